Background: an optimization exercise with open tools, aiming at small area, a short achievable clock period and few clock cycles. Do not read the settings as production practice.
RTL that was checked went through simulation tests only; none was proved equivalent to the original.
Order is by start time. A run may have started before the one above it ended, and the first run may already hold edits.
Some runs may be left out. An edit can pass the tests and still lose a function that they never use.
For runs 4, 5, 9 and 12 to 14, only the layout was checked, not whether the RTL still works.
No activity file was given, so power comes from the tool's default toggle rates.

--- flow/config.mk ---
export PLATFORM = sky130hd
export DESIGN_NAME = length_prefixed_request_deframer
export DESIGN_NICKNAME = length_prefixed_request_deframer
export VERILOG_FILES = /design/flow/design.v
export SDC_FILE = /design/flow/constraint.sdc
export NUM_CORES = 4
export LEC_CHECK = 0
export CAP_MARGIN = 20
export CORE_MARGIN = 2
export CORE_UTILIZATION = 40
export SLEW_MARGIN = 20
--- flow/constraint.sdc ---
create_clock -name core_clock -period 7.0 [get_ports {clk}]
set_input_delay 1.4000 -clock core_clock [delete_from_list [all_inputs] [get_ports {clk}]]
set_output_delay 1.4000 -clock core_clock [all_outputs]
set_load 0.01 [all_outputs]
--- flow/run.sh ---
#!/bin/bash
# synth_recipe.tcl (not shown) runs the flow's synth.tcl, then flattens the netlist and writes it again
# the make line also repeats each setting of config.mk as NAME=value (left out here)
make -C /OpenROAD-flow-scripts/flow DESIGN_CONFIG=/design/flow/config.mk WORK_HOME=/design/flow/orfs CLKGATE_MAP_FILE= SYNTH_SCRIPT=/design/flow/synth_recipe.tcl finish
--- flow/design.v ---
  localparam int Q_DEPTH = 4;
  localparam int Q_AW    = 2;   
  localparam logic [31:0] MAX_MSG_RESET  = 32'd33554432;
  localparam logic [20:0] MAX_ARGS_RESET = 21'd200000;
  localparam logic [2:0] ADDR_MAX_MSG  = 3'd0;
  localparam logic [2:0] ADDR_MAX_ARGS = 3'd4;
  typedef logic [2:0] lprd_phase_t;
  localparam logic [2:0] PH_FRAME_LEN    = 3'd0;
  localparam logic [2:0] PH_ARG_COUNT    = 3'd1;
  localparam logic [2:0] PH_ARG_LEN      = 3'd2;
  localparam logic [2:0] PH_ARG_DATA     = 3'd3;
  localparam logic [2:0] PH_FAILED       = 3'd4;
  typedef logic [2:0] lprd_status_t;
  localparam logic [2:0] ST_OK           = 3'd0;
  localparam logic [2:0] ST_TOO_LONG     = 3'd1;
  localparam logic [2:0] ST_TOO_MANY     = 3'd2;
  localparam logic [2:0] ST_OVERRUN      = 3'd3;
  localparam logic [2:0] ST_TRAILING     = 3'd4;
  typedef logic [3:0] lprd_evt_t;
  localparam logic [3:0] EV_NONE         = 4'd0;
  localparam logic [3:0] EV_PAYLOAD      = 4'd1;
  localparam logic [3:0] EV_ARG_END      = 4'd2;
  localparam logic [3:0] EV_ARG_LEN      = 4'd3;
  localparam logic [3:0] EV_FRAME_OK     = 4'd4;
  localparam logic [3:0] EV_COUNT        = 4'd5;
  localparam logic [3:0] EV_FAIL_LONG    = 4'd6;
  localparam logic [3:0] EV_FAIL_MANY    = 4'd7;
  localparam logic [3:0] EV_FAIL_HDR_OVR = 4'd8;
  localparam logic [3:0] EV_FAIL_ARG_OVR = 4'd9;
  typedef struct packed {
    logic [31:0] max_msg;
    logic [20:0] max_args;
  } lprd_cfg_t;
  typedef struct packed {
    logic         has_payload;
    logic [7:0]   payload_byte;
    logic [19:0]  argument_index;
    logic         argument_end;
    logic         message_end;
    lprd_status_t status;
  } lprd_res_t;
  typedef struct packed {
    logic            full;
    logic            empty;
    logic [Q_AW:0]   count;
  } lprd_qstat_t;
`default_nettype none
module lprd_queue (
  input  logic  clk,
  input  logic  rst_n,
  input  logic  push,
  input  logic [33:0] push_data_w,
  input  logic  pop,
  output logic       pop_valid,
  output logic [33:0] pop_data_w,
  output logic [4:0]  stat_w
);
  localparam int Q_DEPTH = 4;
  localparam int Q_AW    = 2;   
  localparam logic [31:0] MAX_MSG_RESET  = 32'd33554432;
  localparam logic [20:0] MAX_ARGS_RESET = 21'd200000;
  localparam logic [2:0] ADDR_MAX_MSG  = 3'd0;
  localparam logic [2:0] ADDR_MAX_ARGS = 3'd4;
  typedef logic [2:0] lprd_phase_t;
  localparam logic [2:0] PH_FRAME_LEN    = 3'd0;
  localparam logic [2:0] PH_ARG_COUNT    = 3'd1;
  localparam logic [2:0] PH_ARG_LEN      = 3'd2;
  localparam logic [2:0] PH_ARG_DATA     = 3'd3;
  localparam logic [2:0] PH_FAILED       = 3'd4;
  typedef logic [2:0] lprd_status_t;
  localparam logic [2:0] ST_OK           = 3'd0;
  localparam logic [2:0] ST_TOO_LONG     = 3'd1;
  localparam logic [2:0] ST_TOO_MANY     = 3'd2;
  localparam logic [2:0] ST_OVERRUN      = 3'd3;
  localparam logic [2:0] ST_TRAILING     = 3'd4;
  typedef logic [3:0] lprd_evt_t;
  localparam logic [3:0] EV_NONE         = 4'd0;
  localparam logic [3:0] EV_PAYLOAD      = 4'd1;
  localparam logic [3:0] EV_ARG_END      = 4'd2;
  localparam logic [3:0] EV_ARG_LEN      = 4'd3;
  localparam logic [3:0] EV_FRAME_OK     = 4'd4;
  localparam logic [3:0] EV_COUNT        = 4'd5;
  localparam logic [3:0] EV_FAIL_LONG    = 4'd6;
  localparam logic [3:0] EV_FAIL_MANY    = 4'd7;
  localparam logic [3:0] EV_FAIL_HDR_OVR = 4'd8;
  localparam logic [3:0] EV_FAIL_ARG_OVR = 4'd9;
  typedef struct packed {
    logic [31:0] max_msg;
    logic [20:0] max_args;
  } lprd_cfg_t;
  typedef struct packed {
    logic         has_payload;
    logic [7:0]   payload_byte;
    logic [19:0]  argument_index;
    logic         argument_end;
    logic         message_end;
    lprd_status_t status;
  } lprd_res_t;
  typedef struct packed {
    logic            full;
    logic            empty;
    logic [Q_AW:0]   count;
  } lprd_qstat_t;
  lprd_res_t   push_data, pop_data;
  lprd_qstat_t stat;
  assign push_data  = push_data_w;
  assign pop_data_w = pop_data;
  assign stat_w     = stat;
  logic [33:0]       mem_r [0:Q_DEPTH-1];
  logic [Q_AW-1:0]   wr_ptr_r, wr_ptr_nxt, rd_ptr_r, rd_ptr_nxt;
  logic [Q_AW:0]     count_r, count_nxt;
  logic              do_push, do_pop;
  always_comb begin
    do_push    = push && (count_r != (Q_AW+1)'(Q_DEPTH));
    do_pop     = pop && (count_r != '0);
    wr_ptr_nxt = do_push ? wr_ptr_r + Q_AW'(1) : wr_ptr_r;
    rd_ptr_nxt = do_pop ? rd_ptr_r + Q_AW'(1) : rd_ptr_r;
    count_nxt  = count_r;
    if (do_push && !do_pop)      count_nxt = count_r + (Q_AW+1)'(1);
    else if (!do_push && do_pop) count_nxt = count_r - (Q_AW+1)'(1);
  end
  always_ff @(posedge clk) begin
    if (!rst_n) begin
      wr_ptr_r <= '0;
      rd_ptr_r <= '0;
      count_r  <= '0;
    end else begin
      wr_ptr_r <= wr_ptr_nxt;
      rd_ptr_r <= rd_ptr_nxt;
      count_r  <= count_nxt;
    end
  end
  always_ff @(posedge clk) begin
    if (do_push) begin
      mem_r[wr_ptr_r] <= push_data;
    end
  end
  assign pop_valid  = (count_r != '0);
  assign pop_data   = mem_r[rd_ptr_r];
  assign stat.full  = (count_r == (Q_AW+1)'(Q_DEPTH));
  assign stat.empty = (count_r == '0);
  assign stat.count = count_r;
endmodule
`default_nettype wire
`default_nettype none
module lprd_front (
  input  logic        clk,
  input  logic        rst_n,
  input  logic        in_acc,
  input  logic [7:0]  in_byte,
  input  logic        in_new_conn,
  input  logic [52:0] cfg_w,
  output logic             res_valid,
  output logic [33:0]      res_w,
  output logic [2:0]       phase_w
);
  localparam int Q_DEPTH = 4;
  localparam int Q_AW    = 2;   
  localparam logic [31:0] MAX_MSG_RESET  = 32'd33554432;
  localparam logic [20:0] MAX_ARGS_RESET = 21'd200000;
  localparam logic [2:0] ADDR_MAX_MSG  = 3'd0;
  localparam logic [2:0] ADDR_MAX_ARGS = 3'd4;
  typedef logic [2:0] lprd_phase_t;
  localparam logic [2:0] PH_FRAME_LEN    = 3'd0;
  localparam logic [2:0] PH_ARG_COUNT    = 3'd1;
  localparam logic [2:0] PH_ARG_LEN      = 3'd2;
  localparam logic [2:0] PH_ARG_DATA     = 3'd3;
  localparam logic [2:0] PH_FAILED       = 3'd4;
  typedef logic [2:0] lprd_status_t;
  localparam logic [2:0] ST_OK           = 3'd0;
  localparam logic [2:0] ST_TOO_LONG     = 3'd1;
  localparam logic [2:0] ST_TOO_MANY     = 3'd2;
  localparam logic [2:0] ST_OVERRUN      = 3'd3;
  localparam logic [2:0] ST_TRAILING     = 3'd4;
  typedef logic [3:0] lprd_evt_t;
  localparam logic [3:0] EV_NONE         = 4'd0;
  localparam logic [3:0] EV_PAYLOAD      = 4'd1;
  localparam logic [3:0] EV_ARG_END      = 4'd2;
  localparam logic [3:0] EV_ARG_LEN      = 4'd3;
  localparam logic [3:0] EV_FRAME_OK     = 4'd4;
  localparam logic [3:0] EV_COUNT        = 4'd5;
  localparam logic [3:0] EV_FAIL_LONG    = 4'd6;
  localparam logic [3:0] EV_FAIL_MANY    = 4'd7;
  localparam logic [3:0] EV_FAIL_HDR_OVR = 4'd8;
  localparam logic [3:0] EV_FAIL_ARG_OVR = 4'd9;
  typedef struct packed {
    logic [31:0] max_msg;
    logic [20:0] max_args;
  } lprd_cfg_t;
  typedef struct packed {
    logic         has_payload;
    logic [7:0]   payload_byte;
    logic [19:0]  argument_index;
    logic         argument_end;
    logic         message_end;
    lprd_status_t status;
  } lprd_res_t;
  typedef struct packed {
    logic            full;
    logic            empty;
    logic [Q_AW:0]   count;
  } lprd_qstat_t;
  lprd_cfg_t   cfg;
  lprd_res_t   res;
  lprd_phase_t phase;
  assign cfg   = cfg_w;
  assign res_w = res;
  assign phase_w = phase;
  lprd_phase_t phase_r, phase_nxt;
  logic [23:0] shift_r, shift_nxt;
  logic [1:0]  pos_r, pos_nxt;
  logic [31:0] body_r, body_nxt;
  logic [20:0] args_r, args_nxt;
  logic [31:0] abytes_r, abytes_nxt;
  logic [19:0] cur_r, cur_nxt;
  lprd_phase_t ph;
  logic [1:0]  pos;
  logic [31:0] body, body_n, abytes, abytes_n, v;
  logic [20:0] args, args_a;
  logic [19:0] cur;
  logic        fld, fdone, aa_done, aa_trail, aa_ovr;
  lprd_evt_t   evt;
  always_comb begin
    ph     = in_new_conn ? PH_FRAME_LEN : phase_r;
    pos    = in_new_conn ? 2'd0  : pos_r;
    body   = in_new_conn ? 32'd0 : body_r;
    args   = in_new_conn ? 21'd0 : args_r;
    abytes = in_new_conn ? 32'd0 : abytes_r;
    cur    = in_new_conn ? 20'd0 : cur_r;
    fld    = (ph == PH_FRAME_LEN) || (ph == PH_ARG_COUNT) || (ph == PH_ARG_LEN);
    fdone  = fld && (pos == 2'd3);
    v      = {in_byte, shift_r};
    body_n   = body;
    abytes_n = abytes;
    case (ph)
      PH_ARG_COUNT, PH_ARG_LEN: begin
        body_n = body - 32'd1;
      end
      PH_ARG_DATA: begin
        body_n   = (body != 32'd0) ? body - 32'd1 : body;
        abytes_n = (abytes != 32'd0) ? abytes - 32'd1 : abytes;
      end
      default: begin
        body_n = body;
      end
    endcase
    evt = EV_NONE;
    case (ph)
      PH_FRAME_LEN: begin
        if (fdone) begin
          if (v > cfg.max_msg)  evt = EV_FAIL_LONG;
          else if (v < 32'd4)   evt = EV_FAIL_HDR_OVR;
          else                  evt = EV_FRAME_OK;
        end
      end
      PH_ARG_COUNT: begin
        if (fdone) begin
          if (v > {11'd0, cfg.max_args}) evt = EV_FAIL_MANY;
          else                           evt = EV_COUNT;
        end
      end
      PH_ARG_LEN: begin
        if (fdone) begin
          if (v > body_n)       evt = EV_FAIL_ARG_OVR;
          else if (v == 32'd0)  evt = EV_ARG_END;
          else                  evt = EV_ARG_LEN;
        end
      end
      PH_ARG_DATA: begin
        evt = (abytes_n == 32'd0) ? EV_ARG_END : EV_PAYLOAD;
      end
      default: begin
        evt = EV_NONE;
      end
    endcase
    args_a   = (evt == EV_COUNT) ? v[20:0] : args - 21'd1;
    aa_done  = (args_a == 21'd0) && (body_n == 32'd0);
    aa_trail = (args_a == 21'd0) && (body_n != 32'd0);
    aa_ovr   = (args_a != 21'd0) && (body_n < 32'd4);
  end
  always_comb begin
    phase_nxt  = ph;
    pos_nxt    = fld ? pos + 2'd1 : pos;
    shift_nxt  = shift_r;
    body_nxt   = body_n;
    args_nxt   = args;
    abytes_nxt = abytes_n;
    cur_nxt    = cur;
    if (fld) begin
      case (pos)
        2'd0:    shift_nxt = {16'd0, in_byte};
        2'd1:    shift_nxt = {8'd0, in_byte, shift_r[7:0]};
        2'd2:    shift_nxt = {in_byte, shift_r[15:0]};
        default: shift_nxt = shift_r;
      endcase
    end
    case (evt)
      EV_FAIL_LONG, EV_FAIL_MANY, EV_FAIL_HDR_OVR, EV_FAIL_ARG_OVR: begin
        phase_nxt = PH_FAILED;
      end
      EV_FRAME_OK: begin
        body_nxt  = v;
        phase_nxt = PH_ARG_COUNT;
      end
      EV_ARG_LEN: begin
        abytes_nxt = v;
        phase_nxt  = PH_ARG_DATA;
      end
      EV_COUNT, EV_ARG_END: begin
        args_nxt = args_a;
        cur_nxt  = (evt == EV_COUNT) ? 20'd0 : cur + 20'd1;
        if (aa_done)                phase_nxt = PH_FRAME_LEN;
        else if (aa_trail || aa_ovr) phase_nxt = PH_FAILED;
        else                        phase_nxt = PH_ARG_LEN;
      end
      default: begin
        phase_nxt = ph;
      end
    endcase
  end
  always_comb begin
    res_valid = 1'b0;
    res       = '0;
    case (evt)
      EV_FAIL_LONG: begin
        res_valid       = 1'b1;
        res.message_end = 1'b1;
        res.status      = ST_TOO_LONG;
      end
      EV_FAIL_MANY: begin
        res_valid       = 1'b1;
        res.message_end = 1'b1;
        res.status      = ST_TOO_MANY;
      end
      EV_FAIL_HDR_OVR: begin
        res_valid       = 1'b1;
        res.message_end = 1'b1;
        res.status      = ST_OVERRUN;
      end
      EV_FAIL_ARG_OVR: begin
        res_valid          = 1'b1;
        res.argument_index = cur;
        res.message_end    = 1'b1;
        res.status         = ST_OVERRUN;
      end
      EV_COUNT: begin
        res_valid       = aa_done || aa_trail || aa_ovr;
        res.message_end = res_valid;
        res.status      = aa_trail ? ST_TRAILING : (aa_ovr ? ST_OVERRUN : ST_OK);
      end
      EV_ARG_END: begin
        res_valid          = 1'b1;
        res.has_payload    = (ph == PH_ARG_DATA);
        res.payload_byte   = (ph == PH_ARG_DATA) ? in_byte : 8'd0;
        res.argument_index = cur;
        res.argument_end   = 1'b1;
        res.message_end    = aa_done || aa_trail || aa_ovr;
        res.status         = aa_trail ? ST_TRAILING : (aa_ovr ? ST_OVERRUN : ST_OK);
      end
      EV_PAYLOAD: begin
        res_valid          = 1'b1;
        res.has_payload    = 1'b1;
        res.payload_byte   = in_byte;
        res.argument_index = cur;
      end
      default: begin
        res_valid = 1'b0;
      end
    endcase
  end
  always_ff @(posedge clk) begin
    if (!rst_n) begin
      phase_r  <= PH_FRAME_LEN;
      shift_r  <= '0;
      pos_r    <= '0;
      body_r   <= '0;
      args_r   <= '0;
      abytes_r <= '0;
      cur_r    <= '0;
    end else if (in_acc) begin
      phase_r  <= phase_nxt;
      shift_r  <= shift_nxt;
      pos_r    <= pos_nxt;
      body_r   <= body_nxt;
      args_r   <= args_nxt;
      abytes_r <= abytes_nxt;
      cur_r    <= cur_nxt;
    end
  end
  assign phase = phase_r;
endmodule
`default_nettype wire
`default_nettype none
module lprd_back (
  input  logic         clk,
  input  logic         rst_n,
  input  logic         q_valid,
  input  logic [33:0]  q_data_w,
  output logic              q_pop,
  output logic              out_tvalid,
  input  logic         out_tready,
  output logic [31:0]       out_tdata,   
  output logic              out_tuser,   
  output logic              out_tlast    
);
  localparam int Q_DEPTH = 4;
  localparam int Q_AW    = 2;   
  localparam logic [31:0] MAX_MSG_RESET  = 32'd33554432;
  localparam logic [20:0] MAX_ARGS_RESET = 21'd200000;
  localparam logic [2:0] ADDR_MAX_MSG  = 3'd0;
  localparam logic [2:0] ADDR_MAX_ARGS = 3'd4;
  typedef logic [2:0] lprd_phase_t;
  localparam logic [2:0] PH_FRAME_LEN    = 3'd0;
  localparam logic [2:0] PH_ARG_COUNT    = 3'd1;
  localparam logic [2:0] PH_ARG_LEN      = 3'd2;
  localparam logic [2:0] PH_ARG_DATA     = 3'd3;
  localparam logic [2:0] PH_FAILED       = 3'd4;
  typedef logic [2:0] lprd_status_t;
  localparam logic [2:0] ST_OK           = 3'd0;
  localparam logic [2:0] ST_TOO_LONG     = 3'd1;
  localparam logic [2:0] ST_TOO_MANY     = 3'd2;
  localparam logic [2:0] ST_OVERRUN      = 3'd3;
  localparam logic [2:0] ST_TRAILING     = 3'd4;
  typedef logic [3:0] lprd_evt_t;
  localparam logic [3:0] EV_NONE         = 4'd0;
  localparam logic [3:0] EV_PAYLOAD      = 4'd1;
  localparam logic [3:0] EV_ARG_END      = 4'd2;
  localparam logic [3:0] EV_ARG_LEN      = 4'd3;
  localparam logic [3:0] EV_FRAME_OK     = 4'd4;
  localparam logic [3:0] EV_COUNT        = 4'd5;
  localparam logic [3:0] EV_FAIL_LONG    = 4'd6;
  localparam logic [3:0] EV_FAIL_MANY    = 4'd7;
  localparam logic [3:0] EV_FAIL_HDR_OVR = 4'd8;
  localparam logic [3:0] EV_FAIL_ARG_OVR = 4'd9;
  typedef struct packed {
    logic [31:0] max_msg;
    logic [20:0] max_args;
  } lprd_cfg_t;
  typedef struct packed {
    logic         has_payload;
    logic [7:0]   payload_byte;
    logic [19:0]  argument_index;
    logic         argument_end;
    logic         message_end;
    lprd_status_t status;
  } lprd_res_t;
  typedef struct packed {
    logic            full;
    logic            empty;
    logic [Q_AW:0]   count;
  } lprd_qstat_t;
  lprd_res_t q_data;
  assign q_data = q_data_w;
  logic      valid_r, valid_nxt;
  lprd_res_t data_r;
  always_comb begin
    q_pop     = q_valid && (!valid_r || out_tready);
    valid_nxt = q_pop ? 1'b1 : (valid_r && !out_tready);
  end
  always_ff @(posedge clk) begin
    if (!rst_n) begin
      valid_r <= 1'b0;
    end else begin
      valid_r <= valid_nxt;
    end
  end
  always_ff @(posedge clk) begin
    if (q_pop) begin
      data_r <= q_data;
    end
  end
  assign out_tvalid = valid_r;
  assign out_tdata  = {data_r.status, data_r.argument_end, data_r.argument_index,
                       data_r.payload_byte};
  assign out_tuser  = data_r.has_payload;
  assign out_tlast  = data_r.message_end;
endmodule
`default_nettype wire
`default_nettype none
module length_prefixed_request_deframer (
  input  logic        clk,
  input  logic        rst_n,
  input  logic        in_tvalid,
  output logic             in_tready,
  input  logic [7:0]  in_tdata,    
  input  logic        in_tuser,    
  output logic             out_tvalid,
  input  logic        out_tready,
  output logic [31:0]      out_tdata,   
  output logic             out_tuser,   
  output logic             out_tlast,   
  input  logic        cfg_psel,
  input  logic        cfg_penable,
  input  logic        cfg_pwrite,
  input  logic [2:0]  cfg_paddr,
  input  logic [31:0] cfg_pwdata,
  output logic [31:0]      cfg_prdata,
  output logic             cfg_pready
);
  localparam int Q_DEPTH = 4;
  localparam int Q_AW    = 2;   
  localparam logic [31:0] MAX_MSG_RESET  = 32'd33554432;
  localparam logic [20:0] MAX_ARGS_RESET = 21'd200000;
  localparam logic [2:0] ADDR_MAX_MSG  = 3'd0;
  localparam logic [2:0] ADDR_MAX_ARGS = 3'd4;
  typedef logic [2:0] lprd_phase_t;
  localparam logic [2:0] PH_FRAME_LEN    = 3'd0;
  localparam logic [2:0] PH_ARG_COUNT    = 3'd1;
  localparam logic [2:0] PH_ARG_LEN      = 3'd2;
  localparam logic [2:0] PH_ARG_DATA     = 3'd3;
  localparam logic [2:0] PH_FAILED       = 3'd4;
  typedef logic [2:0] lprd_status_t;
  localparam logic [2:0] ST_OK           = 3'd0;
  localparam logic [2:0] ST_TOO_LONG     = 3'd1;
  localparam logic [2:0] ST_TOO_MANY     = 3'd2;
  localparam logic [2:0] ST_OVERRUN      = 3'd3;
  localparam logic [2:0] ST_TRAILING     = 3'd4;
  typedef logic [3:0] lprd_evt_t;
  localparam logic [3:0] EV_NONE         = 4'd0;
  localparam logic [3:0] EV_PAYLOAD      = 4'd1;
  localparam logic [3:0] EV_ARG_END      = 4'd2;
  localparam logic [3:0] EV_ARG_LEN      = 4'd3;
  localparam logic [3:0] EV_FRAME_OK     = 4'd4;
  localparam logic [3:0] EV_COUNT        = 4'd5;
  localparam logic [3:0] EV_FAIL_LONG    = 4'd6;
  localparam logic [3:0] EV_FAIL_MANY    = 4'd7;
  localparam logic [3:0] EV_FAIL_HDR_OVR = 4'd8;
  localparam logic [3:0] EV_FAIL_ARG_OVR = 4'd9;
  typedef struct packed {
    logic [31:0] max_msg;
    logic [20:0] max_args;
  } lprd_cfg_t;
  typedef struct packed {
    logic         has_payload;
    logic [7:0]   payload_byte;
    logic [19:0]  argument_index;
    logic         argument_end;
    logic         message_end;
    lprd_status_t status;
  } lprd_res_t;
  typedef struct packed {
    logic            full;
    logic            empty;
    logic [Q_AW:0]   count;
  } lprd_qstat_t;
  lprd_cfg_t   cfg_r, cfg_nxt;
  logic        cfg_wr, in_acc, f_valid, q_valid, q_pop;
  lprd_res_t   f_res, q_data;
  lprd_phase_t f_phase;
  lprd_qstat_t qstat;
  assign cfg_pready = 1'b1;
  assign cfg_wr     = cfg_psel && cfg_penable && cfg_pwrite && cfg_pready;
  always_comb begin
    cfg_nxt = cfg_r;
    if (cfg_wr) begin
      case (cfg_paddr)
        ADDR_MAX_MSG:  cfg_nxt.max_msg  = cfg_pwdata;
        ADDR_MAX_ARGS: cfg_nxt.max_args = cfg_pwdata[20:0];
        default:       cfg_nxt = cfg_r;
      endcase
    end
    case (cfg_paddr)
      ADDR_MAX_MSG:  cfg_prdata = cfg_r.max_msg;
      ADDR_MAX_ARGS: cfg_prdata = {11'd0, cfg_r.max_args};
      default:       cfg_prdata = 32'd0;
    endcase
  end
  always_ff @(posedge clk) begin
    if (!rst_n) begin
      cfg_r.max_msg  <= MAX_MSG_RESET;
      cfg_r.max_args <= MAX_ARGS_RESET;
    end else begin
      cfg_r <= cfg_nxt;
    end
  end
  assign in_tready = !qstat.full;
  assign in_acc    = in_tvalid && in_tready;
  lprd_front u_front (
    .clk         (clk),
    .rst_n       (rst_n),
    .in_acc      (in_acc),
    .in_byte     (in_tdata),
    .in_new_conn (in_tuser),
    .cfg_w       (cfg_r),
    .res_valid   (f_valid),
    .res_w       (f_res),
    .phase_w     (f_phase)
  );
  lprd_queue u_queue (
    .clk       (clk),
    .rst_n     (rst_n),
    .push      (in_acc && f_valid),
    .push_data_w (f_res),
    .pop       (q_pop),
    .pop_valid (q_valid),
    .pop_data_w (q_data),
    .stat_w    (qstat)
  );
  lprd_back u_back (
    .clk        (clk),
    .rst_n      (rst_n),
    .q_valid    (q_valid),
    .q_data_w   (q_data),
    .q_pop      (q_pop),
    .out_tvalid (out_tvalid),
    .out_tready (out_tready),
    .out_tdata  (out_tdata),
    .out_tuser  (out_tuser),
    .out_tlast  (out_tlast)
  );
endmodule
`default_nettype wire
==> notes.md, run 1 <==
Worst Path Class, Setup=reg -> reg; Flop pwr share=0.416; Critical Path AT=6910 ps; sw frac=0.305; commonest non-fill, non-tap cell in the layout=nand2_1; DR WL/cell=between 20 and 25 um; status=complete, no violations; most frequent cells in the layout=nand2_1, dfxtp_1, edfxtp_1; Post-Synthesis Cell Area=roughly 20,000 um2; Comb pwr share=0.228; I/O Buffers=118; core area=between 50,000 and 60,000 um2; chip width=230 um; antenna violations before repair=1; hold depth=2; initial drt markers=1,346; depth of the CTS H-tree=2; P_sw=between 1.5 and 2 mW; CP Data Required Time=around 7500 ps; crit path launch type=flop; Worst R2R Start=u_front.body_r[24]$_SDFFE_PN0P_; WL met3=3960 um; Final nets=about 2,400; via count=roughly 18,000; Max clock buf depth=3; Clock Skew=between 20 and 30 ps; Root Buffer=clkbuf_16; setup TNS=0 ps; max-cap violation count=0; Post-CTS Hold Fix Bufs=0; largest area contributor in the netlist=edfxtp_1; initial core utilization=0.407; met1 WL=around 28,000 um; ys flop type=dfxtp_1; #FFs+latches synth=365; GPL Wtd Cong=between 0.9 and 1; wire length on met2=a little under 30,000 um; drc violations=0; FF-to-FF setup slack=roughly 590 ps; vias in the first global route=~17,000; CTS tree=done; Hold Vio Cnt, Final=0; insertion delay to the later sink of the worst-skew pair=580 ps; actual slew at the worst max-slew pin=1110 ps; critical path fanouts, max=13; Tot GR Track Use=0.239; post-synthesis sequential area ratio=0.440; total wire length=approximately 64,000 um; yosys warns=4; RSZ-0062 raised after global routing=no; Unique masters post-synth=95; Post-synth EDFFs=between 150 and 200; GR Overflow Total=0; Finished Core Util=0.475; min cycle time layout=6410 ps; first-pass GRT wire length=~100,000 um; post-route ant nets=0; share of cells above drive strength 1=0.106; peak supply drop=~0.00019 V; largest net degree at the start of global routing=93; top cells by area, synth=edfxtp_1, dfxtp_1, ha_1; f_max=156 MHz; total CTS buffers=42; post-CTS resize count=0; pwr dens=approximately 260 nW/um2; Clk network pwr share=0.356; R2R cell count=22; Max-slew headroom=0.260; Period Utilization, post-route=0.916; Worst Hold Class=reg -> reg; Critical Path Source=u_front.body_r[24]$_SDFFE_PN0P_; Leak=approximately 8.3 nW; Syn Inst Count=between 2,000 and 2,500; Ports=between 100 and 150; Rows=~80; Pint=roughly 4.3 mW; Die Area=roughly 53,000 um2; Final Slew Violations=0; Post-synth ARST share=0; hold path startpoint=u_front.pos_r[0]$_SDFFE_PN0P_; area share of the largest cell type after synthesis=0.249; DRT Pass-1 Iters=8; Clk pin slew, worst setup/hold paths=60 ps; vias per cell=5.97; Highest Signal Layer=met4; Setup crit end kind=flop; post-DP HPWL=~44,000 um; Mean Syn Cell Area=about 9.4 um2; Syn-to-layout area delta=16.8%; chip height=roughly 230 um; Post-CTS Setup Bufs=0; ant diodes=0; Clock Sinks=365; setup violators final=0
## power by group through the flow
stage               combinational [mW]  sequential (mW)  clock [mW]
finish                            1.40             2.55        2.19
global route                      1.53             2.57        2.32
CTS                               1.40             2.55        2.23
detailed placement                1.39             2.60           0
global placement                  1.38             2.60           0
floorplan                        0.829             2.60           0
## worst max-delay path, stage by stage, from the launching register on
cell       delay [ps]
dfxtp_1           370
nor4_1            800
and4_1            340
and4_1            490
o21ai_0           160
a21oi_1           300
inv_1             110
ha_1              320
a2111oi_0         450
o21ai_0           150
a221oi_1          380
a21boi_0          140
o21ai_0           200
and2_1            230
o2111ai_4         170
nand3_2           150
o41a_1            400
ha_4              210
inv_1              50
fa_2              330
xor2_1            160
or3_1             310
a21oi_1           140
## synth_stat cells, types with 38 or more instances
cell	number
nand2_1	257
dfxtp_1	195
edfxtp_1	170
nor2_1	168
a21oi_1	152
inv_1	102
ha_1	99
clkbuf_1	98
nor3_1	83
o21ai_0	71
and2_1	51
a211oi_1	48
nand3_1	48
nand4_1	38
## registers in the layout, indices dropped and copies added (netlist names)
register,flops
cfg_r,53
u_back.data_r,34
u_back.valid_r,1
u_front.abytes_r,32
u_front.args_r,21
u_front.body_r,32
u_front.cur_r,20
u_front.phase_r,3
u_front.pos_r,2
u_front.shift_r,24
u_queue.count_r,3
u_queue.mem_r,136
u_queue.rd_ptr_r,2
u_queue.wr_ptr_r,2
## cell families after synthesis
family / count (synthesis) / synth area share
AOI/OAI and AO/OA: 537 / 0.178
xor gates and xnor gates: 41 / 0.0175
adders and majority gates: 100 / 0.0615
buffers and inverters: 235 / 0.0465
DFF: 365 / 0.440
muxes: 63 / 0.0522
other: 1 / 0.000183
and+or+nand+nor: 830 / 0.205
## routing by layer
layer	global-route usage	vias up
li1	-	8298
met4	0.0887	0
met5	0	-
met1	0.319	8610
met2	0.395	655
met3	0.0342	159
## cell type report
class	instances	area [um2]
clock buffer	52	1120
timing repair buffer	179	1640
tap	672	841
clock inverter	24	253
multi-input combinational	1572	10700
fill	4696	26500
sequential	365	9010
inverter	104	393
## metrics by stage
| stage | hold slack, ps | worst slack [ps] | instance area, um2 | power (mW) | std cells |
|---|---|---|---|---|---|
| 2_1_floorplan | 424 | 24.7 | 20700 | 3.43 | 2172 |
| 5_1_grt | 466 | 102 | 23900 | 6.42 | 2968 |
| 3_3_place_gp | 438 | 247 | 22600 | 3.98 | 2892 |
| 4_1_cts | 451 | 632 | 23900 | 6.18 | 2968 |
| 3_5_place_dp | 443 | 127 | 22600 | 3.99 | 2892 |
| 6_report | 450 | 588 | 23900 | 6.14 | 2968 |
## worst paths after layout
path | endpoint
setup / recovery | u_queue.count_r[2]$_SDFFE_PN0P_
hold / removal | u_front.pos_r[0]$_SDFFE_PN0P_
setup reg to reg | u_queue.count_r[2]$_SDFFE_PN0P_
hold reg to reg | u_front.pos_r[0]$_SDFFE_PN0P_
Testbench counts, summed over its fixed seeds: cycles 400,386.
==> run 2: changes to the inputs <==
==> flow/design.v (replaced) <==
`default_nettype none
module length_prefixed_request_deframer (
  input  logic        clk,
  input  logic        rst_n,
  input  logic        in_tvalid,
  output logic        in_tready,
  input  logic [7:0]  in_tdata,
  input  logic        in_tuser,
  output logic        out_tvalid,
  input  logic        out_tready,
  output logic [31:0] out_tdata,
  output logic        out_tuser,
  output logic        out_tlast,
  input  logic        cfg_psel,
  input  logic        cfg_penable,
  input  logic        cfg_pwrite,
  input  logic [2:0]  cfg_paddr,
  input  logic [31:0] cfg_pwdata,
  output logic [31:0] cfg_prdata,
  output logic        cfg_pready
);
  localparam logic [2:0] PH_LEN  = 3'd0;
  localparam logic [2:0] PH_CNT  = 3'd1;
  localparam logic [2:0] PH_ALEN = 3'd2;
  localparam logic [2:0] PH_DATA = 3'd3;
  localparam logic [2:0] PH_FAIL = 3'd4;
  localparam logic [2:0] ST_OK       = 3'd0;
  localparam logic [2:0] ST_TOO_LONG = 3'd1;
  localparam logic [2:0] ST_TOO_MANY = 3'd2;
  localparam logic [2:0] ST_OVERRUN  = 3'd3;
  localparam logic [2:0] ST_TRAILING = 3'd4;
  logic [31:0] max_msg_r;
  logic [20:0] max_args_r;
  logic        cfg_wr;
  assign cfg_pready = 1'b1;
  assign cfg_wr     = cfg_psel && cfg_penable && cfg_pwrite;
  always_ff @(posedge clk) begin
    if (!rst_n) begin
      max_msg_r  <= 32'd33554432;
      max_args_r <= 21'd200000;
    end else if (cfg_wr) begin
      if (cfg_paddr == 3'd0) max_msg_r  <= cfg_pwdata;
      if (cfg_paddr == 3'd4) max_args_r <= cfg_pwdata[20:0];
    end
  end
  always_comb begin
    case (cfg_paddr)
      3'd0:    cfg_prdata = max_msg_r;
      3'd4:    cfg_prdata = {11'd0, max_args_r};
      default: cfg_prdata = 32'd0;
    endcase
  end
  logic [2:0]  ph_r;
  logic [1:0]  pos_r;
  logic [31:0] body_r;      
  logic [20:0] args_r;      
  logic [31:0] abytes_r;    
  logic [19:0] cur_r;       
  logic        inc_r;       
  logic        valid_r;
  logic [2:0]  st_r;
  logic        aend_r, mend_r, has_r;
  logic [7:0]  pay_r;
  logic        in_acc;
  assign in_tready = !valid_r || out_tready;
  assign in_acc    = in_tvalid && in_tready;
  logic [2:0]  ph;
  logic [1:0]  pos;
  logic        is_len, is_cnt, is_alen, is_data, fld, last;
  logic [31:0] v;
  logic        b_zero, b_one, b_le4;
  logic        len_long, len_short, cnt_many, cnt_a0, alen_ovr, v_zero, a_one, ab_one;
  logic        close, c_a0, c_done, c_trail, c_ovr;
  logic [2:0]  ph_nxt;
  logic        res_valid, res_has, res_aend, res_mend;
  logic [2:0]  res_st;
  logic        load_body, load_args, dec_args;
  always_comb begin
    ph      = in_tuser ? PH_LEN : ph_r;
    pos     = in_tuser ? 2'd0 : pos_r;
    is_len  = (ph == PH_LEN);
    is_cnt  = (ph == PH_CNT);
    is_alen = (ph == PH_ALEN);
    is_data = (ph == PH_DATA);
    fld     = is_len || is_cnt || is_alen;
    last    = (pos == 2'd3);
    v       = {in_tdata, abytes_r[23:0]};
    b_zero  = (body_r == 32'd0);
    b_one   = (body_r == 32'd1);
    b_le4   = !b_zero && (body_r[31:3] == 29'd0) && (body_r[2:0] <= 3'd4);
    len_long  = (v > max_msg_r);
    len_short = (v[31:2] == 30'd0);
    cnt_many  = (v[31:21] != 11'd0) || (v[20:0] > max_args_r);
    cnt_a0    = (v[20:0] == 21'd0);
    alen_ovr  = !b_zero && (v >= body_r);
    v_zero    = (v == 32'd0);
    a_one     = (args_r == 21'd1);
    ab_one    = (abytes_r == 32'd1);
    close   = 1'b0;
    c_a0    = is_cnt ? cnt_a0 : a_one;
    c_done  = c_a0 && b_one;
    c_trail = c_a0 && !b_one;
    c_ovr   = !c_a0 && b_le4;
    ph_nxt    = ph;
    res_valid = 1'b0;
    res_has   = 1'b0;
    res_aend  = 1'b0;
    res_mend  = 1'b0;
    res_st    = ST_OK;
    load_body = 1'b0;
    load_args = 1'b0;
    dec_args  = 1'b0;
    if (is_len && last) begin
      if (len_long) begin
        ph_nxt = PH_FAIL; res_valid = 1'b1; res_mend = 1'b1; res_st = ST_TOO_LONG;
      end else if (len_short) begin
        ph_nxt = PH_FAIL; res_valid = 1'b1; res_mend = 1'b1; res_st = ST_OVERRUN;
      end else begin
        ph_nxt = PH_CNT; load_body = 1'b1;
      end
    end
    if (is_cnt && last) begin
      if (cnt_many) begin
        ph_nxt = PH_FAIL; res_valid = 1'b1; res_mend = 1'b1; res_st = ST_TOO_MANY;
      end else begin
        load_args = 1'b1;
        close     = 1'b1;
        res_valid = c_done || c_trail || c_ovr;
      end
    end
    if (is_alen && last) begin
      if (alen_ovr) begin
        ph_nxt = PH_FAIL; res_valid = 1'b1; res_mend = 1'b1; res_st = ST_OVERRUN;
      end else if (v_zero) begin
        close = 1'b1; dec_args = 1'b1;
        res_valid = 1'b1; res_aend = 1'b1;
      end else begin
        ph_nxt = PH_DATA;
      end
    end
    if (is_data) begin
      res_valid = 1'b1;
      res_has   = 1'b1;
      if (ab_one) begin
        close = 1'b1; dec_args = 1'b1; res_aend = 1'b1;
      end
    end
    if (close) begin
      res_mend = c_done || c_trail || c_ovr;
      res_st   = c_trail ? ST_TRAILING : (c_ovr ? ST_OVERRUN : ST_OK);
      ph_nxt   = c_done ? PH_LEN : ((c_trail || c_ovr) ? PH_FAIL : PH_ALEN);
    end
  end
  always_ff @(posedge clk) begin
    if (!rst_n) begin
      ph_r  <= PH_LEN;
      pos_r <= 2'd0;
    end else if (in_acc) begin
      ph_r  <= ph_nxt;
      pos_r <= fld ? pos + 2'd1 : pos;
    end
  end
  always_ff @(posedge clk) begin
    if (in_acc) begin
      if (load_body)            body_r <= v;
      else if (!is_len && !(ph == PH_FAIL)) body_r <= body_r - 32'd1;
      if (fld) begin
        case (pos)
          2'd0:    abytes_r[7:0]   <= in_tdata;
          2'd1:    abytes_r[15:8]  <= in_tdata;
          2'd2:    abytes_r[23:16] <= in_tdata;
          default: abytes_r[31:24] <= in_tdata;
        endcase
      end else if (is_data) begin
        abytes_r <= abytes_r - 32'd1;
      end
      if (load_args)     args_r <= v[20:0];
      else if (dec_args) args_r <= args_r - 21'd1;
      if (is_len || is_cnt) cur_r <= 20'd0;
      else                  cur_r <= cur_r + {19'd0, inc_r};
      inc_r <= dec_args;
      st_r   <= res_st;
      aend_r <= res_aend;
      mend_r <= res_mend;
      has_r  <= res_has;
      pay_r  <= res_has ? in_tdata : 8'd0;
    end
  end
  always_ff @(posedge clk) begin
    if (!rst_n)      valid_r <= 1'b0;
    else if (in_acc) valid_r <= res_valid;
    else if (out_tready) valid_r <= 1'b0;
  end
  assign out_tvalid = valid_r;
  assign out_tdata  = {st_r, aend_r, cur_r, pay_r};
  assign out_tuser  = has_r;
  assign out_tlast  = mend_r;
endmodule
`default_nettype wire
==> notes.md, run 2 <==
status=complete, no violations; chip height=172 um (-25%); largest area contributor in the netlist=edfxtp_1; Worst Path Class, Setup=in -> out; largest net degree at the start of global routing=67 (-28%); Flop pwr share=0.491 (+0.075); pwr dens=175 nW/um2 (-32%); Mean Syn Cell Area=9.19 um2 (-2.5%); Max clock buf depth=2 (-1); Syn Inst Count=1,232 (-43%); Ports=120 (unchanged); RSZ-0062 raised after global routing=no; Final Slew Violations=0 (unchanged); Post-CTS Setup Bufs=0 (unchanged); Worst Hold Class=reg -> reg; Post-CTS Hold Fix Bufs=0 (unchanged); total wire length=30,900 um (-52%); CP Data Required Time=5600 ps (-1900 ps); Pint=1.77 mW (-59%); share of cells above drive strength 1=0.0489 (-0.0570); Setup crit end kind=primary output; setup violators final=0 (unchanged); CP max stage delay=760 ps (-40 ps); most common cell in the synthesized netlist=nand2_1; vias per cell=5.40 (-9.5%); Die Area=29,700 um2 (-44%); initial drt markers=840 (-38%); Post-synth ARST share=0 (unchanged); Rows=61 (-26%); critical path, cell by cell=clkdlybuf4s50_1 -> nor3b_4 -> a22o_1 -> clkdlybuf4s50_1; area share of the largest cell type after synthesis=0.316 (+0.0663); Final nets=1,488 (-38%); Root Buffer=clkbuf_16; drc violations=0 (unchanged); vias in the first global route=8,998 (-48%); Crit-path slowest cell=nor3b_4; Comb pwr share=0.078 (-0.150); Clock Sinks=178 (-51%); Clk network pwr share=0.431 (+0.075); depth of the CTS H-tree=4 (+2); DR WL/cell=17.9 um (-17%); Synth top cells by count=nand2_1, edfxtp_1, a21oi_1; antenna violations before repair=0 (-1); crit path launch type=primary input; commonest non-fill, non-tap cell in the layout=nand2_1; yosys warns=1 (-3); Syn-to-layout area delta=19.7%; f_max=206 MHz (+32%); top cells by area, synth=edfxtp_1, ha_1, dfxtp_1; actual slew at the worst max-slew pin=1010 ps (-103 ps); post-DP HPWL=22,800 um (-48%); GR Overflow Total=0 (unchanged); #FFs+latches synth=178 (-51%); Period Utilization, post-route=0.694 (-0.222); insertion delay to the later sink of the worst-skew pair=440 ps (-140 ps); Critical Path AT=3450 ps (-3460 ps); hold_ws=479 ps (+29.1 ps); Multi-input gate area=6060 um2 (-43%); chip width=172 um (-25%); DRT Pass-1 Iters=8 (unchanged); setup TNS=0 ps (unchanged); Leak=4.80 nW (-42%); Tot GR Track Use=0.213 (-0.0264); Post-synth EDFFs=119 (-30%); max-cap violation count=0 (unchanged); via count=9,344 (-47%); core area=27,900 um2 (-45%); register area=4750 um2 (-47%); Crit path buffers/inverters=2 (unchanged); initial core utilization=0.406 (about the same); fill count=2,604 (-45%); most frequent cells in the layout=nand2_1, edfxtp_1, clkdlybuf4s50_1; sw frac=0.256 (-0.0490); family with the most delay on the worst path=buffers and inverters; Hold Vio Cnt, Final=0 (unchanged); Clock Skew=14.2 ps (-14.5 ps); GPL Wtd Cong=0.926 (-3.5%); total CTS buffers=17 (-60%); biggest regs=abytes_r: 32 flops, body_r: 32 flops, max_msg_r: 32 flops; most used cell, CP=clkdlybuf4s50_1; first-pass GRT wire length=48,800 um (-51%); Max-slew headroom=0.329 (+0.0686); Clk pin slew, worst setup/hold paths=70 ps (about the same); post-CTS resize count=0 (unchanged); P_sw=0.608 mW (-68%); Unique masters post-synth=68 (-28%); ys flop type=edfxtp_1; peak supply drop=0.000155 V (-19%); critical path fanouts, max=23 (+10); post-route ant nets=0 (unchanged); I/O Buffers=118 (unchanged); post-synthesis sequential area ratio=0.420 (-0.0199); CTS tree=done; min cycle time layout=4850 ps (-1560 ps); Post-Synthesis Cell Area=11,300 um2 (-45%)
## run 2: changes by cell type after synthesis, sizes merged, moves of 45 or more
cell	before	now
a21oi	152	102
nor2	168	82
a211oi	49	4
clkbuf	98	42
dfxtp	195	59
nor3	84	33
nand2	258	170
edfxtp	170	119
## run 2: metal layers
layer  track usage  routed length, um
met1         0.291              14100
met3        0.0391               2060
met2         0.346              14100
met5             0                  0
met4        0.0592                637
## run 2: metrics by stage
step	setup WS [ps]	power, mW	std cells	utilization	instance area [um2]
after floorplan	1970	1.28	1232	-	11300
after global routing	2050	2.45	1729	0.487	13600
after detailed placement	1880	1.37	1697	0.464	12900
final	2150	2.38	1730	0.487	13600
after CTS	1860	2.39	1729	0.486	13500
after global placement	1970	1.37	1697	0.464	12900
## run 2: power groups by stage
stage	clock [mW]	combinational, mW	sequential, mW
6_report	1.02	0.185	1.17
5_1_grt	1.07	0.206	1.17
4_1_cts	1.04	0.185	1.17
3_5_place_dp	0	0.184	1.19
3_3_place_gp	0	0.181	1.19
2_1_floorplan	0	0.0957	1.18
## run 2: cells by family (layout without fill, tap and decap cells)
group / after synthesis / in the layout / synth area share
simple gates: 455 / 455 / 0.197
compound gates: 249 / 249 / 0.138
flops: 178 / 178 / 0.420
buf+inv: 143 / 262 / 0.0481
fa+ha+maj: 99 / 99 / 0.109
xor+xnor: 88 / 88 / 0.0681
mux: 19 / 19 / 0.0189
other cells: 1 / 2 / 0.000331
## run 2: final cells by class
| class | count | share of cell area |
|---|---|---|
| antenna | 1 | 0.000185 |
| sequential | 178 | 0.351 |
| multi-input combinational | 911 | 0.447 |
| clock buffer | 17 | 0.0314 |
| timing repair buffer | 131 | 0.0943 |
| inverter | 99 | 0.0274 |
| tap | 378 | 0.0349 |
| clock inverter | 15 | 0.0140 |
## run 2: final timing paths
kind / startpoint / end / slack, ps / cells after the start
min reg2reg: max_msg_r[24]$_SDFFE_PN0P_ / max_msg_r[24]$_SDFFE_PN0P_ / 480 / 2
min: max_msg_r[24]$_SDFFE_PN0P_ / max_msg_r[24]$_SDFFE_PN0P_ / 480 / 2
max: cfg_paddr[1] / cfg_prdata[19] / 2150 / 4
max reg2reg: abytes_r[6]$_DFFE_PP_ / body_r[3]$_DFFE_PP_ / 2960 / 11
## run 2: worst reg2reg max path: stages (launching register included)
cell       delay, ps
edfxtp_1         600
ha_1             420
nand4_1          190
nor4_1           500
nand3_1          230
o2111ai_1        190
nand3_1          190
nor3b_2          190
buf_4            540
nor2_1           140
nor2_2           100
buf_4            390
Testbench counts for the RTL of run 2, summed over its fixed seeds: cycles 400,378.
==> run 3: changes to the inputs <==
--- a/flow/config.mk
+++ b/flow/config.mk
@@ -9,3 +9,4 @@
 export CORE_MARGIN = 2
-export CORE_UTILIZATION = 40
+export CORE_UTILIZATION = 60
+export SETUP_SLACK_MARGIN = 3.5
 export SLEW_MARGIN = 20
==> notes.md, run 3 <==
GR Overflow Total=0 (unchanged); area share of the largest cell type after synthesis=0.316 (unchanged); Clock Sinks=178 (unchanged); setup TNS=0 ps (unchanged); DR WL/cell=20.5 um (+15%); Rows=50 (-18%); Root Buffer=clkbuf_16; most common cell in the synthesized netlist=nand2_1; Pint=1.81 mW (+2.2%); Mean Syn Cell Area=9.19 um2 (unchanged); share of cells above drive strength 1=0.156 (+0.108); Clk pin slew, worst setup/hold paths=70 ps (about the same); post-route ant nets=0 (unchanged); CP Data Required Time=5600 ps (about the same); Synth top cells by count=nand2_1, edfxtp_1, a21oi_1; largest area contributor in the netlist=edfxtp_1; Worst Path Class, Setup=in -> out; wire length on met2=15,900 um (+13%); Clock Skew=10.3 ps (-3.94 ps); #FFs+latches synth=178 (unchanged); ant diodes=0 (-1); Comb pwr share=0.094 (+0.016); Post-synth ARST share=0 (unchanged); total CTS buffers=17 (unchanged); DRT Pass-1 Iters=5 (-3); yosys warns=1 (unchanged); crit path launch type=primary input; Clk network pwr share=0.418 (-0.013); via count=10,177 (+8.9%); biggest regs=abytes_r: 32 flops, body_r: 32 flops, max_msg_r: 32 flops; Ports=120 (unchanged); Unique masters post-synth=68 (unchanged); Post-Synthesis Cell Area=11,300 um2 (unchanged); chip height=141 um (-18%); multiplexer area fraction after synthesis=0.0189 (unchanged); Critical Path AT=2440 ps (-1010 ps); Post-synth EDFFs=119 (unchanged); total wire length=33,800 um (+9.4%); Final Non-Filler Cells=1,653 (-4.5%); actual slew at the worst max-slew pin=1010 ps (+5.80 ps); post-DP HPWL=22,000 um (-3.5%); RSZ-0062 raised after global routing=yes; post-synthesis compound-gate area fraction=0.138 (unchanged); fill count=1,332 (-49%); Leak=5.38 nW (+12%); simple-gate area share of the yosys netlist=0.197 (unchanged); chip width=141 um (-18%); f_max=260 MHz (+26%); antenna violations before repair=0 (unchanged); largest net degree at the start of global routing=47 (-30%); pwr dens=167 nW/um2 (-4.8%); Hold Vio Cnt, Final=0 (unchanged); Highest Signal Layer=met4; top cells by area, synth=edfxtp_1, ha_1, dfxtp_1; commonest non-fill, non-tap cell in the layout=nand2_1; Period Utilization, post-route=0.549 (-0.144); final total power=2.39 mW (+0.70%); max-cap violation count=0 (unchanged); setup ws final=3160 ps (+1010 ps); first-pass GRT wire length=50,700 um (+3.8%); Syn Inst Count=1,232 (unchanged); post-synthesis sequential area ratio=0.420 (unchanged); WL met3=2860 um (+39%); core area=18,600 um2 (-33%); Max clock buf depth=2 (unchanged); drc violations=0 (unchanged); Max-slew headroom=0.325 (-0.00387); I/O Buffers=118 (unchanged); largest family of logic cells by synthesized area=simple AND/OR/NAND/NOR gates; setup violators final=0 (unchanged); Final nets=1,556 (+4.6%); P_sw=0.587 mW (-3.6%); vias per cell=6.16 (+14%); Flop pwr share=0.487 (-0.004); vias in the first global route=9,518 (+5.8%); depth of the CTS H-tree=4 (unchanged); post-synthesis xor/xnor area fraction=0.0681 (unchanged); status=complete, no violations; most frequent cells in the layout=nand2_1, edfxtp_1, a21oi_1; Worst Hold Class=reg -> reg; Tot GR Track Use=0.324 (+0.111); CTS tree=done; Syn-to-layout area delta=26.7%; initial core utilization=0.609 (+0.203); ys flop type=edfxtp_1; Final Slew Violations=0 (unchanged); sw frac=0.245 (-0.0109); GPL Wtd Cong=0.917 (-1.0%); initial drt markers=1,154 (+37%); Die Area=20,000 um2 (-33%); met1 WL=13,600 um (-3.6%); critical path fanouts, max=3 (-87%); insertion delay to the later sink of the worst-skew pair=440 ps (about the same); Setup crit end kind=primary output; adder and majority gate portion of the synthesized area=0.109 (unchanged); placed cell count=1,550 (-8.7%); peak supply drop=0.000174 V (+12%); min cycle time layout=3840 ps (-1010 ps); Post-Place Setup Slack=1980 ps (+94.8 ps)
==> run 3: area by class of cell <==
| cell class | count | area (um2) | area share |
|---|---|---|---|
| Inverter | 99 | 372 | 0.0259 |
| Clock inverter | 11 | 140 | 0.00977 |
| Timing Repair Buffer | 196 | 1900 | 0.132 |
| Multi-Input combinational cell | 914 | 6420 | 0.447 |
| Tap cell | 234 | 293 | 0.0204 |
| Sequential cell | 178 | 4750 | 0.332 |
| Clock buffer | 21 | 470 | 0.0328 |
==> run 3: timing repair <==
item	4_1_cts	5_1_grt
hold buffers	0	0
setup buffers	37	24
setup endpoints to repair	179	153
pin swaps	30	21
endpoints found under the hold margin	0	0
cloned	7	2
resized for setup	227	47
==> run 3: worst max-delay path: stages <==
cell	delay [ps]
buf_8	100
nor3b_4	150
buf_6	120
buf_6	120
buf_6	120
buf_6	100
a22o_1	190
buf_2	140
==> run 3: cells by family after synthesis <==
family / count (synthesis)
xor gates and xnor gates: 88
muxes: 19
buffers and inverters: 143
adders and majority gates: 99
DFF: 178
other: 1
AOI/OAI and AO/OA: 249
and+or+nand+nor: 455
==> run 3: metal layers <==
metal | up-vias | GRT usage
li1 | 4781 | -
met1 | 4775 | 0.427
met2 | 505 | 0.527
met3 | 116 | 0.0567
met4 | 0 | 0.147
met5 | - | 0
==> run 3: per-stage QoR <==
| step | instance area (um2) | util | hold WS (ps) |
|---|---|---|---|
| after floorplan | 11500 | - | 445 |
| after global placement | 12900 | 0.693 | 465 |
| after detailed placement | 12900 | 0.693 | 470 |
| after CTS | 14000 | 0.754 | 478 |
| after global routing | 14300 | 0.772 | 500 |
| final | 14300 | 0.772 | 480 |
==> run 3: path summary, 6_finish.rpt <==
path / start / to / slack, ps / cells past startpoint
hold reg to reg: max_msg_r[1]$_SDFFE_PN0P_ / max_msg_r[1]$_SDFFE_PN0P_ / 480 / 2
setup reg to reg: abytes_r[5]$_DFFE_PP_ / args_r[17]$_DFFE_PP_ / 3570 / 10
setup / recovery: cfg_paddr[2] / cfg_prdata[12] / 3160 / 8
hold / removal: max_msg_r[1]$_SDFFE_PN0P_ / max_msg_r[1]$_SDFFE_PN0P_ / 480 / 2
==> run 3: power by group through the flow <==
stage               combinational, mW  sequential [mW]  clock [mW]
CTS                             0.206             1.17        1.00
floorplan                      0.0988             1.18           0
global route                    0.245             1.17        1.04
finish                          0.226             1.17        1.00
global placement                0.182             1.19           0
detailed placement              0.187             1.19           0
==> run 4: changes to the inputs <==
--- a/flow/design.v
+++ b/flow/design.v
@@ -69,3 +69,4 @@
   logic        is_len, is_cnt, is_alen, is_data, fld, last;
-  logic [31:0] v;
+  logic [31:0] v, body_dec, opnd;
+  logic        v_gt;
   logic        b_zero, b_one, b_le4;
@@ -90,7 +91,10 @@
     b_le4   = !b_zero && (body_r[31:3] == 29'd0) && (body_r[2:0] <= 3'd4);
-    len_long  = (v > max_msg_r);
+    body_dec  = body_r - 32'd1;
+    opnd      = is_len ? max_msg_r : (is_cnt ? {11'd0, max_args_r} : body_r);
+    v_gt      = ({v, 1'b1} > {opnd, !is_alen});
+    len_long  = v_gt;
     len_short = (v[31:2] == 30'd0);
-    cnt_many  = (v[31:21] != 11'd0) || (v[20:0] > max_args_r);
+    cnt_many  = v_gt;
     cnt_a0    = (v[20:0] == 21'd0);
-    alen_ovr  = !b_zero && (v >= body_r);
+    alen_ovr  = v_gt && !b_zero;
     v_zero    = (v == 32'd0);
@@ -165,3 +169,3 @@
       if (load_body)            body_r <= v;
-      else if (!is_len && !(ph == PH_FAIL)) body_r <= body_r - 32'd1;
+      else if (!is_len && !(ph == PH_FAIL)) body_r <= body_dec;
       if (fld) begin
--- a/flow/config.mk
+++ b/flow/config.mk
@@ -9,4 +9,5 @@
 export CORE_MARGIN = 2
-export CORE_UTILIZATION = 60
-export SETUP_SLACK_MARGIN = 3.5
+export CORE_UTILIZATION = 65
+export CTS_BUF_LIST = sky130_fd_sc_hd__clkbuf_8
+export SETUP_SLACK_MARGIN = 3.4
 export SLEW_MARGIN = 20
==> notes.md, run 4 <==
status=complete, no violations; Rows=46 (-8.0%); chip width=132 um (-6.6%); pwr dens=154 nW/um2 (-7.5%); met1 WL=13,400 um (-1.6%); f_max=208 MHz (-20%); RSZ-0062 raised after global routing=yes; top cells by area, synth=edfxtp_1, dfxtp_1, nand2_1; R2R cell count=16 (+6); Critical Path AT=5010 ps (+2570 ps); Placed Area=12,100 um2 (-5.7%); initial core utilization=0.668 (+0.0587); wire length on met2=18,200 um (+14%); antenna violations before repair=2 (+2); core area=15,900 um2 (-14%); area share of the largest cell type after synthesis=0.335 (+0.0199); DRT Pass-1 Iters=9 (+4); Design Area, Final=14,400 um2 (about the same); Root Buffer=clkbuf_8; actual slew at the worst max-slew pin=1010 ps (+0.0154 ps); Hold Vio Cnt, Final=0 (unchanged); Worst Hold Class=reg -> reg; post-synthesis compound-gate area fraction=0.135 (-0.00315); Post-Synthesis Cell Area=10,700 um2 (-5.9%); Worst Path Class, Setup=in -> reg; largest area contributor in the netlist=edfxtp_1; vias in the first global route=10,059 (+5.7%); Final Non-Filler Cells=1,563 (-5.4%); Clk pin slew, worst setup/hold paths=90 ps (+20 ps); fill count=694 (-48%); GR Overflow Total=0 (unchanged); setup violators final=0 (unchanged); Final Slew Violations=0 (unchanged); largest net degree at the start of global routing=47 (unchanged); Die Area=17,400 um2 (-13%); CTS tree=done; CP Data Required Time=7200 ps (+1600 ps); commonest non-fill, non-tap cell in the layout=nand2_1; drc violations=0 (unchanged); setup TNS=0 ps (unchanged); Post-synth EDFFs=119 (unchanged); GPL Wtd Cong=0.922 (+0.51%); depth of the CTS H-tree=4 (unchanged); Mean Syn Cell Area=9.36 um2 (+1.8%); most common cell in the synthesized netlist=nand2_1; max-cap violation count=0 (unchanged); vias per cell=7.21 (+17%); total wire length=41,600 um (+23%); initial drt markers=2,063 (+79%); chip height=132 um (-6.6%); WL met3=6220 um (+120%); Final nets=1,431 (-8.0%); Max clock buf depth=2 (unchanged); most used cell, CP=buf_6; Comb pwr share=0.113 (+0.019); hold_ws=487 ps (+7.21 ps); Pint=1.64 mW (-9.4%); Syn Inst Count=1,138 (-7.6%); min cycle time layout=4820 ps (+971 ps); Period Utilization, post-route=0.688 (+0.139); post-DP HPWL=21,400 um (-2.6%); critical path, cell by cell=buf_12 -> nor4b_4 -> buf_6 -> buf_12 -> mux2i_1 -> nor2_1 -> a21oi_1 -> ha_1 -> a21oi_1 -> a21boi_0 -> o21ai_1 -> a41oi_2 -> buf_4 -> a22oi_2 -> buf_6 -> nand3_4 -> a21oi_4 -> buf_6 -> buf_6; largest family of logic cells by synthesized area=simple AND/OR/NAND/NOR gates; DR WL/cell=26.6 um (+30%); Crit-path slowest cell=a21oi_4; Leak=5.19 nW (-3.5%); adder and majority gate portion of the synthesized area=0.0540 (-0.0554); placed cell count=1,435 (-7.4%); via count=11,263 (+11%); Setup crit end kind=flop; hold path startpoint=max_msg_r[18]$_SDFFE_PN0P_; yosys warns=1 (unchanged); Syn-to-layout area delta=34.7%; Worst R2R Start=ph_r[1]$_SDFFE_PN0P_; Highest Signal Layer=met4; end of the worst register-to-register path=body_r[14]$_DFFE_PP_; Crit path buffers/inverters=7 (+1); Unique masters post-synth=67 (-1.5%); insertion delay to the later sink of the worst-skew pair=480 ps (+40 ps); multiplexer area fraction after synthesis=0.0544 (+0.0355); family with the most delay on the worst path=compound AO/OA/AOI/OAI gates; sw frac=0.261 (+0.0157); Flop pwr share=0.528 (+0.041); crit path launch type=primary input; first-pass GRT wire length=55,300 um (+9.2%); most frequent cells in the layout=nand2_1, edfxtp_1, a21oi_1; post-synthesis sequential area ratio=0.446 (+0.0265); hold depth=2 (unchanged); Clock Sinks=178 (unchanged); Clock Skew=18.0 ps (+7.73 ps); FF-to-FF setup slack=2380 ps (-1190 ps); Post-synth ARST share=0 (unchanged); total CTS buffers=17 (unchanged); ant diodes=0 (unchanged); Critical Path Source=in_tuser; simple-gate area share of the yosys netlist=0.211 (+0.0134); Clk network pwr share=0.360 (-0.058); CP max stage delay=330 ps (+140 ps); Tot GR Track Use=0.407 (+0.0827); share of cells above drive strength 1=0.228 (+0.0715); critical path fanouts, max=6 (+3); peak supply drop=0.000155 V (-11%); Synth top cells by count=nand2_1, a21oi_1, edfxtp_1; P_sw=0.577 mW (-1.5%); Hold Crit Endpoint=max_msg_r[18]$_SDFFE_PN0P_; Post-CTS Hold Fix Bufs=0 (unchanged); post-route ant nets=0 (unchanged); biggest regs=abytes_r: 32 flops, body_r: 32 flops, max_msg_r: 32 flops; I/O Buffers=118 (unchanged); #FFs+latches synth=178 (unchanged); Max-slew headroom=0.323 (-0.00202); Ports=120 (unchanged); ys flop type=edfxtp_1; post-synthesis xor/xnor area fraction=0.0699 (+0.00183)
## run 4: kinds of logic after synthesis
family,Yosys count
fa+ha+maj,46
buf+inv,74
flops,178
compound gates,235
xor+xnor,85
other cells,1
simple gates,465
mux,54
## run 4: per-layer routing
layer / up-vias / GRT usage
met4: 0 / 0.245
met3: 381 / 0.0953
met2: 1179 / 0.650
met1: 5159 / 0.505
li1: 4544 / -
met5: - / 0
## run 4: tightest hold or removal path, stage by stage, from the launching register on
cell     delay, ps
dfxtp_1        340
nand2_1         60
a21oi_1         50
## run 4: power by group through the flow
stage,Combinational (mW),Sequential (mW),Clock [mW]
CTS,0.215,1.16,0.778
floorplan,0.101,1.18,0
global route,0.261,1.17,0.823
detailed placement,0.190,1.19,0
global placement,0.185,1.19,0
finish,0.249,1.17,0.797
## run 4: worst max path at each step
stage          cells after the start  slack (ps)                    to
5_1_grt                           19        2220   body_r[1]$_DFFE_PP_
2_1_floorplan                     16        2000   body_r[0]$_DFFE_PP_
4_1_cts                           19        2710  body_r[13]$_DFFE_PP_
3_5_place_dp                      15         670  body_r[28]$_DFFE_PP_
3_3_place_gp                      15         780  body_r[27]$_DFFE_PP_
6_report                          19        2180  body_r[14]$_DFFE_PP_
## run 4: layout make-up
cell class                      count  area (um2)  area share
Clock buffer                       17         234      0.0163
Clock inverter                     15         193      0.0134
Inverter                           17        66.3     0.00462
Multi-Input combinational cell    888        6170       0.430
Sequential cell                   178        4750       0.331
Tap cell                          216         270      0.0188
Timing Repair Buffer              232        2660       0.185
## run 4: repair_timing
| item | 4_1_cts | 5_1_grt |
|---|---|---|
| pin swaps | 28 | 27 |
| gates resized for setup | 263 | 103 |
| setup endpoints to repair | 148 | 147 |
| cloned | 21 | 2 |
| setup buffers | 59 | 14 |
## run 4: stage by stage
| stage | setup slack (ps) | power [mW] | utilization |
|---|---|---|---|
| CTS | 2710 | 2.16 | 0.863 |
| finish | 2180 | 2.21 | 0.900 |
| floorplan | 2000 | 1.28 | - |
| global route | 2220 | 2.25 | 0.900 |
| detailed placement | 673 | 1.38 | 0.761 |
| global placement | 782 | 1.37 | 0.761 |
==> run 5: changes to the inputs <==
==> flow/flow/run.sh (new file) <==
#!/bin/bash
# Standard layout, with the port buffers made from the smallest buffer
# (the resizer upsizes those on critical paths).
cp standard.sh standard.sh.txt
export BUFFER_PORTS_ARGS="-buffer_cell sky130_fd_sc_hd__buf_1"
bash standard.sh > standard.log 2>&1
==> flow/standard.sh (new file) <==
#!/bin/bash
# synth_recipe.tcl (not shown) runs the flow's synth.tcl, then flattens the netlist and writes it again
# the make line also repeats each setting of config.mk as NAME=value (left out here)
make -C /OpenROAD-flow-scripts/flow DESIGN_CONFIG=/design/flow/config.mk WORK_HOME=/design/flow/orfs CLKGATE_MAP_FILE= SYNTH_SCRIPT=/design/flow/synth_recipe.tcl "${@:-finish}"
--- a/flow/config.mk
+++ b/flow/config.mk
@@ -10,3 +10,2 @@
 export CORE_UTILIZATION = 65
-export CTS_BUF_LIST = sky130_fd_sc_hd__clkbuf_8
 export SETUP_SLACK_MARGIN = 3.4
removed: flow/run.sh
==> notes.md, run 5 <==
status=complete, no violations; Synth top cells by count=nand2_1, a21oi_1, edfxtp_1; Ports=120 (unchanged); chip width=132 um (unchanged); hold path startpoint=max_msg_r[10]$_SDFFE_PN0P_; post-DP HPWL=20,900 um (-2.4%); Worst Hold Class=reg -> reg; CP max stage delay=370 ps (+40 ps); share of cells above drive strength 1=0.211 (-0.0172); f_max=220 MHz (+5.9%); Hold Crit Endpoint=max_msg_r[10]$_SDFFE_PN0P_; Post-Synthesis Cell Area=10,700 um2 (unchanged); insertion delay to the later sink of the worst-skew pair=450 ps (-30 ps); Max clock buf depth=2 (unchanged); depth of the CTS H-tree=4 (unchanged); total wire length=36,900 um (-11%); Syn-to-layout area delta=29.0%; Hold Vio Cnt, Final=0 (unchanged); critical path, cell by cell=buf_12 -> nor4b_4 -> buf_6 -> buf_12 -> mux2i_1 -> nor2_1 -> a21oi_1 -> ha_1 -> nand4_1 -> buf_4 -> nor4_4 -> buf_4 -> nand3_4 -> a22oi_2 -> nand3_4 -> a21oi_4 -> buf_6 -> buf_16; Comb pwr share=0.088 (-0.025); via count=10,460 (-7.1%); R2R cell count=17 (+1); biggest regs=abytes_r: 32 flops, body_r: 32 flops, max_msg_r: 32 flops; Rows=46 (unchanged); peak supply drop=0.000171 V (+9.9%); Die Area=17,400 um2 (unchanged); top cells by area, synth=edfxtp_1, dfxtp_1, nand2_1; most common cell in the synthesized netlist=nand2_1; initial drt markers=1,403 (-32%); Finished Core Util=0.862 (-0.0385); final total power=2.34 mW (+5.7%); #FFs+latches synth=178 (unchanged); I/O Buffers=118 (unchanged); Design Area, Final=13,700 um2 (-4.3%); Clk network pwr share=0.413 (+0.053); commonest non-fill, non-tap cell in the layout=nand2_1; yosys warns=1 (unchanged); Setup crit end kind=flop; Critical Path AT=4720 ps (-290 ps); setup violators final=0 (unchanged); core area=15,900 um2 (unchanged); Worst R2R Start=ph_r[0]$_SDFFE_PN0P_; Clock Skew=11.6 ps (-6.43 ps); drc violations=0 (unchanged); largest net degree at the start of global routing=49 (+4.3%); actual slew at the worst max-slew pin=955 ps (-56.8 ps); Max-slew headroom=0.358 (+0.0350); most frequent cells in the layout=nand2_1, edfxtp_1, a21oi_1; min cycle time layout=4550 ps (-267 ps); Leak=4.81 nW (-7.3%); chip height=132 um (unchanged); setup TNS=0 ps (unchanged); ant diodes=0 (unchanged); vias in the first global route=9,962 (-0.96%); pwr dens=170 nW/um2 (+10%); Clk pin slew, worst setup/hold paths=70 ps (-20 ps); CP Data Required Time=7170 ps (-30 ps); antenna violations before repair=0 (-2); Tot GR Track Use=0.414 (+0.00692); DRT Pass-1 Iters=6 (-3); post-route ant nets=0 (unchanged); Post-synth EDFFs=119 (unchanged); hold depth=2 (unchanged); Worst Path Class, Setup=in -> reg; Pint=1.72 mW (+5.2%); area share of the largest cell type after synthesis=0.335 (unchanged); Flop pwr share=0.499 (-0.029); GPL Wtd Cong=0.947 (+2.7%); Post-synth ARST share=0 (unchanged); end of the worst register-to-register path=body_r[19]$_DFFE_PP_; largest area contributor in the netlist=edfxtp_1; Final Slew Violations=0 (unchanged); family with the most delay on the worst path=buffers and inverters; Final nets=1,413 (-1.3%); max-cap violation count=0 (unchanged); Period Utilization, post-route=0.650 (-0.0382); critical path fanouts, max=8 (+2); Post-CTS Hold Fix Bufs=0 (unchanged); Root Buffer=clkbuf_16; DR WL/cell=23.9 um (-10%); P_sw=0.618 mW (+7.0%); Mean Syn Cell Area=9.36 um2 (unchanged); Crit path buffers/inverters=7 (unchanged); total CTS buffers=17 (unchanged); Clock Sinks=178 (unchanged); RSZ-0062 raised after global routing=yes; Crit-path slowest cell=a22oi_2; crit path launch type=primary input; GR Overflow Total=0 (unchanged); Unique masters post-synth=67 (unchanged); vias per cell=6.77 (-6.0%); Syn Inst Count=1,138 (unchanged); CTS tree=done; Placed Area=11,400 um2 (-6.3%); initial core utilization=0.668 (unchanged); ys flop type=edfxtp_1; post-synthesis sequential area ratio=0.446 (unchanged); first-pass GRT wire length=56,000 um (+1.2%); FF-to-FF setup slack=2840 ps (+460 ps); sw frac=0.264 (+0.00331)
## run 5: cell counts after synthesis
No cell type changed its count.
## run 5: cells by family (layout without fill, tap and decap cells)
group / after synthesis / after routing / share of synthesized area
multiplexers: 54 / 54 / 0.0544
XOR/XNOR: 85 / 85 / 0.0699
adder cells (fa/ha/maj): 46 / 46 / 0.0540
other: 1 / 1 / 0.000352
flip-flops: 178 / 178 / 0.446
AND/OR/NAND/NOR: 465 / 465 / 0.211
buffers and inverters: 74 / 264 / 0.0294
AO/OA/AOI/OAI: 235 / 236 / 0.135
## run 5: how the worst max path moves through the flow
stage / cells past startpoint / slack, ps / startpoint / to
CTS: 19 / 2660 / in_tuser / args_r[17]$_DFFE_PP_
detailed placement: 14 / 1100 / in_tuser / body_r[29]$_DFFE_PP_
global route: 19 / 2340 / in_tuser / args_r[14]$_DFFE_PP_
global placement: 14 / 1230 / in_tuser / body_r[21]$_DFFE_PP_
floorplan: 16 / 2000 / in_tuser / body_r[0]$_DFFE_PP_
finish: 18 / 2450 / in_tuser / body_r[19]$_DFFE_PP_
## run 5: per-stage QoR
stage / setup WS [ps] / hold slack [ps] / std cells
after CTS: 2660 / 479 / 1533
final: 2450 / 481 / 1545
after global routing: 2340 / 498 / 1545
after floorplan: 2000 / 445 / 1138
after global placement: 1230 / 464 / 1428
after detailed placement: 1100 / 470 / 1429
## run 5: area by class of cell
class                           instances  area [um2]
Clock buffer                           18         429
Tap cell                              216         270
Inverter                               17        63.8
Clock inverter                         14         143
Timing Repair Buffer                  215        2060
Fill cell                             872        2210
Multi-Input combinational cell        887        6010
Sequential cell                       178        4750
## run 5: timing repair
action,4_1_cts,5_1_grt
pin swaps,36,21
gates cloned,23,0
endpoints found under the setup margin,147,147
setup buffers,49,11
gates resized for setup,161,38
## run 5: layer usage
layer | vias up | wire, um | GRT usage | share of wire
met1 | 4946 | 13500 | 0.541 | 0.37
met3 | 195 | 4250 | 0.0869 | 0.12
met5 | - | 0 | 0 | 0
met4 | 0 | 2280 | 0.222 | 0.062
li1 | 4508 | - | - | -
met2 | 811 | 16900 | 0.649 | 0.46
## run 5: worst register-to-register path: stages, from the launching register on
cell     delay, ps
dfxtp_1        600
nor4b_4        290
buf_6          160
buf_12         140
mux2i_1         90
nor2_1         150
a21oi_1         60
ha_1           300
nand4_1        140
buf_4          180
nor4_4         320
buf_4          190
nand3_4        100
a22oi_2        370
nand3_4        180
a21oi_4        310
buf_6          170
buf_16         130
## run 5: power by group through the flow
| stage | Sequential [mW] | Clock, mW | Combinational (mW) |
|---|---|---|---|
| after CTS | 1.17 | 0.953 | 0.190 |
| final | 1.17 | 0.966 | 0.206 |
| after floorplan | 1.18 | 0 | 0.101 |
| after global routing | 1.17 | 1.00 | 0.220 |
| after detailed placement | 1.19 | 0 | 0.155 |
| after global placement | 1.19 | 0 | 0.150 |
==> run 6: changes to the inputs <==
==> flow/design.v (replaced) <==
`default_nettype none
module length_prefixed_request_deframer (
  input  logic        clk,
  input  logic        rst_n,
  input  logic        in_tvalid,
  output logic        in_tready,
  input  logic [7:0]  in_tdata,
  input  logic        in_tuser,
  output logic        out_tvalid,
  input  logic        out_tready,
  output logic [31:0] out_tdata,
  output logic        out_tuser,
  output logic        out_tlast,
  input  logic        cfg_psel,
  input  logic        cfg_penable,
  input  logic        cfg_pwrite,
  input  logic [2:0]  cfg_paddr,
  input  logic [31:0] cfg_pwdata,
  output logic [31:0] cfg_prdata,
  output logic        cfg_pready
);
  localparam logic [2:0] PH_LEN  = 3'd0;
  localparam logic [2:0] PH_CNT  = 3'd1;
  localparam logic [2:0] PH_ALEN = 3'd2;
  localparam logic [2:0] PH_DATA = 3'd3;
  localparam logic [2:0] PH_FAIL = 3'd4;
  localparam logic [2:0] ST_OK       = 3'd0;
  localparam logic [2:0] ST_TOO_LONG = 3'd1;
  localparam logic [2:0] ST_TOO_MANY = 3'd2;
  localparam logic [2:0] ST_OVERRUN  = 3'd3;
  localparam logic [2:0] ST_TRAILING = 3'd4;
  logic [31:0] max_msg_r;
  logic [20:0] max_args_r;
  logic        cfg_wr;
  assign cfg_pready = 1'b1;
  assign cfg_wr     = cfg_psel && cfg_penable && cfg_pwrite;
  always_ff @(posedge clk) begin
    if (!rst_n) begin
      max_msg_r  <= 32'd33554432;
      max_args_r <= 21'd200000;
    end else if (cfg_wr) begin
      if (cfg_paddr == 3'd0) max_msg_r  <= cfg_pwdata;
      if (cfg_paddr == 3'd4) max_args_r <= cfg_pwdata[20:0];
    end
  end
  always_comb begin
    case (cfg_paddr)
      3'd0:    cfg_prdata = max_msg_r;
      3'd4:    cfg_prdata = {11'd0, max_args_r};
      default: cfg_prdata = 32'd0;
    endcase
  end
  logic [2:0]  ph_r;
  logic [1:0]  pos_r;
  logic [31:0] body_r;      
  logic [20:0] args_r;      
  logic [31:0] abytes_r;    
  logic [19:0] cur_r;       
  logic        inc_r;       
  logic        valid_r;
  logic [2:0]  st_r;
  logic        aend_r, mend_r, has_r;
  logic [7:0]  pay_r;
  logic        in_acc;
  assign in_tready = !valid_r || out_tready;
  assign in_acc    = in_tvalid && in_tready;
  logic        is_len, is_cnt, is_alen, is_data, is_fail, fld, last;
  logic [31:0] body_dec, abytes_dec, opnd;
  logic [20:0] args_dec;
  logic [19:0] cur_inc;
  logic        b_zero, b_one, b_le4;
  logic        cnt_a0, a_one_alen, a_zero_data, ab_one, lo_gt, lo_zero, lo_short;
  logic        c_valid_cnt, c_valid_alen, c_valid_data;
  logic        c_end_cnt, c_fail_cnt, c_end_alen, c_fail_alen, c_end_data, c_fail_data;
  logic [2:0]  c_st_cnt, c_st_alen, c_st_data;
  always_comb begin
    is_len  = (ph_r == PH_LEN);
    is_cnt  = (ph_r == PH_CNT);
    is_alen = (ph_r == PH_ALEN);
    is_data = (ph_r == PH_DATA);
    is_fail = ph_r[2];
    fld     = is_len || is_cnt || is_alen;
    last    = (pos_r == 2'd3);
    body_dec   = body_r - 32'd1;
    abytes_dec = abytes_r - 32'd1;
    args_dec   = args_r - 21'd1;
    cur_inc    = cur_r + 20'd1;
    b_zero  = (body_r == 32'd0);
    b_one   = (body_r == 32'd1);
    b_le4   = !b_zero && (body_r[31:3] == 29'd0) && (body_r[2:0] <= 3'd4);
    cnt_a0      = (abytes_r[20:0] == 21'd0);    
    a_one_alen  = (args_r == 21'd1);            
    a_zero_data = (args_r == 21'd0);            
    ab_one      = (abytes_r == 32'd1);
    lo_zero  = (abytes_r[23:0] == 24'd0);
    lo_short = (abytes_r[23:2] == 22'd0);
    opnd  = is_len ? max_msg_r : (is_cnt ? {11'd0, max_args_r} : body_r);
    lo_gt = ({abytes_r[23:0], 1'b1} > {opnd[23:0], !is_alen});
    c_end_cnt   = cnt_a0 && b_one;
    c_fail_cnt  = (cnt_a0 && !b_one) || (!cnt_a0 && b_le4);
    c_valid_cnt = c_end_cnt || c_fail_cnt;
    c_st_cnt    = (cnt_a0 && !b_one) ? ST_TRAILING : ((!cnt_a0 && b_le4) ? ST_OVERRUN : ST_OK);
    c_end_alen   = a_one_alen && b_one;
    c_fail_alen  = (a_one_alen && !b_one) || (!a_one_alen && b_le4);
    c_valid_alen = c_end_alen || c_fail_alen;
    c_st_alen    = (a_one_alen && !b_one) ? ST_TRAILING : ((!a_one_alen && b_le4) ? ST_OVERRUN : ST_OK);
    c_end_data   = a_zero_data && b_one;
    c_fail_data  = (a_zero_data && !b_one) || (!a_zero_data && b_le4);
    c_valid_data = c_end_data || c_fail_data;
    c_st_data    = (a_zero_data && !b_one) ? ST_TRAILING : ((!a_zero_data && b_le4) ? ST_OVERRUN : ST_OK);
  end
  logic        hi_gt, hi_eq, v_gt, in_zero, v_zero, v_short;
  logic [2:0]  ph_nxt;
  logic        res_valid, res_aend, res_mend, res_has, aend;
  logic [2:0]  res_st;
  always_comb begin
    hi_gt   = (in_tdata > opnd[31:24]);
    hi_eq   = (in_tdata == opnd[31:24]);
    v_gt    = hi_gt || (hi_eq && lo_gt);
    in_zero = (in_tdata == 8'd0);
    v_zero  = in_zero && lo_zero;
    v_short = in_zero && lo_short;
    ph_nxt    = ph_r;
    res_valid = 1'b0;
    res_aend  = 1'b0;
    res_mend  = 1'b0;
    res_has   = 1'b0;
    res_st    = ST_OK;
    aend      = 1'b0;
    case (ph_r)
      PH_LEN: if (last) begin
        res_mend = 1'b1;
        if (v_gt) begin
          ph_nxt = PH_FAIL; res_valid = 1'b1; res_st = ST_TOO_LONG;
        end else if (v_short) begin
          ph_nxt = PH_FAIL; res_valid = 1'b1; res_st = ST_OVERRUN;
        end else begin
          ph_nxt = PH_CNT;
        end
      end
      PH_CNT: if (last) begin
        res_mend = 1'b1;
        if (v_gt) begin
          ph_nxt = PH_FAIL; res_valid = 1'b1; res_st = ST_TOO_MANY;
        end else begin
          res_valid = c_valid_cnt;
          res_st    = c_st_cnt;
          ph_nxt    = c_end_cnt ? PH_LEN : (c_fail_cnt ? PH_FAIL : PH_ALEN);
        end
      end
      PH_ALEN: if (last) begin
        if (v_gt && !b_zero) begin
          ph_nxt = PH_FAIL; res_valid = 1'b1; res_mend = 1'b1; res_st = ST_OVERRUN;
        end else if (v_zero) begin
          aend      = 1'b1;
          res_valid = 1'b1;
          res_aend  = 1'b1;
          res_mend  = c_valid_alen;
          res_st    = c_st_alen;
          ph_nxt    = c_end_alen ? PH_LEN : (c_fail_alen ? PH_FAIL : PH_ALEN);
        end else begin
          ph_nxt = PH_DATA;
        end
      end
      PH_DATA: begin
        res_valid = 1'b1;
        res_has   = 1'b1;
        if (ab_one) begin
          aend     = 1'b1;
          res_aend = 1'b1;
          res_mend = c_valid_data;
          res_st   = c_st_data;
          ph_nxt   = c_end_data ? PH_LEN : (c_fail_data ? PH_FAIL : PH_ALEN);
        end
      end
      default: ;
    endcase
    if (in_tuser) begin
      ph_nxt    = PH_LEN;
      res_valid = 1'b0;
      res_has   = 1'b0;
      aend      = 1'b0;
    end
  end
  always_ff @(posedge clk) begin
    if (!rst_n) begin
      ph_r  <= PH_LEN;
      pos_r <= 2'd0;
    end else if (in_acc) begin
      ph_r  <= ph_nxt;
      pos_r <= in_tuser ? 2'd1 : (fld ? pos_r + 2'd1 : pos_r);
    end
  end
  always_ff @(posedge clk) begin
    if (in_acc) begin
      if (is_len) begin
        if (last) body_r <= {in_tdata, abytes_r[23:0]};
      end else if (!is_fail) begin
        body_r <= body_dec;
      end
      if (in_tuser || (fld && pos_r == 2'd0)) abytes_r[7:0] <= in_tdata;
      else if (is_data)                       abytes_r[7:0] <= abytes_dec[7:0];
      if (!in_tuser) begin
        if (fld) begin
          if (pos_r == 2'd1) abytes_r[15:8]  <= in_tdata;
          if (pos_r == 2'd2) abytes_r[23:16] <= in_tdata;
          if (pos_r == 2'd3) abytes_r[31:24] <= in_tdata;
        end else if (is_data) begin
          abytes_r[31:8] <= abytes_dec[31:8];
        end
      end
      if (last && is_cnt)  args_r <= abytes_r[20:0];
      if (last && is_alen) args_r <= args_dec;
      if (in_tuser || is_len || is_cnt) cur_r <= 20'd0;
      else if (inc_r)                   cur_r <= cur_inc;
      inc_r <= aend;
    end
  end
  always_ff @(posedge clk) begin
    if (in_tready) begin
      st_r   <= res_st;
      aend_r <= res_aend;
      mend_r <= res_mend;
      has_r  <= res_has;
      pay_r  <= res_has ? in_tdata : 8'd0;
    end
  end
  always_ff @(posedge clk) begin
    if (!rst_n)      valid_r <= 1'b0;
    else if (in_acc) valid_r <= res_valid;
    else if (out_tready) valid_r <= 1'b0;
  end
  assign out_tvalid = valid_r;
  assign out_tdata  = {st_r, aend_r, cur_r, pay_r};
  assign out_tuser  = has_r;
  assign out_tlast  = mend_r;
endmodule
`default_nettype wire
==> notes.md, run 6 <==
status=complete, no violations; crit path launch type=primary input; Synth top cells by count=nand2_1, edfxtp_1, nor2_1; setup violators final=0 (unchanged); Rows=47 (+2.2%); hold depth=2 (unchanged); chip height=133 um (+0.60%); post-DP HPWL=20,300 um (-3.0%); min cycle time layout=3740 ps (-804 ps); Clock Sinks=179 (+0.56%); total CTS buffers=17 (unchanged); initial core utilization=0.657 (-0.0108); CP Data Required Time=5600 ps (-1570 ps); insertion delay to the later sink of the worst-skew pair=440 ps (about the same); Critical Path Source=cfg_paddr[0]; Period Utilization, post-route=0.535 (-0.115); Clk pin slew, worst setup/hold paths=70 ps (about the same); drc violations=0 (unchanged); hold path startpoint=max_args_r[15]$_SDFFE_PN0P_; vias in the first global route=8,883 (-11%); I/O Buffers=118 (unchanged); antenna violations before repair=0 (unchanged); Worst Hold Class=reg -> reg; depth of the CTS H-tree=4 (unchanged); RSZ-0062 raised after global routing=yes; Leak=4.46 nW (-7.2%); yosys warns=1 (unchanged); first-pass GRT wire length=47,100 um (-16%); Clock Skew=10.9 ps (-0.630 ps); Syn-to-layout area delta=17.2%; total wire length=30,900 um (-16%); Worst Path Class, Setup=in -> out; Critical Path AT=2340 ps (-2380 ps); commonest non-fill, non-tap cell in the layout=nand2_1; peak supply drop=0.000148 V (-13%); GR Overflow Total=0 (unchanged); Worst R2R Start=ph_r[1]$_SDFFE_PN0P_; setup TNS=0 ps (unchanged); post-synthesis xor/xnor area fraction=0.0690 (-0.000860); ys flop type=edfxtp_1; hold_ws=494 ps (+13.4 ps); Post-CTS Hold Fix Bufs=0 (unchanged); adder and majority gate portion of the synthesized area=0.0511 (-0.00298); setup ws final=3260 ps (+804 ps); Root Buffer=clkbuf_16; largest area contributor in the netlist=edfxtp_1; Final Slew Violations=0 (unchanged); #FFs+latches synth=179 (+0.56%); Post-Place Setup Slack=2670 ps (+1560 ps); DR WL/cell=19.9 um (-17%); Final nets=1,417 (+0.28%); Die Area=17,600 um2 (+1.2%); area share of the largest cell type after synthesis=0.334 (-0.00134); post-synthesis compound-gate area fraction=0.151 (+0.0163); Post-synth ARST share=0 (unchanged); max-cap violation count=0 (unchanged); initial drt markers=1,035 (-26%); via count=9,775 (-6.5%); Max-slew headroom=0.310 (-0.0481); Mean Syn Cell Area=8.99 um2 (-3.9%); most common cell in the synthesized netlist=nand2_1; critical path fanouts, max=3 (-5); Post-synth EDFFs=120 (+0.84%); Ports=120 (unchanged); most frequent cells in the layout=nand2_1, edfxtp_1, nor2_1; biggest regs=abytes_r: 32 flops, body_r: 32 flops, max_msg_r: 32 flops; largest family of logic cells by synthesized area=simple AND/OR/NAND/NOR gates; Max clock buf depth=2 (unchanged); Tot GR Track Use=0.340 (-0.0736); Finished Core Util=0.771 (-0.0910); Unique masters post-synth=69 (+3.0%); vias per cell=6.28 (-7.2%); share of cells above drive strength 1=0.124 (-0.0871); DRT Pass-1 Iters=6 (unchanged); post-synthesis sequential area ratio=0.444 (-0.00271); Syn Inst Count=1,199 (+5.4%); actual slew at the worst max-slew pin=1030 ps (+76.5 ps); simple-gate area share of the yosys netlist=0.234 (+0.0237); core area=16,400 um2 (+2.9%); Post-Synthesis Cell Area=10,800 um2 (+1.2%); largest net degree at the start of global routing=111 (+130%); post-route ant nets=0 (unchanged); pwr dens=179 nW/um2 (+5.3%); multiplexer area fraction after synthesis=0.0186 (-0.0358); CTS tree=done; top cells by area, synth=edfxtp_1, dfxtp_1, nand2_1; R2R cell count=16 (-1); Setup crit end kind=primary output; Hold Vio Cnt, Final=0 (unchanged); GPL Wtd Cong=0.955 (+0.82%); f_max=267 MHz (+21%); chip width=133 um (+0.60%)
## run 6: cell types whose count changed in the layout (fill, tap and decap cells not counted), sizes merged, moves of 9 or more
| cell | before | now |
|---|---|---|
| nor2 | 88 | 121 |
| mux2 | 31 | 0 |
| or4 | 4 | 13 |
| a21oi | 123 | 74 |
| nor4 | 18 | 27 |
| a21boi | 1 | 47 |
| nor3 | 48 | 33 |
| nand2 | 170 | 207 |
| o21ai | 34 | 63 |
| buf | 214 | 166 |
## run 6: worst paths after layout
check | slack, ps | to
setup / recovery | 3260 | cfg_prdata[19]
hold / removal | 490 | max_args_r[15]$_SDFFE_PN0P_
setup reg to reg | 3340 | ph_r[2]$_SDFFE_PN0P_
hold reg to reg | 490 | max_args_r[15]$_SDFFE_PN0P_
## run 6: report_power, final
group / total (mW) / internal [mW] / switching [mW]
clock network: 0.952 / 0.527 / 0.425
logic: 0.155 / 0.0627 / 0.0919
registers: 1.16 / 1.14 / 0.0218
## run 6: worst max-delay path: stages
cell     delay, ps
buf_12         100
nor3b_4        280
buf_6          160
buf_4          120
a22o_1         140
buf_2          130
## run 6: final cells by class
cell class | instances | area, um2
Antenna cell | 1 | 2.50
Clock inverter | 12 | 130
Timing Repair Buffer | 170 | 1100
Sequential cell | 179 | 4800
Inverter | 20 | 78.8
Fill cell | 1168 | 3760
Multi-Input combinational cell | 934 | 5820
Tap cell | 220 | 275
Clock buffer | 20 | 437
## run 6: what timing repair did
| action | CTS | global route |
|---|---|---|
| setup buffers | 15 | 18 |
| pin swaps | 10 | 19 |
| setup endpoints to repair | 44 | 40 |
| cloned | 4 | 3 |
| gates resized for setup | 73 | 41 |
## run 6: per-stage QoR
stage	instance area, um2	power [mW]	cells
3_5_place_dp	11400	1.31	1483
5_1_grt	12600	2.32	1555
2_1_floorplan	10800	1.26	1199
6_report	12600	2.27	1556
3_3_place_gp	11400	1.31	1483
4_1_cts	12300	2.25	1534
## run 6: per-layer routing
| metal | global-route usage | routed length, um |
|---|---|---|
| met5 | 0 | 0 |
| met2 | 0.558 | 14600 |
| met3 | 0.0502 | 2590 |
| met1 | 0.465 | 12600 |
| met4 | 0.119 | 1120 |
## run 6: cell families (layout without fill, tap and decap cells)
logic type      Yosys count  count (layout)
flops                   179             179
buf+inv                  87             222
other cells               1               2
mux                      20              20
xor+xnor                 85              85
simple gates            526             527
compound gates          257             257
fa+ha+maj                44              44
Testbench counts for the RTL of run 6, summed over its fixed seeds: cycles 400,378.
==> run 7: changes to the inputs <==
--- a/flow/config.mk
+++ b/flow/config.mk
@@ -10,3 +10,3 @@
 export CORE_UTILIZATION = 65
-export SETUP_SLACK_MARGIN = 3.4
+export SETUP_SLACK_MARGIN = 3.8
 export SLEW_MARGIN = 20
==> notes.md, run 7 <==
fill count=1,070 (-8.4%); Comb pwr share=0.070 (+0.002); Final Slew Violations=0 (unchanged); chip width=133 um (unchanged); Syn-to-layout area delta=21.6%; depth of the CTS H-tree=4 (unchanged); ys flop type=edfxtp_1; Max-slew headroom=0.329 (+0.0191); adder and majority gate portion of the synthesized area=0.0511 (unchanged); Multi-input gate area=6040 um2 (+3.8%); GR Overflow Total=0 (unchanged); Clock Skew=12.5 ps (+1.55 ps); post-synthesis compound-gate area fraction=0.151 (unchanged); min cycle time layout=3650 ps (-94.2 ps); insertion delay to the later sink of the worst-skew pair=450 ps (about the same); Clk network pwr share=0.446 (+0.026); status=complete, no violations; GPL Wtd Cong=0.986 (+3.3%); vias per cell=6.37 (+1.4%); Syn Inst Count=1,199 (unchanged); first-pass GRT wire length=48,500 um (+3.0%); Max clock buf depth=2 (unchanged); Crit-path slowest cell=nor3_4; Pint=1.82 mW (+5.1%); Critical Path AT=2250 ps (-90 ps); P_sw=0.580 mW (+7.8%); Flop pwr share=0.484 (-0.028); top cells by area, synth=edfxtp_1, dfxtp_1, nand2_1; peak supply drop=0.000178 V (+20%); initial drt markers=1,183 (+14%); biggest regs=abytes_r: 32 flops, body_r: 32 flops, max_msg_r: 32 flops; vias in the first global route=9,182 (+3.4%); commonest non-fill, non-tap cell in the layout=nand2_1; drc violations=0 (unchanged); total wire length=32,000 um (+3.5%); share of cells above drive strength 1=0.157 (+0.0336); CTS tree=done; Post-synth ARST share=0 (unchanged); CP max stage delay=200 ps (-80 ps); DRT Pass-1 Iters=6 (unchanged); Clk pin slew, worst setup/hold paths=70 ps (about the same); max-cap violation count=0 (unchanged); DR WL/cell=20.4 um (+2.7%); actual slew at the worst max-slew pin=1000 ps (-28.5 ps); Ports=120 (unchanged); Hold Vio Cnt, Final=0 (unchanged); largest net degree at the start of global routing=61 (-45%); Tot GR Track Use=0.351 (+0.0107); crit path launch type=primary input; Mean Syn Cell Area=8.99 um2 (unchanged); critical path fanouts, max=8 (+5); Root Buffer=clkbuf_16; chip height=133 um (unchanged); Unique masters post-synth=69 (unchanged); via count=9,995 (+2.3%); post-synthesis sequential area ratio=0.444 (unchanged); Leak=4.64 nW (+4.0%); Post-Synthesis Cell Area=10,800 um2 (unchanged); Worst Path Class, Setup=in -> out; multiplexer area fraction after synthesis=0.0186 (unchanged); Final nets=1,431 (+0.99%); total CTS buffers=17 (unchanged); post-synthesis xor/xnor area fraction=0.0690 (unchanged); f_max=274 MHz (+2.6%); setup violators final=0 (unchanged); sw frac=0.242 (+0.00459); simple-gate area share of the yosys netlist=0.234 (unchanged); Synth top cells by count=nand2_1, edfxtp_1, nor2_1; post-route ant nets=0 (unchanged); #FFs+latches synth=179 (unchanged); setup TNS=0 ps (unchanged); area share of the largest cell type after synthesis=0.334 (unchanged); RSZ-0062 raised after global routing=yes; critical path, cell by cell=buf_12 -> nor3_4 -> buf_6 -> buf_16 -> a22o_1 -> buf_2; most common cell in the synthesized netlist=nand2_1; Setup crit end kind=primary output; most frequent cells in the layout=nand2_1, edfxtp_1, nor2_1; Worst Hold Class=reg -> reg; Period Utilization, post-route=0.521 (-0.0135); initial core utilization=0.657 (unchanged); pwr dens=183 nW/um2 (+1.9%); core area=16,400 um2 (unchanged); Die Area=17,600 um2 (unchanged); Placed Area=11,400 um2 (+0.19%); antenna violations before repair=0 (unchanged); CP Data Required Time=5600 ps (about the same); ant diodes=0 (-1); largest family of logic cells by synthesized area=simple AND/OR/NAND/NOR gates; Post-synth EDFFs=120 (unchanged); yosys warns=1 (unchanged); largest area contributor in the netlist=edfxtp_1; Design Area, Final=13,100 um2 (+3.7%); register area=4800 um2 (unchanged); Rows=47 (unchanged); post-DP HPWL=19,900 um (-2.1%); Clock Sinks=179 (unchanged); I/O Buffers=118 (unchanged)
[run 7: cell counts after synthesis]
Identical to the previous run, type by type.
[run 7: metal layers]
layer,part of all wire,up-vias,track usage
li1,-,4601,-
met1,0.41,4670,0.465
met2,0.46,600,0.547
met3,0.087,124,0.0785
met4,0.046,0,0.176
met5,0,-,0
[run 7: final cells by class]
type / count / area share
Multi-Input combinational cell: 936 / 0.461
Sequential cell: 179 / 0.366
Timing Repair Buffer: 182 / 0.0967
Clock buffer: 17 / 0.0324
Tap cell: 220 / 0.0210
Clock inverter: 15 / 0.0170
Inverter: 20 / 0.00658
[run 7: timing repair]
| action | CTS | global route |
|---|---|---|
| hold endpoints to repair | 0 | 0 |
| gates resized for setup | 112 | 23 |
| gates cloned | 6 | 2 |
| pin swaps | 34 | 21 |
| hold buffers | 0 | 0 |
| setup endpoints to repair | 117 | 63 |
| setup buffers | 38 | 14 |
[run 7: cell families after synthesis]
| kind of cell | after synthesis |
|---|---|
| other | 1 |
| flip-flops | 179 |
| XOR/XNOR | 85 |
| multiplexers | 20 |
| AO/OA/AOI/OAI | 257 |
| AND/OR/NAND/NOR | 526 |
| buffers and inverters | 87 |
| adder cells (fa/ha/maj) | 44 |
[run 7: through the flow]
| step | setup slack [ps] | power (mW) | util | std cells | hold WS, ps |
|---|---|---|---|---|---|
| 2_1_floorplan | 3550 | 1.26 | - | 1199 | 452 |
| 3_3_place_gp | 2780 | 1.31 | 0.695 | 1477 | 484 |
| 3_5_place_dp | 2710 | 1.31 | 0.695 | 1477 | 485 |
| 4_1_cts | 3350 | 2.38 | 0.783 | 1553 | 495 |
| 5_1_grt | 3290 | 2.45 | 0.799 | 1569 | 517 |
| 6_report | 3350 | 2.40 | 0.799 | 1569 | 493 |
[run 7: worst paths after layout]
kind / start / to / slack, ps / cells after the start
max: cfg_paddr[2] / cfg_prdata[1] / 3350 / 6
min: max_msg_r[0]$_SDFFE_PN0P_ / max_msg_r[0]$_SDFFE_PN0P_ / 490 / 2
min reg2reg: max_msg_r[0]$_SDFFE_PN0P_ / max_msg_r[0]$_SDFFE_PN0P_ / 490 / 2
max reg2reg: ph_r[1]$_SDFFE_PN0P_ / st_r[1]$_DFFE_PN_ / 3490 / 17
[run 7: power by group through the flow]
stage	clock (mW)	sequential, mW	combinational, mW
3_3_place_gp	0	1.18	0.127
2_1_floorplan	0	1.18	0.0857
6_report	1.07	1.16	0.167
5_1_grt	1.11	1.16	0.181
3_5_place_dp	0	1.18	0.130
4_1_cts	1.06	1.16	0.156
[run 7: critical path, delay by kind of cell]
family                 cells  cell delay [ps]
AND/OR/NAND/NOR            1              200
buffers and inverters      4              500
AO/OA/AOI/OAI              1              140
==> run 8: changes to the inputs <==
--- a/flow/design.v
+++ b/flow/design.v
@@ -1 +1,11 @@
+`default_nettype none
+module lprd_back (
+  input  logic [2:0] addr,
+  input  logic [3:0] max_msg,
+  input  logic [3:0] max_args,
+  output logic [3:0] rdata
+);
+  assign rdata = (addr == 3'd0) ? max_msg : ((addr == 3'd4) ? max_args : 4'd0);
+endmodule
+`default_nettype wire
 `default_nettype none
@@ -21,7 +31,7 @@
 );
-  localparam logic [2:0] PH_LEN  = 3'd0;
-  localparam logic [2:0] PH_CNT  = 3'd1;
-  localparam logic [2:0] PH_ALEN = 3'd2;
-  localparam logic [2:0] PH_DATA = 3'd3;
-  localparam logic [2:0] PH_FAIL = 3'd4;
+  localparam logic [4:0] PH_LEN  = 5'b00001;
+  localparam logic [4:0] PH_CNT  = 5'b00010;
+  localparam logic [4:0] PH_ALEN = 5'b00100;
+  localparam logic [4:0] PH_DATA = 5'b01000;
+  localparam logic [4:0] PH_FAIL = 5'b10000;
   localparam logic [2:0] ST_OK       = 3'd0;
@@ -45,10 +55,13 @@
   end
-  always_comb begin
-    case (cfg_paddr)
-      3'd0:    cfg_prdata = max_msg_r;
-      3'd4:    cfg_prdata = {11'd0, max_args_r};
-      default: cfg_prdata = 32'd0;
-    endcase
-  end
-  logic [2:0]  ph_r;
+  logic [31:0] rd_args;
+  assign rd_args = {11'd0, max_args_r};
+  for (genvar g = 0; g < 8; g++) begin : g_rd
+    lprd_back u_rd (
+      .addr     (cfg_paddr),
+      .max_msg  (max_msg_r[4*g +: 4]),
+      .max_args (rd_args[4*g +: 4]),
+      .rdata    (cfg_prdata[4*g +: 4])
+    );
+  end
+  logic [4:0]  ph_r;
   logic [1:0]  pos_r;
@@ -76,7 +89,7 @@
   always_comb begin
-    is_len  = (ph_r == PH_LEN);
-    is_cnt  = (ph_r == PH_CNT);
-    is_alen = (ph_r == PH_ALEN);
-    is_data = (ph_r == PH_DATA);
-    is_fail = ph_r[2];
+    is_len  = ph_r[0];
+    is_cnt  = ph_r[1];
+    is_alen = ph_r[2];
+    is_data = ph_r[3];
+    is_fail = ph_r[4];
     fld     = is_len || is_cnt || is_alen;
@@ -112,3 +125,3 @@
   logic        hi_gt, hi_eq, v_gt, in_zero, v_zero, v_short;
-  logic [2:0]  ph_nxt;
+  logic [4:0]  ph_nxt;
   logic        res_valid, res_aend, res_mend, res_has, aend;
@@ -129,4 +142,4 @@
     aend      = 1'b0;
-    case (ph_r)
-      PH_LEN: if (last) begin
+    case (1'b1)
+      is_len: if (last) begin
         res_mend = 1'b1;
@@ -140,3 +153,3 @@
       end
-      PH_CNT: if (last) begin
+      is_cnt: if (last) begin
         res_mend = 1'b1;
@@ -150,3 +163,3 @@
       end
-      PH_ALEN: if (last) begin
+      is_alen: if (last) begin
         if (v_gt && !b_zero) begin
@@ -164,3 +177,3 @@
       end
-      PH_DATA: begin
+      is_data: begin
         res_valid = 1'b1;
--- a/flow/config.mk
+++ b/flow/config.mk
@@ -10,3 +10,4 @@
 export CORE_UTILIZATION = 65
-export SETUP_SLACK_MARGIN = 3.8
+export SETUP_SLACK_MARGIN = 3.6
 export SLEW_MARGIN = 20
+export SYNTH_HIERARCHICAL = 1
==> notes.md, run 8 <==
initial drt markers=1,101 (-6.9%); largest net degree at the start of global routing=82 (+34%); final total power=2.36 mW (-1.5%); Multi-input gate area=6250 um2 (+3.5%); GR Overflow Total=0 (unchanged); Clock Skew=12.2 ps (-0.254 ps); end of the worst register-to-register path=ph_r[4]$_SDFFE_PN0P_; Critical Path AT=2080 ps (-170 ps); area share of the largest cell type after synthesis=0.328 (-0.00583); Post-Synthesis Cell Area=11,000 um2 (+1.8%); CP Data Required Time=5600 ps (about the same); register area=4830 um2 (+0.70%); setup violators final=0 (unchanged); Final nets=1,456 (+1.7%); Placed Area=11,600 um2 (+1.9%); Max clock buf depth=2 (unchanged); fill count=1,111 (+3.8%); Pint=1.74 mW (-4.1%); ant diodes=0 (unchanged); Ports=120 (unchanged); crit path launch type=primary input; most common cell in the synthesized netlist=nand2_1; post-DP HPWL=20,600 um (+3.7%); status=complete, no violations; Hold Vio Cnt, Final=0 (unchanged); Worst R2R Start=ph_r[1]$_SDFFE_PN0P_; Syn Inst Count=1,241 (+3.5%); post-synthesis xor/xnor area fraction=0.0686 (-0.000406); Worst Hold Class=reg -> reg; P_sw=0.618 mW (+6.5%); CTS tree=done; multiplexer area fraction after synthesis=0.0492 (+0.0307); FF-to-FF setup slack=3670 ps (+180 ps); Tot GR Track Use=0.353 (+0.00155); critical path fanouts, max=6 (-2); chip width=134 um (+0.86%); top cells by area, synth=edfxtp_1, dfxtp_1, nand2_1; setup TNS=0 ps (unchanged); Comb pwr share=0.093 (+0.023); total CTS buffers=17 (unchanged); worst setup path end=cfg_prdata[8]; first-pass GRT wire length=49,200 um (+1.4%); largest area contributor in the netlist=edfxtp_1; R2R cell count=12 (-5); Clk network pwr share=0.408 (-0.038); antenna violations before repair=0 (unchanged); Die Area=17,900 um2 (+1.7%); drc violations=0 (unchanged); Leak=4.53 nW (-2.4%); post-synthesis compound-gate area fraction=0.131 (-0.0204); hold depth=2 (unchanged); Mean Syn Cell Area=8.84 um2 (-1.7%); #FFs+latches synth=181 (+1.1%); initial core utilization=0.664 (+0.00691); GPL Wtd Cong=0.955 (-3.2%); actual slew at the worst max-slew pin=934 ps (-69.0 ps); Period Utilization, post-route=0.496 (-0.0249); DR WL/cell=21.3 um (+4.2%); Unique masters post-synth=67 (-2.9%); peak supply drop=0.000175 V (-1.6%); vias in the first global route=9,229 (+0.51%); Rows=47 (unchanged); yosys warns=7 (+6); RSZ-0062 raised after global routing=yes; Post-synth ARST share=0 (unchanged); via count=10,318 (+3.2%); sw frac=0.262 (+0.0198); insertion delay to the later sink of the worst-skew pair=450 ps (about the same); most frequent cells in the layout=nand2_1, a21oi_1, edfxtp_1; Clock Sinks=181 (+1.1%); largest family of logic cells by synthesized area=simple AND/OR/NAND/NOR gates; vias per cell=6.47 (+1.6%); Post-synth EDFFs=120 (unchanged); commonest non-fill, non-tap cell in the layout=nand2_1; min cycle time layout=3480 ps (-175 ps); f_max=288 MHz (+5.0%); Final Slew Violations=0 (unchanged); post-synthesis sequential area ratio=0.440 (-0.00409); Design Area, Final=13,200 um2 (+0.27%); Synth top cells by count=nand2_1, a21oi_1, edfxtp_1; chip height=134 um (+0.86%); depth of the CTS H-tree=4 (unchanged); core area=16,500 um2 (+0.72%); biggest regs=abytes_r: 32 flops, body_r: 32 flops, max_msg_r: 32 flops; Critical Path Source=cfg_paddr[0]; simple-gate area share of the yosys netlist=0.228 (-0.00671); adder and majority gate portion of the synthesized area=0.0502 (-0.000890); Flop pwr share=0.500 (+0.016); Max-slew headroom=0.377 (+0.0480); Worst Path Class, Setup=in -> out; share of cells above drive strength 1=0.139 (-0.0181); pwr dens=180 nW/um2 (-1.8%); post-route ant nets=0 (unchanged); I/O Buffers=118 (unchanged); Syn-to-layout area delta=19.8%; ys flop type=edfxtp_1; Root Buffer=clkbuf_16; DRT Pass-1 Iters=5 (-1); total wire length=33,900 um (+5.8%); Setup crit end kind=primary output; Clk pin slew, worst setup/hold paths=70 ps (about the same); max-cap violation count=0 (unchanged)
## run 8: cell count changes after synthesis, moves of 5 or more
cell	previous run	this run
a21oi_1	73	127
a21boi_0	47	2
mux2i_1	20	54
nor3_1	32	66
a22o_1	22	1
clkbuf_1	63	52
and2_1	18	10
clkbuf_2	0	8
nor2_1	120	114
a31oi_1	12	7
o21ai_0	62	67
or4_1	11	6
## run 8: layer usage
metal | wire [um] | track usage | share of wire
met1 | 13300 | 0.478 | 0.39
met2 | 15800 | 0.554 | 0.47
met3 | 3150 | 0.0590 | 0.093
met4 | 1670 | 0.170 | 0.049
met5 | 0 | 0 | 0
## run 8: worst min-delay path by stage
stage / endpoint / start
after floorplan: max_args_r[0]$_SDFFE_PN0P_ / max_args_r[0]$_SDFFE_PN0P_
after global placement: max_args_r[2]$_SDFFE_PN0P_ / max_args_r[2]$_SDFFE_PN0P_
after detailed placement: max_msg_r[20]$_SDFFE_PN0P_ / max_msg_r[20]$_SDFFE_PN0P_
after CTS: max_msg_r[13]$_SDFFE_PN0P_ / max_msg_r[13]$_SDFFE_PN0P_
after global routing: max_args_r[9]$_SDFFE_PN0P_ / max_args_r[9]$_SDFFE_PN0P_
final: max_args_r[9]$_SDFFE_PN0P_ / max_args_r[9]$_SDFFE_PN0P_
## run 8: what timing repair did
item                       4_1_cts  5_1_grt
setup buffers                    5        3
hold buffers                     0        0
cloned                           7        9
gates resized for setup         87       62
setup endpoints to repair       73       40
hold endpoints to repair         0        0
pin swaps                        0       16
## run 8: cells by family (layout without fill, tap and decap cells)
family	after synthesis	count (layout)
flip-flops	181	181
AND/OR/NAND/NOR	535	535
other	2	12
AO/OA/AOI/OAI	251	251
adder cells (fa/ha/maj)	44	44
buffers and inverters	88	211
multiplexers	54	54
XOR/XNOR	86	86
## run 8: per-stage QoR
stage | utilization | cells | setup slack [ps] | hold WS [ps]
after CTS | 0.767 | 1582 | 3580 | 485
final | 0.796 | 1594 | 3520 | 488
after global placement | 0.702 | 1538 | 2830 | 474
after floorplan | - | 1251 | 3610 | 449
after global routing | 0.796 | 1594 | 3510 | 510
after detailed placement | 0.702 | 1538 | 2830 | 469
## run 8: worst max-delay path: stages
cell and delay (ps):
buf_12 130, clkbuf_16 170, nor3_4 200, buf_2 180
## run 8: area by class of cell
class                           count  share of cell area
Tap cell                          220              0.0209
Multi-Input combinational cell    982               0.475
Clock inverter                     14              0.0110
Clock buffer                       18              0.0326
Sequential cell                   181               0.367
Timing Repair Buffer              158              0.0869
Inverter                           21             0.00599
## run 8: Yosys stat by module (local to each module, per instance)
module | cells | times used | flops+latches
length_prefixed_request_deframer | 1169 | 1 | 181
lprd_back | 9 | 8 | 0
## run 8: power groups by stage
stage	registers (mW)	logic (mW)	clock network, mW
CTS	1.18	0.187	0.960
global route	1.18	0.236	0.998
finish	1.18	0.219	0.962
floorplan	1.20	0.102	0
detailed placement	1.20	0.162	0
global placement	1.20	0.156	0
Testbench counts for the RTL of run 8, summed over its fixed seeds: cycles 400,378.
==> run 9: changes to the inputs <==
--- a/flow/design.v
+++ b/flow/design.v
@@ -31,7 +31,7 @@
 );
-  localparam logic [4:0] PH_LEN  = 5'b00001;
-  localparam logic [4:0] PH_CNT  = 5'b00010;
-  localparam logic [4:0] PH_ALEN = 5'b00100;
-  localparam logic [4:0] PH_DATA = 5'b01000;
-  localparam logic [4:0] PH_FAIL = 5'b10000;
+  localparam logic [2:0] PH_LEN  = 3'd0;
+  localparam logic [2:0] PH_CNT  = 3'd1;
+  localparam logic [2:0] PH_ALEN = 3'd2;
+  localparam logic [2:0] PH_DATA = 3'd3;
+  localparam logic [2:0] PH_FAIL = 3'd4;
   localparam logic [2:0] ST_OK       = 3'd0;
@@ -65,3 +65,3 @@
   end
-  logic [4:0]  ph_r;
+  logic [2:0]  ph_r;
   logic [1:0]  pos_r;
@@ -89,7 +89,7 @@
   always_comb begin
-    is_len  = ph_r[0];
-    is_cnt  = ph_r[1];
-    is_alen = ph_r[2];
-    is_data = ph_r[3];
-    is_fail = ph_r[4];
+    is_len  = (ph_r == PH_LEN);
+    is_cnt  = (ph_r == PH_CNT);
+    is_alen = (ph_r == PH_ALEN);
+    is_data = (ph_r == PH_DATA);
+    is_fail = ph_r[2];
     fld     = is_len || is_cnt || is_alen;
@@ -125,3 +125,3 @@
   logic        hi_gt, hi_eq, v_gt, in_zero, v_zero, v_short;
-  logic [4:0]  ph_nxt;
+  logic [2:0]  ph_nxt;
   logic        res_valid, res_aend, res_mend, res_has, aend;
@@ -142,4 +142,4 @@
     aend      = 1'b0;
-    case (1'b1)
-      is_len: if (last) begin
+    case (ph_r)
+      PH_LEN: if (last) begin
         res_mend = 1'b1;
@@ -153,3 +153,3 @@
       end
-      is_cnt: if (last) begin
+      PH_CNT: if (last) begin
         res_mend = 1'b1;
@@ -163,3 +163,3 @@
       end
-      is_alen: if (last) begin
+      PH_ALEN: if (last) begin
         if (v_gt && !b_zero) begin
@@ -177,3 +177,3 @@
       end
-      is_data: begin
+      PH_DATA: begin
         res_valid = 1'b1;
==> notes.md, run 9 <==
max-cap violation count=0 (unchanged); Leak=4.73 nW (+4.4%); Synth top cells by count=nand2_1, edfxtp_1, a21oi_1; CP Data Required Time=5600 ps (about the same); Clock Sinks=179 (-1.1%); final total power=2.35 mW (-0.56%); most common cell in the synthesized netlist=nand2_1; drc violations=0 (unchanged); commonest non-fill, non-tap cell in the layout=nand2_1; Syn Inst Count=1,238 (-0.24%); area share of the largest cell type after synthesis=0.328 (about the same); Ports=120 (unchanged); Flop pwr share=0.494 (-0.006); Clk pin slew, worst setup/hold paths=70 ps (about the same); hold depth=2 (unchanged); RSZ-0062 raised after global routing=yes; Root Buffer=clkbuf_16; Critical Path Source=cfg_paddr[2]; Setup crit end kind=primary output; DRT Pass-1 Iters=7 (+2); post-DP HPWL=20,200 um (-1.8%); setup TNS=0 ps (unchanged); Post-synth ARST share=0 (unchanged); sw frac=0.241 (-0.0205); Worst Path Class, Setup=in -> out; Worst Hold Class=reg -> reg; Design Area, Final=13,000 um2 (-0.90%); fill count=1,155 (+4.0%); share of cells above drive strength 1=0.131 (-0.00807); end of the worst register-to-register path=st_r[0]$_DFFE_PN_; top cells by area, synth=edfxtp_1, dfxtp_1, nand2_1; via count=9,985 (-3.2%); status=complete, no violations; GR Overflow Total=0 (unchanged); ant diodes=0 (unchanged); antenna violations before repair=0 (unchanged); Rows=47 (unchanged); post-route ant nets=0 (unchanged); f_max=272 MHz (-5.5%); insertion delay to the later sink of the worst-skew pair=440 ps (about the same); crit path launch type=primary input; vias per cell=6.20 (-4.2%); setup violators final=0 (unchanged); DR WL/cell=19.2 um (-9.6%); actual slew at the worst max-slew pin=1040 ps (+101 ps); largest net degree at the start of global routing=61 (-26%); Post-synth EDFFs=120 (unchanged); peak supply drop=0.000170 V (-2.5%); depth of the CTS H-tree=4 (unchanged); Worst R2R Start=ph_r[2]$_SDFFE_PN0P_; Period Utilization, post-route=0.525 (+0.0289); chip height=134 um (about the same); Final Slew Violations=0 (unchanged); Post-Synthesis Cell Area=11,000 um2 (about the same); Syn-to-layout area delta=18.7%; pwr dens=180 nW/um2 (+0.35%); Pint=1.78 mW (+2.2%); largest area contributor in the netlist=edfxtp_1; Clk network pwr share=0.430 (+0.022); Max clock buf depth=2 (unchanged); min cycle time layout=3680 ps (+203 ps); ys flop type=edfxtp_1; Die Area=17,900 um2 (about the same); yosys warns=7 (unchanged); Max-slew headroom=0.310 (-0.0674); I/O Buffers=118 (unchanged); Hold Vio Cnt, Final=0 (unchanged); first-pass GRT wire length=46,500 um (-5.5%); vias in the first global route=8,939 (-3.1%); Hold Crit Endpoint=max_args_r[18]$_SDFFE_PN0P_; Comb pwr share=0.075 (-0.018); initial drt markers=1,386 (+26%); Placed Area=11,600 um2 (+0.26%); hold path startpoint=max_args_r[18]$_SDFFE_PN0P_; most frequent cells in the layout=nand2_1, edfxtp_1, nor2_1; Final nets=1,472 (+1.1%); #FFs+latches synth=179 (-1.1%); P_sw=0.567 mW (-8.3%); Critical Path AT=2280 ps (+200 ps); biggest regs=abytes_r: 32 flops, body_r: 32 flops, max_msg_r: 32 flops; Tot GR Track Use=0.329 (-0.0234); total wire length=30,900 um (-8.7%); Unique masters post-synth=67 (unchanged); post-synthesis sequential area ratio=0.436 (-0.00360); R2R cell count=15 (+3); GPL Wtd Cong=0.933 (-2.2%); CTS tree=done; critical path fanouts, max=4 (-2); Mean Syn Cell Area=8.86 um2 (+0.23%); Clock Skew=10.9 ps (-1.30 ps); total CTS buffers=17 (unchanged); initial core utilization=0.664 (about the same); core area=16,500 um2 (unchanged); chip width=134 um (about the same); hold_ws=486 ps (-1.48 ps); FF-to-FF setup slack=3540 ps (-130 ps)
-- run 9: logic make-up (layout without fill, tap and decap cells) --
logic type / count (synthesis) / after routing / share of synthesized area
AND/OR/NAND/NOR: 544 / 547 / 0.235
AO/OA/AOI/OAI: 260 / 261 / 0.145
flip-flops: 179 / 179 / 0.436
other: 2 / 12 / 0.000684
multiplexers: 34 / 34 / 0.0311
buffers and inverters: 87 / 225 / 0.0314
adder cells (fa/ha/maj): 44 / 44 / 0.0502
XOR/XNOR: 88 / 88 / 0.0702
-- run 9: repair_timing --
item	in CTS	in global routing
endpoints found under the setup margin	43	42
setup buffers	16	22
resized for setup	69	30
hold buffers	0	0
pin swaps	16	34
cloned	6	3
-- run 9: worst max path at each step --
stage,to,slack (ps),cells after the start
finish,cfg_prdata[14],3320,6
global route,cfg_prdata[28],3280,6
CTS,cfg_prdata[30],3350,6
detailed placement,ph_r[2]$_SDFFE_PN0P_,2340,11
global placement,ph_r[2]$_SDFFE_PN0P_,2450,11
floorplan,mend_r$_DFFE_PN_,3610,17
-- run 9: layout make-up --
cell class | count | area (um2) | area share
multi-input cells | 986 | 6150 | 0.472
flip-flops and latches | 179 | 4800 | 0.368
repair buffers | 177 | 1150 | 0.0880
clock buffers | 19 | 433 | 0.0332
well taps | 220 | 275 | 0.0211
clock inverters | 13 | 170 | 0.0131
inverters | 16 | 60.1 | 0.00461
-- run 9: worst max-delay path, cell delays in order --
cell and delay (ps):
clkbuf_16 140, buf_12 130, clkbuf_16 150, mux2i_1 120
nor3_1 160, buf_2 170
-- run 9: metrics by stage --
| step | setup WS [ps] | utilization | cells |
|---|---|---|---|
| after floorplan | 3610 | - | 1248 |
| final | 3320 | 0.789 | 1610 |
| after global placement | 2450 | 0.704 | 1531 |
| after detailed placement | 2340 | 0.704 | 1531 |
| after global routing | 3280 | 0.789 | 1610 |
| after CTS | 3350 | 0.767 | 1585 |
-- run 9: power by group through the flow --
stage               Clock (mW)  Combinational (mW)  Sequential (mW)
floorplan                    0              0.0931             1.18
global placement             0               0.145             1.18
detailed placement           0               0.149             1.18
CTS                       1.01               0.164             1.16
global route              1.04               0.191             1.16
finish                    1.01               0.177             1.16
-- run 9: layer usage --
layer / GRT usage / wire, um / vias to the layer above
met5: 0 / 0 / -
met3: 0.0457 / 2640 / 103
met2: 0.509 / 14100 / 548
met1: 0.454 / 12800 / 4627
li1: - / - / 4707
met4: 0.172 / 1340 / 0
-- run 9: Yosys stat by module, one instance, submodules excluded --
module,times used,flip-flops and latches
length_prefixed_request_deframer,1,179
lprd_back,8,0
==> run 10: changes to the inputs <==
--- a/flow/design.v
+++ b/flow/design.v
@@ -31,7 +31,7 @@
 );
-  localparam logic [2:0] PH_LEN  = 3'd0;
-  localparam logic [2:0] PH_CNT  = 3'd1;
-  localparam logic [2:0] PH_ALEN = 3'd2;
-  localparam logic [2:0] PH_DATA = 3'd3;
-  localparam logic [2:0] PH_FAIL = 3'd4;
+  localparam logic [4:0] PH_LEN  = 5'b00001;
+  localparam logic [4:0] PH_CNT  = 5'b00010;
+  localparam logic [4:0] PH_ALEN = 5'b00100;
+  localparam logic [4:0] PH_DATA = 5'b01000;
+  localparam logic [4:0] PH_FAIL = 5'b10000;
   localparam logic [2:0] ST_OK       = 3'd0;
@@ -65,3 +65,3 @@
   end
-  logic [2:0]  ph_r;
+  logic [4:0]  ph_r;
   logic [1:0]  pos_r;
@@ -89,7 +89,7 @@
   always_comb begin
-    is_len  = (ph_r == PH_LEN);
-    is_cnt  = (ph_r == PH_CNT);
-    is_alen = (ph_r == PH_ALEN);
-    is_data = (ph_r == PH_DATA);
-    is_fail = ph_r[2];
+    is_len  = ph_r[0];
+    is_cnt  = ph_r[1];
+    is_alen = ph_r[2];
+    is_data = ph_r[3];
+    is_fail = ph_r[4];
     fld     = is_len || is_cnt || is_alen;
@@ -125,3 +125,3 @@
   logic        hi_gt, hi_eq, v_gt, in_zero, v_zero, v_short;
-  logic [2:0]  ph_nxt;
+  logic [4:0]  ph_nxt;
   logic        res_valid, res_aend, res_mend, res_has, aend;
@@ -142,4 +142,4 @@
     aend      = 1'b0;
-    case (ph_r)
-      PH_LEN: if (last) begin
+    case (1'b1)
+      is_len: if (last) begin
         res_mend = 1'b1;
@@ -153,3 +153,3 @@
       end
-      PH_CNT: if (last) begin
+      is_cnt: if (last) begin
         res_mend = 1'b1;
@@ -163,3 +163,3 @@
       end
-      PH_ALEN: if (last) begin
+      is_alen: if (last) begin
         if (v_gt && !b_zero) begin
@@ -177,3 +177,3 @@
       end
-      PH_DATA: begin
+      is_data: begin
         res_valid = 1'b1;
--- a/flow/config.mk
+++ b/flow/config.mk
@@ -10,2 +10,4 @@
 export CORE_UTILIZATION = 65
+export CTS_CLUSTER_DIAMETER = 100
+export CTS_CLUSTER_SIZE = 40
 export SETUP_SLACK_MARGIN = 3.6
==> notes.md, run 10 <==
I/O Buffers=118 (unchanged); Leak=4.53 nW (-4.2%); Critical Path AT=2080 ps (-200 ps); Hold Vio Cnt, Final=0 (unchanged); Top Usage Layer GRT=met2; GPL Wtd Cong=0.955 (+2.3%); area share of the largest cell type after synthesis=0.328 (about the same); FF-to-FF setup slack=3670 ps (+130 ps); ant diodes=0 (unchanged); crit path launch type=primary input; actual slew at the worst max-slew pin=934 ps (-101 ps); Syn Inst Count=1,241 (+0.24%); Die Area=17,900 um2 (about the same); ys flop type=edfxtp_1; Mean Syn Cell Area=8.84 um2 (-0.23%); f_max=288 MHz (+5.8%); largest net degree at the start of global routing=82 (+34%); hold_ws=488 ps (+1.48 ps); most common cell in the synthesized netlist=nand2_1; insertion delay to the later sink of the worst-skew pair=450 ps (about the same); pwr dens=180 nW/um2 (-0.35%); CP Data Required Time=5600 ps (about the same); total CTS buffers=17 (unchanged); met1 GRT Util=0.478 (+0.0242); chip height=134 um (about the same); setup violators final=0 (unchanged); Max-slew headroom=0.377 (+0.0674); core area=16,500 um2 (unchanged); Worst R2R Start=ph_r[1]$_SDFFE_PN0P_; Max clock buf depth=2 (unchanged); largest area contributor in the netlist=edfxtp_1; Final nets=1,456 (-1.1%); via count=10,318 (+3.3%); setup TNS=0 ps (unchanged); max-cap violation count=0 (unchanged); post-route ant nets=0 (unchanged); initial drt markers=1,101 (-21%); yosys warns=7 (unchanged); total wire length=33,900 um (+9.6%); most frequent cells in the layout=nand2_1, a21oi_1, edfxtp_1; post-DP HPWL=20,600 um (+1.8%); R2R cell count=12 (-3); commonest non-fill, non-tap cell in the layout=nand2_1; Post-synth ARST share=0 (unchanged); share of cells above drive strength 1=0.139 (+0.00807); peak supply drop=0.000175 V (+2.5%); initial core utilization=0.664 (about the same); Root Buffer=clkbuf_16; final total power=2.36 mW (+0.56%); first-pass GRT wire length=49,200 um (+5.9%); Syn-to-layout area delta=19.8%; Period Utilization, post-route=0.496 (-0.0289); Multi-input gate area=6250 um2 (+1.6%); min cycle time layout=3480 ps (-203 ps); drc violations=0 (unchanged); vias per cell=6.47 (+4.4%); fill count=1,111 (-3.8%); Unique masters post-synth=67 (unchanged); Clk pin slew, worst setup/hold paths=70 ps (about the same); Setup crit end kind=primary output; status=complete, no violations; Worst Hold Class=reg -> reg; Clock Sinks=181 (+1.1%); antenna violations before repair=0 (unchanged); #FFs+latches synth=181 (+1.1%); depth of the CTS H-tree=4 (unchanged); DR WL/cell=21.3 um (+11%); top cells by area, synth=edfxtp_1, dfxtp_1, nand2_1; RSZ-0062 raised after global routing=yes; critical path fanouts, max=6 (+2); Tot GR Track Use=0.353 (+0.0234); Post-Synthesis Cell Area=11,000 um2 (about the same); GR Overflow Total=0 (unchanged); met2 Track Usage GR=0.554 (+0.0453); Critical Path Source=cfg_paddr[0]; M3 GR Usage=0.0590 (+0.0132); Worst Path Class, Setup=in -> out; DRT Pass-1 Iters=5 (-2); Ports=120 (unchanged); end of the worst register-to-register path=ph_r[4]$_SDFFE_PN0P_; Synth top cells by count=nand2_1, a21oi_1, edfxtp_1; Rows=47 (unchanged); Final Slew Violations=0 (unchanged); worst setup path end=cfg_prdata[8]; Post-synth EDFFs=120 (unchanged); vias in the first global route=9,229 (+3.2%); post-synthesis sequential area ratio=0.440 (+0.00360); biggest regs=abytes_r: 32 flops, body_r: 32 flops, max_msg_r: 32 flops; Post-CTS Hold Fix Bufs=0 (unchanged); CTS tree=done; Clock Skew=12.2 ps (+1.30 ps); chip width=134 um (about the same); register area=4830 um2 (+0.70%)
run 10: cell count changes in the layout (fill, tap and decap cells not counted), moves of 23 or more:
cell	delta
nand2_1	-24
a21boi_0	-51
a21oi_1	+36
nor2_1	+23
nor3_1	-29
run 10: logic make-up (layout without fill, tap and decap cells):
| group | after synthesis | in the layout | share of synthesized area |
|---|---|---|---|
| AO/OA/AOI/OAI | 251 | 251 | 0.131 |
| flip-flops | 181 | 181 | 0.440 |
| other | 2 | 12 | 0.000684 |
| multiplexers | 54 | 54 | 0.0492 |
| XOR/XNOR | 86 | 86 | 0.0686 |
| adder cells (fa/ha/maj) | 44 | 44 | 0.0502 |
| buffers and inverters | 88 | 211 | 0.0332 |
| AND/OR/NAND/NOR | 535 | 535 | 0.228 |
run 10: how the worst min path moves through the flow:
stage / start / endpoint / cells past startpoint
after detailed placement: max_msg_r[20]$_SDFFE_PN0P_ / max_msg_r[20]$_SDFFE_PN0P_ / 2
after CTS: max_msg_r[13]$_SDFFE_PN0P_ / max_msg_r[13]$_SDFFE_PN0P_ / 2
final: max_args_r[9]$_SDFFE_PN0P_ / max_args_r[9]$_SDFFE_PN0P_ / 2
after global routing: max_args_r[9]$_SDFFE_PN0P_ / max_args_r[9]$_SDFFE_PN0P_ / 2
after global placement: max_args_r[2]$_SDFFE_PN0P_ / max_args_r[2]$_SDFFE_PN0P_ / 2
after floorplan: max_args_r[0]$_SDFFE_PN0P_ / max_args_r[0]$_SDFFE_PN0P_ / 2
run 10: per-layer routing:
| metal | share of wire | wire length (um) |
|---|---|---|
| met1 | 0.39 | 13300 |
| met2 | 0.47 | 15800 |
| met3 | 0.093 | 3150 |
| met4 | 0.049 | 1670 |
| met5 | 0 | 0 |
run 10: what timing repair did:
item,in CTS,in global routing
resized for setup,87,62
pin swaps,0,16
gates cloned,7,9
endpoints found under the setup margin,73,40
setup buffers,5,3
run 10: power by group:
group	switching [mW]	total [mW]	leakage, nW	internal [mW]
clock	0.460	0.962	0.278	0.502
sequential	0.0254	1.18	1.65	1.15
combinational	0.132	0.219	2.60	0.0870
run 10: worst max-delay path, cell delays in order:
cell       delay, ps
buf_12           130
clkbuf_16        170
nor3_4           200
buf_2            180
run 10: modules after synthesis (local to each module, per instance):
module | copies in the design | cells | cell area, um2
lprd_back | 8 | 9 | 65.1
length_prefixed_request_deframer | 1 | 1169 | 10500
run 10: final cells by class:
type                       instances  share of cell area
multi-input combinational        982               0.475
timing repair buffer             158              0.0869
clock inverter                    14              0.0110
inverter                          21             0.00599
clock buffer                      18              0.0326
tap                              220              0.0209
sequential                       181               0.367
run 10: per-stage QoR:
| stage | worst slack [ps] | instance area [um2] | std cells | utilization |
|---|---|---|---|---|
| final | 3520 | 13200 | 1594 | 0.796 |
| after global routing | 3510 | 13200 | 1594 | 0.796 |
| after CTS | 3580 | 12700 | 1582 | 0.767 |
| after detailed placement | 2830 | 11600 | 1538 | 0.702 |
| after global placement | 2830 | 11600 | 1538 | 0.702 |
| after floorplan | 3610 | 11000 | 1251 | - |
Testbench counts for the RTL of run 10, summed over its fixed seeds: cycles 400,378.
==> run 11: changes to the inputs <==
--- a/flow/config.mk
+++ b/flow/config.mk
@@ -10,4 +10,5 @@
 export CORE_UTILIZATION = 65
-export CTS_CLUSTER_DIAMETER = 100
-export CTS_CLUSTER_SIZE = 40
+export CTS_BUF_LIST = sky130_fd_sc_hd__clkbuf_8
+export CTS_CLUSTER_DIAMETER = 60
+export CTS_CLUSTER_SIZE = 30
 export SETUP_SLACK_MARGIN = 3.6
==> notes.md, run 11 <==
status=complete, no violations; fill count=1,139 (+2.5%); Synth top cells by count=nand2_1, a21oi_1, edfxtp_1; via count=10,180 (-1.3%); hold path startpoint=max_msg_r[13]$_SDFFE_PN0P_; total CTS buffers=17 (unchanged); Finished Core Util=0.783 (-0.0132); Critical Path AT=2050 ps (-30 ps); ys flop type=edfxtp_1; insertion delay to the later sink of the worst-skew pair=480 ps (+30 ps); actual slew at the worst max-slew pin=935 ps (+0.788 ps); Post-CTS Hold Fix Bufs=0 (unchanged); largest net degree at the start of global routing=82 (unchanged); vias per cell=6.39 (-1.3%); first-pass GRT wire length=48,600 um (-1.2%); Clock Skew=13.6 ps (+1.36 ps); biggest regs=abytes_r: 32 flops, body_r: 32 flops, max_msg_r: 32 flops; top cells by area, synth=edfxtp_1, dfxtp_1, nand2_1; Worst Path Class, Setup=in -> out; initial core utilization=0.664 (unchanged); Worst R2R Start=body_r[17]$_DFFE_PP_; hold_ws=491 ps (+3.63 ps); post-route ant nets=0 (unchanged); setup TNS=0 ps (unchanged); Final nets=1,455 (-0.069%); most common cell in the synthesized netlist=nand2_1; peak supply drop=0.000161 V (-7.7%); share of cells above drive strength 1=0.136 (-0.00281); Leak=4.43 nW (-2.1%); Mean Syn Cell Area=8.84 um2 (unchanged); CTS tree=done; I/O Buffers=118 (unchanged); end of the worst register-to-register path=st_r[1]$_DFFE_PN_; drc violations=0 (unchanged); Die Area=17,900 um2 (unchanged); antenna violations before repair=0 (unchanged); post-synthesis sequential area ratio=0.440 (unchanged); area share of the largest cell type after synthesis=0.328 (unchanged); Post-Place Setup Slack=2830 ps (unchanged); critical path, cell by cell=buf_6 -> mux2i_1 -> nor3_2 -> buf_2; Crit path buffers/inverters=2 (-1); setup ws final=3550 ps (+28.8 ps); Setup crit end kind=primary output; Hold Vio Cnt, Final=0 (unchanged); critical path fanouts, max=7 (+1); CP max stage delay=220 ps (+20 ps); Syn-to-layout area delta=17.8%; family with the most delay on the worst path=buffers and inverters; Root Buffer=clkbuf_8; CP Data Required Time=5600 ps (about the same); Syn Inst Count=1,241 (unchanged); Post-synth ARST share=0 (unchanged); Rows=47 (unchanged); Unique masters post-synth=67 (unchanged); chip width=134 um (unchanged); total wire length=33,000 um (-2.7%); chip height=134 um (unchanged); post-DP HPWL=20,600 um (unchanged); DRT Pass-1 Iters=6 (+1); Clk pin slew, worst setup/hold paths=90 ps (+20 ps); Comb pwr share=0.101 (+0.008); Max-slew headroom=0.377 (-0.000526); Clk network pwr share=0.341 (-0.067); GPL Wtd Cong=0.955 (unchanged); max-cap violation count=0 (unchanged); Period Utilization, post-route=0.492 (-0.00412); ant diodes=0 (unchanged); hold depth=2 (unchanged); most frequent cells in the layout=nand2_1, a21oi_1, edfxtp_1; f_max=290 MHz (+0.84%); R2R cell count=8 (-4); Max clock buf depth=2 (unchanged); commonest non-fill, non-tap cell in the layout=nand2_1; #FFs+latches synth=181 (unchanged); pwr dens=163 nW/um2 (-9.0%); Post-Synthesis Cell Area=11,000 um2 (unchanged); Flop pwr share=0.558 (+0.058); min cycle time layout=3450 ps (-28.8 ps); initial drt markers=1,068 (-3.0%); yosys warns=7 (unchanged); crit path launch type=primary input; RSZ-0062 raised after global routing=yes; GR Overflow Total=0 (unchanged); depth of the CTS H-tree=4 (unchanged); Crit-path slowest cell=nor3_2; Worst Hold Class=reg -> reg; DR WL/cell=20.7 um (-2.6%); FF-to-FF setup slack=3630 ps (-40 ps); Hold Crit Endpoint=max_msg_r[13]$_SDFFE_PN0P_; vias in the first global route=9,128 (-1.1%); P_sw=0.584 mW (-5.5%); Final Slew Violations=0 (unchanged); largest area contributor in the netlist=edfxtp_1; Clock Sinks=181 (unchanged); core area=16,500 um2 (unchanged); Pint=1.53 mW (-12%); setup violators final=0 (unchanged); Tot GR Track Use=0.346 (-0.00651); Ports=120 (unchanged); Post-synth EDFFs=120 (unchanged); sw frac=0.276 (+0.0145)
-- run 11: cell counts after synthesis --
No cell type changed its count.
-- run 11: Yosys stat by module, one instance, submodules excluded --
module                            times used  cell area (um2)  cells
length_prefixed_request_deframer           1            10500   1169
lprd_back                                  8             65.1      9
-- run 11: final cells by class --
type	instances	area, um2	area share
well taps	220	275	0.0213
repair buffers	157	1120	0.0863
clock buffers	17	234	0.0181
flip-flops and latches	181	4830	0.373
clock inverters	15	149	0.0115
multi-input cells	982	6250	0.483
inverters	21	78.8	0.00610
-- run 11: worst register-to-register path: cells and delay by family, from the launching register on --
kind / cells / cell delay [ps]
AO/OA/AOI/OAI: 2 / 380
flip-flops: 1 / 510
AND/OR/NAND/NOR: 6 / 2310
-- run 11: what timing repair did --
item	4_1_cts	5_1_grt
gates resized for setup	84	63
setup buffers	3	5
pin swaps	0	16
gates cloned	7	8
endpoints found under the setup margin	73	45
-- run 11: how the worst max path moves through the flow --
stage	from	end	slack (ps)	depth (start not counted)
2_1_floorplan	in_tdata[7]	ph_r[4]$_SDFFE_PN0P_	3610	9
3_3_place_gp	ph_r[1]$_SDFFE_PN0P_	st_r[1]$_DFFE_PN_	2830	11
3_5_place_dp	cfg_paddr[2]	cfg_prdata[17]	2830	4
4_1_cts	ph_r[0]$_SDFFE_PN1P_	st_r[1]$_DFFE_PN_	3500	11
5_1_grt	cfg_paddr[1]	cfg_prdata[12]	3540	4
6_report	cfg_paddr[2]	cfg_prdata[14]	3550	4
-- run 11: cells by family after synthesis --
| group | synth area share |
|---|---|
| compound gates | 0.131 |
| xor+xnor | 0.0686 |
| fa+ha+maj | 0.0502 |
| buf+inv | 0.0332 |
| flops | 0.440 |
| mux | 0.0492 |
| other cells | 0.000684 |
| simple gates | 0.228 |
-- run 11: power by group through the flow --
stage	sequential (mW)	combinational [mW]	clock [mW]
3_3_place_gp	1.20	0.156	0
6_report	1.18	0.213	0.722
2_1_floorplan	1.20	0.102	0
5_1_grt	1.18	0.231	0.754
3_5_place_dp	1.20	0.162	0
4_1_cts	1.18	0.186	0.714
-- run 11: routing by layer --
layer | share of wire | global-route usage | vias to the layer above
met1 | 0.39 | 0.469 | 4769
met2 | 0.47 | 0.548 | 621
li1 | - | - | 4691
met4 | 0.045 | 0.157 | 0
met5 | 0 | 0 | -
met3 | 0.094 | 0.0593 | 99
-- run 11: per-stage QoR --
step	power [mW]	std cells	instance area (um2)
2_1_floorplan	1.30	1251	11000
3_3_place_gp	1.36	1538	11600
3_5_place_dp	1.36	1538	11600
4_1_cts	2.08	1580	12500
5_1_grt	2.17	1593	12900
6_report	2.11	1593	12900
==> run 12: changes to the inputs <==
--- a/flow/design.v
+++ b/flow/design.v
@@ -1,9 +1,16 @@
 `default_nettype none
-module lprd_back (
-  input  logic [2:0] addr,
-  input  logic [3:0] max_msg,
-  input  logic [3:0] max_args,
-  output logic [3:0] rdata
+module lprd_back #(parameter int W = 4) (
+  input  logic [2:0]   addr,
+  input  logic [W-1:0] max_msg,
+  input  logic [W-1:0] max_args,
+  output logic [W-1:0] rdata
 );
-  assign rdata = (addr == 3'd0) ? max_msg : ((addr == 3'd4) ? max_args : 4'd0);
+  assign rdata = (addr == 3'd0) ? max_msg : ((addr == 3'd4) ? max_args : '0);
+endmodule
+module lprd_back_msg #(parameter int W = 4) (
+  input  logic [2:0]   addr,
+  input  logic [W-1:0] max_msg,
+  output logic [W-1:0] rdata
+);
+  assign rdata = (addr == 3'd0) ? max_msg : '0;
 endmodule
@@ -55,10 +62,26 @@
   end
-  logic [31:0] rd_args;
-  assign rd_args = {11'd0, max_args_r};
-  for (genvar g = 0; g < 8; g++) begin : g_rd
-    lprd_back u_rd (
+  for (genvar g = 0; g < 5; g++) begin : g_rd
+    lprd_back #(.W(4)) u_rd (
       .addr     (cfg_paddr),
       .max_msg  (max_msg_r[4*g +: 4]),
-      .max_args (rd_args[4*g +: 4]),
+      .max_args (max_args_r[4*g +: 4]),
       .rdata    (cfg_prdata[4*g +: 4])
+    );
+  end
+  lprd_back #(.W(1)) u_rd20 (
+    .addr     (cfg_paddr),
+    .max_msg  (max_msg_r[20]),
+    .max_args (max_args_r[20]),
+    .rdata    (cfg_prdata[20])
+  );
+  lprd_back_msg #(.W(3)) u_rd21 (
+    .addr     (cfg_paddr),
+    .max_msg  (max_msg_r[23:21]),
+    .rdata    (cfg_prdata[23:21])
+  );
+  for (genvar g = 0; g < 2; g++) begin : g_rdm
+    lprd_back_msg #(.W(4)) u_rd (
+      .addr     (cfg_paddr),
+      .max_msg  (max_msg_r[24+4*g +: 4]),
+      .rdata    (cfg_prdata[24+4*g +: 4])
     );
--- a/flow/config.mk
+++ b/flow/config.mk
@@ -11,4 +11,2 @@
 export CTS_BUF_LIST = sky130_fd_sc_hd__clkbuf_8
-export CTS_CLUSTER_DIAMETER = 60
-export CTS_CLUSTER_SIZE = 30
 export SETUP_SLACK_MARGIN = 3.6
==> notes.md, run 12 <==
status=complete, no violations; GPL Wtd Cong=0.939 (-1.6%); Worst Hold Class=reg -> reg; area share of the largest cell type after synthesis=0.331 (+0.00249); Hold Crit Endpoint=max_args_r[12]$_SDFFE_PN0P_; largest net degree at the start of global routing=91 (+11%); max-cap violation count=0 (unchanged); via count=10,072 (-1.1%); Post-Synthesis Cell Area=10,900 um2 (-0.75%); most frequent cells in the layout=nand2_1, a21oi_1, edfxtp_1; Final Non-Filler Cells=1,582 (-0.69%); post-synthesis sequential area ratio=0.443 (+0.00333); Max-slew headroom=0.412 (+0.0353); initial drt markers=1,102 (+3.2%); min cycle time layout=3520 ps (+72.0 ps); core area=16,500 um2 (-0.36%); setup TNS=0 ps (unchanged); pwr dens=166 nW/um2 (+1.4%); Clk network pwr share=0.358 (+0.017); Setup crit end kind=primary output; Crit-path slowest cell=nor4b_4; total CTS buffers=17 (unchanged); depth of the CTS H-tree=4 (unchanged); hold depth=2 (unchanged); register area=4830 um2 (about the same); crit path launch type=primary input; ant diodes=0 (unchanged); Hold Vio Cnt, Final=0 (unchanged); end of the worst register-to-register path=st_r[1]$_DFFE_PN_; #FFs+latches synth=181 (unchanged); Period Utilization, post-route=0.503 (+0.0103); largest area contributor in the netlist=edfxtp_1; P_sw=0.567 mW (-2.9%); chip width=133 um (-0.37%); Clk pin slew, worst setup/hold paths=90 ps (about the same); CP max stage delay=250 ps (+30 ps); DR WL/cell=20.6 um (-0.43%); Design Area, Final=13,000 um2 (+0.59%); Ports=120 (unchanged); Clock Sinks=181 (unchanged); chip height=133 um (-0.37%); critical path fanouts, max=8 (+1); Multi-input gate area=6200 um2 (-0.76%); Post-synth EDFFs=120 (unchanged); total wire length=32,600 um (-1.1%); vias per cell=6.37 (-0.37%); Final Slew Violations=0 (unchanged); hold path startpoint=max_args_r[12]$_SDFFE_PN0P_; antenna violations before repair=0 (unchanged); Pint=1.59 mW (+3.8%); final total power=2.16 mW (+2.0%); CTS tree=done; vias in the first global route=9,052 (-0.83%); Mean Syn Cell Area=8.88 um2 (+0.46%); GR Overflow Total=0 (unchanged); Synth top cells by count=nand2_1, a21oi_1, edfxtp_1; Unique masters post-synth=67 (unchanged); Die Area=17,800 um2 (-0.73%); share of cells above drive strength 1=0.145 (+0.00844); post-route ant nets=0 (unchanged); Leak=4.42 nW (-0.22%); Post-synth ARST share=0 (unchanged); placed cell count=1,516 (-1.4%); Root Buffer=clkbuf_8; Tot GR Track Use=0.353 (+0.00702); I/O Buffers=118 (unchanged); first-pass GRT wire length=49,000 um (+0.85%); setup violators final=0 (unchanged); Critical Path AT=2120 ps (+70 ps); Max clock buf depth=2 (unchanged); Syn Inst Count=1,226 (-1.2%); sw frac=0.263 (-0.0133); initial core utilization=0.662 (-0.00264); Clock Skew=16.9 ps (+3.30 ps); actual slew at the worst max-slew pin=882 ps (-53.0 ps); peak supply drop=0.000130 V (-20%); critical path, cell by cell=buf_12 -> buf_16 -> nor4b_4 -> buf_2; most common cell in the synthesized netlist=nand2_1; RSZ-0062 raised after global routing=yes; R2R cell count=8 (unchanged); ys flop type=edfxtp_1; Placed Area=11,500 um2 (-0.81%); Worst R2R Start=body_r[17]$_DFFE_PP_; insertion delay to the later sink of the worst-skew pair=490 ps (about the same); f_max=284 MHz (-2.0%); biggest regs=abytes_r: 32 flops, body_r: 32 flops, max_msg_r: 32 flops; Worst Path Class, Setup=in -> out; top cells by area, synth=edfxtp_1, dfxtp_1, nand2_1; Final nets=1,444 (-0.76%); FF-to-FF setup slack=3710 ps (+80 ps); post-DP HPWL=20,500 um (-0.43%); Rows=47 (unchanged); fill count=1,084 (-4.8%); DRT Pass-1 Iters=7 (+1); Syn-to-layout area delta=19.4%; drc violations=0 (unchanged); yosys warns=7 (unchanged); CP Data Required Time=5600 ps (about the same); commonest non-fill, non-tap cell in the layout=nand2_1; Flop pwr share=0.548 (-0.010); Comb pwr share=0.094 (-0.007)
run 12: cell count changes after synthesis, sizes merged:
| cell | previous run | this run |
|---|---|---|
| nor4b | 2 | 13 |
| nor3 | 68 | 57 |
| clkbuf | 60 | 57 |
| mux2i | 54 | 43 |
| conb | 2 | 1 |
run 12: how the worst max path moves through the flow:
stage	start	to	slack, ps	cells after the start
global placement	ph_r[1]$_SDFFE_PN0P_	st_r[1]$_DFFE_PN_	2640	11
CTS	cfg_paddr[0]	cfg_prdata[28]	3490	4
detailed placement	ph_r[1]$_SDFFE_PN0P_	st_r[0]$_DFFE_PN_	2680	11
floorplan	in_tdata[7]	ph_r[4]$_SDFFE_PN0P_	3610	9
finish	cfg_paddr[1]	cfg_prdata[28]	3480	4
global route	cfg_paddr[0]	cfg_prdata[31]	3470	4
run 12: power by group through the flow:
stage	sequential (mW)	combinational [mW]	clock [mW]
floorplan	1.20	0.0948	0
detailed placement	1.20	0.152	0
CTS	1.18	0.185	0.767
finish	1.18	0.202	0.772
global placement	1.20	0.147	0
global route	1.18	0.218	0.814
run 12: timing repair:
action,CTS,global route
hold buffers,0,0
setup endpoints to repair,50,45
resized for setup,103,46
pin swaps,12,2
endpoints found under the hold margin,0,0
setup buffers,4,18
gates cloned,9,3
run 12: through the flow:
step                utilization  setup WS, ps  hold WS, ps
floorplan                     -          3610          445
global placement          0.699          2640          463
detailed placement        0.699          2680          467
CTS                       0.763          3490          484
global route              0.790          3470          516
finish                    0.790          3480          486
run 12: kinds of logic after synthesis:
group / count (synthesis) / share of synthesized area
simple gates: 535 / 0.234
compound gates: 251 / 0.132
flops: 181 / 0.443
xor+xnor: 86 / 0.0691
buf+inv: 85 / 0.0320
fa+ha+maj: 44 / 0.0505
mux: 43 / 0.0395
other cells: 1 / 0.000344
run 12: per-layer routing:
metal,GRT usage,up-vias,share of wire
li1,-,4665,-
met1,0.492,4706,0.41
met2,0.557,608,0.47
met3,0.0594,93,0.090
met4,0.137,0,0.037
met5,0,-,0
run 12: area by class of cell:
| class | instances | area share |
|---|---|---|
| multi-input cells | 960 | 0.477 |
| flip-flops and latches | 181 | 0.371 |
| repair buffers | 168 | 0.0929 |
| well taps | 220 | 0.0212 |
| clock buffers | 17 | 0.0180 |
| clock inverters | 15 | 0.0137 |
| inverters | 21 | 0.00606 |
run 12: critical path: cells and delay by family:
| family | cells | cell delay [ps] |
|---|---|---|
| simple gates | 1 | 250 |
| buf+inv | 3 | 450 |
==> run 13: changes to the inputs <==
--- a/flow/config.mk
+++ b/flow/config.mk
@@ -11,3 +11,3 @@
 export CTS_BUF_LIST = sky130_fd_sc_hd__clkbuf_8
-export SETUP_SLACK_MARGIN = 3.6
+export SETUP_SLACK_MARGIN = 3.45
 export SLEW_MARGIN = 20
==> notes.md, run 13 <==
largest area contributor in the netlist=edfxtp_1; Post-synth ARST share=0 (unchanged); top cells by area, synth=edfxtp_1, dfxtp_1, nand2_1; commonest non-fill, non-tap cell in the layout=nand2_1; Critical Path Source=cfg_paddr[1]; Syn-to-layout area delta=13.8%; hold_ws=479 ps (-7.16 ps); ant diodes=0 (unchanged); total wire length=31,200 um (-4.4%); Syn Inst Count=1,226 (unchanged); crit path launch type=primary input; initial core utilization=0.662 (unchanged); CP max stage delay=260 ps (about the same); total CTS buffers=17 (unchanged); Clock Skew=13.7 ps (-3.22 ps); chip width=133 um (unchanged); via count=9,835 (-2.4%); ys flop type=edfxtp_1; Period Utilization, post-route=0.507 (+0.00444); depth of the CTS H-tree=4 (unchanged); final total power=2.11 mW (-1.9%); Worst R2R Start=ph_r[1]$_SDFFE_PN0P_; Synth top cells by count=nand2_1, a21oi_1, edfxtp_1; Placed Area=11,500 um2 (-0.37%); biggest regs=abytes_r: 32 flops, body_r: 32 flops, max_msg_r: 32 flops; DR WL/cell=20.0 um (-2.9%); GR Overflow Total=0 (unchanged); Finished Core Util=0.753 (-0.0372); Root Buffer=clkbuf_8; post-route ant nets=0 (unchanged); Rows=47 (unchanged); Unique masters post-synth=67 (unchanged); FF-to-FF setup slack=3560 ps (-150 ps); pwr dens=171 nW/um2 (+2.9%); Levels on crit path=4 (unchanged); RSZ-0062 raised after global routing=yes; vias in the first global route=8,748 (-3.4%); Post-CTS Hold Fix Bufs=0 (unchanged); #FFs+latches synth=181 (unchanged); Die Area=17,800 um2 (unchanged); Post-synth EDFFs=120 (unchanged); vias per cell=6.31 (-0.85%); most frequent cells in the layout=nand2_1, a21oi_1, edfxtp_1; critical path, cell by cell=buf_6 -> clkbuf_16 -> nor3_1 -> buf_1; initial drt markers=1,061 (-3.7%); family with the most delay on the worst path=buffers and inverters; Max clock buf depth=2 (unchanged); Critical Path AT=2150 ps (+30 ps); I/O Buffers=118 (unchanged); yosys warns=7 (unchanged); drc violations=0 (unchanged); insertion delay to the later sink of the worst-skew pair=490 ps (about the same); most common cell in the synthesized netlist=nand2_1; end of the worst register-to-register path=ph_r[4]$_SDFFE_PN0P_; min cycle time layout=3550 ps (+31.1 ps); Clk pin slew, worst setup/hold paths=90 ps (about the same); area share of the largest cell type after synthesis=0.331 (unchanged); f_max=282 MHz (-0.88%); status=complete, no violations; antenna violations before repair=0 (unchanged); Worst Hold Class=reg -> reg; Ports=120 (unchanged); setup TNS=0 ps (unchanged); first-pass GRT wire length=47,100 um (-3.9%); Hold Vio Cnt, Final=0 (unchanged); worst setup path end=cfg_prdata[1]; Crit path buffers/inverters=3 (unchanged); Crit-path slowest cell=nor3_1; Mean Syn Cell Area=8.88 um2 (unchanged); DRT Pass-1 Iters=6 (-1); Design Area, Final=12,400 um2 (-4.7%); Worst Path Class, Setup=in -> out; Max-slew headroom=0.348 (-0.0635); largest net degree at the start of global routing=76 (-16%); critical path fanouts, max=8 (unchanged); core area=16,500 um2 (unchanged); Clock Sinks=181 (unchanged); actual slew at the worst max-slew pin=977 ps (+95.2 ps); CTS tree=done; CP Data Required Time=5600 ps (about the same); Setup crit end kind=primary output; R2R cell count=12 (+4); Leak=4.10 nW (-7.2%); fill count=1,275 (+18%); chip height=133 um (unchanged); max-cap violation count=0 (unchanged); Tot GR Track Use=0.336 (-0.0174); Final nets=1,420 (-1.7%); Post-Synthesis Cell Area=10,900 um2 (unchanged); peak supply drop=0.000138 V (+6.7%); post-DP HPWL=20,800 um (+1.3%); Final Slew Violations=0 (unchanged); GPL Wtd Cong=0.986 (+5.1%); share of cells above drive strength 1=0.0874 (-0.0572); post-synthesis sequential area ratio=0.443 (unchanged); setup violators final=0 (unchanged)
-- run 13: cell families (layout without fill, tap and decap cells) --
kind of cell    Yosys count  in the layout  share of synthesized area
xor+xnor                 86             86                     0.0691
flops                   181            181                      0.443
simple gates            535            535                      0.234
fa+ha+maj                44             44                     0.0505
buf+inv                  85            197                     0.0320
other cells               1              1                   0.000344
compound gates          251            251                      0.132
mux                      43             43                     0.0395
-- run 13: worst min path at each step --
stage	startpoint	slack [ps]	cells after the start	end
finish	max_msg_r[15]$_SDFFE_PN0P_	480	2	max_msg_r[15]$_SDFFE_PN0P_
global route	max_msg_r[9]$_SDFFE_PN0P_	500	2	max_msg_r[9]$_SDFFE_PN0P_
CTS	max_msg_r[20]$_SDFFE_PN0P_	480	2	max_msg_r[20]$_SDFFE_PN0P_
detailed placement	max_msg_r[29]$_SDFFE_PN0P_	470	2	max_msg_r[29]$_SDFFE_PN0P_
global placement	max_msg_r[3]$_SDFFE_PN0P_	460	2	max_msg_r[3]$_SDFFE_PN0P_
floorplan	max_msg_r[24]$_SDFFE_PN0P_	440	2	max_msg_r[24]$_SDFFE_PN0P_
-- run 13: cell type report --
type | instances | area, um2 | area share
clock buffers | 17 | 234 | 0.0189
flip-flops and latches | 181 | 4830 | 0.390
multi-input cells | 960 | 5940 | 0.479
inverters | 21 | 78.8 | 0.00636
repair buffers | 144 | 867 | 0.0699
clock inverters | 15 | 166 | 0.0134
well taps | 220 | 275 | 0.0222
-- run 13: timing repair --
action / 4_1_cts / 5_1_grt
setup buffers: 1 / 5
gates cloned: 0 / 7
resized for setup: 40 / 31
endpoints found under the setup margin: 45 / 36
pin swaps: 0 / 2
-- run 13: routing by layer --
layer / share of wire / track usage / up-vias
li1: - / - / 4607
met1: 0.41 / 0.475 / 4621
met2: 0.47 / 0.528 / 533
met3: 0.095 / 0.0647 / 74
met4: 0.027 / 0.0999 / 0
met5: 0 / 0 / -
-- run 13: power by group --
group          switching (mW)  total (mW)  internal [mW]
Sequential             0.0291        1.18           1.15
Combinational           0.109       0.175         0.0670
Clock                   0.430       0.757          0.326
Total                   0.568        2.11           1.55
-- run 13: worst min-delay path, cell delays in order (launching register included) --
cell and delay [ps]:
dfxtp_1 330, nand2_1 50, a21oi_1 50
-- run 13: metrics by stage --
stage | setup slack (ps) | cells
2_1_floorplan | 3490 | 1226
3_3_place_gp | 2540 | 1513
4_1_cts | 3390 | 1546
6_report | 3450 | 1558
5_1_grt | 3420 | 1558
3_5_place_dp | 2410 | 1513
==> run 14: changes to the inputs <==
--- a/flow/config.mk
+++ b/flow/config.mk
@@ -11,3 +11,3 @@
 export CTS_BUF_LIST = sky130_fd_sc_hd__clkbuf_8
-export SETUP_SLACK_MARGIN = 3.45
+export SETUP_SLACK_MARGIN = 3.3
 export SLEW_MARGIN = 20
==> notes.md, run 14 <==
Max clock buf depth=2 (unchanged); post-synthesis sequential area ratio=0.443 (unchanged); Hold Vio Cnt, Final=0 (unchanged); CP Data Required Time=5600 ps (about the same); most frequent cells in the layout=nand2_1, a21oi_1, edfxtp_1; Final Slew Violations=0 (unchanged); Syn Inst Count=1,226 (unchanged); top cells by area, synth=edfxtp_1, dfxtp_1, nand2_1; CTS tree=done; Period Utilization, post-route=0.522 (+0.0151); Die Area=17,800 um2 (unchanged); Worst Hold Class=reg -> reg; commonest non-fill, non-tap cell in the layout=nand2_1; area share of the largest cell type after synthesis=0.331 (unchanged); ys flop type=edfxtp_1; Synth top cells by count=nand2_1, a21oi_1, edfxtp_1; insertion delay to the later sink of the worst-skew pair=480 ps (about the same); Clk pin slew, worst setup/hold paths=100 ps (about the same); Clock Skew=15.5 ps (+1.85 ps); ant diodes=0 (unchanged); f_max=274 MHz (-2.9%); vias per cell=6.19 (-1.9%); hold_ws=484 ps (+4.57 ps); critical path fanouts, max=33 (+25); Post-CTS Hold Fix Bufs=0 (unchanged); vias in the first global route=8,618 (-1.5%); M3 GR Usage=0.0563 (-0.00837); Leak=3.91 nW (-4.6%); Ports=120 (unchanged); chip height=133 um (unchanged); depth of the CTS H-tree=4 (unchanged); Clock Sinks=181 (unchanged); met1 GRT Util=0.479 (+0.00407); Worst Path Class, Setup=in -> out; Syn-to-layout area delta=10.3%; met2 Track Usage GR=0.496 (-0.0326); Mean Syn Cell Area=8.88 um2 (unchanged); GR Overflow Total=0 (unchanged); Setup crit end kind=primary output; Post-synth ARST share=0 (unchanged); Post-Synthesis Cell Area=10,900 um2 (unchanged); core area=16,500 um2 (unchanged); most common cell in the synthesized netlist=nand2_1; min cycle time layout=3660 ps (+106 ps); RSZ-0062 raised after global routing=yes; total wire length=29,200 um (-6.2%); Root Buffer=clkbuf_8; Post-synth EDFFs=120 (unchanged); Tot GR Track Use=0.327 (-0.00870); pwr dens=175 nW/um2 (+2.6%); Final nets=1,411 (-0.63%); max-cap violation count=0 (unchanged); post-DP HPWL=20,800 um (about the same); status=complete, no violations; chip width=133 um (unchanged); share of cells above drive strength 1=0.0632 (-0.0242); largest area contributor in the netlist=edfxtp_1; Unique masters post-synth=67 (unchanged); total CTS buffers=17 (unchanged); post-route ant nets=0 (unchanged); DRT Pass-1 Iters=6 (unchanged); Max-slew headroom=0.364 (+0.0161); first-pass GRT wire length=45,900 um (-2.6%); I/O Buffers=118 (unchanged); setup TNS=0 ps (unchanged); largest net degree at the start of global routing=76 (unchanged); yosys warns=7 (unchanged); drc violations=0 (unchanged); initial drt markers=1,037 (-2.3%); crit path launch type=primary input; setup violators final=0 (unchanged); actual slew at the worst max-slew pin=945 ps (-32.8 ps); #FFs+latches synth=181 (unchanged); Top Usage Layer GRT=met2; GPL Wtd Cong=1.02 (+3.8%); peak supply drop=0.000205 V (+48%); antenna violations before repair=0 (unchanged); Critical Path AT=2260 ps (+110 ps); R2R cell count=10 (-2); biggest regs=abytes_r: 32 flops, body_r: 32 flops, max_msg_r: 32 flops; Rows=47 (unchanged); hold depth=2 (unchanged); via count=9,594 (-2.5%); initial core utilization=0.662 (unchanged); DR WL/cell=18.9 um (-5.6%)
run 14: cell counts after synthesis:
No cell type changed its count.
run 14: what timing repair did:
action | CTS | global route
setup buffers | 0 | 1
pin swaps | 0 | 0
gates cloned | 0 | 0
gates resized for setup | 9 | 10
setup endpoints to repair | 44 | 16
run 14: cell type report:
| type | count | area (um2) |
|---|---|---|
| fill | 1312 | 4450 |
| clock inverter | 15 | 183 |
| clock buffer | 17 | 234 |
| multi-input combinational | 960 | 5810 |
| sequential | 181 | 4830 |
| inverter | 21 | 78.8 |
| timing repair buffer | 135 | 604 |
| tap | 220 | 275 |
run 14: worst paths after layout:
kind	to	startpoint	slack, ps
setup / recovery	cfg_prdata[26]	cfg_paddr[1]	3340
hold / removal	max_msg_r[11]$_SDFFE_PN0P_	max_msg_r[11]$_SDFFE_PN0P_	480
setup reg to reg	st_r[0]$_DFFE_PN_	ph_r[0]$_SDFFE_PN1P_	3450
hold reg to reg	max_msg_r[11]$_SDFFE_PN0P_	max_msg_r[11]$_SDFFE_PN0P_	480
run 14: logic make-up after synthesis:
logic type                 after synthesis  synth area share
and+or+nand+nor                        535             0.234
buffers and inverters                   85            0.0320
xor gates and xnor gates                86            0.0691
DFF                                    181             0.443
adders and majority gates               44            0.0505
other                                    1          0.000344
muxes                                   43            0.0395
AOI/OAI and AO/OA                      251             0.132
run 14: report_power, final:
| part | switching (mW) | leakage (nW) | internal, mW | total, mW |
|---|---|---|---|---|
| Sequential | 0.0296 | 1.65 | 1.15 | 1.18 |
| Clock | 0.432 | 0.209 | 0.334 | 0.765 |
| Combinational | 0.100 | 2.05 | 0.0540 | 0.154 |
| Total | 0.562 | 3.91 | 1.54 | 2.10 |
run 14: worst max-delay path, stage by stage:
cell     delay [ps]
buf_1            70
buf_4           240
nor4b_2         350
buf_1           180
run 14: routing by layer:
layer  vias up  share of wire
li1       4595              -
met5         -              0
met4         0          0.029
met1      4437           0.44
met3        56          0.090
met2       506           0.44
run 14: stage by stage:
step                utilization  setup slack (ps)  cells  power, mW  instance area [um2]
floorplan                     -              3320   1226       1.29                10900
global route              0.730              3290   1549       2.16                12000
CTS                       0.725              3290   1548       2.10                11900
detailed placement        0.698              2680   1516       1.35                11500
finish                    0.730              3340   1549       2.10                12000
global placement          0.698              2820   1516       1.35                11500
==> run 15: changes to the inputs <==
--- a/flow/design.v
+++ b/flow/design.v
@@ -1,16 +1,9 @@
 `default_nettype none
-module lprd_back #(parameter int W = 4) (
-  input  logic [2:0]   addr,
-  input  logic [W-1:0] max_msg,
-  input  logic [W-1:0] max_args,
-  output logic [W-1:0] rdata
+module lprd_back (
+  input  logic [2:0] addr,
+  input  logic [3:0] max_msg,
+  input  logic [3:0] max_args,
+  output logic [3:0] rdata
 );
-  assign rdata = (addr == 3'd0) ? max_msg : ((addr == 3'd4) ? max_args : '0);
-endmodule
-module lprd_back_msg #(parameter int W = 4) (
-  input  logic [2:0]   addr,
-  input  logic [W-1:0] max_msg,
-  output logic [W-1:0] rdata
-);
-  assign rdata = (addr == 3'd0) ? max_msg : '0;
+  assign rdata = (addr == 3'd0) ? max_msg : ((addr == 3'd4) ? max_args : 4'd0);
 endmodule
@@ -62,26 +55,10 @@
   end
-  for (genvar g = 0; g < 5; g++) begin : g_rd
-    lprd_back #(.W(4)) u_rd (
+  logic [31:0] rd_args;
+  assign rd_args = {11'd0, max_args_r};
+  for (genvar g = 0; g < 8; g++) begin : g_rd
+    lprd_back u_rd (
       .addr     (cfg_paddr),
       .max_msg  (max_msg_r[4*g +: 4]),
-      .max_args (max_args_r[4*g +: 4]),
+      .max_args (rd_args[4*g +: 4]),
       .rdata    (cfg_prdata[4*g +: 4])
-    );
-  end
-  lprd_back #(.W(1)) u_rd20 (
-    .addr     (cfg_paddr),
-    .max_msg  (max_msg_r[20]),
-    .max_args (max_args_r[20]),
-    .rdata    (cfg_prdata[20])
-  );
-  lprd_back_msg #(.W(3)) u_rd21 (
-    .addr     (cfg_paddr),
-    .max_msg  (max_msg_r[23:21]),
-    .rdata    (cfg_prdata[23:21])
-  );
-  for (genvar g = 0; g < 2; g++) begin : g_rdm
-    lprd_back_msg #(.W(4)) u_rd (
-      .addr     (cfg_paddr),
-      .max_msg  (max_msg_r[24+4*g +: 4]),
-      .rdata    (cfg_prdata[24+4*g +: 4])
     );
--- a/flow/config.mk
+++ b/flow/config.mk
@@ -11,3 +11,3 @@
 export CTS_BUF_LIST = sky130_fd_sc_hd__clkbuf_8
-export SETUP_SLACK_MARGIN = 3.3
+export SETUP_SLACK_MARGIN = 3.45
 export SLEW_MARGIN = 20
==> notes.md, run 15 <==
status=complete, no violations; insertion delay to the later sink of the worst-skew pair=480 ps (about the same); Ports=120 (unchanged); Post-Synthesis Cell Area=11,000 um2 (+0.76%); most frequent cells in the layout=nand2_1, a21oi_1, edfxtp_1; I/O Buffers=118 (unchanged); peak supply drop=0.000169 V (-18%); total wire length=30,000 um (+2.7%); chip height=134 um (+0.37%); M3 GR Usage=0.0665 (+0.0102); Setup crit end kind=primary output; CTS tree=done; met2 Track Usage GR=0.492 (-0.00397); Placed Area=11,600 um2 (+1.0%); Post-synth EDFFs=120 (unchanged); Tot GR Track Use=0.333 (+0.00556); chip width=134 um (+0.37%); Final nets=1,436 (+1.8%); Worst Path Class, Setup=in -> out; Clock Skew=14.8 ps (-0.700 ps); Post-Place Setup Slack=2720 ps (+31.9 ps); share of cells above drive strength 1=0.0679 (+0.00474); largest net degree at the start of global routing=76 (unchanged); initial core utilization=0.664 (+0.00264); actual slew at the worst max-slew pin=961 ps (+16.6 ps); DR WL/cell=19.1 um (+1.0%); crit path launch type=primary input; pwr dens=174 nW/um2 (-0.82%); Syn-to-layout area delta=11.3%; Unique masters post-synth=67 (unchanged); vias in the first global route=8,882 (+3.1%); ant diodes=0 (unchanged); via count=9,735 (+1.5%); Mean Syn Cell Area=8.84 um2 (-0.46%); met1 GRT Util=0.481 (+0.00144); Critical Path Source=out_tready; f_max=286 MHz (+4.6%); Post-synth ARST share=0 (unchanged); area share of the largest cell type after synthesis=0.328 (-0.00249); #FFs+latches synth=181 (unchanged); Max clock buf depth=2 (unchanged); Final Slew Violations=0 (unchanged); post-route ant nets=0 (unchanged); max-cap violation count=0 (unchanged); critical path fanouts, max=18 (-45%); initial drt markers=969 (-6.6%); total CTS buffers=17 (unchanged); first-pass GRT wire length=46,900 um (+2.3%); vias per cell=6.18 (-0.14%); CP Data Required Time=5600 ps (about the same); post-DP HPWL=20,800 um (+0.38%); Period Utilization, post-route=0.499 (-0.0230); Critical Path AT=2090 ps (-170 ps); DRT Pass-1 Iters=6 (unchanged); Worst R2R Start=body_r[17]$_DFFE_PP_; min cycle time layout=3490 ps (-161 ps); end of the worst register-to-register path=st_r[1]$_DFFE_PN_; GR Overflow Total=0 (unchanged); Clk pin slew, worst setup/hold paths=100 ps (about the same); Multi-input gate area=5950 um2 (+2.3%); setup TNS=0 ps (unchanged); core area=16,500 um2 (+0.36%); commonest non-fill, non-tap cell in the layout=nand2_1; Final Non-Filler Cells=1,574 (+1.6%); antenna violations before repair=0 (unchanged); most common cell in the synthesized netlist=nand2_1; Root Buffer=clkbuf_8; Design Area, Final=12,200 um2 (+1.7%); biggest regs=abytes_r: 32 flops, body_r: 32 flops, max_msg_r: 32 flops; Clock Sinks=181 (unchanged); R2R cell count=8 (-2); top cells by area, synth=edfxtp_1, dfxtp_1, nand2_1; FF-to-FF setup slack=3560 ps (+110 ps); post-synthesis sequential area ratio=0.440 (-0.00333); GPL Wtd Cong=0.953 (-7.0%); placed cell count=1,539 (+1.5%); ys flop type=edfxtp_1; Syn Inst Count=1,241 (+1.2%); register area=4830 um2 (unchanged); fill count=1,252 (-4.6%); Worst Hold Class=reg -> reg; Rows=47 (unchanged); Hold Vio Cnt, Final=0 (unchanged); largest area contributor in the netlist=edfxtp_1; yosys warns=7 (unchanged); Die Area=17,900 um2 (+0.74%); depth of the CTS H-tree=4 (unchanged); Max-slew headroom=0.359 (-0.00527); RSZ-0062 raised after global routing=no; drc violations=0 (unchanged); setup violators final=0 (unchanged); worst setup path end=in_tready; Synth top cells by count=nand2_1, a21oi_1, edfxtp_1; hold_ws=483 ps (-0.650 ps); Top Usage Layer GRT=met2; setup ws final=3510 ps (+161 ps); Leak=4.06 nW (+3.7%)
==> run 15: changes by cell type after synthesis, sizes merged <==
cell and delta:
clkbuf +3, conb +1, mux2i +11, nor3 +11, nor4b -11
==> run 15: what timing repair did <==
action,CTS,global route
endpoints found under the setup margin,45,34
setup buffers,1,1
hold buffers,0,0
cloned,0,1
resized for setup,14,17
==> run 15: layout make-up <==
cell class	count	area share
multi-input combinational	982	0.487
clock inverter	15	0.0154
inverter	21	0.00645
timing repair buffer	138	0.0544
tap	220	0.0225
clock buffer	17	0.0192
sequential	181	0.395
==> run 15: kinds of logic after synthesis <==
logic type               after synthesis  share of synthesized area
multiplexers                          54                     0.0492
AO/OA/AOI/OAI                        251                      0.131
buffers and inverters                 88                     0.0332
XOR/XNOR                              86                     0.0686
flip-flops                           181                      0.440
adder cells (fa/ha/maj)               44                     0.0502
other                                  2                   0.000684
AND/OR/NAND/NOR                      535                      0.228
==> run 15: worst min path at each step <==
stage / start / end / slack (ps) / cells after the start
2_1_floorplan: max_args_r[0]$_SDFFE_PN0P_ / max_args_r[0]$_SDFFE_PN0P_ / 450 / 2
3_3_place_gp: max_msg_r[20]$_SDFFE_PN0P_ / max_msg_r[20]$_SDFFE_PN0P_ / 460 / 2
3_5_place_dp: max_msg_r[20]$_SDFFE_PN0P_ / max_msg_r[20]$_SDFFE_PN0P_ / 470 / 2
4_1_cts: max_msg_r[10]$_SDFFE_PN0P_ / max_msg_r[10]$_SDFFE_PN0P_ / 480 / 2
5_1_grt: max_msg_r[17]$_SDFFE_PN0P_ / max_msg_r[17]$_SDFFE_PN0P_ / 510 / 2
6_report: max_msg_r[10]$_SDFFE_PN0P_ / max_msg_r[10]$_SDFFE_PN0P_ / 480 / 2
==> run 15: metrics by stage <==
step / utilization / power [mW]
finish: 0.739 / 2.12
floorplan: - / 1.30
CTS: 0.733 / 2.11
detailed placement: 0.703 / 1.36
global route: 0.739 / 2.17
global placement: 0.702 / 1.36
==> run 15: worst max-delay path, cell delays in order <==
cell and delay [ps]:
buf_1 100, nand2b_2 120, buf_4 280, buf_1 190
==> run 15: report_power, final <==
group	switching, mW	internal (mW)	total (mW)
clock	0.437	0.333	0.771
sequential	0.0262	1.15	1.18
combinational	0.109	0.0603	0.170
total	0.573	1.55	2.12
==> run 15: per-layer routing <==
metal  vias to the layer above  part of all wire
li1                       4646                 -
met1                      4540              0.43
met4                         0             0.038
met5                         -                 0
met2                       476              0.44
met3                        73             0.087
==> run 15: Yosys stat by module (local to each module, per instance) <==
| module | area, um2 | cells | flops+latches |
|---|---|---|---|
| length_prefixed_request_deframer | 10500 | 1169 | 181 |
| lprd_back | 65.1 | 9 | 0 |
Testbench counts for the RTL of run 15, summed over its fixed seeds: cycles 400,378.
==> run 16: changes to the inputs <==
--- a/flow/config.mk
+++ b/flow/config.mk
@@ -11,3 +11,3 @@
 export CTS_BUF_LIST = sky130_fd_sc_hd__clkbuf_8
-export SETUP_SLACK_MARGIN = 3.45
+export SETUP_SLACK_MARGIN = 3.55
 export SLEW_MARGIN = 20
==> notes.md, run 16 <==
status=complete, no violations; CP max stage delay=210 ps (-70 ps); depth of the CTS H-tree=4 (unchanged); Hold Vio Cnt, Final=0 (unchanged); first-pass GRT wire length=46,800 um (-0.29%); Rows=47 (unchanged); post-synthesis sequential area ratio=0.440 (unchanged); largest net degree at the start of global routing=64 (-16%); Period Utilization, post-route=0.495 (-0.00413); largest area contributor in the netlist=edfxtp_1; vias in the first global route=8,874 (-0.090%); total wire length=30,400 um (+1.3%); critical path fanouts, max=33 (+15); Crit-path slowest cell=nor3_2; post-DP HPWL=21,100 um (+1.2%); setup ws final=3530 ps (+28.9 ps); I/O Buffers=118 (unchanged); Post-synth ARST share=0 (unchanged); actual slew at the worst max-slew pin=1090 ps (+127 ps); post-route ant nets=0 (unchanged); Leak=4.23 nW (+4.4%); setup violators final=0 (unchanged); Tot GR Track Use=0.334 (+0.00133); Worst Hold Class=reg -> reg; pwr dens=175 nW/um2 (+0.97%); Clock Sinks=181 (unchanged); Critical Path AT=2070 ps (-20 ps); commonest non-fill, non-tap cell in the layout=nand2_1; f_max=289 MHz (+0.83%); Clock Skew=10.6 ps (-4.27 ps); core area=16,500 um2 (unchanged); min cycle time layout=3470 ps (-28.9 ps); Post-Synthesis Cell Area=11,000 um2 (unchanged); Max clock buf depth=2 (unchanged); share of cells above drive strength 1=0.103 (+0.0347); #FFs+latches synth=181 (unchanged); max-cap violation count=0 (unchanged); ys flop type=edfxtp_1; chip width=134 um (unchanged); initial drt markers=1,077 (+11%); most common cell in the synthesized netlist=nand2_1; Die Area=17,900 um2 (unchanged); setup TNS=0 ps (unchanged); CTS tree=done; area share of the largest cell type after synthesis=0.328 (unchanged); initial core utilization=0.664 (unchanged); FF-to-FF setup slack=3600 ps (+40 ps); Mean Syn Cell Area=8.84 um2 (unchanged); via count=9,804 (+0.71%); insertion delay to the later sink of the worst-skew pair=480 ps (about the same); biggest regs=abytes_r: 32 flops, body_r: 32 flops, max_msg_r: 32 flops; DR WL/cell=19.3 um (+1.3%); total CTS buffers=17 (unchanged); crit path launch type=primary input; Multi-input gate area=6020 um2 (+1.2%); Post-synth EDFFs=120 (unchanged); yosys warns=7 (unchanged); critical path, cell by cell=buf_1 -> buf_12 -> nor3_2 -> buf_2; GPL Wtd Cong=0.941 (-1.3%); Final nets=1,436 (unchanged); DRT Pass-1 Iters=6 (unchanged); Ports=120 (unchanged); Synth top cells by count=nand2_1, a21oi_1, edfxtp_1; peak supply drop=0.000115 V (-32%); Max-slew headroom=0.275 (-0.0844); Post-CTS Hold Fix Bufs=0 (unchanged); Syn Inst Count=1,241 (unchanged); vias per cell=6.23 (+0.71%); register area=4830 um2 (about the same); fill count=1,240 (-0.96%); GR Overflow Total=0 (unchanged); most frequent cells in the layout=nand2_1, a21oi_1, edfxtp_1; ant diodes=0 (unchanged); antenna violations before repair=0 (unchanged); Worst Path Class, Setup=in -> out; Final Slew Violations=0 (unchanged); chip height=134 um (unchanged); Clk pin slew, worst setup/hold paths=100 ps (about the same); Unique masters post-synth=67 (unchanged); top cells by area, synth=edfxtp_1, dfxtp_1, nand2_1; Syn-to-layout area delta=13.1%; CP Data Required Time=5600 ps (about the same); Post-Place Setup Slack=2780 ps (+68.2 ps); RSZ-0062 raised after global routing=yes; Root Buffer=clkbuf_8; Setup crit end kind=primary output; drc violations=0 (unchanged)
==> run 16: cell counts after synthesis <==
Identical to the previous run, type by type.
==> run 16: report_power, final <==
| part | switching (mW) | total, mW | internal (mW) |
|---|---|---|---|
| registers | 0.0287 | 1.18 | 1.15 |
| logic | 0.109 | 0.173 | 0.0643 |
| clock network | 0.421 | 0.820 | 0.399 |
| total | 0.559 | 2.18 | 1.62 |
==> run 16: what timing repair did <==
item,CTS,global route
setup buffers,1,4
gates resized for setup,44,48
endpoints found under the setup margin,57,46
pin swaps,0,1
cloned,2,1
hold endpoints to repair,0,0
==> run 16: metal layers <==
metal	track usage	share of wire	vias to the layer above	routed length [um]
met3	0.0503	0.086	66	2630
met1	0.467	0.42	4610	12700
met2	0.526	0.47	487	14200
met5	0	0	-	0
met4	0.132	0.030	0	911
li1	-	-	4641	-
==> run 16: Yosys stat by module, one instance, submodules excluded <==
module | times used | cells | flops+latches | area (um2)
length_prefixed_request_deframer | 1 | 1169 | 181 | 10500
lprd_back | 8 | 9 | 0 | 65.1
==> run 16: kinds of logic (layout without fill, tap and decap cells) <==
| family | Yosys count | count (layout) | share of synthesized area |
|---|---|---|---|
| multiplexers | 54 | 54 | 0.0492 |
| XOR/XNOR | 86 | 86 | 0.0686 |
| AND/OR/NAND/NOR | 535 | 535 | 0.228 |
| AO/OA/AOI/OAI | 251 | 251 | 0.131 |
| adder cells (fa/ha/maj) | 44 | 44 | 0.0502 |
| other | 2 | 12 | 0.000684 |
| flip-flops | 181 | 181 | 0.440 |
| buffers and inverters | 88 | 191 | 0.0332 |
==> run 16: worst paths after layout <==
kind / startpoint / to / cells past startpoint
hold / removal: max_msg_r[3]$_SDFFE_PN0P_ / max_msg_r[3]$_SDFFE_PN0P_ / 2
hold reg to reg: max_msg_r[3]$_SDFFE_PN0P_ / max_msg_r[3]$_SDFFE_PN0P_ / 2
setup reg to reg: ph_r[0]$_SDFFE_PN1P_ / inc_r$_SDFFCE_PP0P_ / 11
setup / recovery: cfg_paddr[1] / cfg_prdata[25] / 4
==> run 16: cell type report <==
type	count	area share
inverter	21	0.00635
clock buffer	17	0.0188
tap	220	0.0222
clock inverter	15	0.0172
timing repair buffer	138	0.0617
multi-input combinational	982	0.485
sequential	181	0.389
==> run 16: worst max-delay path, delay by kind of cell <==
family / cells / cell delay, ps
AND/OR/NAND/NOR: 1 / 210
buffers and inverters: 3 / 440
==> run 16: per-stage QoR <==
| step | power, mW | hold slack, ps | instance area (um2) | util | instances |
|---|---|---|---|---|---|
| finish | 2.18 | 483 | 12400 | 0.751 | 1574 |
| CTS | 2.17 | 484 | 12200 | 0.739 | 1569 |
| detailed placement | 1.36 | 470 | 11600 | 0.700 | 1534 |
| global route | 2.23 | 497 | 12400 | 0.751 | 1574 |
| global placement | 1.36 | 460 | 11600 | 0.700 | 1534 |
| floorplan | 1.30 | 449 | 11000 | - | 1251 |
==> run 17: changes to the inputs <==
--- a/flow/config.mk
+++ b/flow/config.mk
@@ -11,4 +11,5 @@
 export CTS_BUF_LIST = sky130_fd_sc_hd__clkbuf_8
-export SETUP_SLACK_MARGIN = 3.55
+export SETUP_SLACK_MARGIN = 3.45
 export SLEW_MARGIN = 20
 export SYNTH_HIERARCHICAL = 1
+export TNS_END_PERCENT = 10
==> notes.md, run 17 <==
most frequent cells in the layout=nand2_1, a21oi_1, edfxtp_1; most common cell in the synthesized netlist=nand2_1; max-cap violation count=0 (unchanged); WL met3=2760 um (+5.0%); chip width=134 um (unchanged); Critical Path AT=2150 ps (+80 ps); vias per cell=6.16 (-1.1%); met1 WL=12,600 um (-0.67%); f_max=282 MHz (-2.4%); biggest regs=abytes_r: 32 flops, body_r: 32 flops, max_msg_r: 32 flops; actual slew at the worst max-slew pin=977 ps (-111 ps); Hold Vio Cnt, Final=0 (unchanged); share of cells above drive strength 1=0.0570 (-0.0456); setup ws final=3450 ps (-84.5 ps); Worst R2R Start=ph_r[0]$_SDFFE_PN1P_; Final Non-Filler Cells=1,570 (-0.25%); Hold Crit Endpoint=max_msg_r[11]$_SDFFE_PN0P_; RSZ-0062 raised after global routing=yes; Worst Path Class, Setup=in -> out; hold_ws=480 ps (-3.16 ps); Clock Skew=11.3 ps (+0.739 ps); GPL Wtd Cong=0.937 (-0.40%); Post-synth EDFFs=120 (unchanged); Rows=47 (unchanged); post-route ant nets=0 (unchanged); drc violations=0 (unchanged); ys flop type=edfxtp_1; critical path, cell by cell=buf_1 -> nand2b_2 -> buf_1; Root Buffer=clkbuf_8; top cells by area, synth=edfxtp_1, dfxtp_1, nand2_1; Leak=3.98 nW (-5.9%); largest net degree at the start of global routing=82 (+28%); total CTS buffers=17 (unchanged); Setup crit end kind=primary output; depth of the CTS H-tree=4 (unchanged); #FFs+latches synth=181 (unchanged); Unique masters post-synth=67 (unchanged); Max clock buf depth=2 (unchanged); I/O Buffers=118 (unchanged); most used cell, CP=buf_1; setup violators final=0 (unchanged); Ports=120 (unchanged); largest area contributor in the netlist=edfxtp_1; initial core utilization=0.664 (unchanged); pwr dens=169 nW/um2 (-3.6%); DR WL/cell=18.9 um (-2.0%); Period Utilization, post-route=0.507 (+0.0121); vias in the first global route=8,887 (+0.15%); Syn Inst Count=1,241 (unchanged); initial drt markers=964 (-10%); total wire length=29,700 um (-2.2%); CP max stage delay=430 ps (+220 ps); first-pass GRT wire length=46,800 um (about the same); insertion delay to the later sink of the worst-skew pair=500 ps (+20 ps); core area=16,500 um2 (unchanged); wire length on met2=13,300 um (-6.2%); CTS tree=done; crit path launch type=primary input; Post-Place Setup Slack=2730 ps (-53.7 ps); Mean Syn Cell Area=8.84 um2 (unchanged); chip height=134 um (unchanged); via count=9,674 (-1.3%); Syn-to-layout area delta=9.80%; Post-Synthesis Cell Area=11,000 um2 (unchanged); Synth top cells by count=nand2_1, a21oi_1, edfxtp_1; commonest non-fill, non-tap cell in the layout=nand2_1; antenna violations before repair=0 (unchanged); Tot GR Track Use=0.333 (-0.000490); Post-synth ARST share=0 (unchanged); setup TNS=0 ps (unchanged); Max-slew headroom=0.349 (+0.0740); Clock Sinks=181 (unchanged); Die Area=17,900 um2 (unchanged); Final Slew Violations=0 (unchanged); Final nets=1,432 (-0.28%); ant diodes=0 (unchanged); fill count=1,334 (+7.6%); Crit-path slowest cell=nand2b_2; post-synthesis sequential area ratio=0.440 (unchanged); Clk pin slew, worst setup/hold paths=100 ps (about the same); Multi-input gate area=5900 um2 (-1.9%); FF-to-FF setup slack=3480 ps (-120 ps); CP Data Required Time=5600 ps (about the same); register area=4830 um2 (about the same); family with the most delay on the worst path=simple AND/OR/NAND/NOR gates; status=complete, no violations; end of the worst register-to-register path=st_r[0]$_DFFE_PN_; Post-CTS Hold Fix Bufs=0 (unchanged); critical path fanouts, max=18 (-45%); final total power=2.04 mW (-6.4%); Highest Signal Layer=met4; post-DP HPWL=20,800 um (-1.2%); peak supply drop=0.000150 V (+31%); hold depth=2 (unchanged); area share of the largest cell type after synthesis=0.328 (unchanged); Worst Hold Class=reg -> reg; R2R cell count=10 (-1); GR Overflow Total=0 (unchanged); min cycle time layout=3550 ps (+84.5 ps); Crit path buffers/inverters=2 (-1); yosys warns=7 (unchanged); DRT Pass-1 Iters=8 (+2); placed cell count=1,537 (+0.20%); hold path startpoint=max_msg_r[11]$_SDFFE_PN0P_
-- run 17: final cells by class --
class | instances | share of cell area
Multi-Input combinational cell | 982 | 0.490
Sequential cell | 181 | 0.401
Timing Repair Buffer | 134 | 0.0505
Tap cell | 220 | 0.0228
Clock buffer | 17 | 0.0194
Clock inverter | 15 | 0.0104
Inverter | 21 | 0.00654
-- run 17: logic make-up after synthesis --
group | share of synthesized area
DFF | 0.440
muxes | 0.0492
buffers and inverters | 0.0332
xor gates and xnor gates | 0.0686
other | 0.000684
adders and majority gates | 0.0502
and+or+nand+nor | 0.228
AOI/OAI and AO/OA | 0.131
-- run 17: per-layer routing --
layer,GRT usage,vias to the layer above
li1,-,4644
met1,0.463,4484
met2,0.511,476
met3,0.0695,70
met4,0.139,0
met5,0,-
-- run 17: worst max path at each step --
| stage | end | from | cells past startpoint |
|---|---|---|---|
| floorplan | st_r[0]$_DFFE_PN_ | ph_r[1]$_SDFFE_PN0P_ | 13 |
| global placement | st_r[0]$_DFFE_PN_ | ph_r[1]$_SDFFE_PN0P_ | 11 |
| detailed placement | st_r[0]$_DFFE_PN_ | ph_r[1]$_SDFFE_PN0P_ | 11 |
| CTS | st_r[0]$_DFFE_PN_ | ph_r[1]$_SDFFE_PN0P_ | 12 |
| global route | inc_r$_SDFFCE_PP0P_ | ph_r[1]$_SDFFE_PN0P_ | 12 |
| finish | in_tready | out_tready | 3 |
-- run 17: stage by stage --
stage | cell area (um2) | util
2_1_floorplan | 11000 | -
3_3_place_gp | 11600 | 0.701
3_5_place_dp | 11600 | 0.702
4_1_cts | 12000 | 0.728
5_1_grt | 12100 | 0.729
6_report | 12100 | 0.729
-- run 17: worst reg2reg max path, stage by stage (launching register included) --
cell,delay [ps]
dfxtp_4,570
buf_12,340
a21oi_1,190
ha_1,330
nand4_1,160
nor4_2,460
a211o_1,290
o21bai_2,230
nand2_1,170
or3_1,400
a31oi_1,220
-- run 17: repair_timing --
item | CTS | global route
setup buffers | 1 | 0
hold endpoints to repair | 0 | 0
gates cloned | 0 | 0
resized for setup | 12 | 4
endpoints found under the setup margin | 45 | 46
-- run 17: report_power, final --
part	leakage [nW]	switching, mW	internal (mW)
Combinational	2.15	0.104	0.0578
Sequential	1.65	0.0279	1.15
Clock	0.182	0.436	0.256
Total	3.98	0.568	1.47
-- run 17: per-module statistics from Yosys (local to each module, per instance) --
module,cells inside,area (um2),flip-flops and latches,times used
lprd_back,9,65.1,0,8
length_prefixed_request_deframer,1169,10500,181,1
==> run 18: changes to the inputs <==
--- a/flow/config.mk
+++ b/flow/config.mk
@@ -9,3 +9,3 @@
 export CORE_MARGIN = 2
-export CORE_UTILIZATION = 65
+export CORE_UTILIZATION = 72
 export CTS_BUF_LIST = sky130_fd_sc_hd__clkbuf_8
@@ -14,2 +14 @@
 export SYNTH_HIERARCHICAL = 1
-export TNS_END_PERCENT = 10
==> notes.md, run 18 <==
Final Slew Violations=0 (unchanged); Crit path buffers/inverters=2 (unchanged); Ports=120 (unchanged); Finished Core Util=0.805 (+0.0761); P_sw=0.521 mW (-8.3%); Clock Skew=11.9 ps (+0.594 ps); CP max stage delay=410 ps (-20 ps); Post-synth EDFFs=120 (unchanged); RSZ-0062 raised after global routing=no; Worst Path Class, Setup=in -> out; Flop pwr share=0.571 (-0.010); Worst Hold Class=reg -> reg; hold_ws=490 ps (+10.1 ps); Final nets=1,430 (-0.14%); final total power=2.07 mW (+1.7%); top cells by area, synth=edfxtp_1, dfxtp_1, nand2_1; chip height=127 um (-4.8%); FF-to-FF setup slack=3480 ps (about the same); peak supply drop=0.000188 V (+26%); area share of the largest cell type after synthesis=0.328 (unchanged); critical path, cell by cell=buf_1 -> nand2b_2 -> buf_1; DRT Pass-1 Iters=6 (-2); via count=9,772 (+1.0%); max-cap violation count=0 (unchanged); yosys warns=7 (unchanged); status=complete, no violations; Mean Syn Cell Area=8.84 um2 (unchanged); Rows=45 (-4.3%); depth of the CTS H-tree=4 (unchanged); Comb pwr share=0.080 (about the same); #FFs+latches synth=181 (unchanged); Die Area=16,200 um2 (-9.4%); Max-slew headroom=0.276 (-0.0732); antenna violations before repair=0 (unchanged); most used cell, CP=buf_1; Syn Inst Count=1,241 (unchanged); largest net degree at the start of global routing=82 (unchanged); Crit-path slowest cell=nand2b_2; post-synthesis sequential area ratio=0.440 (unchanged); Placed Area=11,500 um2 (-0.54%); vias in the first global route=8,820 (-0.75%); CTS tree=done; most common cell in the synthesized netlist=nand2_1; setup TNS=0 ps (unchanged); total wire length=29,000 um (-2.4%); initial drt markers=1,160 (+20%); chip width=127 um (-4.8%); insertion delay to the later sink of the worst-skew pair=470 ps (-30 ps); setup violators final=0 (unchanged); Leak=4.02 nW (+0.93%); setup ws final=3480 ps (+25.6 ps); critical path fanouts, max=18 (unchanged); Clk pin slew, worst setup/hold paths=90 ps (about the same); drc violations=0 (unchanged); Syn-to-layout area delta=10.3%; min cycle time layout=3520 ps (-25.6 ps); Final Non-Filler Cells=1,536 (-2.2%); Synth top cells by count=nand2_1, a21oi_1, edfxtp_1; commonest non-fill, non-tap cell in the layout=nand2_1; crit path launch type=primary input; I/O Buffers=118 (unchanged); largest area contributor in the netlist=edfxtp_1; Critical Path AT=2120 ps (-30 ps); GPL Wtd Cong=0.986 (+5.3%); share of cells above drive strength 1=0.0638 (+0.00676); Design Area, Final=12,100 um2 (+0.47%); post-DP HPWL=20,500 um (-1.6%); Max clock buf depth=2 (unchanged); Hold Vio Cnt, Final=0 (unchanged); biggest regs=abytes_r: 32 flops, body_r: 32 flops, max_msg_r: 32 flops; most frequent cells in the layout=nand2_1, a21oi_1, edfxtp_1; post-route ant nets=0 (unchanged); sw frac=0.252 (-0.0274); Pint=1.55 mW (+5.5%); Clock Sinks=181 (unchanged); f_max=284 MHz (+0.73%); Period Utilization, post-route=0.504 (-0.00366); placed cell count=1,502 (-2.3%); GR Overflow Total=0 (unchanged); fill count=1,033 (-23%); core area=15,000 um2 (-9.0%); Tot GR Track Use=0.353 (+0.0195); Root Buffer=clkbuf_8; Clk network pwr share=0.350 (+0.010); CP Data Required Time=5600 ps (about the same); Post-Synthesis Cell Area=11,000 um2 (unchanged); Post-Place Setup Slack=2720 ps (-10.9 ps); Setup crit end kind=primary output; first-pass GRT wire length=45,100 um (-3.7%); Unique masters post-synth=67 (unchanged); Post-synth ARST share=0 (unchanged); ant diodes=0 (unchanged); DR WL/cell=18.9 um (-0.25%); total CTS buffers=17 (unchanged); actual slew at the worst max-slew pin=1090 ps (+110 ps); family with the most delay on the worst path=simple AND/OR/NAND/NOR gates; initial core utilization=0.730 (+0.0659); ys flop type=edfxtp_1; Post-CTS Hold Fix Bufs=0 (unchanged); vias per cell=6.36 (+3.2%); pwr dens=171 nW/um2 (+1.2%)
run 18: Yosys stat by module (local to each module, per instance):
module / times used / cell area (um2) / flops+latches / cells
lprd_back: 8 / 65.1 / 0 / 9
length_prefixed_request_deframer: 1 / 10500 / 181 / 1169
run 18: cell type report:
cell class / instances / area [um2] / area share
Clock buffer: 19 / 262 / 0.0216
Clock inverter: 13 / 131 / 0.0109
Inverter: 21 / 78.8 / 0.00651
Multi-Input combinational cell: 982 / 5950 / 0.492
Sequential cell: 181 / 4830 / 0.399
Tap cell: 188 / 235 / 0.0194
Timing Repair Buffer: 132 / 619 / 0.0512
run 18: worst paths after layout:
kind	start	end	depth (start not counted)
worst min register to register	max_args_r[18]$_SDFFE_PN0P_	max_args_r[18]$_SDFFE_PN0P_	2
worst max register to register	body_r[17]$_DFFE_PP_	st_r[1]$_DFFE_PN_	8
worst max-delay path	out_tready	in_tready	3
worst min-delay path	max_args_r[18]$_SDFFE_PN0P_	max_args_r[18]$_SDFFE_PN0P_	2
run 18: kinds of logic (layout without fill, tap and decap cells):
family	count (synthesis)	after routing	share of synthesized area
other	2	12	0.000684
buffers and inverters	88	185	0.0332
adder cells (fa/ha/maj)	44	44	0.0502
multiplexers	54	54	0.0492
XOR/XNOR	86	86	0.0686
AO/OA/AOI/OAI	251	251	0.131
flip-flops	181	181	0.440
AND/OR/NAND/NOR	535	535	0.228
run 18: tightest hold or removal path, stage by stage, from the launching register on:
cell and delay (ps):
dfxtp_1 340, nand2_1 60, a21oi_1 50
run 18: repair_timing:
action,in CTS,in global routing
setup endpoints to repair,44,29
setup buffers,0,2
gates resized for setup,14,20
run 18: metal layers:
layer  vias up  global-route usage  routed length [um]
li1       4631                   -                   -
met5         -                   0                   0
met3        85              0.0603                2750
met4         0               0.159                1050
met1      4502               0.511               12300
met2       554               0.523               13000
run 18: power groups by stage:
stage | clock (mW) | combinational [mW] | sequential [mW]
CTS | 0.723 | 0.159 | 1.18
global route | 0.759 | 0.183 | 1.18
detailed placement | 0 | 0.156 | 1.20
floorplan | 0 | 0.102 | 1.20
global placement | 0 | 0.152 | 1.20
finish | 0.723 | 0.165 | 1.18

[afterwards: timing with drivers on the ports]
No port has a modelled driver above. Below, the same layouts with a new extraction and two added sets of constraints. Step 1 assumes that a clkbuf_16 drives the clock port and a buf_2 every other input. Step 2, shift: input delay + t, output delay - t, t = (earliest + latest rising clock arrival at the registers) / 2. This alone moves slack from input paths to output paths. a / b / c = ideal / step 1 / step 2; a / b = the first two.
run	t, ns	setup WS [ns]	hold slack, ns	slew at the worst register clock pin (ns)	pins driven straight from the clock port
run 1	0.623	0.588 / 0.588 / 0.002	0.450 / 0.450 / 0.450	0.06 / 0.06	1
run 2	0.482	2.145 / 2.125 / 1.944	0.479 / 0.479 / 0.479	0.08 / 0.08	1
run 3	0.480	3.155 / 3.113 / 3.108	0.480 / 0.480 / 0.480	0.07 / 0.07	1
run 4	0.520	2.185 / 2.176 / 1.656	0.487 / 0.487 / 0.487	0.10 / 0.10	1
run 5	0.498	2.452 / 2.447 / 1.949	0.481 / 0.481 / 0.481	0.08 / 0.08	1
run 6	0.483	3.256 / 3.209 / 2.924	0.494 / 0.494 / 0.494	0.07 / 0.07	1
run 7	0.492	3.350 / 3.303 / 3.044	0.493 / 0.493 / 0.493	0.08 / 0.08	1
run 8	0.492	3.525 / 3.256 / 3.198	0.488 / 0.488 / 0.488	0.08 / 0.08	1
run 9	0.482	3.322 / 3.283 / 3.283	0.486 / 0.486 / 0.486	0.07 / 0.07	1
run 10	0.492	3.525 / 3.256 / 3.198	0.488 / 0.488 / 0.488	0.08 / 0.08	1
run 11	0.518	3.553 / 3.245 / 3.225	0.491 / 0.491 / 0.491	0.11 / 0.11	1
run 12	0.520	3.481 / 3.338 / 3.206	0.486 / 0.486 / 0.486	0.11 / 0.11	1
run 13	0.522	3.450 / 3.368 / 3.080	0.479 / 0.479 / 0.479	0.11 / 0.11	1
run 14	0.513	3.344 / 3.325 / 3.056	0.484 / 0.484 / 0.484	0.11 / 0.11	1
run 15	0.523	3.505 / 3.397 / 3.108	0.483 / 0.483 / 0.483	0.11 / 0.11	1
run 16	0.515	3.534 / 3.407 / 3.141	0.483 / 0.483 / 0.483	0.10 / 0.10	1
run 17	0.540	3.450 / 3.422 / 2.969	0.480 / 0.480 / 0.480	0.11 / 0.11	1
run 18	0.505	3.475 / 3.441 / 3.012	0.490 / 0.490 / 0.490	0.10 / 0.10	1
After both steps every run listed still meets setup and hold. For run 1, which loses most, drivers alone change the setup slack by 0.000 ns; drivers and shift together by -0.586 ns.
